This is an optimization exercise on Yosys and OpenROAD, whose aim is small area, a short achievable clock period and few clock cycles per item, not a production implementation. Where RTL was checked, it was by simulation tests only, not by an equivalence proof against the original. Runs are listed by start time; runs that overlapped did not see each other's results, and the first one shown may already differ from the original design. Not every run is shown, and edits may drop behaviour that the tests do not exercise. Function not checked in runs 1 and 3 to 5: the RTL went through the layout flow alone.

==> flow/design.v <==
`timescale 1ns / 1ps
package tnmh_pkg;
  localparam int unsigned ValueW = 32;
  localparam int unsigned TimeW  = 64;
  localparam int unsigned EntryW = ValueW + TimeW;
  localparam int unsigned PosW   = 11;
  typedef logic signed [ValueW-1:0] value_t;
  typedef logic [TimeW-1:0]         time_t;
  typedef struct packed {
    value_t value;
    time_t  stamp;
  } entry_t;
  typedef struct packed {
    value_t sample_value;
    time_t  sample_time;
  } in_item_t;
  typedef struct packed {
    logic   accepted;
    value_t evicted_value;
    time_t  evicted_time;
    value_t min_value;
    time_t  min_time;
  } out_item_t;
  typedef enum logic [1:0] {
    ST_IDLE,
    ST_RUN,
    ST_OUT
  } state_t;
  localparam entry_t ENTRY_RESET = {1'b1, {(ValueW-1){1'b0}}, {TimeW{1'b0}}};
endpackage
`timescale 1ns / 1ps
module tnmh_cell #(
  parameter int unsigned LEVEL = 1,
  parameter int unsigned TOP_COUNT = 64
) (
  input  logic                      clk,
  input  logic                      rst_n,
  input  logic                      tok_in_valid,
  input  tnmh_pkg::entry_t          tok_in_entry,
  input  logic [tnmh_pkg::PosW-1:0] tok_in_pos,
  output logic                      tok_out_valid,
  output tnmh_pkg::entry_t          tok_out_entry,
  output logic [tnmh_pkg::PosW-1:0] tok_out_pos,
  output logic                      up_wr,
  output tnmh_pkg::entry_t          up_entry,
  input  logic                      dn_wr,
  input  tnmh_pkg::entry_t          dn_entry
);
  localparam int unsigned Base = 1 << LEVEL;
  localparam int unsigned Last = ((2*Base - 1) < TOP_COUNT) ? (2*Base - 1) : TOP_COUNT;
  localparam int unsigned N    = Last - Base + 1;
  localparam int unsigned IdxW = (N > 1) ? $clog2(N) : 1;
  logic [tnmh_pkg::EntryW-1:0] mem_r [N];
  logic [tnmh_pkg::PosW-1:0] lpos, rpos, pick_pos;
  logic [IdxW-1:0] il, ir, ip, iw;
  logic            has_l, has_r, leaf, do_swap;
  tnmh_pkg::entry_t          el, er, pick;
  always_comb begin
    lpos  = {tok_in_pos[tnmh_pkg::PosW-2:0], 1'b0};
    rpos  = lpos | tnmh_pkg::PosW'(1);
    has_l = lpos <= tnmh_pkg::PosW'(TOP_COUNT);
    has_r = rpos <= tnmh_pkg::PosW'(TOP_COUNT);
    il    = IdxW'(lpos - tnmh_pkg::PosW'(Base));
    ir    = IdxW'(rpos - tnmh_pkg::PosW'(Base));
    el    = has_l ? mem_r[il] : tnmh_pkg::ENTRY_RESET;
    er    = has_r ? mem_r[ir] : tnmh_pkg::ENTRY_RESET;
    if (!has_r) begin
      pick = el; pick_pos = lpos;
    end else if (el.value == er.value) begin
      if (el.stamp > er.stamp) begin
        pick = el; pick_pos = lpos;
      end else begin
        pick = er; pick_pos = rpos;
      end
    end else if (el.value < er.value) begin
      pick = el; pick_pos = lpos;
    end else begin
      pick = er; pick_pos = rpos;
    end
    leaf     = pick_pos > tnmh_pkg::PosW'(TOP_COUNT / 2);
    ip       = IdxW'(pick_pos - tnmh_pkg::PosW'(Base));
    iw       = IdxW'(tok_out_pos - tnmh_pkg::PosW'(Base));
    do_swap  = tok_in_valid && has_l && !(tok_in_entry.value < pick.value);
    up_wr    = tok_in_valid;
    up_entry = do_swap ? pick : tok_in_entry;
  end
  always_ff @(posedge clk) begin
    if (!rst_n) begin
      tok_out_valid <= 1'b0;
      for (int unsigned i = 0; i < N; i++) mem_r[i] <= tnmh_pkg::ENTRY_RESET;
    end else begin
      tok_out_valid <= do_swap && !leaf;
      if (do_swap && leaf) mem_r[ip] <= tok_in_entry;
      else if (dn_wr) mem_r[iw] <= dn_entry;
    end
    tok_out_entry <= tok_in_entry;
    tok_out_pos   <= pick_pos;
  end
endmodule
`timescale 1ns / 1ps
module top_n_min_heap_tracker_top #(
  parameter int unsigned TOP_COUNT = 32
) (
  input  logic        clk,
  input  logic        rst_n,
  input  logic        in_valid,
  output logic        in_ready,
  input  logic [31:0] in_sample_value,
  input  logic [63:0] in_sample_time,
  output logic        out_valid,
  input  logic        out_ready,
  output logic        out_accepted,
  output logic [31:0] out_evicted_value,
  output logic [63:0] out_evicted_time,
  output logic [31:0] out_min_value,
  output logic [63:0] out_min_time
);
  localparam int unsigned Levels = $clog2(TOP_COUNT + 1) - 1;
  tnmh_pkg::state_t st_r, st_nxt;
  tnmh_pkg::entry_t root_r;
  tnmh_pkg::entry_t sample_r;
  logic   tok_valid_r;
  logic   acc_r;
  tnmh_pkg::entry_t evict_r;
  logic            tv [Levels+1];
  logic [tnmh_pkg::EntryW-1:0] te [Levels+1];
  logic [tnmh_pkg::PosW-1:0] tp [Levels+1];
  logic            uw [1:Levels+1];
  logic [tnmh_pkg::EntryW-1:0] ue [1:Levels+1];
  tnmh_pkg::in_item_t it;
  logic     take;
  logic     acc;
  logic     busy;
  assign it   = {in_sample_value, in_sample_time};
  assign take = in_valid && in_ready;
  assign acc  = !(it.sample_value < root_r.value);
  assign tv[0] = tok_valid_r;
  assign te[0] = sample_r;
  assign tp[0] = tnmh_pkg::PosW'(1);
  assign uw[Levels+1] = 1'b0;
  assign ue[Levels+1] = tnmh_pkg::ENTRY_RESET;
  for (genvar g = 1; g <= Levels; g++) begin : g_cell
    tnmh_cell #(.LEVEL(g), .TOP_COUNT(TOP_COUNT)) u_cell (
      .clk, .rst_n,
      .tok_in_valid(tv[g-1]), .tok_in_entry(te[g-1]), .tok_in_pos(tp[g-1]),
      .tok_out_valid(tv[g]), .tok_out_entry(te[g]), .tok_out_pos(tp[g]),
      .up_wr(uw[g]), .up_entry(ue[g]),
      .dn_wr(uw[g+1]), .dn_entry(ue[g+1])
    );
  end
  always_comb begin
    busy = 1'b0;
    for (int unsigned i = 0; i <= Levels; i++) busy = busy | tv[i];
  end
  always_comb begin
    st_nxt = st_r;
    case (st_r)
      tnmh_pkg::ST_IDLE: if (in_valid) st_nxt = tnmh_pkg::ST_RUN;
      tnmh_pkg::ST_RUN:  if (!busy) st_nxt = tnmh_pkg::ST_OUT;
      tnmh_pkg::ST_OUT:  if (out_ready) st_nxt = tnmh_pkg::ST_IDLE;
      default: st_nxt = tnmh_pkg::ST_IDLE;
    endcase
  end
  always_comb begin
    in_ready          = (st_r == tnmh_pkg::ST_IDLE);
    out_valid         = (st_r == tnmh_pkg::ST_OUT);
    out_accepted      = acc_r;
    out_evicted_value = evict_r.value;
    out_evicted_time  = evict_r.stamp;
    out_min_value     = root_r.value;
    out_min_time      = root_r.stamp;
  end
  always_ff @(posedge clk) begin
    if (!rst_n) begin
      st_r        <= tnmh_pkg::ST_IDLE;
      root_r      <= tnmh_pkg::ENTRY_RESET;
      tok_valid_r <= 1'b0;
    end else begin
      st_r        <= st_nxt;
      tok_valid_r <= take && acc;
      if (uw[1]) root_r <= ue[1];
    end
    if (take) begin
      sample_r <= {it.sample_value, it.sample_time};
      acc_r    <= acc;
      evict_r  <= acc ? root_r : '0;
    end
  end
endmodule
==> flow/run.sh <==
#!/bin/bash
# synth_recipe.tcl (not shown) runs the flow's synth.tcl, then flattens the netlist and writes it again
# the make line also repeats each setting of config.mk as NAME=value (left out here)
make -C /OpenROAD-flow-scripts/flow DESIGN_CONFIG=/design/flow/config.mk WORK_HOME=/design/flow/orfs CLKGATE_MAP_FILE= SYNTH_SCRIPT=/design/flow/synth_recipe.tcl finish
==> flow/config.mk <==
export PLATFORM = sky130hd
export DESIGN_NAME = top_n_min_heap_tracker_top
export DESIGN_NICKNAME = top_n_min_heap_tracker_top
export VERILOG_FILES = /design/flow/design.v
export SDC_FILE = /design/flow/constraint.sdc
export NUM_CORES = 4
export LEC_CHECK = 0
export CAP_MARGIN = 20
export CORE_MARGIN = 2
export CORE_UTILIZATION = 40
export SETUP_SLACK_MARGIN = 0.5
export SLEW_MARGIN = 20
==> flow/constraint.sdc <==
create_clock -name core_clock -period 11.0 [get_ports {clk}]
set_input_delay 2.2000 -clock core_clock [delete_from_list [all_inputs] [get_ports {clk}]]
set_output_delay 2.2000 -clock core_clock [all_outputs]
set_load 0.01 [all_outputs]
==> results by group, run 1 <==
STA
  – Clock skew: 61.9 ps
  – Final setup viols: 0
  – FMAX: 97.4 MHz
  – Max Slew Vio Count: 0
  – Slew @ Worst Pin: 1210 ps
  – RSZ-0062 raised after global routing: no
  – Final Hold Vio Count: 0
  – Final TNS setup: 0 ps
  – Min Tclk post-route: 10270 ps
  – WHS: 343 ps
  – Final worst path period share: 93.4%
  – Slew headroom: 19.7%

Hold path
  – Min-Delay Path Class: reg -> reg

Synth
  – Register area share after synthesis: 61.3%
  – Post-synth ARST share: 0%
  – Post-synthesis cell count: 13100
  – Mean Syn Cell Area: 13.1 µm²
  – Netlist Area Pre-Place: 171000 µm²
  – Dominant synthesized flop cell: edfxtp_1
  – Number of flops mapped to enable cells by yosys: 3169
  – Yosys Warn Count: 16
  – Synth cell types: 78
  – Syn_nets: 13800
  – Synthesis-stage register bit count: 3666

Placement
  – Detailed placement HPWL: 326000 µm
  – GPL Wtd Cong: 0.853
  – Port-buffer cells: 294

Drt
  – Post-Route WL: 533000 µm
  – Number of DRC markers in iteration 0: 12600
  – Drt pass-1 iters: 6
  – Drt via density: 5.79
  – DRC: 0
  – Antenna Violating Nets Remaining: 0
  – Routed WL per cell: 27.6 µm
  – Vias: 112000

Die
  – Initial Util: 40.2%
  – Die width: 659 µm
  – FP Rows: 240
  – Total Die Area: 434000 µm²
  – Die height: 659 µm
  – I/O pin count: 295
  – Core ar.: 427000 µm²

Cells and area
  – Final net count: 14000
  – Commonest non-fill, non-tap cell in the layout: edfxtp_1
  – Synth-to-Final Area Change: 14.4%
  – Area of the multi-input gates: 61900 µm²
  – Utilization after layout: 45.9%
  – Number of filler cells placed in the layout: 38000
  – Ratio of cells with drive above 1 in the final layout: 14.2%
  – Highest-count cells in the layout ignoring fill and taps: edfxtp_1 (3169), nor2_1 (2750), mux2i_1 (835)
  – Reg area: 105000 µm²

Critical path
  – Critical Path Start: g_cell[3].u_cell.iw[1]
  – Crit path max fanout: 85
  – Worst path max stage delay: 770 ps
  – Arrival time at the worst endpoint: 10950 ps
  – Cell mode on critical path: buf_12
  – Crit path capture type: flip-flop
  – Critical Path Sink: g_cell[4].u_cell.mem_r[11][81]
  – Worst reg2reg setup slack: 730 ps
  – Reg-to-reg endpoint: g_cell[4].u_cell.mem_r[11][81]
  – Slowest cell on the critical path: dfxtp_4
  – R2R Path Start: g_cell[3].u_cell.iw[1]
  – Crit path required time: 11680 ps
  – Critical path class: reg -> reg
  – CP Launch Type: flip-flop
  – R2R depth: 28

Global route
  – Total GRT Usage: 23.9%
  – Vias in the first global route: 112000
  – First-pass GRT wire length: 773000 µm
  – Largest net degree at the start of global routing: 194
  – Total grt overflow: 0
  – Initial antenna violation count: 8

Flow run
  – Max-cap check violation count: 0

Clock tree
  – # clock sinks: 3666
  – CTS tree: built
  – Clk root buf: clkbuf_16
  – Clock Path Buffers: 4
  – H-Tree Depth: 5
  – Cts bufs inserted: 387
  – Clock slew at the register clock pins of the worst setup and hold paths: 60 ps
  – Worst-Skew Late Latency: 1000 ps

Run status
  – Status: complete, no violations
[sequential cells by signal (all words and copies together) (netlist names)]
signal,flops
st_r,2
g_cell.u_cell.mem_r,2976
g_cell.u_cell.tok_out_valid,4
acc_r,1
sample_r,96
root_r,96
g_cell.u_cell.iw,6
evict_r,96
tok_valid_r,1
g_cell.u_cell.tok_out_entry,384
g_cell.u_cell.tok_out_pos,4
[how the worst min path moves through the flow]
stage,cells past startpoint,end,slack [ps],startpoint
floorplan,0,g_cell[4].u_cell.tok_out_pos[1],330,g_cell[3].u_cell.iw[0]
global placement,0,g_cell[2].u_cell.tok_out_entry[61],330,g_cell[1].u_cell.tok_out_entry[61]
detailed placement,0,g_cell[3].u_cell.tok_out_entry[33],340,g_cell[2].u_cell.tok_out_entry[33]
CTS,0,g_cell[2].u_cell.tok_out_entry[28],350,g_cell[1].u_cell.tok_out_entry[28]
global route,0,g_cell[2].u_cell.tok_out_entry[36],350,g_cell[1].u_cell.tok_out_entry[36]
finish,0,g_cell[2].u_cell.tok_out_entry[28],340,g_cell[1].u_cell.tok_out_entry[28]
[layout make-up]
cell class / instances / share of cell area [%]
clock inverters: 165 / 0.926
multi-input cells: 8155 / 31.5
well taps: 5687 / 3.63
repair buffers: 715 / 3.81
diodes: 5 / 0.00638
flip-flops and latches: 3666 / 53.6
inverters: 403 / 0.776
clock buffers: 560 / 5.72
[synthesized netlist by cell type, types with 11 or more instances]
cell type,instances,area share [%]
nand3_1,62,0.18
a211oi_1,270,1.2
ha_1,570,4.2
edfxtp_1,3169,55
and2_1,292,1.1
nand2_1,200,0.44
or2_2,11,0.040
clkbuf_1,613,1.3
nand3b_1,68,0.30
o21ai_0,195,0.57
mux2i_1,836,4.9
o221ai_1,16,0.082
nor2b_1,252,0.92
a21oi_1,477,1.4
and4_1,14,0.072
nor4b_1,67,0.34
o311ai_0,95,0.49
a2bb2oi_1,30,0.15
buf_1,142,0.31
nand2b_1,38,0.14
o21a_1,41,0.18
nand4_1,192,0.70
a21boi_0,32,0.14
buf_6,57,0.37
nor2_1,2752,6.0
buf_2,75,0.22
mux4_2,576,7.6
o21ai_1,13,0.038
or3_1,40,0.15
mux2_2,226,1.5
dfxtp_1,497,5.8
a21o_1,137,0.60
nor4_1,17,0.062
nor3_1,401,1.2
and3_1,103,0.38
o211ai_1,13,0.057
inv_1,401,0.88
[repair_timing]
item                       4_1_cts  5_1_grt
pin swaps                        0        2
hold buffers                     0        0
setup endpoints to repair     3283     1989
gates cloned                     0        2
resized for setup                4        7
setup buffers                    2        2
[per-layer routing]
metal	global-route usage [%]	routed length, µm	share of wire (%)	up-vias
met1	32.5	215000	40	56800
met4	9.31	23200	4.4	4
met3	3.07	42000	7.9	996
met2	39.2	253000	47	5096
li1	-	-	-	49200
met5	0	26	0.0049	-
[stage by stage]
| step | instances | setup WS [ps] | instance area, µm² |
|---|---|---|---|
| after CTS | 19300 | 511 | 196000 |
| final | 19400 | 731 | 196000 |
| after global routing | 19400 | 497 | 196000 |
| after detailed placement | 18600 | -186 | 183000 |
| after global placement | 18600 | -66.0 | 183000 |
| after floorplan | 13100 | -1740 | 172000 |
[logic make-up (layout without fill, tap and decap cells)]
kind of cell | Yosys count | after routing | share of synthesized area (%)
muxes | 1638 | 1638 | 13.9
buffers and inverters | 1295 | 1843 | 3.15
xor gates and xnor gates | 2 | 2 | 0.0102
DFF | 3666 | 3666 | 61.3
and+or+nand+nor | 4531 | 4531 | 12.1
adders and majority gates | 570 | 570 | 4.16
other | 0 | 5 | 0
AOI/OAI and AO/OA | 1413 | 1414 | 5.37
[critical path: cells and delay by family (launching register included)]
family | cells | cell delay [ps]
AND/OR/NAND/NOR | 10 | 2870
AO/OA/AOI/OAI | 7 | 2630
buffers and inverters | 7 | 2110
flip-flops | 1 | 770
adder cells (fa/ha/maj) | 2 | 750
multiplexers | 2 | 660
Power of run 1 is not shown: the default activity estimate is doubtful for this run.
==> inputs of run 2 (changes only) <==
==> flow/design.v (replaced) <==
`timescale 1ns / 1ps
package tnmh_pkg;
  localparam int unsigned ValueW = 32;
  localparam int unsigned TimeW  = 64;
  localparam int unsigned EntryW = ValueW + TimeW;
endpackage
`timescale 1ns / 1ps
module tnmh_cell (
  input  logic [tnmh_pkg::EntryW-1:0] l,
  input  logic [tnmh_pkg::EntryW-1:0] r,
  output logic                        sel_r
);
  localparam int unsigned TW = tnmh_pkg::TimeW;
  localparam int unsigned EW = tnmh_pkg::EntryW;
  always_comb begin
    if (l[EW-1:TW] == r[EW-1:TW]) sel_r = !(l[TW-1:0] > r[TW-1:0]);
    else                          sel_r = r[EW-1:TW] < l[EW-1:TW];
  end
endmodule
`timescale 1ns / 1ps
module top_n_min_heap_tracker_top #(
  parameter int unsigned TOP_COUNT = 32
) (
  input  logic        clk,
  input  logic        rst_n,
  input  logic        in_valid,
  output logic        in_ready,
  input  logic [31:0] in_sample_value,
  input  logic [63:0] in_sample_time,
  output logic        out_valid,
  input  logic        out_ready,
  output logic        out_accepted,
  output logic [31:0] out_evicted_value,
  output logic [63:0] out_evicted_time,
  output logic [31:0] out_min_value,
  output logic [63:0] out_min_time
);
  localparam int unsigned W  = tnmh_pkg::EntryW;
  localparam int unsigned TW = tnmh_pkg::TimeW;
  localparam int unsigned NN = 32;
  logic [NN*W-1:0] nq;
  logic [NN:1]     nv;
  logic [15:1]     sel;    
  logic [NN*W-1:0] nwd;
  logic [NN:1]     nwe;
  logic [15:1]     sel_d;
  logic [15:1]     sel_we;
  logic [W-1:0] h_q;
  logic         h_v;
  logic         o_v;
  logic         acc_q;
  logic [W-1:0] ev_q;
  logic [4:1]     tv;
  logic [4*4-1:0] tp;
  logic [4*W-1:0] ts;
  logic [4*W-1:0] tsib;
  logic [4:1]     ntv;
  logic [4*4-1:0] ntp;
  logic [4*W-1:0] nts;
  logic [4*W-1:0] ntsib;
  logic fire;
  logic [W-1:0] root, r_l, r_r, r_c, r_o;
  logic         acc, r_sw;
  assign root = nq[0 +: W] & {W{nv[1]}};
  assign r_l  = nq[1*W +: W] & {W{nv[2]}};
  assign r_r  = nq[2*W +: W] & {W{nv[3]}};
  assign r_c  = sel[1] ? r_r : r_l;
  assign r_o  = sel[1] ? r_l : r_r;
  assign acc  = !(h_q[W-1:TW] < root[W-1:TW]);
  assign r_sw = acc && !(h_q[W-1:TW] < r_c[W-1:TW]);
  assign fire = h_v && !o_v;
  assign nwe[1]        = fire && acc;
  assign nwd[0 +: W]   = r_sw ? r_c : h_q;
  assign ntv[1]        = fire && r_sw;
  assign ntp[0 +: 4]   = {3'b000, sel[1]};
  assign nts[0 +: W]   = h_q;
  assign ntsib[0 +: W] = r_o;
  for (genvar k = 1; k <= 3; k++) begin : g_lvl
    localparam int unsigned B = 1 << k;
    logic [k-1:0] pos;
    logic [W-1:0] s, sib, cl, cr, c, o, x;
    logic         sp, sw, left, sel_c, sel_s;
    assign pos  = tp[(k-1)*4 +: k];
    assign left = !pos[0];
    if (k == 1) begin : g_s1
      assign s   = h_q;
      assign sib = pos[0] ? (nq[1*W +: W] & {W{nv[2]}}) : (nq[2*W +: W] & {W{nv[3]}});
    end else begin : g_sk
      assign s   = ts[(k-1)*W +: W];
      assign sib = tsib[(k-1)*W +: W];
    end
    always_comb begin
      cl = '0;
      cr = '0;
      sp = 1'b0;
      for (int j = 0; j < B; j++) begin
        cl = cl | ({W{(pos == j) && nv[2*B + 2*j]}} & nq[(2*B + 2*j - 1)*W +: W]);
        cr = cr | ({W{(pos == j) && nv[2*B + 2*j + 1]}} & nq[(2*B + 2*j)*W +: W]);
        sp = sp | ((pos == j) && sel[B + j]);
      end
    end
    assign c  = sp ? cr : cl;
    assign o  = sp ? cl : cr;
    assign sw = !(s[W-1:TW] < c[W-1:TW]);
    assign x  = sw ? c : s;
    assign sel_c = (c[W-1:TW] == sib[W-1:TW])
                 ? (left ? !(c[TW-1:0] > sib[TW-1:0]) : !(sib[TW-1:0] > c[TW-1:0]))
                 : ((c[W-1:TW] < sib[W-1:TW]) ^ left);
    assign sel_s = (s[W-1:TW] == sib[W-1:TW])
                 ? (left ? !(s[TW-1:0] > sib[TW-1:0]) : !(sib[TW-1:0] > s[TW-1:0]))
                 : ((s[W-1:TW] < sib[W-1:TW]) ^ left);
    for (genvar j = 0; j < B; j++) begin : g_wr
      assign nwe[B + j]             = tv[k] && (pos == j);
      assign nwd[(B + j - 1)*W +: W] = x;
    end
    for (genvar j = 0; j < B/2; j++) begin : g_sel
      if (k == 1) begin : g_w1
        assign sel_we[B/2 + j] = tv[k];
      end else begin : g_wk
        assign sel_we[B/2 + j] = tv[k] && (pos[k-1:(k>1?1:0)] == j);
      end
      assign sel_d[B/2 + j]  = sw ? sel_c : sel_s;
    end
    assign ntv[k+1]           = tv[k] && sw;
    assign ntp[k*4 +: 4]      = 4'({pos, sp});
    assign nts[k*W +: W]      = s;
    assign ntsib[k*W +: W]    = o;
  end
  logic [3:0]   l4_pos;
  logic [W-1:0] l4_s, l4_sib, l4_c, l4_x;
  logic         l4_sw, l4_left, l4_sel_c, l4_sel_s;
  assign l4_pos   = tp[12 +: 4];
  assign l4_left  = !l4_pos[0];
  assign l4_s     = ts[3*W +: W];
  assign l4_sib   = tsib[3*W +: W];
  assign l4_c     = nq[31*W +: W] & {W{nv[32]}};
  assign l4_sw    = (l4_pos == 4'd0) && !(l4_s[W-1:TW] < l4_c[W-1:TW]);
  assign l4_x     = l4_sw ? l4_c : l4_s;
  assign l4_sel_c = (l4_c[W-1:TW] == l4_sib[W-1:TW]) ? !(l4_c[TW-1:0] > l4_sib[TW-1:0])
                                                     : !(l4_c[W-1:TW] < l4_sib[W-1:TW]);
  assign l4_sel_s = (l4_s[W-1:TW] == l4_sib[W-1:TW])
                  ? (l4_left ? !(l4_s[TW-1:0] > l4_sib[TW-1:0]) : !(l4_sib[TW-1:0] > l4_s[TW-1:0]))
                  : ((l4_s[W-1:TW] < l4_sib[W-1:TW]) ^ l4_left);
  for (genvar j = 0; j < 16; j++) begin : g_wr4
    assign nwe[16 + j]              = tv[4] && (l4_pos == j);
    assign nwd[(16 + j - 1)*W +: W] = l4_x;
  end
  for (genvar j = 0; j < 8; j++) begin : g_sel4
    assign sel_we[8 + j] = tv[4] && (l4_pos[3:1] == j);
    assign sel_d[8 + j]  = l4_sw ? l4_sel_c : l4_sel_s;
  end
  assign nwe[32]          = tv[4] && l4_sw;
  assign nwd[31*W +: W]   = l4_s;
  for (genvar n = 1; n <= NN; n++) begin : g_node
    always_ff @(posedge clk) begin
      if (nwe[n]) nq[(n-1)*W +: W] <= nwd[(n-1)*W +: W];
      if (!rst_n) nv[n] <= 1'b0;
      else if (nwe[n]) nv[n] <= 1'b1;
    end
  end
  for (genvar q = 1; q <= 15; q++) begin : g_selq
    always_ff @(posedge clk) begin
      if (!rst_n) sel[q] <= 1'b1;
      else if (sel_we[q]) sel[q] <= sel_d[q];
    end
  end
  always_ff @(posedge clk) begin
    if (!rst_n) begin
      h_v <= 1'b0;
      o_v <= 1'b0;
      tv  <= '0;
    end else begin
      if (in_valid && !h_v) h_v <= 1'b1;
      else if (fire) h_v <= 1'b0;
      if (fire) o_v <= 1'b1;
      else if (out_ready) o_v <= 1'b0;
      tv <= ntv;
    end
    if (in_valid && !h_v) h_q <= {~in_sample_value[31], in_sample_value[30:0], in_sample_time};
    if (fire) begin
      acc_q <= acc;
      ev_q  <= acc ? {~root[W-1], root[W-2:0]} : '0;
    end
    tp    <= ntp;
    ts    <= nts;
    tsib  <= ntsib;
  end
  assign in_ready          = !h_v;
  assign out_valid         = o_v;
  assign out_accepted      = acc_q;
  assign out_evicted_value = ev_q[W-1:TW];
  assign out_evicted_time  = ev_q[TW-1:0];
  assign out_min_value     = {~root[W-1], root[W-2:TW]};
  assign out_min_time      = root[TW-1:0];
endmodule
==> run 2 against run 1 <==
Compared with the run above: non-clock buffer count down 252; utilization decreased by 0.28 points; still clean on timing, DRC and antenna; highest routed layer unchanged; area after synthesis shrank 4.4%; critical path depth shrank 12.
==> results by group, run 2 <==
Clock tree
  – Clock Path Buffers: 4 (unchanged)
  – CTS tree: built
  – H-Tree Depth: 5 (unchanged)
  – Post-cts resize count: 0 (-4)
  – Setup Buffers After CTS: 0 (-2)
  – # clock sinks: 3904 (+6.5%)
  – Clock slew at the register clock pins of the worst setup and hold paths: 60 ps (about the same)
  – CTS Hold Bufs: 0 (unchanged)
  – Worst-Skew Late Latency: 960 ps (-40 ps)
  – Clk root buf: clkbuf_16
  – Cts bufs inserted: 383 (-1.0%)

Drt
  – Post-Route WL: 468000 µm (-12%)
  – Routed WL per cell: 26.3 µm (-4.4%)
  – Drt via density: 5.77 (-0.36%)
  – Vias: 103000 (-8.5%)
  – Number of DRC markers in iteration 0: 11100 (-12%)
  – Antenna Violating Nets Remaining: 0 (unchanged)
  – DRC: 0 (unchanged)
  – Drt pass-1 iters: 6 (unchanged)

Synth
  – Post-synth top area share: 59.8% (+4.3 points)
  – Syn_nets: 12800 (-7.3%)
  – Post-synth ARST share: 0% (unchanged)
  – Xor/xnor share of the synthesized area: 0.0107% (+0.00047 points)
  – Dominant synthesized flop cell: edfxtp_1
  – Multiplexer area fraction after synthesis: 4.28% (-9.7 points)
  – Yosys Warn Count: 1 (-15)
  – Main combinational cell family by area after synthesis: compound AO/OA/AOI/OAI gates
  – Compound-cell area share of the yosys netlist: 11.4% (+6.0 points)
  – Synth area leaders: edfxtp_1 (60%), dfxtp_1 (7.8%), ha_1 (7.3%), a22oi_1 (5.3%), mux2i_1 (1.8%)
  – Leading cell type by number of instances after synthesis: edfxtp_1
  – Simple-Gate Fraction of Synth Area: 6.66% (-5.4 points)
  – Adder-cell area share of the yosys netlist: 7.28% (+3.1 points)
  – Netlist Area Pre-Place: 164000 µm² (-4.4%)
  – Post-synthesis cell count: 11700 (-11%)
  – Synthesis-stage register bit count: 3904 (+6.5%)
  – Mean Syn Cell Area: 14.0 µm² (+6.9%)
  – Register area share after synthesis: 67.6% (+6.3 points)
  – Post-synth top area cell: edfxtp_1
  – Number of flops mapped to enable cells by yosys: 3265 (+3.0%)
  – Synth cell types: 78 (unchanged)
  – Synth top cells by count: edfxtp_1 (3265), a22oi_1 (1164), ha_1 (954), nand2_1 (741), dfxtp_1 (639)

Critical path
  – CP Launch Type: flip-flop
  – Crit path capture type: flip-flop
  – Crit path max fanout: 37 (-56%)
  – Crit path required time: 11810 ps (+130 ps)
  – Arrival time at the worst endpoint: 7640 ps (-3310 ps)
  – Critical path class: reg -> reg

Global route
  – Vias in the first global route: 102000 (-8.9%)
  – Total grt overflow: 0 (unchanged)
  – First-pass GRT wire length: 682000 µm (-12%)
  – Total GRT Usage: 21.9% (-2.1 points)
  – Largest net degree at the start of global routing: 193 (-0.52%)
  – Initial antenna violation count: 14 (+6)

STA
  – Max Slew Vio Count: 0 (unchanged)
  – Final TNS setup: 0 ps (unchanged)
  – FMAX: 146 MHz (+50%)
  – Slew @ Worst Pin: 1270 ps (+67.2 ps)
  – Slew headroom: 12.8% (-6.9 points)
  – Final worst path period share: 62.1% (-31 points)
  – RSZ-0062 raised after global routing: no
  – Final setup viols: 0 (unchanged)
  – Clock skew: 39.4 ps (-22.5 ps)
  – Min Tclk post-route: 6830 ps (-3440 ps)
  – Final Hold Vio Count: 0 (unchanged)

Die
  – Total Die Area: 415000 µm² (-4.4%)
  – Core ar.: 409000 µm² (-4.2%)
  – Die height: 644 µm (-2.2%)
  – Initial Util: 40.1% (-0.069 points)
  – I/O pin count: 295 (unchanged)
  – FP Rows: 235 (-2.1%)
  – Die width: 644 µm (-2.2%)

Cells and area
  – Largest register by flop count: nq
  – Final net count: 13000 (-6.9%)
  – Largest register FFs: 3072 (+3.2%)
  – Synth-to-Final Area Change: 13.9%
  – Largest registers: nq x3072, ts x288, tsib x288
  – Highest-count cells in the layout ignoring fill and taps: edfxtp_1 (3265), a22oi_1 (1164), ha_1 (954)
  – Commonest non-fill, non-tap cell in the layout: edfxtp_1
  – Ratio of cells with drive above 1 in the final layout: 8.50% (-5.7 points)

Placement
  – Port-buffer cells: 294 (unchanged)
  – GPL Wtd Cong: 0.900 (+5.5%)
  – Detailed placement HPWL: 298000 µm (-8.6%)

Hold path
  – Min-Delay Path Class: reg -> reg

Run status
  – Status: complete, no violations

Flow run
  – Max-cap check violation count: 0 (unchanged)
-- run 2: through the flow --
stage / cell area (µm²) / hold WS [ps] / setup WS, ps / cells / util, %
floorplan: 164000 / 329 / 995 / 11700 / -
global placement: 173000 / 346 / 3960 / 17000 / 42.4
detailed placement: 174000 / 356 / 4200 / 17000 / 42.4
CTS: 187000 / 368 / 4190 / 17800 / 45.6
global route: 187000 / 370 / 3900 / 17800 / 45.7
finish: 187000 / 356 / 4170 / 17800 / 45.7
-- run 2: cell type report --
class	instances	area [µm²]
inverters	618	2330
multi-input cells	6613	49200
clock inverters	227	2610
clock buffers	488	10400
fillers	35400	222000
repair buffers	463	4420
well taps	5451	6820
diodes	12	30.0
flip-flops and latches	3904	111000
-- run 2: logic make-up (layout without fill, tap and decap cells) --
group | Yosys count | after routing
flops | 3904 | 3904
compound gates | 2704 | 2704
simple gates | 2300 | 2300
buf+inv | 1210 | 1796
fa+ha+maj | 954 | 954
mux | 653 | 653
xor+xnor | 2 | 2
other cells | 0 | 12
-- run 2: worst paths after layout --
path	start	end	slack, ps	cells after the start
worst max register to register	tp[8]	sel[4]	4170	16
worst min-delay path	ts[129]	ts[225]	360	0
worst min register to register	ts[129]	ts[225]	360	0
worst max-delay path	tp[8]	sel[4]	4170	16
-- run 2: critical path, cell delays in order, from the launching register on --
cell and delay [ps]:
dfxtp_1 300, buf_4 420, and4b_4 770, buf_4 700, buf_4 590, a22oi_1 150, nand4_1 200, mux2i_1 230
ha_1 430, nand4_1 160, nor3_1 840, o31a_1 420, o21ai_0 140, a31oi_1 630, xnor2_1 130, o32ai_1 300
mux2i_1 150
-- run 2: routing by layer --
layer	vias to the layer above	share of wire, %	GRT usage (%)
met4	4	2.6	5.79
li1	45800	-	-
met5	-	0.0045	0
met2	4569	45	34.3
met1	51500	44	31.1
met3	658	8.9	4.04
Testbench counts for the RTL of run 2, summed over its fixed seeds: cycles 6,416, items 3,200.
Power of run 2 is not shown: the default activity estimate is doubtful for this run.
==> inputs of run 3 (changes only) <==
--- a/flow/design.v
+++ b/flow/design.v
@@ -7,13 +7,28 @@
 `timescale 1ns / 1ps
-module tnmh_cell (
-  input  logic [tnmh_pkg::EntryW-1:0] l,
-  input  logic [tnmh_pkg::EntryW-1:0] r,
-  output logic                        sel_r
+module tnmh_cell #(
+  parameter int unsigned N = 32
+) (
+  input  logic [N-1:0] a,
+  input  logic [N-1:0] b,
+  output logic         lt,
+  output logic         eq
 );
-  localparam int unsigned TW = tnmh_pkg::TimeW;
-  localparam int unsigned EW = tnmh_pkg::EntryW;
-  always_comb begin
-    if (l[EW-1:TW] == r[EW-1:TW]) sel_r = !(l[TW-1:0] > r[TW-1:0]);
-    else                          sel_r = r[EW-1:TW] < l[EW-1:TW];
-  end
+  localparam int unsigned D = $clog2(N);
+  localparam int unsigned P = 1 << D;
+  logic [2*P-1:1] tl, te;
+  for (genvar i = 0; i < P; i++) begin : g_leaf
+    if (i < N) begin : g_bit
+      assign tl[P+i] = !a[i] && b[i];
+      assign te[P+i] = !(a[i] ^ b[i]);
+    end else begin : g_pad
+      assign tl[P+i] = 1'b0;
+      assign te[P+i] = 1'b1;
+    end
+  end
+  for (genvar n = 1; n < P; n++) begin : g_node
+    assign tl[n] = tl[2*n+1] || (te[2*n+1] && tl[2*n]);
+    assign te[n] = te[2*n+1] && te[2*n];
+  end
+  assign lt = tl[1];
+  assign eq = te[1];
 endmodule
@@ -49,2 +64,7 @@
   logic         h_v;
+  logic [W-1:0] k_q;
+  logic         k_v;
+  logic         take;
+  logic         h_load;
+  logic [W-1:0] in_b;
   logic         o_v;
@@ -63,3 +83,3 @@
   logic         acc, r_sw;
-  assign root = nq[0 +: W] & {W{nv[1]}};
+  assign root = nq[0 +: W];
   assign r_l  = nq[1*W +: W] & {W{nv[2]}};
@@ -68,5 +88,8 @@
   assign r_o  = sel[1] ? r_l : r_r;
-  assign acc  = !(h_q[W-1:TW] < root[W-1:TW]);
-  assign r_sw = acc && !(h_q[W-1:TW] < r_c[W-1:TW]);
-  assign fire = h_v && !o_v;
+  logic acc_lt, acc_eq, r_lt, r_eq;
+  tnmh_cell #(.N(W-TW)) u_acc (.a(h_q[W-1:TW]), .b(root[W-1:TW]), .lt(acc_lt), .eq(acc_eq));
+  tnmh_cell #(.N(W-TW)) u_rsw (.a(h_q[W-1:TW]), .b(r_c[W-1:TW]), .lt(r_lt), .eq(r_eq));
+  assign acc  = !acc_lt;
+  assign r_sw = acc && !r_lt;
+  assign fire = h_v && (!o_v || out_ready) && (!acc || !tv[1]);
   assign nwe[1]        = fire && acc;
@@ -82,9 +105,9 @@
     logic         sp, sw, left, sel_c, sel_s;
+    logic         sw_lt, sw_eq, c_lt, c_eq, s_lt, s_eq;
     assign pos  = tp[(k-1)*4 +: k];
     assign left = !pos[0];
+    assign s = ts[(k-1)*W +: W];
     if (k == 1) begin : g_s1
-      assign s   = h_q;
       assign sib = pos[0] ? (nq[1*W +: W] & {W{nv[2]}}) : (nq[2*W +: W] & {W{nv[3]}});
     end else begin : g_sk
-      assign s   = ts[(k-1)*W +: W];
       assign sib = tsib[(k-1)*W +: W];
@@ -103,10 +126,11 @@
     assign o  = sp ? cl : cr;
-    assign sw = !(s[W-1:TW] < c[W-1:TW]);
+    tnmh_cell #(.N(W-TW)) u_sw (.a(s[W-1:TW]), .b(c[W-1:TW]), .lt(sw_lt), .eq(sw_eq));
+    assign sw = !sw_lt;
     assign x  = sw ? c : s;
-    assign sel_c = (c[W-1:TW] == sib[W-1:TW])
-                 ? (left ? !(c[TW-1:0] > sib[TW-1:0]) : !(sib[TW-1:0] > c[TW-1:0]))
-                 : ((c[W-1:TW] < sib[W-1:TW]) ^ left);
-    assign sel_s = (s[W-1:TW] == sib[W-1:TW])
-                 ? (left ? !(s[TW-1:0] > sib[TW-1:0]) : !(sib[TW-1:0] > s[TW-1:0]))
-                 : ((s[W-1:TW] < sib[W-1:TW]) ^ left);
+    tnmh_cell #(.N(W)) u_c (.a({c[W-1:TW], ~c[TW-1:0]}), .b({sib[W-1:TW], ~sib[TW-1:0]}),
+                            .lt(c_lt), .eq(c_eq));
+    tnmh_cell #(.N(W)) u_s (.a({s[W-1:TW], ~s[TW-1:0]}), .b({sib[W-1:TW], ~sib[TW-1:0]}),
+                            .lt(s_lt), .eq(s_eq));
+    assign sel_c = left ? !c_lt : (c_lt || c_eq);
+    assign sel_s = left ? !s_lt : (s_lt || s_eq);
     for (genvar j = 0; j < B; j++) begin : g_wr
@@ -131,2 +155,3 @@
   logic         l4_sw, l4_left, l4_sel_c, l4_sel_s;
+  logic         l4_sw_lt, l4_sw_eq, l4_c_lt, l4_c_eq, l4_s_lt, l4_s_eq;
   assign l4_pos   = tp[12 +: 4];
@@ -136,9 +161,11 @@
   assign l4_c     = nq[31*W +: W] & {W{nv[32]}};
-  assign l4_sw    = (l4_pos == 4'd0) && !(l4_s[W-1:TW] < l4_c[W-1:TW]);
+  tnmh_cell #(.N(W-TW)) u_sw4 (.a(l4_s[W-1:TW]), .b(l4_c[W-1:TW]), .lt(l4_sw_lt), .eq(l4_sw_eq));
+  assign l4_sw    = (l4_pos == 4'd0) && !l4_sw_lt;
   assign l4_x     = l4_sw ? l4_c : l4_s;
-  assign l4_sel_c = (l4_c[W-1:TW] == l4_sib[W-1:TW]) ? !(l4_c[TW-1:0] > l4_sib[TW-1:0])
-                                                     : !(l4_c[W-1:TW] < l4_sib[W-1:TW]);
-  assign l4_sel_s = (l4_s[W-1:TW] == l4_sib[W-1:TW])
-                  ? (l4_left ? !(l4_s[TW-1:0] > l4_sib[TW-1:0]) : !(l4_sib[TW-1:0] > l4_s[TW-1:0]))
-                  : ((l4_s[W-1:TW] < l4_sib[W-1:TW]) ^ l4_left);
+  tnmh_cell #(.N(W)) u_c4 (.a({l4_c[W-1:TW], ~l4_c[TW-1:0]}), .b({l4_sib[W-1:TW], ~l4_sib[TW-1:0]}),
+                           .lt(l4_c_lt), .eq(l4_c_eq));
+  tnmh_cell #(.N(W)) u_s4 (.a({l4_s[W-1:TW], ~l4_s[TW-1:0]}), .b({l4_sib[W-1:TW], ~l4_sib[TW-1:0]}),
+                           .lt(l4_s_lt), .eq(l4_s_eq));
+  assign l4_sel_c = !l4_c_lt;
+  assign l4_sel_s = l4_left ? !l4_s_lt : (l4_s_lt || l4_s_eq);
   for (genvar j = 0; j < 16; j++) begin : g_wr4
@@ -153,3 +180,8 @@
   assign nwd[31*W +: W]   = l4_s;
-  for (genvar n = 1; n <= NN; n++) begin : g_node
+  always_ff @(posedge clk) begin
+    if (!rst_n) nq[0 +: W] <= '0;
+    else if (nwe[1]) nq[0 +: W] <= nwd[0 +: W];
+  end
+  assign nv[1] = 1'b1;
+  for (genvar n = 2; n <= NN; n++) begin : g_node
     always_ff @(posedge clk) begin
@@ -169,2 +201,3 @@
       h_v <= 1'b0;
+      k_v <= 1'b0;
       o_v <= 1'b0;
@@ -172,4 +205,5 @@
     end else begin
-      if (in_valid && !h_v) h_v <= 1'b1;
-      else if (fire) h_v <= 1'b0;
+      if (h_load) h_v <= k_v || take;
+      if (h_load) k_v <= 1'b0;
+      else if (take) k_v <= 1'b1;
       if (fire) o_v <= 1'b1;
@@ -178,3 +212,4 @@
     end
-    if (in_valid && !h_v) h_q <= {~in_sample_value[31], in_sample_value[30:0], in_sample_time};
+    if (h_load) h_q <= k_v ? k_q : in_b;
+    if (take && !h_load) k_q <= in_b;
     if (fire) begin
@@ -187,3 +222,6 @@
   end
-  assign in_ready          = !h_v;
+  assign in_b              = {~in_sample_value[31], in_sample_value[30:0], in_sample_time};
+  assign take              = in_valid && !k_v;
+  assign h_load            = !h_v || fire;
+  assign in_ready          = !k_v;
   assign out_valid         = o_v;
--- a/flow/config.mk
+++ b/flow/config.mk
@@ -7,2 +7,3 @@
 export LEC_CHECK = 0
+export ABC_CLOCK_PERIOD_IN_PS = 3000
 export CAP_MARGIN = 20
@@ -10,3 +11,3 @@
 export CORE_UTILIZATION = 40
-export SETUP_SLACK_MARGIN = 0.5
+export SETUP_SLACK_MARGIN = 5
 export SLEW_MARGIN = 20
==> run 3 against run 2 <==
Compared with the run above: still clean; count of clock-buffer cells in the layout rose by 24; critical path depth up 4; cell count is 4.3% higher; critical path type unchanged; largest cell class unchanged.
==> results by group, run 3 <==
Drt
  – Routed WL per cell: 24.9 µm (-5.4%)
  – Number of DRC markers in iteration 0: 13200 (+20%)
  – Vias: 105000 (+2.0%)
  – Antenna Violating Nets Remaining: 0 (unchanged)
  – Post-Route WL: 462000 µm (-1.3%)
  – DRC: 0 (unchanged)
  – Drt pass-1 iters: 9 (+3)
  – Drt via density: 5.64 (-2.2%)

Hold path
  – Hold Crit Depth: 0 (unchanged)
  – Hold Path Origin: h_q[32]
  – Worst Hold End: ts[32]
  – Min-Delay Path Class: reg -> reg

Synth
  – Dominant synthesized flop cell: edfxtp_1
  – Syn_nets: 13400 (+4.8%)
  – Register area share after synthesis: 67.7% (+0.080 points)
  – Post-synth top area cell: edfxtp_1
  – Post-synthesis cell count: 12300 (+5.3%)
  – Number of flops mapped to enable cells by yosys: 3265 (unchanged)
  – Synthesis-stage register bit count: 4096 (+4.9%)
  – Post-synth top area share: 57.9% (-1.9 points)
  – Mean Syn Cell Area: 13.7 µm² (-1.8%)
  – Yosys Warn Count: 1 (unchanged)
  – Netlist Area Pre-Place: 169000 µm² (+3.3%)
  – Synth area leaders: edfxtp_1 (58%), dfxtp_1 (9.8%), ha_1 (7.0%), nor2_1 (3.1%), mux2_2 (2.7%)
  – Synth top cells by count: edfxtp_1 (3265), nor2_1 (1391), ha_1 (953), dfxtp_1 (831), nand2_1 (621)
  – Synth cell types: 77 (-1.3%)
  – Leading cell type by number of instances after synthesis: edfxtp_1
  – Post-synth ARST share: 0% (unchanged)

Critical path
  – R2R depth: 20 (+4)
  – CP Launch Type: flip-flop
  – Crit path capture type: flip-flop
  – Crit path max fanout: 42 (+14%)
  – Worst reg2reg setup slack: 5140 ps (+960 ps)
  – Arrival time at the worst endpoint: 6550 ps (-1090 ps)
  – Crit path required time: 11690 ps (-120 ps)
  – Critical path class: reg -> reg
  – R2R Path Start: tp[9]
  – Reg-to-reg endpoint: nq[1095]

STA
  – Final TNS setup: 0 ps (unchanged)
  – Final setup viols: 0 (unchanged)
  – Final worst path period share: 53.3% (-8.8 points)
  – WHS: 351 ps (-4.98 ps)
  – RSZ-0062 raised after global routing: no
  – Min Tclk post-route: 5860 ps (-965 ps)
  – Final Hold Vio Count: 0 (unchanged)
  – Clock skew: 52.8 ps (+13.3 ps)
  – FMAX: 171 MHz (+16%)
  – Slew @ Worst Pin: 1120 ps (-154 ps)
  – Max Slew Vio Count: 0 (unchanged)
  – Slew headroom: 25.4% (+13 points)

Clock tree
  – CTS tree: built
  – # clock sinks: 4096 (+4.9%)
  – Clock slew at the register clock pins of the worst setup and hold paths: 60 ps (about the same)
  – Cts bufs inserted: 400 (+4.4%)
  – H-Tree Depth: 5 (unchanged)
  – Clock Path Buffers: 4 (unchanged)
  – Clk root buf: clkbuf_16
  – CTS Hold Bufs: 0 (unchanged)
  – Worst-Skew Late Latency: 980 ps (+20 ps)

Cells and area
  – Synth-to-Final Area Change: 13.6%
  – Ratio of cells with drive above 1 in the final layout: 10.7% (+2.2 points)
  – Largest register by flop count: nq
  – Commonest non-fill, non-tap cell in the layout: edfxtp_1
  – Largest register FFs: 3072 (unchanged)
  – Final net count: 13600 (+4.1%)
  – Largest registers: nq x3072, ts x384, tsib x288
  – Highest-count cells in the layout ignoring fill and taps: edfxtp_1 (3265), nor2_1 (1363), ha_1 (953)

Run status
  – Status: complete, no violations

Die
  – Die width: 655 µm (+1.6%)
  – Die height: 655 µm (+1.6%)
  – I/O pin count: 295 (unchanged)
  – Total Die Area: 429000 µm² (+3.3%)
  – Initial Util: 40.1% (about the same)
  – Core ar.: 423000 µm² (+3.4%)
  – FP Rows: 239 (+1.7%)

Global route
  – Initial antenna violation count: 7 (-7)
  – Largest net degree at the start of global routing: 173 (-10%)
  – Total grt overflow: 0 (unchanged)
  – Vias in the first global route: 101000 (-1.2%)
  – First-pass GRT wire length: 673000 µm (-1.3%)
  – Total GRT Usage: 20.8% (-1.0 points)

Placement
  – Port-buffer cells: 294 (unchanged)
  – Detailed placement HPWL: 289000 µm (-3.2%)
  – GPL Wtd Cong: 0.875 (-2.8%)

Flow run
  – Max-cap check violation count: 0 (unchanged)
## run 3: cell count changes after synthesis, moves of 206 or more
cell	delta
a222oi_1	+381
o21ai_0	+329
nor2_1	+784
mux2_1	-206
o21ai_1	-215
a22oi_1	-878
mux2_2	+271
## run 3: cell families (layout without fill, tap and decap cells)
group | after synthesis | count (layout) | share of synthesized area (%)
fa+ha+maj | 953 | 953 | 7.04
mux | 585 | 586 | 3.79
buf+inv | 1227 | 1739 | 2.98
simple gates | 2923 | 2930 | 7.62
flops | 4096 | 4096 | 67.7
other cells | 0 | 13 | 0
xor+xnor | 1 | 1 | 0.00517
compound gates | 2561 | 2561 | 10.9
## run 3: what timing repair did
action / in CTS / in global routing
pin swaps: 6 / 5
cloned: 10 / 6
resized for setup: 50 / 44
setup buffers: 5 / 10
setup endpoints to repair: 1027 / 818
## run 3: worst max path at each step
stage | startpoint | slack (ps) | depth (start not counted) | end
3_3_place_gp | tp[9] | 3520 | 18 | nq[1162]
4_1_cts | tp[9] | 4990 | 19 | nq[1004]
5_1_grt | tp[4] | 5000 | 16 | nq[516]
3_5_place_dp | tp[9] | 3620 | 19 | nq[1066]
6_report | tp[9] | 5140 | 20 | nq[1095]
2_1_floorplan | out_ready | 5100 | 3 | k_q[0]
## run 3: layout make-up
class                      count  area, µm²
antenna                       13       32.5
clock buffer                 512      11000
clock inverter               240       2350
fill                       37300     230000
inverter                     500       1890
multi-input combinational   7031      50400
sequential                  4096     115000
tap                         5663       7090
timing repair buffer         487       5020
## run 3: stage by stage
step                      instance area, µm²  utilization (%)  worst slack, ps  std cells
after floorplan                       169000                -             5100      12300
after global placement                178000             42.2             3520      17700
after detailed placement              178000             42.2             3620      17700
after CTS                             192000             45.5             4990      18500
after global routing                  193000             45.5             5000      18500
final                                 193000             45.5             5140      18500
## run 3: critical path, cell delays in order (launching register included)
cell and delay (ps):
dfxtp_1 320, buf_6 250, nor2b_4 210, buf_4 180
and3_4 420, buf_8 330, a222oi_1 170, nand3_1 280
nor2_1 70, nor2_1 370, ha_1 190, nand4_1 150
or3b_2 520, nor2_1 130, o31ai_1 100, and2_1 200
a31oi_4 190, buf_12 260, buf_16 240, bufbuf_16 400
mux2_2 430
## run 3: per-layer routing
layer / GRT usage (%) / up-vias / part of all wire, %
met2: 31.5 / 4494 / 43
met3: 3.18 / 630 / 8.4
met4: 5.83 / 0 / 3.0
met1: 31.1 / 51800 / 45
li1: - / 47700 / -
met5: 0 / - / 0
Power of run 3 is not shown: the default activity estimate is doubtful for this run.
==> inputs of run 4 (changes only) <==
==> flow/design.v (replaced) <==
`timescale 1ns / 1ps
package tnmh_pkg;
  localparam int unsigned ValueW = 32;
  localparam int unsigned TimeW  = 64;
  localparam int unsigned EntryW = ValueW + TimeW;
endpackage
`timescale 1ns / 1ps
module tnmh_cell #(
  parameter int unsigned N = 32
) (
  input  logic [N-1:0] a,
  input  logic [N-1:0] b,
  output logic         lt,
  output logic         eq
);
  localparam int unsigned D = $clog2(N);
  localparam int unsigned P = 1 << D;
  logic [2*P-1:1] tl, te;
  for (genvar i = 0; i < P; i++) begin : g_leaf
    if (i < N) begin : g_bit
      assign tl[P+i] = !a[i] && b[i];
      assign te[P+i] = !(a[i] ^ b[i]);
    end else begin : g_pad
      assign tl[P+i] = 1'b0;
      assign te[P+i] = 1'b1;
    end
  end
  for (genvar n = 1; n < P; n++) begin : g_node
    assign tl[n] = tl[2*n+1] || (te[2*n+1] && tl[2*n]);
    assign te[n] = te[2*n+1] && te[2*n];
  end
  assign lt = tl[1];
  assign eq = te[1];
endmodule
`timescale 1ns / 1ps
module top_n_min_heap_tracker_top #(
  parameter int unsigned TOP_COUNT = 32
) (
  input  logic        clk,
  input  logic        rst_n,
  input  logic        in_valid,
  output logic        in_ready,
  input  logic [31:0] in_sample_value,
  input  logic [63:0] in_sample_time,
  output logic        out_valid,
  input  logic        out_ready,
  output logic        out_accepted,
  output logic [31:0] out_evicted_value,
  output logic [63:0] out_evicted_time,
  output logic [31:0] out_min_value,
  output logic [63:0] out_min_time
);
  localparam int unsigned W  = tnmh_pkg::EntryW;
  localparam int unsigned TW = tnmh_pkg::TimeW;
  localparam int unsigned NN = 32;
  logic [NN*W-1:0] nq;
  logic [NN:1]     nv;
  logic [NN*W-1:0] nwd;
  logic [NN:1]     nwe;
  logic [W-1:0] h_q;
  logic         h_v;
  logic [W-1:0] k_q;
  logic         k_v;
  logic         take;
  logic         h_load;
  logic [W-1:0] in_b;
  logic         o_v;
  logic         acc_q;
  logic [W-1:0] ev_q;
  logic [4:1]     tv;
  logic [4*4-1:0] tp;
  logic [4*W-1:0] ts;
  logic [4:1]     ntv;
  logic [4*4-1:0] ntp;
  logic [4*W-1:0] nts;
  logic fire;
  logic [W-1:0] root, r_l, r_r, r_c;
  logic         acc, r_sp, r_sw;
  logic         acc_lt, acc_eq, r_lt, r_eq, rc_lt, rc_eq;
  assign root = nq[0 +: W];
  assign r_l  = nq[1*W +: W] & {W{nv[2]}};
  assign r_r  = nq[2*W +: W] & {W{nv[3]}};
  tnmh_cell #(.N(W)) u_rc (.a({r_l[W-1:TW], ~r_l[TW-1:0]}), .b({r_r[W-1:TW], ~r_r[TW-1:0]}),
                           .lt(rc_lt), .eq(rc_eq));
  assign r_sp = !rc_lt;
  assign r_c  = r_sp ? r_r : r_l;
  tnmh_cell #(.N(W-TW)) u_acc (.a(h_q[W-1:TW]), .b(root[W-1:TW]), .lt(acc_lt), .eq(acc_eq));
  tnmh_cell #(.N(W-TW)) u_rsw (.a(h_q[W-1:TW]), .b(r_c[W-1:TW]), .lt(r_lt), .eq(r_eq));
  assign acc  = !acc_lt;
  assign r_sw = acc && !r_lt;
  assign fire = h_v && (!o_v || out_ready) && (!acc || !tv[1]);
  assign nwe[1]      = fire && acc;
  assign nwd[0 +: W] = r_sw ? r_c : h_q;
  assign ntv[1]      = fire && r_sw;
  assign ntp[0 +: 4] = {3'b000, r_sp};
  assign nts[0 +: W] = h_q;
  for (genvar k = 1; k <= 3; k++) begin : g_lvl
    localparam int unsigned B = 1 << k;
    logic [k-1:0] pos;
    logic [W-1:0] s, cl, cr, c, x;
    logic         sp, sw;
    logic         sw_lt, sw_eq, c_lt, c_eq;
    assign pos = tp[(k-1)*4 +: k];
    assign s   = ts[(k-1)*W +: W];
    always_comb begin
      cl = '0;
      cr = '0;
      for (int j = 0; j < B; j++) begin
        cl = cl | ({W{(pos == j) && nv[2*B + 2*j]}} & nq[(2*B + 2*j - 1)*W +: W]);
        cr = cr | ({W{(pos == j) && nv[2*B + 2*j + 1]}} & nq[(2*B + 2*j)*W +: W]);
      end
    end
    tnmh_cell #(.N(W)) u_c (.a({cl[W-1:TW], ~cl[TW-1:0]}), .b({cr[W-1:TW], ~cr[TW-1:0]}),
                            .lt(c_lt), .eq(c_eq));
    assign sp = !c_lt;
    assign c  = sp ? cr : cl;
    tnmh_cell #(.N(W-TW)) u_sw (.a(s[W-1:TW]), .b(c[W-1:TW]), .lt(sw_lt), .eq(sw_eq));
    assign sw = !sw_lt;
    assign x  = sw ? c : s;
    for (genvar j = 0; j < B; j++) begin : g_wr
      assign nwe[B + j]              = tv[k] && (pos == j);
      assign nwd[(B + j - 1)*W +: W] = x;
    end
    assign ntv[k+1]      = tv[k] && sw;
    assign ntp[k*4 +: 4] = 4'({pos, sp});
    assign nts[k*W +: W] = s;
  end
  logic [3:0]   l4_pos;
  logic [W-1:0] l4_s, l4_c, l4_x;
  logic         l4_sw, l4_sw_lt, l4_sw_eq;
  assign l4_pos = tp[12 +: 4];
  assign l4_s   = ts[3*W +: W];
  assign l4_c   = nq[31*W +: W] & {W{nv[32]}};
  tnmh_cell #(.N(W-TW)) u_sw4 (.a(l4_s[W-1:TW]), .b(l4_c[W-1:TW]), .lt(l4_sw_lt), .eq(l4_sw_eq));
  assign l4_sw  = (l4_pos == 4'd0) && !l4_sw_lt;
  assign l4_x   = l4_sw ? l4_c : l4_s;
  for (genvar j = 0; j < 16; j++) begin : g_wr4
    assign nwe[16 + j]              = tv[4] && (l4_pos == j);
    assign nwd[(16 + j - 1)*W +: W] = l4_x;
  end
  assign nwe[32]        = tv[4] && l4_sw;
  assign nwd[31*W +: W] = l4_s;
  always_ff @(posedge clk) begin
    if (!rst_n) nq[0 +: W] <= '0;
    else if (nwe[1]) nq[0 +: W] <= nwd[0 +: W];
  end
  assign nv[1] = 1'b1;
  for (genvar n = 2; n <= NN; n++) begin : g_node
    always_ff @(posedge clk) begin
      if (nwe[n]) nq[(n-1)*W +: W] <= nwd[(n-1)*W +: W];
      if (!rst_n) nv[n] <= 1'b0;
      else if (nwe[n]) nv[n] <= 1'b1;
    end
  end
  always_ff @(posedge clk) begin
    if (!rst_n) begin
      h_v <= 1'b0;
      k_v <= 1'b0;
      o_v <= 1'b0;
      tv  <= '0;
    end else begin
      if (h_load) h_v <= k_v || take;
      if (h_load) k_v <= 1'b0;
      else if (take) k_v <= 1'b1;
      if (fire) o_v <= 1'b1;
      else if (out_ready) o_v <= 1'b0;
      tv <= ntv;
    end
    if (h_load) h_q <= k_v ? k_q : in_b;
    if (take && !h_load) k_q <= in_b;
    if (fire) begin
      acc_q <= acc;
      ev_q  <= acc ? {~root[W-1], root[W-2:0]} : '0;
    end
    tp <= ntp;
    ts <= nts;
  end
  assign in_b              = {~in_sample_value[31], in_sample_value[30:0], in_sample_time};
  assign take              = in_valid && !k_v;
  assign h_load            = !h_v || fire;
  assign in_ready          = !k_v;
  assign out_valid         = o_v;
  assign out_accepted      = acc_q;
  assign out_evicted_value = ev_q[W-1:TW];
  assign out_evicted_time  = ev_q[TW-1:0];
  assign out_min_value     = {~root[W-1], root[W-2:TW]};
  assign out_min_time      = root[TW-1:0];
endmodule
==> flow/flow/run.sh (new file) <==
#!/bin/bash
bash standard.sh > standard.log 2>&1
==> flow/standard.sh (new file) <==
#!/bin/bash
# synth_recipe.tcl (not shown) runs the flow's synth.tcl, then flattens the netlist and writes it again
# the make line also repeats each setting of config.mk as NAME=value (left out here)
make -C /OpenROAD-flow-scripts/flow DESIGN_CONFIG=/design/flow/config.mk WORK_HOME=/design/flow/orfs CLKGATE_MAP_FILE= SYNTH_SCRIPT=/design/flow/synth_recipe.tcl "${@:-finish}"
removed: flow/run.sh
==> run 4 against run 3 <==
Compared with the run above: global-route usage grew 3.8 points; utilization grew 3.9 points; sequential cell count shrank 303; first-iteration DRC count grew 2.8%; routed wire length grew 5.3%; fmax shrank 21%; synthesized cell count shrank 21%; sequential share of layout area shrank 0.61 points; still clean on timing, DRC and antenna; critical path depth grew 14; area after synthesis shrank 11%; count of clock-buffer cells in the layout shrank 21; register-to-register slack lost 1500 ps.
==> results by group, run 4 <==
Critical path
  – Critical path class: reg -> reg
  – R2R depth: 34 (+70%)
  – Cell mode on critical path: buf_12
  – Worst path max stage delay: 650 ps (+130 ps)
  – Arrival time at the worst endpoint: 8060 ps (+1510 ps)
  – Crit path required time: 11680 ps (about the same)
  – Critical Path Start: nv[26]
  – R2R Path Start: nv[26]
  – Crit path capture type: flip-flop
  – Slowest cell on the critical path: dfxtp_1
  – Crit path max fanout: 8 (-81%)
  – CP Launch Type: flip-flop

Clock tree
  – Worst-Skew Late Latency: 980 ps (about the same)
  – CTS Hold Bufs: 0 (unchanged)
  – H-Tree Depth: 5 (unchanged)
  – Clk root buf: clkbuf_16
  – CTS tree: built
  – Clock slew at the register clock pins of the worst setup and hold paths: 70 ps (about the same)
  – Clock Path Buffers: 4 (unchanged)
  – # clock sinks: 3793 (-7.4%)
  – Cts bufs inserted: 375 (-6.3%)

Cells and area
  – Fin cells: 15900 (-14%)
  – Synth-to-Final Area Change: 22.8%
  – Highest-count cells in the layout ignoring fill and taps: edfxtp_1 (3265), a22oi_1 (972), ha_1 (540)
  – Final net count: 11200 (-17%)
  – Largest register by flop count: nq
  – Number of filler cells placed in the layout: 30600 (-18%)
  – Largest register FFs: 3072 (unchanged)
  – Commonest non-fill, non-tap cell in the layout: edfxtp_1
  – Ratio of cells with drive above 1 in the final layout: 20.6% (+9.9 points)
  – Finished layout cell area: 184000 µm² (-4.3%)
  – Utilization after layout: 49.4% (+3.9 points)
  – Largest registers: nq x3072, ts x384

Drt
  – Drt via density: 5.96 (+5.7%)
  – Routed WL per cell: 30.7 µm (+23%)
  – Vias: 94600 (-9.5%)
  – Number of DRC markers in iteration 0: 13600 (+2.8%)
  – Drt pass-1 iters: 7 (-2)
  – Post-Route WL: 487000 µm (+5.3%)
  – Antenna Violating Nets Remaining: 0 (unchanged)
  – DRC: 0 (unchanged)

STA
  – Final setup viols: 0 (unchanged)
  – FMAX: 135 MHz (-21%)
  – Slew @ Worst Pin: 1180 ps (+65.2 ps)
  – RSZ-0062 raised after global routing: yes
  – Min Tclk post-route: 7390 ps (+1520 ps)
  – Final worst path period share: 67.2% (+14 points)
  – Final TNS setup: 0 ps (unchanged)
  – Slew headroom: 21.1% (-4.3 points)
  – Max Slew Vio Count: 0 (unchanged)
  – Clock skew: 56.3 ps (+3.50 ps)
  – Final Hold Vio Count: 0 (unchanged)

Placement
  – Dpl cells: 14600 (-18%)
  – GPL Wtd Cong: 0.854 (-2.4%)
  – Cell Area, Placed: 159000 µm² (-11%)
  – Port-buffer cells: 294 (unchanged)
  – Detailed placement HPWL: 251000 µm (-13%)

Global route
  – Initial antenna violation count: 21 (+14)
  – Total grt overflow: 0 (unchanged)
  – Total GRT Usage: 24.7% (+3.8 points)
  – First-pass GRT wire length: 680000 µm (+1.1%)
  – Vias in the first global route: 92000 (-8.7%)
  – Largest net degree at the start of global routing: 98 (-43%)

Synth
  – Yosys Warn Count: 1 (unchanged)
  – Register area share after synthesis: 72.4% (+4.7 points)
  – Post-synth top area share: 65.4% (+7.5 points)
  – Synthesis-stage register bit count: 3793 (-7.4%)
  – Post-synth top area cell: edfxtp_1
  – Dominant synthesized flop cell: edfxtp_1
  – Netlist Area Pre-Place: 150000 µm² (-11%)
  – Post-synthesis cell count: 9718 (-21%)
  – Synth top cells by count: edfxtp_1 (3265), a22oi_1 (1038), ha_1 (566), dfxtp_1 (528), nand2_1 (488)
  – Leading cell type by number of instances after synthesis: edfxtp_1
  – Number of flops mapped to enable cells by yosys: 3265 (unchanged)
  – Synth cell types: 76 (-1.3%)
  – Syn_nets: 10400 (-23%)
  – Synth area leaders: edfxtp_1 (65%), dfxtp_1 (7.0%), a22oi_1 (5.2%), ha_1 (4.7%), mux2_2 (2.9%)
  – Post-synth ARST share: 0% (unchanged)
  – Mean Syn Cell Area: 15.4 µm² (+12%)

Die
  – Core ar.: 373000 µm² (-12%)
  – Total Die Area: 380000 µm² (-11%)
  – I/O pin count: 295 (unchanged)
  – FP Rows: 224 (-6.3%)
  – Die width: 616 µm (-5.9%)
  – Die height: 616 µm (-5.9%)
  – Initial Util: 40.2% (+0.16 points)

Run status
  – Status: complete, no violations

Hold path
  – Hold Path Origin: ts[105]
  – Min-Delay Path Class: reg -> reg
  – Hold Crit Depth: 0 (unchanged)

Flow run
  – Max-cap check violation count: 0 (unchanged)
[run 4: cell count changes after synthesis, moves of 131 or more]
| cell | before | now |
|---|---|---|
| nand2_1 | 621 | 488 |
| nor2_1 | 1391 | 375 |
| inv_1 | 500 | 205 |
| a22o_1 | 333 | 187 |
| ha_1 | 953 | 566 |
| a222oi_1 | 381 | 0 |
| mux2i_1 | 166 | 35 |
| o21ai_0 | 490 | 244 |
| nand3_1 | 346 | 43 |
| a22oi_1 | 286 | 1038 |
| dfxtp_1 | 831 | 528 |
[run 4: what timing repair did]
item,4_1_cts,5_1_grt
pin swaps,202,133
gates cloned,150,12
setup buffers,338,71
setup endpoints to repair,1444,1444
gates resized for setup,784,164
[run 4: per-layer routing]
layer	wire length [µm]	track usage [%]
met5	79	0
met2	222000	39.1
met4	22200	10.1
met3	50700	4.78
met1	192000	33.4
[run 4: metrics by stage]
step / hold WS, ps / setup slack, ps
CTS: 349 / 3740
floorplan: 326 / -1060
finish: 346 / 3610
detailed placement: 338 / 2250
global route: 361 / 3500
global placement: 340 / 2100
[run 4: worst paths after layout]
check / endpoint / slack (ps)
max: nq[1439] / 3610
min: ts[201] / 350
max reg2reg: nq[1439] / 3610
min reg2reg: ts[201] / 350
[run 4: kinds of logic (layout without fill, tap and decap cells)]
kind of cell	after synthesis	count (layout)	synth area share, %
muxes	449	449	3.35
AOI/OAI and AO/OA	2309	2310	11.1
adders and majority gates	566	566	4.72
buffers and inverters	838	1980	2.40
and+or+nand+nor	1763	1789	6.06
other	0	7	0
DFF	3793	3793	72.4
[run 4: critical path: cells and delay by family, from the launching register on]
kind	cells	cell delay [ps]
and+or+nand+nor	11	2390
DFF	1	650
AOI/OAI and AO/OA	10	1700
muxes	1	350
buffers and inverters	10	1500
adders and majority gates	2	450
[run 4: cell type report]
| cell class | instances | area [µm²] | share of cell area [%] |
|---|---|---|---|
| Antenna cell | 7 | 17.5 | 0.00951 |
| Clock buffer | 491 | 10500 | 5.71 |
| Clock inverter | 214 | 2380 | 1.29 |
| Inverter | 206 | 792 | 0.430 |
| Multi-Input combinational cell | 5114 | 41600 | 22.6 |
| Sequential cell | 3793 | 109000 | 59.0 |
| Tap cell | 4972 | 6220 | 3.38 |
| Timing Repair Buffer | 1069 | 14100 | 7.66 |
Power of run 4 is not shown: the default activity estimate is doubtful for this run.
==> inputs of run 5 (changes only) <==
--- a/flow/design.v
+++ b/flow/design.v
@@ -57,4 +57,7 @@
   logic [NN:1]     nv;
+  logic [15:1]     sel;    
   logic [NN*W-1:0] nwd;
   logic [NN:1]     nwe;
+  logic [15:1]     sel_d;
+  logic [15:1]     sel_we;
   logic [W-1:0] h_q;
@@ -72,2 +75,6 @@
   logic [4*W-1:0] ts;
+  logic [4*W-1:0] tsib;
+  logic [3*W-1:0] tl;
+  logic [3*W-1:0] tr;
+  logic [3:1]     tsp;
   logic [4:1]     ntv;
@@ -75,6 +82,12 @@
   logic [4*W-1:0] nts;
+  logic [4*W-1:0] ntsib;
+  logic [3*W-1:0] ntl;
+  logic [3*W-1:0] ntr;
+  logic [3:1]     ntsp;
+  logic [4*W-1:0] lx;
+  logic [4:1]     lselw;
   logic fire;
-  logic [W-1:0] root, r_l, r_r, r_c;
-  logic         acc, r_sp, r_sw;
-  logic         acc_lt, acc_eq, r_lt, r_eq, rc_lt, rc_eq;
+  logic [W-1:0] root, r_l, r_r, r_c, r_o;
+  logic         acc, r_sw;
+  logic         acc_lt, acc_eq, r_lt, r_eq;
   assign root = nq[0 +: W];
@@ -82,6 +95,4 @@
   assign r_r  = nq[2*W +: W] & {W{nv[3]}};
-  tnmh_cell #(.N(W)) u_rc (.a({r_l[W-1:TW], ~r_l[TW-1:0]}), .b({r_r[W-1:TW], ~r_r[TW-1:0]}),
-                           .lt(rc_lt), .eq(rc_eq));
-  assign r_sp = !rc_lt;
-  assign r_c  = r_sp ? r_r : r_l;
+  assign r_c  = sel[1] ? r_r : r_l;
+  assign r_o  = sel[1] ? r_l : r_r;
   tnmh_cell #(.N(W-TW)) u_acc (.a(h_q[W-1:TW]), .b(root[W-1:TW]), .lt(acc_lt), .eq(acc_eq));
@@ -91,7 +102,32 @@
   assign fire = h_v && (!o_v || out_ready) && (!acc || !tv[1]);
-  assign nwe[1]      = fire && acc;
-  assign nwd[0 +: W] = r_sw ? r_c : h_q;
-  assign ntv[1]      = fire && r_sw;
-  assign ntp[0 +: 4] = {3'b000, r_sp};
-  assign nts[0 +: W] = h_q;
+  assign nwe[1]        = fire && acc;
+  assign nwd[0 +: W]   = r_sw ? r_c : h_q;
+  assign ntv[1]        = fire && r_sw;
+  assign ntp[0 +: 4]   = {3'b000, sel[1]};
+  assign nts[0 +: W]   = h_q;
+  assign ntsib[0 +: W] = r_o;
+  for (genvar m = 1; m <= 3; m++) begin : g_pf
+    localparam int unsigned B = 1 << m;
+    logic [m-1:0] pm;
+    logic [m:0]   fp;
+    logic         fv;
+    logic [W-1:0] rl, rr;
+    logic         rs;
+    assign pm = ntp[(m-1)*4 +: m];
+    assign fp = tp[m*4 +: m+1];
+    assign fv = tv[m+1];
+    always_comb begin
+      rl = '0;
+      rr = '0;
+      rs = 1'b0;
+      for (int j = 0; j < B; j++) begin
+        rl = rl | ({W{(pm == j) && nv[2*B + 2*j]}} & nq[(2*B + 2*j - 1)*W +: W]);
+        rr = rr | ({W{(pm == j) && nv[2*B + 2*j + 1]}} & nq[(2*B + 2*j)*W +: W]);
+        rs = rs | ((pm == j) && sel[B + j]);
+      end
+    end
+    assign ntl[(m-1)*W +: W] = (fv && fp == {pm, 1'b0}) ? lx[m*W +: W] : rl;
+    assign ntr[(m-1)*W +: W] = (fv && fp == {pm, 1'b1}) ? lx[m*W +: W] : rr;
+    assign ntsp[m]           = (fv && fp[m:1] == pm) ? lselw[m+1] : rs;
+  end
   for (genvar k = 1; k <= 3; k++) begin : g_lvl
@@ -99,19 +135,14 @@
     logic [k-1:0] pos;
-    logic [W-1:0] s, cl, cr, c, x;
-    logic         sp, sw;
-    logic         sw_lt, sw_eq, c_lt, c_eq;
-    assign pos = tp[(k-1)*4 +: k];
-    assign s   = ts[(k-1)*W +: W];
-    always_comb begin
-      cl = '0;
-      cr = '0;
-      for (int j = 0; j < B; j++) begin
-        cl = cl | ({W{(pos == j) && nv[2*B + 2*j]}} & nq[(2*B + 2*j - 1)*W +: W]);
-        cr = cr | ({W{(pos == j) && nv[2*B + 2*j + 1]}} & nq[(2*B + 2*j)*W +: W]);
-      end
-    end
-    tnmh_cell #(.N(W)) u_c (.a({cl[W-1:TW], ~cl[TW-1:0]}), .b({cr[W-1:TW], ~cr[TW-1:0]}),
-                            .lt(c_lt), .eq(c_eq));
-    assign sp = !c_lt;
-    assign c  = sp ? cr : cl;
+    logic [W-1:0] s, sib, cl, cr, c, o, x;
+    logic         sp, sw, left, sel_c, sel_s;
+    logic         sw_lt, sw_eq, c_lt, c_eq, s_lt, s_eq;
+    assign pos  = tp[(k-1)*4 +: k];
+    assign left = !pos[0];
+    assign s    = ts[(k-1)*W +: W];
+    assign sib  = tsib[(k-1)*W +: W];
+    assign cl   = tl[(k-1)*W +: W];
+    assign cr   = tr[(k-1)*W +: W];
+    assign sp   = tsp[k];
+    assign c    = sp ? cr : cl;
+    assign o    = sp ? cl : cr;
     tnmh_cell #(.N(W-TW)) u_sw (.a(s[W-1:TW]), .b(c[W-1:TW]), .lt(sw_lt), .eq(sw_eq));
@@ -119,2 +150,10 @@
     assign x  = sw ? c : s;
+    tnmh_cell #(.N(W)) u_c (.a({c[W-1:TW], ~c[TW-1:0]}), .b({sib[W-1:TW], ~sib[TW-1:0]}),
+                            .lt(c_lt), .eq(c_eq));
+    tnmh_cell #(.N(W)) u_s (.a({s[W-1:TW], ~s[TW-1:0]}), .b({sib[W-1:TW], ~sib[TW-1:0]}),
+                            .lt(s_lt), .eq(s_eq));
+    assign sel_c = left ? !c_lt : (c_lt || c_eq);
+    assign sel_s = left ? !s_lt : (s_lt || s_eq);
+    assign lx[(k-1)*W +: W] = x;
+    assign lselw[k]         = sw ? sel_c : sel_s;
     for (genvar j = 0; j < B; j++) begin : g_wr
@@ -123,15 +162,36 @@
     end
-    assign ntv[k+1]      = tv[k] && sw;
-    assign ntp[k*4 +: 4] = 4'({pos, sp});
-    assign nts[k*W +: W] = s;
+    if (k == 1) begin : g_sel1
+      assign sel_we[1] = tv[1];
+      assign sel_d[1]  = lselw[1];
+    end else begin : g_selk
+      for (genvar j = 0; j < B/2; j++) begin : g_sel
+        assign sel_we[B/2 + j] = tv[k] && (pos[k-1:(k>1?1:0)] == j);
+        assign sel_d[B/2 + j]  = lselw[k];
+      end
+    end
+    assign ntv[k+1]        = tv[k] && sw;
+    assign ntp[k*4 +: 4]   = 4'({pos, sp});
+    assign nts[k*W +: W]   = s;
+    assign ntsib[k*W +: W] = o;
   end
   logic [3:0]   l4_pos;
-  logic [W-1:0] l4_s, l4_c, l4_x;
-  logic         l4_sw, l4_sw_lt, l4_sw_eq;
-  assign l4_pos = tp[12 +: 4];
-  assign l4_s   = ts[3*W +: W];
-  assign l4_c   = nq[31*W +: W] & {W{nv[32]}};
+  logic [W-1:0] l4_s, l4_sib, l4_c, l4_x;
+  logic         l4_sw, l4_left, l4_sel_c, l4_sel_s;
+  logic         l4_sw_lt, l4_sw_eq, l4_c_lt, l4_c_eq, l4_s_lt, l4_s_eq;
+  assign l4_pos   = tp[12 +: 4];
+  assign l4_left  = !l4_pos[0];
+  assign l4_s     = ts[3*W +: W];
+  assign l4_sib   = tsib[3*W +: W];
+  assign l4_c     = nq[31*W +: W] & {W{nv[32]}};
   tnmh_cell #(.N(W-TW)) u_sw4 (.a(l4_s[W-1:TW]), .b(l4_c[W-1:TW]), .lt(l4_sw_lt), .eq(l4_sw_eq));
-  assign l4_sw  = (l4_pos == 4'd0) && !l4_sw_lt;
-  assign l4_x   = l4_sw ? l4_c : l4_s;
+  assign l4_sw    = (l4_pos == 4'd0) && !l4_sw_lt;
+  assign l4_x     = l4_sw ? l4_c : l4_s;
+  tnmh_cell #(.N(W)) u_c4 (.a({l4_c[W-1:TW], ~l4_c[TW-1:0]}), .b({l4_sib[W-1:TW], ~l4_sib[TW-1:0]}),
+                           .lt(l4_c_lt), .eq(l4_c_eq));
+  tnmh_cell #(.N(W)) u_s4 (.a({l4_s[W-1:TW], ~l4_s[TW-1:0]}), .b({l4_sib[W-1:TW], ~l4_sib[TW-1:0]}),
+                           .lt(l4_s_lt), .eq(l4_s_eq));
+  assign l4_sel_c = !l4_c_lt;
+  assign l4_sel_s = l4_left ? !l4_s_lt : (l4_s_lt || l4_s_eq);
+  assign lx[3*W +: W] = l4_x;
+  assign lselw[4]     = l4_sw ? l4_sel_c : l4_sel_s;
   for (genvar j = 0; j < 16; j++) begin : g_wr4
@@ -139,2 +199,6 @@
     assign nwd[(16 + j - 1)*W +: W] = l4_x;
+  end
+  for (genvar j = 0; j < 8; j++) begin : g_sel4
+    assign sel_we[8 + j] = tv[4] && (l4_pos[3:1] == j);
+    assign sel_d[8 + j]  = lselw[4];
   end
@@ -152,2 +216,8 @@
       else if (nwe[n]) nv[n] <= 1'b1;
+    end
+  end
+  for (genvar q = 1; q <= 15; q++) begin : g_selq
+    always_ff @(posedge clk) begin
+      if (!rst_n) sel[q] <= 1'b1;
+      else if (sel_we[q]) sel[q] <= sel_d[q];
     end
@@ -174,4 +244,8 @@
     end
-    tp <= ntp;
-    ts <= nts;
+    tp   <= ntp;
+    ts   <= nts;
+    tsib <= ntsib;
+    tl   <= ntl;
+    tr   <= ntr;
+    tsp  <= ntsp;
   end
==> flow/flow/run.sh (replaced) <==
#!/bin/bash
set -euo pipefail
MARGIN=${MARGIN:-7}
sed -e "s/SETUP_SLACK_MARGIN=[0-9.-]*/SETUP_SLACK_MARGIN=${MARGIN}/" standard.sh > standard_margin.sh
bash standard_margin.sh > flow.log 2>&1
==> run 5 against run 4 <==
Compared with the run above: global-route usage is 1.8 points lower; critical path type unchanged; first-iteration DRC count is 1.9% lower; register-to-register slack better by 3400 ps; utilization is 2.9 points lower; non-clock buffer count is 428 lower.
==> results by group, run 5 <==
Global route
  – Largest net degree at the start of global routing: 241 (+150%)
  – First-pass GRT wire length: 818000 µm (+20%)
  – Total grt overflow: 0 (unchanged)
  – Total GRT Usage: 22.9% (-1.8 points)
  – Initial antenna violation count: 7 (-67%)
  – Vias in the first global route: 116000 (+26%)

Drt
  – Routed WL per cell: 27.6 µm (-10%)
  – Vias: 121000 (+28%)
  – Number of DRC markers in iteration 0: 13300 (-1.9%)
  – Post-Route WL: 576000 µm (+18%)
  – Antenna Violating Nets Remaining: 0 (unchanged)
  – DRC: 0 (unchanged)
  – Drt pass-1 iters: 6 (-1)
  – Drt via density: 5.77 (-3.2%)

STA
  – Final Hold Vio Count: 0 (unchanged)
  – Clock skew: 61.5 ps (+5.21 ps)
  – WHS: 369 ps (+22.3 ps)
  – RSZ-0062 raised after global routing: yes
  – Max Slew Vio Count: 0 (unchanged)
  – FMAX: 248 MHz (+83%)
  – Final worst path period share: 36.6% (-31 points)
  – Final setup viols: 0 (unchanged)
  – Min Tclk post-route: 4030 ps (-3360 ps)
  – Slew @ Worst Pin: 1190 ps (+9.15 ps)
  – Slew headroom: 20.5% (-0.61 points)

Run status
  – Status: complete, no violations

Die
  – Total Die Area: 482000 µm² (+27%)
  – FP Rows: 253 (+13%)
  – Core ar.: 475000 µm² (+27%)
  – Die width: 694 µm (+13%)
  – I/O pin count: 295 (unchanged)
  – Initial Util: 40.2% (-0.080 points)
  – Die height: 694 µm (+13%)

Critical path
  – R2R depth: 14 (-59%)
  – Critical path class: reg -> reg
  – Crit path max fanout: 16 (+8)
  – Arrival time at the worst endpoint: 4650 ps (-3410 ps)
  – Crit path required time: 11620 ps (-60 ps)
  – CP Launch Type: flip-flop
  – Crit path capture type: flip-flop

Cells and area
  – Highest-count cells in the layout ignoring fill and taps: edfxtp_1 (3265), dfxtp_1 (1416), a21oi_1 (976)
  – Final net count: 15300 (+36%)
  – Area of the multi-input gates: 58400 µm² (+40%)
  – Reg area: 128000 µm² (+18%)
  – Largest registers: nq x3072, ts x384, tsib x384
  – Commonest non-fill, non-tap cell in the layout: edfxtp_1
  – Utilization after layout: 46.5% (-2.9 points)
  – Largest register FFs: 3072 (unchanged)
  – Number of filler cells placed in the layout: 41500 (+36%)
  – Largest register by flop count: nq
  – Ratio of cells with drive above 1 in the final layout: 15.6% (-5.0 points)
  – Synth-to-Final Area Change: 15.8%

Synth
  – Synth cell types: 78 (+2.6%)
  – Leading cell type by number of instances after synthesis: edfxtp_1
  – Syn_nets: 15000 (+44%)
  – Post-synth top area share: 51.4% (-14 points)
  – Yosys Warn Count: 1 (unchanged)
  – Post-synth ARST share: 0% (unchanged)
  – Dominant synthesized flop cell: edfxtp_1
  – Synthesis-stage register bit count: 4771 (+26%)
  – Mean Syn Cell Area: 13.7 µm² (-11%)
  – Register area share after synthesis: 67.2% (-5.2 points)
  – Netlist Area Pre-Place: 191000 µm² (+27%)
  – Post-synthesis cell count: 13900 (+44%)
  – Post-synth top area cell: edfxtp_1
  – Number of flops mapped to enable cells by yosys: 3265 (unchanged)
  – Synth area leaders: edfxtp_1 (51%), dfxtp_1 (16%), ha_1 (6.3%), mux2_2 (3.8%), a22oi_1 (3.0%)
  – Synth top cells by count: edfxtp_1 (3265), dfxtp_1 (1506), a21oi_1 (1002), ha_1 (953), inv_1 (859)

Clock tree
  – Clk root buf: clkbuf_16
  – CTS tree: built
  – CTS Hold Bufs: 0 (unchanged)
  – Cts bufs inserted: 471 (+26%)
  – Worst-Skew Late Latency: 1030 ps (+50 ps)
  – Clock slew at the register clock pins of the worst setup and hold paths: 60 ps (about the same)
  – Clock Path Buffers: 4 (unchanged)
  – # clock sinks: 4771 (+26%)
  – H-Tree Depth: 5 (unchanged)

Placement
  – Port-buffer cells: 294 (unchanged)
  – GPL Wtd Cong: 0.862 (+1.0%)
  – Detailed placement HPWL: 336000 µm (+34%)

Hold path
  – Hold Crit Depth: 0 (unchanged)
  – Min-Delay Path Class: reg -> reg

Flow run
  – Max-cap check violation count: 0 (unchanged)
[run 5: changes by cell type after synthesis, moves of 258 or more]
cell	change
dfxtp_1	+978
a21oi_1	+672
inv_1	+654
nand3_1	+413
ha_1	+387
a221oi_1	+298
mux2i_1	+288
a22oi_1	-265
mux2_2	+258
[run 5: critical path, stage by stage, from the launching register on]
cell and delay (ps):
dfxtp_4 430, buf_8 190, nand2_1 90, inv_1 80, ha_1 230, nor2b_1 130
o21ai_0 140, a21oi_1 90, a2111oi_1 430, o31ai_1 220, a31oi_4 250, buf_12 150
bufbuf_16 310, mux2i_1 540, inv_1 380
[run 5: final cells by class]
class / count / share of cell area, %
Inverter: 860 / 1.48
Timing Repair Buffer: 641 / 3.28
Clock buffer: 688 / 6.20
Clock inverter: 206 / 0.915
Antenna cell: 12 / 0.0136
Sequential cell: 4771 / 58.1
Multi-Input combinational cell: 7470 / 26.4
Tap cell: 6247 / 3.54
[run 5: cells by family after synthesis]
family	Yosys count	synth area share, %
XOR/XNOR	6	0.0276
multiplexers	967	5.52
AND/OR/NAND/NOR	2247	5.84
flip-flops	4771	67.2
adder cells (fa/ha/maj)	953	6.25
buffers and inverters	1716	3.58
AO/OA/AOI/OAI	3287	11.6
[run 5: repair_timing]
action	CTS	global route
setup endpoints to repair	4122	2988
pin swaps	16	17
gates cloned	36	11
gates resized for setup	639	306
setup buffers	67	62
[run 5: through the flow]
stage	instance area (µm²)	cells	worst slack (ps)	setup TNS (ps)
4_1_cts	219000	20800	6960	0
5_1_grt	221000	20900	6830	0
2_1_floorplan	191000	13900	-1270	-121570
3_3_place_gp	200000	19800	4530	0
3_5_place_dp	200000	19800	4610	0
6_report	221000	20900	6970	0
[run 5: final timing paths]
path                            endpoint  slack (ps)     from
worst max register to register  nq[1719]        6970   nv[32]
worst min-delay path              ts[40]         370  h_q[40]
worst min register to register    ts[40]         370  h_q[40]
worst max-delay path            nq[1719]        6970   nv[32]
[run 5: per-layer routing]
layer,vias up,GRT usage [%],wire [µm],share of wire (%)
li1,53700,-,-,-
met1,60800,33.4,254000,44
met2,5304,35.3,256000,44
met3,771,4.12,51500,8.9
met4,8,5.54,14800,2.6
met5,-,0,39,0.0068
Power of run 5 is not shown: the default activity estimate is doubtful for this run.
==> inputs of run 6 (changes only) <==
==> flow/design.v (replaced) <==
`timescale 1ns / 1ps
package tnmh_pkg;
  localparam int unsigned ValueW = 32;
  localparam int unsigned TimeW  = 64;
  localparam int unsigned EntryW = ValueW + TimeW;
endpackage
`timescale 1ns / 1ps
module tnmh_cell #(
  parameter int unsigned N = 32
) (
  input  logic [N-1:0] a,
  input  logic [N-1:0] b,
  output logic         lt,
  output logic         eq
);
  localparam int unsigned D = $clog2(N);
  localparam int unsigned P = 1 << D;
  logic [2*P-1:1] tl, te;
  for (genvar i = 0; i < P; i++) begin : g_leaf
    if (i < N) begin : g_bit
      assign tl[P+i] = !a[i] && b[i];
      assign te[P+i] = !(a[i] ^ b[i]);
    end else begin : g_pad
      assign tl[P+i] = 1'b0;
      assign te[P+i] = 1'b1;
    end
  end
  for (genvar n = 1; n < P; n++) begin : g_node
    assign tl[n] = tl[2*n+1] || (te[2*n+1] && tl[2*n]);
    assign te[n] = te[2*n+1] && te[2*n];
  end
  assign lt = tl[1];
  assign eq = te[1];
endmodule
`timescale 1ns / 1ps
module top_n_min_heap_tracker_top #(
  parameter int unsigned TOP_COUNT = 32
) (
  input  logic        clk,
  input  logic        rst_n,
  input  logic        in_valid,
  output logic        in_ready,
  input  logic [31:0] in_sample_value,
  input  logic [63:0] in_sample_time,
  output logic        out_valid,
  input  logic        out_ready,
  output logic        out_accepted,
  output logic [31:0] out_evicted_value,
  output logic [63:0] out_evicted_time,
  output logic [31:0] out_min_value,
  output logic [63:0] out_min_time
);
  localparam int unsigned W  = tnmh_pkg::EntryW;
  localparam int unsigned TW = tnmh_pkg::TimeW;
  localparam int unsigned NN = 32;
  logic [NN*W-1:0] nq;
  logic [NN:1]     nv;
  logic [15:1]     sel;    
  logic [NN:1]     nwe;
  logic [15:1]     sel_we;
  logic [W-1:0] h_q;
  logic         h_v;
  logic [W-1:0] k_q;
  logic         k_v;
  logic         take;
  logic         h_load;
  logic [W-1:0] in_b;
  logic         o_v;
  logic         acc_q;
  logic [W-1:0] ev_q;
  logic         a_v, a_l2;
  logic [1:0]   a_pos;
  logic [W-1:0] a_s, a_sib, a_l, a_r;
  logic         a_sp;
  logic         b_v, b_l4;
  logic [3:0]   b_pos;
  logic [W-1:0] b_s, b_sib, b_l, b_r;
  logic         b_sp;
  logic fire;
  logic [W-1:0] root, r_l, r_r, r_c, r_o, r_x;
  logic         acc, r_sw;
  logic         acc_lt, acc_eq, r_lt, r_eq;
  assign root = nq[0 +: W];
  assign r_l  = nq[1*W +: W] & {W{nv[2]}};
  assign r_r  = nq[2*W +: W] & {W{nv[3]}};
  assign r_c  = sel[1] ? r_r : r_l;
  assign r_o  = sel[1] ? r_l : r_r;
  tnmh_cell #(.N(W-TW)) u_acc (.a(h_q[W-1:TW]), .b(root[W-1:TW]), .lt(acc_lt), .eq(acc_eq));
  tnmh_cell #(.N(W-TW)) u_rsw (.a(h_q[W-1:TW]), .b(r_c[W-1:TW]), .lt(r_lt), .eq(r_eq));
  assign acc  = !acc_lt;
  assign r_sw = acc && !r_lt;
  assign r_x  = r_sw ? r_c : h_q;
  assign fire   = h_v && (!o_v || out_ready) && (!acc || !(a_v && !a_l2));
  assign nwe[1] = fire && acc;
  logic [W-1:0] a_c, a_o, a_x;
  logic         a_sw, a_left, a_selw;
  logic         a_sw_lt, a_sw_eq, a_c_lt, a_c_eq, a_s_lt, a_s_eq;
  assign a_c    = a_sp ? a_r : a_l;
  assign a_o    = a_sp ? a_l : a_r;
  tnmh_cell #(.N(W-TW)) u_asw (.a(a_s[W-1:TW]), .b(a_c[W-1:TW]), .lt(a_sw_lt), .eq(a_sw_eq));
  assign a_sw   = !a_sw_lt;
  assign a_x    = a_sw ? a_c : a_s;
  assign a_left = !a_pos[0];
  tnmh_cell #(.N(W)) u_ac (.a({a_c[W-1:TW], ~a_c[TW-1:0]}), .b({a_sib[W-1:TW], ~a_sib[TW-1:0]}),
                           .lt(a_c_lt), .eq(a_c_eq));
  tnmh_cell #(.N(W)) u_as (.a({a_s[W-1:TW], ~a_s[TW-1:0]}), .b({a_sib[W-1:TW], ~a_sib[TW-1:0]}),
                           .lt(a_s_lt), .eq(a_s_eq));
  assign a_selw = a_sw ? (a_left ? !a_c_lt : (a_c_lt || a_c_eq))
                       : (a_left ? !a_s_lt : (a_s_lt || a_s_eq));
  logic [W-1:0] b_c, b_o, b_x;
  logic         b_sw, b_left, b_selw, b_kid;
  logic         b_sw_lt, b_sw_eq, b_c_lt, b_c_eq, b_s_lt, b_s_eq;
  assign b_c    = b_sp ? b_r : b_l;
  assign b_o    = b_sp ? b_l : b_r;
  assign b_kid  = !b_l4 || (b_pos == 4'd0);
  tnmh_cell #(.N(W-TW)) u_bsw (.a(b_s[W-1:TW]), .b(b_c[W-1:TW]), .lt(b_sw_lt), .eq(b_sw_eq));
  assign b_sw   = b_kid && !b_sw_lt;
  assign b_x    = b_sw ? b_c : b_s;
  assign b_left = !b_pos[0];
  tnmh_cell #(.N(W)) u_bc (.a({b_c[W-1:TW], ~b_c[TW-1:0]}), .b({b_sib[W-1:TW], ~b_sib[TW-1:0]}),
                           .lt(b_c_lt), .eq(b_c_eq));
  tnmh_cell #(.N(W)) u_bs (.a({b_s[W-1:TW], ~b_s[TW-1:0]}), .b({b_sib[W-1:TW], ~b_sib[TW-1:0]}),
                           .lt(b_s_lt), .eq(b_s_eq));
  assign b_selw = b_sw ? (b_left ? !b_c_lt : (b_c_lt || b_c_eq))
                       : (b_left ? !b_s_lt : (b_s_lt || b_s_eq));
  logic         rp;
  logic [W-1:0] rf_l, rf_r;
  logic         rf_sp, rf_a;
  assign rp    = sel[1];
  assign rf_a  = a_v && a_l2;
  assign rf_l  = (rf_a && a_pos == {rp, 1'b0}) ? a_x
               : (rp ? (nq[5*W +: W] & {W{nv[6]}}) : (nq[3*W +: W] & {W{nv[4]}}));
  assign rf_r  = (rf_a && a_pos == {rp, 1'b1}) ? a_x
               : (rp ? (nq[6*W +: W] & {W{nv[7]}}) : (nq[4*W +: W] & {W{nv[5]}}));
  assign rf_sp = (rf_a && a_pos[1] == rp) ? a_selw : (rp ? sel[3] : sel[2]);
  logic [2:0]   ap;
  logic [W-1:0] pr_l, pr_r, pf_l, pf_r;
  logic         pr_sp, pf_sp, pf_b;
  assign ap = a_l2 ? {a_pos, a_sp} : {1'b0, a_pos[0], a_sp};
  always_comb begin
    pr_l  = '0;
    pr_r  = '0;
    pr_sp = 1'b0;
    for (int j = 0; j < 4; j++) begin
      pr_l  = pr_l | ({W{!a_l2 && ap == j && nv[8 + 2*j]}} & nq[(7 + 2*j)*W +: W]);
      pr_r  = pr_r | ({W{!a_l2 && ap == j && nv[9 + 2*j]}} & nq[(8 + 2*j)*W +: W]);
      pr_sp = pr_sp | (!a_l2 && ap == j && sel[4 + j]);
    end
    for (int j = 0; j < 8; j++) begin
      pr_l  = pr_l | ({W{a_l2 && ap == j && nv[16 + 2*j]}} & nq[(15 + 2*j)*W +: W]);
      pr_r  = pr_r | ({W{a_l2 && ap == j && nv[17 + 2*j]}} & nq[(16 + 2*j)*W +: W]);
      pr_sp = pr_sp | (a_l2 && ap == j && sel[8 + j]);
    end
  end
  assign pf_b  = b_v && (b_l4 == a_l2);
  assign pf_l  = (pf_b && b_pos == {ap, 1'b0}) ? b_x : pr_l;
  assign pf_r  = (pf_b && b_pos == {ap, 1'b1}) ? b_x : pr_r;
  assign pf_sp = (pf_b && b_pos[3:1] == ap) ? b_selw : pr_sp;
  assign nwe[2]  = a_v && !a_l2 && (a_pos[0] == 1'b0);
  assign nwe[3]  = a_v && !a_l2 && (a_pos[0] == 1'b1);
  for (genvar j = 0; j < 4; j++) begin : g_we2
    assign nwe[4 + j] = a_v && a_l2 && (a_pos == j);
  end
  for (genvar j = 0; j < 8; j++) begin : g_we3
    assign nwe[8 + j] = b_v && !b_l4 && (b_pos == j);
  end
  for (genvar j = 0; j < 16; j++) begin : g_we4
    assign nwe[16 + j] = b_v && b_l4 && (b_pos == j);
  end
  assign nwe[32] = b_v && b_l4 && b_sw;
  assign sel_we[1] = a_v && !a_l2;
  for (genvar j = 0; j < 2; j++) begin : g_sw1
    assign sel_we[2 + j] = a_v && a_l2 && (a_pos[1] == j);
  end
  for (genvar j = 0; j < 4; j++) begin : g_sw2
    assign sel_we[4 + j] = b_v && !b_l4 && (b_pos[2:1] == j);
  end
  for (genvar j = 0; j < 8; j++) begin : g_sw3
    assign sel_we[8 + j] = b_v && b_l4 && (b_pos[3:1] == j);
  end
  always_ff @(posedge clk) begin
    if (!rst_n) nq[0 +: W] <= '0;
    else if (nwe[1]) nq[0 +: W] <= r_x;
  end
  assign nv[1] = 1'b1;
  for (genvar n = 2; n <= NN; n++) begin : g_node
    always_ff @(posedge clk) begin
      if (nwe[n]) nq[(n-1)*W +: W] <= (n == 32) ? b_s : (n < 8) ? a_x : b_x;
      if (!rst_n) nv[n] <= 1'b0;
      else if (nwe[n]) nv[n] <= 1'b1;
    end
  end
  for (genvar q = 1; q <= 15; q++) begin : g_selq
    always_ff @(posedge clk) begin
      if (!rst_n) sel[q] <= 1'b1;
      else if (sel_we[q]) sel[q] <= (q < 4) ? a_selw : b_selw;
    end
  end
  logic a_self, b_self;
  assign a_self = a_v && !a_l2;
  assign b_self = b_v && !b_l4;
  always_ff @(posedge clk) begin
    if (!rst_n) begin
      h_v <= 1'b0;
      k_v <= 1'b0;
      o_v <= 1'b0;
      a_v <= 1'b0;
      b_v <= 1'b0;
    end else begin
      if (h_load) h_v <= k_v || take;
      if (h_load) k_v <= 1'b0;
      else if (take) k_v <= 1'b1;
      if (fire) o_v <= 1'b1;
      else if (out_ready) o_v <= 1'b0;
      a_v <= a_self ? a_sw : (fire && r_sw);
      b_v <= b_self ? b_sw : (a_v && a_l2 && a_sw);
    end
    if (h_load) h_q <= k_v ? k_q : in_b;
    if (take && !h_load) k_q <= in_b;
    if (fire) begin
      acc_q <= acc;
      ev_q  <= acc ? {~root[W-1], root[W-2:0]} : '0;
    end
    if (a_self) begin
      a_l2  <= 1'b1;
      a_pos <= {a_pos[0], a_sp};
      a_sib <= a_o;
      a_l   <= pf_l;
      a_r   <= pf_r;
      a_sp  <= pf_sp;
    end else begin
      a_l2  <= 1'b0;
      a_pos <= {1'b0, rp};
      a_s   <= h_q;
      a_sib <= r_o;
      a_l   <= rf_l;
      a_r   <= rf_r;
      a_sp  <= rf_sp;
    end
    if (b_self) begin
      b_l4  <= 1'b1;
      b_pos <= {b_pos[2:0], b_sp};
      b_sib <= b_o;
      b_l   <= nq[31*W +: W] & {W{nv[32]}};
      b_sp  <= 1'b0;
    end else begin
      b_l4  <= 1'b0;
      b_pos <= {1'b0, ap};
      b_s   <= a_s;
      b_sib <= a_o;
      b_l   <= pf_l;
      b_sp  <= pf_sp;
    end
    b_r <= pf_r;   
  end
  assign in_b              = {~in_sample_value[31], in_sample_value[30:0], in_sample_time};
  assign take              = in_valid && !k_v;
  assign h_load            = !h_v || fire;
  assign in_ready          = !k_v;
  assign out_valid         = o_v;
  assign out_accepted      = acc_q;
  assign out_evicted_value = ev_q[W-1:TW];
  assign out_evicted_time  = ev_q[TW-1:0];
  assign out_min_value     = {~root[W-1], root[W-2:TW]};
  assign out_min_time      = root[TW-1:0];
endmodule
==> flow/flow/run.sh (replaced) <==
#!/bin/bash
set -euo pipefail
MARGIN=${MARGIN:-7}
sed -e "s/SETUP_SLACK_MARGIN=[0-9.-]*/SETUP_SLACK_MARGIN=${MARGIN} BUFFER_PORTS_ARGS='-buffer_cell sky130_fd_sc_hd__buf_2'/" \
  standard.sh > standard_margin.sh
bash standard_margin.sh > flow.log 2>&1
--- a/flow/config.mk
+++ b/flow/config.mk
@@ -11,2 +11,4 @@
 export CORE_UTILIZATION = 40
+export CTS_BUF_LIST = sky130_fd_sc_hd__clkbuf_8
+export CTS_CLUSTER_SIZE = 30
 export SETUP_SLACK_MARGIN = 5
==> run 6 against run 5 <==
Compared with the run above: register-to-register slack worse by 390 ps; utilization is 1.5 points higher; synthesized cell count is 14% lower; fmax is 8.8% lower; routed wire length is 2.0% higher; global-route usage is 3.3 points higher; setup slack worse by 390 ps; critical path depth is 4 higher; sequential share of layout area is 0.65 points higher; first-iteration DRC count is 8.7% higher; critical endpoint is now sel[5].
==> results by group, run 6 <==
Run status
  – Status: complete, no violations

Synth
  – Synth cell types: 74 (-5.1%)
  – Synth top cells by count: edfxtp_1 (3457), nand2_1 (941), dfxtp_1 (733), a22oi_1 (657), clkbuf_1 (636)
  – Synthesis-stage register bit count: 4190 (-12%)
  – Dominant synthesized flop cell: edfxtp_1
  – Netlist Area Pre-Place: 169000 µm² (-12%)
  – Synth area leaders: edfxtp_1 (62%), dfxtp_1 (8.7%), ha_1 (3.8%), a22oi_1 (2.9%), mux2_2 (2.1%)
  – Post-synth top area cell: edfxtp_1
  – Mean Syn Cell Area: 14.1 µm² (+3.0%)
  – Yosys Warn Count: 1 (unchanged)
  – Post-synth ARST share: 0% (unchanged)
  – Post-synth top area share: 61.5% (+10 points)
  – Number of flops mapped to enable cells by yosys: 3457 (+5.9%)
  – Syn_nets: 12600 (-16%)
  – Register area share after synthesis: 70.2% (+3.0 points)
  – Post-synthesis cell count: 12000 (-14%)
  – Leading cell type by number of instances after synthesis: edfxtp_1

Clock tree
  – CTS tree: built
  – Cts bufs inserted: 646 (+37%)
  – Clock Path Buffers: 4 (unchanged)
  – Clk root buf: clkbuf_8
  – Worst-Skew Late Latency: 1280 ps (+250 ps)
  – # clock sinks: 4190 (-12%)
  – H-Tree Depth: 6 (+1)
  – Clock slew at the register clock pins of the worst setup and hold paths: 70 ps (about the same)

Global route
  – First-pass GRT wire length: 806000 µm (-1.5%)
  – Total GRT Usage: 26.2% (+3.3 points)
  – Vias in the first global route: 110000 (-4.8%)
  – Total grt overflow: 0 (unchanged)
  – Initial antenna violation count: 17 (+10)
  – Largest net degree at the start of global routing: 110 (-54%)

STA
  – Slew @ Worst Pin: 1270 ps (+78.4 ps)
  – Clock skew: 115 ps (+53.6 ps)
  – Min Tclk post-route: 4420 ps (+389 ps)
  – Final setup viols: 0 (unchanged)
  – FMAX: 226 MHz (-8.8%)
  – Max Slew Vio Count: 0 (unchanged)
  – Final TNS setup: 0 ps (unchanged)
  – Slew headroom: 14.6% (-5.9 points)
  – RSZ-0062 raised after global routing: yes
  – Final Hold Vio Count: 0 (unchanged)
  – Final worst path period share: 40.2% (+3.5 points)

Cells and area
  – Commonest non-fill, non-tap cell in the layout: edfxtp_1
  – Number of filler cells placed in the layout: 36200 (-13%)
  – Area of the multi-input gates: 49800 µm² (-15%)
  – Synth-to-Final Area Change: 19.7%
  – Ratio of cells with drive above 1 in the final layout: 23.3% (+7.7 points)
  – Fin cells: 19100 (-8.5%)
  – Largest register FFs: 3072 (unchanged)
  – Final net count: 13600 (-11%)
  – Largest register by flop count: nq
  – Highest-count cells in the layout ignoring fill and taps: edfxtp_1 (3457), nand2_1 (932), clkbuf_8 (698)
  – Reg area: 119000 µm² (-7.6%)

Critical path
  – CP Launch Type: flip-flop
  – Arrival time at the worst endpoint: 5540 ps (+890 ps)
  – Crit path capture type: flip-flop
  – Critical path class: reg -> reg
  – Crit path required time: 12120 ps (+500 ps)
  – Crit path max fanout: 10 (-6)

Drt
  – Drt via density: 5.99 (+3.7%)
  – Routed WL per cell: 30.7 µm (+11%)
  – Vias: 115000 (-5.1%)
  – Post-Route WL: 588000 µm (+2.0%)
  – Drt pass-1 iters: 8 (+2)
  – DRC: 0 (unchanged)
  – Antenna Violating Nets Remaining: 0 (unchanged)
  – Number of DRC markers in iteration 0: 14500 (+8.7%)

Die
  – Die width: 654 µm (-5.9%)
  – Die height: 654 µm (-5.9%)
  – FP Rows: 238 (-5.9%)
  – I/O pin count: 295 (unchanged)
  – Initial Util: 40.2% (about the same)
  – Total Die Area: 427000 µm² (-11%)
  – Core ar.: 420000 µm² (-12%)

Placement
  – Dpl cells: 17300 (-13%)
  – GPL Wtd Cong: 0.897 (+4.0%)
  – Port-buffer cells: 294 (unchanged)
  – Detailed placement HPWL: 310000 µm (-7.8%)

Hold path
  – Min-Delay Path Class: reg -> reg

Flow run
  – Max-cap check violation count: 0 (unchanged)
## run 6: changes by cell type after synthesis, sizes merged, moves of 116 or more
cell	delta
nand2	+430
a221o	+182
mux2	-320
a21oi	-510
nor4	+132
nand3	-181
and3	-171
a22oi	-116
edfxtp	+192
inv	-364
a211oi	+166
ha	-445
dfxtp	-773
a221oi	-130
## run 6: layout make-up
class	instances	area share, %
Sequential cell	4190	58.8
Antenna cell	6	0.00744
Clock inverter	467	1.20
Multi-Input combinational cell	6454	24.7
Clock buffer	698	4.76
Timing Repair Buffer	960	5.20
Tap cell	5640	3.49
Inverter	496	1.12
Timing Repair inverter	213	0.784
## run 6: final timing paths
path | startpoint | end | slack, ps | cells after the start
worst min register to register | nq[3020] | b_l[44] | 430 | 2
worst max register to register | b_sp | sel[5] | 6580 | 18
worst max-delay path | b_sp | sel[5] | 6580 | 18
worst min-delay path | nq[3020] | b_l[44] | 430 | 2
## run 6: repair_timing
action,CTS,global route
setup buffers,229,162
cloned,211,65
setup endpoints to repair,4025,3678
hold buffers,0,0
resized for setup,1079,455
endpoints found under the hold margin,0,0
pin swaps,181,127
## run 6: cell families (layout without fill, tap and decap cells)
kind of cell / count (synthesis) / after routing / share of synthesized area, %
AND/OR/NAND/NOR: 2266 / 2278 / 6.09
other: 0 / 6 / 0
buffers and inverters: 1350 / 2834 / 3.27
multiplexers: 615 / 615 / 3.89
adder cells (fa/ha/maj): 508 / 508 / 3.77
XOR/XNOR: 4 / 4 / 0.0208
AO/OA/AOI/OAI: 3048 / 3049 / 12.7
flip-flops: 4190 / 4190 / 70.2
## run 6: stage by stage
step           utilization (%)  setup slack, ps  cell area [µm²]  hold slack (ps)
5_1_grt                   48.1             6530           202000              456
6_report                  48.1             6580           202000              434
2_1_floorplan                -             4970           169000              427
3_5_place_dp              42.0             4620           176000              435
4_1_cts                   47.1             6720           198000              423
3_3_place_gp              42.0             4590           176000              430
## run 6: worst max-delay path, cell delays in order, from the launching register on
cell      delay (ps)
dfxtp_4          410
buf_16           170
buf_4            140
buf_12           100
buf_16           140
mux2_4           340
ha_4             280
nand4_1          100
buf_6            140
nor4_4           630
nand4_1          320
o41a_1           550
nand4_1          140
nor4_2            70
nor4_2           150
buf_4            160
a21oi_4           50
buf_12           160
o311ai_2         230
## run 6: routing by layer
metal / wire length, µm / GRT usage (%) / vias to the layer above
met5: 92 / 0 / -
met4: 32300 / 13.3 / 12
met3: 59300 / 4.54 / 1245
met2: 271000 / 41.9 / 6606
met1: 225000 / 34.3 / 58100
li1: - / - / 48500
Testbench counts for the RTL of run 6, summed over its fixed seeds: cycles 5,479, items 3,200.
Power of run 6 is not shown: the default activity estimate is doubtful for this run.
==> inputs of run 7 (changes only) <==
--- a/flow/config.mk
+++ b/flow/config.mk
@@ -8,8 +8,7 @@
 export ABC_CLOCK_PERIOD_IN_PS = 3000
-export CAP_MARGIN = 20
+export CAP_MARGIN = 30
 export CORE_MARGIN = 2
-export CORE_UTILIZATION = 40
-export CTS_BUF_LIST = sky130_fd_sc_hd__clkbuf_8
-export CTS_CLUSTER_SIZE = 30
+export CORE_UTILIZATION = 50
+export PLACE_DENSITY = 0.7
 export SETUP_SLACK_MARGIN = 5
-export SLEW_MARGIN = 20
+export SLEW_MARGIN = 35
==> run 7 against run 6 <==
Compared with the run above: sequential cell count is the same; sequential share of layout area is 0.50 points higher; utilization rose by 11 points; global-route usage is 5.2 points higher; critical path type unchanged; non-clock buffer count is 98 lower; fmax is 1.0% higher.
==> results by group, run 7 <==
Critical path
  – Cell mode on critical path: buf_12
  – Critical path class: reg -> reg
  – Worst path max stage delay: 780 ps (+150 ps)
  – Crit path capture type: flip-flop
  – Arrival time at the worst endpoint: 5150 ps (-390 ps)
  – Crit path max fanout: 27 (+17)
  – Crit path required time: 11770 ps (-350 ps)
  – CP bufs+invs: 7 (unchanged)
  – Slowest cell on the critical path: a22oi_1
  – Worst path depth: 17 (-1)
  – R2R depth: 17 (-1)
  – CP top delay family: compound AO/OA/AOI/OAI gates
  – Worst path cell trace: buf_4, buf_12, buf_16, buf_4, buf_12, mux2_2, ha_1, nand4_1, nor3_1, a21oi_1, a22oi_1, o311a_4, nor4_4, buf_6, buf_12, a21oi_4, o211ai_1
  – CP Launch Type: flip-flop

Synth
  – Synth top cells by count: edfxtp_1 (3457), nand2_1 (941), dfxtp_1 (733), a22oi_1 (657), clkbuf_1 (636)
  – Syn_nets: 12600 (unchanged)
  – Post-synth ARST share: 0% (unchanged)
  – Post-synth top area share: 61.5% (unchanged)
  – Number of flops mapped to enable cells by yosys: 3457 (unchanged)
  – Dominant synthesized flop cell: edfxtp_1
  – Synthesis-stage register bit count: 4190 (unchanged)
  – Synth area leaders: edfxtp_1 (62%), dfxtp_1 (8.7%), ha_1 (3.8%), a22oi_1 (2.9%), mux2_2 (2.1%)
  – Post-synth top area cell: edfxtp_1
  – Post-synthesis cell count: 12000 (unchanged)
  – Netlist Area Pre-Place: 169000 µm² (unchanged)
  – Synth cell types: 74 (unchanged)
  – Register area share after synthesis: 70.2% (unchanged)
  – Yosys Warn Count: 1 (unchanged)
  – Leading cell type by number of instances after synthesis: edfxtp_1
  – Mean Syn Cell Area: 14.1 µm² (unchanged)

Placement
  – GPL Wtd Cong: 0.967 (+7.8%)
  – Detailed placement HPWL: 310000 µm (about the same)
  – Port-buffer cells: 294 (unchanged)

Die
  – Initial Util: 50.2% (+10 points)
  – Total Die Area: 342000 µm² (-20%)
  – I/O pin count: 295 (unchanged)
  – FP Rows: 213 (-11%)
  – Die height: 585 µm (-10%)
  – Core ar.: 336000 µm² (-20%)
  – Die width: 585 µm (-10%)

Global route
  – Total grt overflow: 0 (unchanged)
  – First-pass GRT wire length: 776000 µm (-3.8%)
  – Largest net degree at the start of global routing: 229 (+110%)
  – Vias in the first global route: 110000 (+0.25%)
  – Initial antenna violation count: 8 (-9)
  – Total GRT Usage: 31.4% (+5.2 points)

Drt
  – Post-Route WL: 565000 µm (-3.9%)
  – Number of DRC markers in iteration 0: 17300 (+19%)
  – Drt pass-1 iters: 6 (-2)
  – Vias: 115000 (+0.50%)
  – DRC: 0 (unchanged)
  – Routed WL per cell: 32.5 µm (+5.6%)
  – Antenna Violating Nets Remaining: 0 (unchanged)
  – Drt via density: 6.61 (+10%)

Clock tree
  – Clk root buf: clkbuf_16
  – Worst-Skew Late Latency: 980 ps (-300 ps)
  – Cts bufs inserted: 402 (-38%)
  – H-Tree Depth: 5 (-1)
  – CTS Hold Bufs: 0 (unchanged)
  – Clock Path Buffers: 4 (unchanged)
  – CTS tree: built
  – Clock slew at the register clock pins of the worst setup and hold paths: 60 ps (about the same)
  – # clock sinks: 4190 (unchanged)

STA
  – Max Slew Vio Count: 0 (unchanged)
  – Final Hold Vio Count: 0 (unchanged)
  – Min Tclk post-route: 4370 ps (-44.5 ps)
  – FMAX: 229 MHz (+1.0%)
  – Final worst path period share: 39.8% (-0.40 points)
  – Slew headroom: 7.40% (-7.2 points)
  – RSZ-0062 raised after global routing: yes
  – Slew @ Worst Pin: 1390 ps (+118 ps)
  – Final TNS setup: 0 ps (unchanged)
  – Clock skew: 102 ps (-13.0 ps)
  – Final setup viols: 0 (unchanged)

Hold path
  – Hold Crit Depth: 0 (-2)
  – Min-Delay Path Class: reg -> reg

Cells and area
  – Ratio of cells with drive above 1 in the final layout: 20.6% (-2.7 points)
  – Synth-to-Final Area Change: 18.5%
  – Largest register FFs: 3072 (unchanged)
  – Largest register by flop count: nq
  – Highest-count cells in the layout ignoring fill and taps: edfxtp_1 (3457), nand2_1 (931), dfxtp_1 (723)
  – Commonest non-fill, non-tap cell in the layout: edfxtp_1
  – Final net count: 13200 (-2.9%)

Run status
  – Status: complete, no violations

Flow run
  – Max-cap check violation count: 0 (unchanged)
==> run 7: worst paths after layout <==
| path | start | endpoint | slack, ps |
|---|---|---|---|
| max | b_sp | sel[4] | 6630 |
| min | h_q[33] | a_s[33] | 450 |
| min reg2reg | h_q[33] | a_s[33] | 450 |
| max reg2reg | b_sp | sel[4] | 6630 |
==> run 7: logic make-up after synthesis <==
group / Yosys count / synth area share (%)
fa+ha+maj: 508 / 3.77
compound gates: 3048 / 12.7
flops: 4190 / 70.2
simple gates: 2266 / 6.09
mux: 615 / 3.89
buf+inv: 1350 / 3.27
xor+xnor: 4 / 0.0208
==> run 7: per-stage QoR <==
| stage | instance area (µm²) | setup WS, ps | util [%] | hold slack [ps] | cells |
|---|---|---|---|---|---|
| floorplan | 169000 | 4970 | - | 427 | 12000 |
| global placement | 175000 | 4440 | 51.9 | 437 | 16100 |
| detailed placement | 175000 | 4450 | 52.1 | 434 | 16200 |
| CTS | 195000 | 6790 | 58.0 | 448 | 17200 |
| global route | 200000 | 6570 | 59.4 | 457 | 17400 |
| finish | 200000 | 6630 | 59.4 | 448 | 17400 |
==> run 7: metal layers <==
layer | global-route usage (%) | part of all wire, % | up-vias | wire length, µm
met3 | 6.09 | 12 | 1950 | 66200
li1 | - | - | 47600 | -
met5 | 0 | 0.0023 | - | 13
met2 | 49.2 | 46 | 8645 | 260000
met1 | 39.0 | 34 | 56900 | 191000
met4 | 23.3 | 8.6 | 2 | 48400
==> run 7: timing repair <==
action,4_1_cts,5_1_grt
setup endpoints to repair,3725,3438
hold endpoints to repair,0,0
resized for setup,802,580
setup buffers,183,123
pin swaps,122,198
gates cloned,150,56
==> run 7: area by class of cell <==
cell class                      count  area (µm²)
Sequential cell                  4190      119000
Tap cell                         4515        5650
Fill cell                       24700      136000
Antenna cell                        2        5.00
Inverter                          496        2300
Clock inverter                    197        2040
Timing Repair inverter            160        1220
Multi-Input combinational cell   6454       50100
Clock buffer                      530       11000
Timing Repair Buffer              862        9080
==> run 7: worst reg2reg max path, delay by kind of cell (launching register included) <==
kind            cells  cell delay [ps]
compound gates      5             1540
mux                 1              420
fa+ha+maj           1              350
flops               1              350
simple gates        3              550
buf+inv             7             1040
Power of run 7 is not shown: the default activity estimate is doubtful for this run.
==> inputs of run 8 (changes only) <==
--- a/flow/design.v
+++ b/flow/design.v
@@ -81,3 +81,3 @@
   logic         acc, r_sw;
-  logic         acc_lt, acc_eq, r_lt, r_eq;
+  logic         acc_lt, acc_eq, rl_lt, rl_eq, rr_lt, rr_eq;
   assign root = nq[0 +: W];
@@ -88,5 +88,6 @@
   tnmh_cell #(.N(W-TW)) u_acc (.a(h_q[W-1:TW]), .b(root[W-1:TW]), .lt(acc_lt), .eq(acc_eq));
-  tnmh_cell #(.N(W-TW)) u_rsw (.a(h_q[W-1:TW]), .b(r_c[W-1:TW]), .lt(r_lt), .eq(r_eq));
+  tnmh_cell #(.N(W-TW)) u_rsl (.a(h_q[W-1:TW]), .b(r_l[W-1:TW]), .lt(rl_lt), .eq(rl_eq));
+  tnmh_cell #(.N(W-TW)) u_rsr (.a(h_q[W-1:TW]), .b(r_r[W-1:TW]), .lt(rr_lt), .eq(rr_eq));
   assign acc  = !acc_lt;
-  assign r_sw = acc && !r_lt;
+  assign r_sw = acc && !(sel[1] ? rr_lt : rl_lt);
   assign r_x  = r_sw ? r_c : h_q;
@@ -96,11 +97,17 @@
   logic         a_sw, a_left, a_selw;
-  logic         a_sw_lt, a_sw_eq, a_c_lt, a_c_eq, a_s_lt, a_s_eq;
+  logic         a_swl_lt, a_swl_eq, a_swr_lt, a_swr_eq, a_s_lt, a_s_eq;
+  logic         a_cl_lt, a_cl_eq, a_cr_lt, a_cr_eq, a_c_lt, a_c_eq;
   assign a_c    = a_sp ? a_r : a_l;
   assign a_o    = a_sp ? a_l : a_r;
-  tnmh_cell #(.N(W-TW)) u_asw (.a(a_s[W-1:TW]), .b(a_c[W-1:TW]), .lt(a_sw_lt), .eq(a_sw_eq));
-  assign a_sw   = !a_sw_lt;
+  tnmh_cell #(.N(W-TW)) u_aswl (.a(a_s[W-1:TW]), .b(a_l[W-1:TW]), .lt(a_swl_lt), .eq(a_swl_eq));
+  tnmh_cell #(.N(W-TW)) u_aswr (.a(a_s[W-1:TW]), .b(a_r[W-1:TW]), .lt(a_swr_lt), .eq(a_swr_eq));
+  assign a_sw   = !(a_sp ? a_swr_lt : a_swl_lt);
   assign a_x    = a_sw ? a_c : a_s;
   assign a_left = !a_pos[0];
-  tnmh_cell #(.N(W)) u_ac (.a({a_c[W-1:TW], ~a_c[TW-1:0]}), .b({a_sib[W-1:TW], ~a_sib[TW-1:0]}),
-                           .lt(a_c_lt), .eq(a_c_eq));
+  tnmh_cell #(.N(W)) u_acl (.a({a_l[W-1:TW], ~a_l[TW-1:0]}), .b({a_sib[W-1:TW], ~a_sib[TW-1:0]}),
+                            .lt(a_cl_lt), .eq(a_cl_eq));
+  tnmh_cell #(.N(W)) u_acr (.a({a_r[W-1:TW], ~a_r[TW-1:0]}), .b({a_sib[W-1:TW], ~a_sib[TW-1:0]}),
+                            .lt(a_cr_lt), .eq(a_cr_eq));
+  assign a_c_lt = a_sp ? a_cr_lt : a_cl_lt;
+  assign a_c_eq = a_sp ? a_cr_eq : a_cl_eq;
   tnmh_cell #(.N(W)) u_as (.a({a_s[W-1:TW], ~a_s[TW-1:0]}), .b({a_sib[W-1:TW], ~a_sib[TW-1:0]}),
@@ -111,3 +118,4 @@
   logic         b_sw, b_left, b_selw, b_kid;
-  logic         b_sw_lt, b_sw_eq, b_c_lt, b_c_eq, b_s_lt, b_s_eq;
+  logic         b_swl_lt, b_swl_eq, b_swr_lt, b_swr_eq, b_s_lt, b_s_eq;
+  logic         b_cl_lt, b_cl_eq, b_cr_lt, b_cr_eq, b_c_lt, b_c_eq;
   assign b_c    = b_sp ? b_r : b_l;
@@ -115,8 +123,13 @@
   assign b_kid  = !b_l4 || (b_pos == 4'd0);
-  tnmh_cell #(.N(W-TW)) u_bsw (.a(b_s[W-1:TW]), .b(b_c[W-1:TW]), .lt(b_sw_lt), .eq(b_sw_eq));
-  assign b_sw   = b_kid && !b_sw_lt;
+  tnmh_cell #(.N(W-TW)) u_bswl (.a(b_s[W-1:TW]), .b(b_l[W-1:TW]), .lt(b_swl_lt), .eq(b_swl_eq));
+  tnmh_cell #(.N(W-TW)) u_bswr (.a(b_s[W-1:TW]), .b(b_r[W-1:TW]), .lt(b_swr_lt), .eq(b_swr_eq));
+  assign b_sw   = b_kid && !(b_sp ? b_swr_lt : b_swl_lt);
   assign b_x    = b_sw ? b_c : b_s;
   assign b_left = !b_pos[0];
-  tnmh_cell #(.N(W)) u_bc (.a({b_c[W-1:TW], ~b_c[TW-1:0]}), .b({b_sib[W-1:TW], ~b_sib[TW-1:0]}),
-                           .lt(b_c_lt), .eq(b_c_eq));
+  tnmh_cell #(.N(W)) u_bcl (.a({b_l[W-1:TW], ~b_l[TW-1:0]}), .b({b_sib[W-1:TW], ~b_sib[TW-1:0]}),
+                            .lt(b_cl_lt), .eq(b_cl_eq));
+  tnmh_cell #(.N(W)) u_bcr (.a({b_r[W-1:TW], ~b_r[TW-1:0]}), .b({b_sib[W-1:TW], ~b_sib[TW-1:0]}),
+                            .lt(b_cr_lt), .eq(b_cr_eq));
+  assign b_c_lt = b_sp ? b_cr_lt : b_cl_lt;
+  assign b_c_eq = b_sp ? b_cr_eq : b_cl_eq;
   tnmh_cell #(.N(W)) u_bs (.a({b_s[W-1:TW], ~b_s[TW-1:0]}), .b({b_sib[W-1:TW], ~b_sib[TW-1:0]}),
==> run 8 against run 7 <==
Compared with the run above: sequential cell count unchanged; cell count increased by 2.7%; non-clock buffer count decreased by 269; register-to-register slack improved by 290 ps; global-route usage decreased by 1.7 points; routed wire length decreased by 2.6%; die area increased by 3.6%; critical path type unchanged; critical endpoint is now b_l[58]; largest cell class unchanged.
==> results by group, run 8 <==
STA
  – FMAX: 245 MHz (+7.2%)
  – Final Hold Vio Count: 0 (unchanged)
  – Slew headroom: 30.8% (+23 points)
  – Clock skew: 90.2 ps (-11.8 ps)
  – RSZ-0062 raised after global routing: yes
  – Min Tclk post-route: 4080 ps (-293 ps)
  – Final worst path period share: 37.1% (-2.7 points)
  – Slew @ Worst Pin: 1020 ps (-365 ps)
  – Max Slew Vio Count: 0 (unchanged)
  – Final setup viols: 0 (unchanged)
  – Final TNS setup: 0 ps (unchanged)

Cells and area
  – Utilization after layout: 56.9% (-2.5 points)
  – Synth-to-Final Area Change: 13.5%
  – Commonest non-fill, non-tap cell in the layout: edfxtp_1
  – Largest register FFs: 3072 (unchanged)
  – Ratio of cells with drive above 1 in the final layout: 14.1% (-6.5 points)
  – Largest register by flop count: nq
  – Final net count: 13800 (+4.9%)
  – Number of filler cells placed in the layout: 27300 (+11%)
  – Highest-count cells in the layout ignoring fill and taps: edfxtp_1 (3457), nand2_1 (849), ha_1 (793)

Synth
  – Post-synth ARST share: 0% (unchanged)
  – Synthesis-stage register bit count: 4190 (unchanged)
  – Synth top cells by count: edfxtp_1 (3457), nand2_1 (850), ha_1 (793), dfxtp_1 (733), a21oi_1 (640)
  – Post-synth top area share: 59.4% (-2.1 points)
  – Dominant synthesized flop cell: edfxtp_1
  – Yosys Warn Count: 1 (unchanged)
  – Synth cell types: 79 (+6.8%)
  – Netlist Area Pre-Place: 175000 µm² (+3.6%)
  – Syn_nets: 13600 (+8.0%)
  – Post-synthesis cell count: 12700 (+6.0%)
  – Mean Syn Cell Area: 13.8 µm² (-2.2%)
  – Post-synth top area cell: edfxtp_1
  – Synth area leaders: edfxtp_1 (59%), dfxtp_1 (8.4%), ha_1 (5.7%), a221oi_1 (2.8%), mux2i_1 (2.0%)
  – Register area share after synthesis: 67.8% (-2.5 points)
  – Leading cell type by number of instances after synthesis: edfxtp_1
  – Number of flops mapped to enable cells by yosys: 3457 (unchanged)

Critical path
  – Slowest cell on the critical path: and3_4
  – CP Launch Type: flip-flop
  – Crit path capture type: flip-flop
  – Crit path required time: 11860 ps (+90 ps)
  – Cell mode on critical path: nand2_1
  – Worst path cell trace: nand2b_1, nor2_2, and3_4, buf_12, a22o_1, a221oi_1, nand3_1, nor2_1, a21oi_1, nand2_1, nand2_1
  – CP top delay family: simple AND/OR/NAND/NOR gates
  – Worst path max stage delay: 680 ps (-100 ps)
  – Critical path class: reg -> reg
  – CP bufs+invs: 1 (-6)
  – Crit path max fanout: 71 (+160%)
  – Arrival time at the worst endpoint: 4940 ps (-210 ps)

Clock tree
  – Clock slew at the register clock pins of the worst setup and hold paths: 60 ps (about the same)
  – # clock sinks: 4190 (unchanged)
  – Clock Path Buffers: 4 (unchanged)
  – Cts bufs inserted: 406 (+1.0%)
  – H-Tree Depth: 5 (unchanged)
  – CTS tree: built
  – Worst-Skew Late Latency: 970 ps (about the same)
  – CTS Hold Bufs: 0 (unchanged)
  – Clk root buf: clkbuf_16

Hold path
  – Min-Delay Path Class: reg -> reg

Placement
  – Detailed placement HPWL: 327000 µm (+5.3%)
  – Port-buffer cells: 294 (unchanged)
  – GPL Wtd Cong: 0.991 (+2.5%)

Die
  – I/O pin count: 295 (unchanged)
  – Total Die Area: 354000 µm² (+3.6%)
  – Die width: 595 µm (+1.8%)
  – FP Rows: 217 (+1.9%)
  – Die height: 595 µm (+1.8%)
  – Initial Util: 50.2% (about the same)
  – Core ar.: 349000 µm² (+3.7%)

Run status
  – Status: complete, no violations

Global route
  – Vias in the first global route: 111000 (+0.26%)
  – Largest net degree at the start of global routing: 152 (-34%)
  – Initial antenna violation count: 12 (+4)
  – Met2 usage in global routing: 48.1% (-1.1 points)
  – Total GRT Usage: 29.7% (-1.7 points)
  – Met1 usage: 37.9% (-1.1 points)
  – GRT Max-Usage Layer: met2
  – M3 GR Usage: 4.22% (-1.9 points)
  – Total grt overflow: 0 (unchanged)
  – First-pass GRT wire length: 769000 µm (-0.87%)

Drt
  – Antenna Violating Nets Remaining: 0 (unchanged)
  – Drt pass-1 iters: 6 (unchanged)
  – Drt via density: 6.47 (-2.2%)
  – Post-Route WL: 550000 µm (-2.6%)
  – Number of DRC markers in iteration 0: 14800 (-15%)
  – Vias: 116000 (+0.44%)
  – DRC: 0 (unchanged)
  – Routed WL per cell: 30.8 µm (-5.2%)

Flow run
  – Max-cap check violation count: 0 (unchanged)
[run 8: changes by cell type after synthesis, sizes merged, moves of 120 or more]
cell,delta
ha,+285
a221oi,+277
a22oi,-243
o21ai,-182
nand3,+177
and2,+160
a221o,-149
a21oi,+148
a22o,+120
[run 8: worst paths after layout]
| path | cells past startpoint | slack [ps] | to | start |
|---|---|---|---|---|
| max | 11 | 6920 | b_l[58] | a_l2 |
| min reg2reg | 2 | 430 | b_l[51] | nq[3027] |
| min | 2 | 430 | b_l[51] | nq[3027] |
| max reg2reg | 11 | 6920 | b_l[58] | a_l2 |
[run 8: cell families (layout without fill, tap and decap cells)]
logic type	after synthesis	count (layout)	share of synthesized area, %
flops	4190	4190	67.8
compound gates	3241	3241	13.3
simple gates	2473	2490	6.50
buf+inv	1424	1969	3.31
fa+ha+maj	793	793	5.67
mux	574	574	3.45
xor+xnor	4	4	0.0200
other cells	0	15	0
[run 8: layout make-up]
cell class | count | area, µm² | area share [%]
inverter | 566 | 2370 | 1.19
antenna | 15 | 37.5 | 0.0189
clock inverter | 207 | 1890 | 0.951
clock buffer | 538 | 11200 | 5.62
sequential | 4190 | 119000 | 59.7
timing repair inverter | 65 | 468 | 0.236
tap | 4599 | 5750 | 2.90
timing repair buffer | 593 | 5470 | 2.75
multi-input combinational | 7102 | 52800 | 26.6
[run 8: tightest hold or removal path, cell delays in order (launching register included)]
cell and delay [ps]:
edfxtp_1 320, nand3_1 70, nand2_1 60
[run 8: repair_timing]
action | CTS | global route
endpoints found under the setup margin | 3455 | 3212
cloned | 32 | 58
resized for setup | 232 | 246
pin swaps | 11 | 13
endpoints found under the hold margin | 0 | 0
setup buffers | 29 | 79
[run 8: metal layers]
metal	routed length, µm	vias to the layer above
met3	52200	1383
met2	259000	6713
met5	48	-
li1	-	49900
met1	200000	57600
met4	39500	6
[run 8: per-stage QoR]
| stage | cell area [µm²] | worst slack (ps) | hold WS, ps | cells |
|---|---|---|---|---|
| global placement | 181000 | 5460 | 436 | 16900 |
| finish | 198000 | 6920 | 430 | 17900 |
| detailed placement | 181000 | 5800 | 435 | 16900 |
| CTS | 196000 | 6850 | 437 | 17700 |
| floorplan | 175000 | 5460 | 426 | 12700 |
| global route | 198000 | 6800 | 447 | 17900 |
Testbench counts for the RTL of run 8, summed over its fixed seeds: cycles 5,479, items 3,200.
Power of run 8 is not shown: the default activity estimate is doubtful for this run.
==> inputs of run 9 (changes only) <==
--- a/flow/config.mk
+++ b/flow/config.mk
@@ -11,2 +11,4 @@
 export CORE_UTILIZATION = 50
+export CTS_CLUSTER_DIAMETER = 100
+export CTS_CLUSTER_SIZE = 20
 export PLACE_DENSITY = 0.7
==> run 9 against run 8 <==
Compared with the run above: routed wire length is 0.21% lower; sequential share of layout area rose by 2.0 points; cell area decreased by 3.2%; die area unchanged; setup slack worse by 45 ps; via count is 0.97% lower; global-route usage is 0.27 points lower; fmax down 1.1%; register-to-register slack worse by 50 ps; clock skew grew 13 ps; count of clock-buffer cells in the layout down 163.
==> results by group, run 9 <==
Synth
  – Mean Syn Cell Area: 13.8 µm² (unchanged)
  – Yosys Warn Count: 1 (unchanged)
  – Post-synth top area share: 59.4% (unchanged)
  – Netlist Area Pre-Place: 175000 µm² (unchanged)
  – Dominant synthesized flop cell: edfxtp_1
  – Syn_nets: 13600 (unchanged)
  – Post-synth top area cell: edfxtp_1
  – Number of flops mapped to enable cells by yosys: 3457 (unchanged)
  – Leading cell type by number of instances after synthesis: edfxtp_1
  – Synth area leaders: edfxtp_1 (59%), dfxtp_1 (8.4%), ha_1 (5.7%), a221oi_1 (2.8%), mux2i_1 (2.0%)
  – Register area share after synthesis: 67.8% (unchanged)
  – Post-synth ARST share: 0% (unchanged)
  – Synth cell types: 79 (unchanged)
  – Post-synthesis cell count: 12700 (unchanged)
  – Synthesis-stage register bit count: 4190 (unchanged)
  – Synth top cells by count: edfxtp_1 (3457), nand2_1 (850), ha_1 (793), dfxtp_1 (733), a21oi_1 (640)

Clock tree
  – Clock slew at the register clock pins of the worst setup and hold paths: 90 ps (+30 ps)
  – CTS tree: built
  – CTS Hold Bufs: 0 (unchanged)
  – Clk root buf: clkbuf_16
  – Clock Path Buffers: 4 (unchanged)
  – H-Tree Depth: 4 (-1)
  – Cts bufs inserted: 236 (-42%)
  – Worst-Skew Late Latency: 990 ps (+20 ps)
  – # clock sinks: 4190 (unchanged)

Die
  – Initial Util: 50.2% (unchanged)
  – I/O pin count: 295 (unchanged)
  – Core ar.: 349000 µm² (unchanged)
  – FP Rows: 217 (unchanged)
  – Total Die Area: 354000 µm² (unchanged)
  – Die height: 595 µm (unchanged)
  – Die width: 595 µm (unchanged)

Cells and area
  – Synth-to-Final Area Change: 9.86%
  – Final net count: 13700 (-1.2%)
  – Ratio of cells with drive above 1 in the final layout: 11.9% (-2.2 points)
  – Largest register FFs: 3072 (unchanged)
  – Highest-count cells in the layout ignoring fill and taps: edfxtp_1 (3457), nand2_1 (849), ha_1 (793)
  – Number of filler cells placed in the layout: 28100 (+2.8%)
  – Largest register by flop count: nq
  – Fin cells: 17500 (-2.0%)
  – Commonest non-fill, non-tap cell in the layout: edfxtp_1

Placement
  – Dpl cells: 16900 (unchanged)
  – Pre-CTS setup slack: 5800 ps (unchanged)
  – Detailed placement HPWL: 327000 µm (unchanged)
  – Port-buffer cells: 294 (unchanged)
  – GPL Wtd Cong: 0.991 (unchanged)

Hold path
  – Hold Path Origin: nq[3011]
  – Hold Crit Depth: 2 (unchanged)
  – Worst Hold End: b_l[35]
  – Min-Delay Path Class: reg -> reg

STA
  – Final setup viols: 0 (unchanged)
  – Max Slew Vio Count: 0 (unchanged)
  – Final worst path period share: 37.5% (+0.41 points)
  – Slew @ Worst Pin: 1090 ps (+63.2 ps)
  – Min Tclk post-route: 4130 ps (+45.3 ps)
  – Clock skew: 104 ps (+13.5 ps)
  – Fin worst setup slack: 6870 ps (-45.3 ps)
  – Final Hold Vio Count: 0 (unchanged)
  – RSZ-0062 raised after global routing: yes
  – Slew headroom: 27.5% (-3.3 points)
  – Final TNS setup: 0 ps (unchanged)
  – FMAX: 242 MHz (-1.1%)

Critical path
  – Worst reg2reg setup slack: 6870 ps (-50 ps)
  – Crit path max fanout: 25 (-65%)
  – Critical path class: reg -> reg
  – Arrival time at the worst endpoint: 4990 ps (+50 ps)
  – Crit path capture type: flip-flop
  – Crit path required time: 11860 ps (about the same)
  – CP top delay family: simple AND/OR/NAND/NOR gates
  – Worst path max stage delay: 720 ps (+40 ps)
  – R2R depth: 10 (-1)
  – CP Launch Type: flip-flop
  – CP bufs+invs: 1 (unchanged)
  – Reg-to-reg endpoint: a_r[75]
  – Slowest cell on the critical path: a21oi_1
  – Worst path cell trace: nand2b_1, nor2_4, and3_4, buf_4, a22o_1, a221oi_1, nand3_1, nor2_1, a21oi_1, a21o_1
  – R2R Path Start: a_l2

Drt
  – DRC: 0 (unchanged)
  – Post-Route WL: 549000 µm (-0.21%)
  – Number of DRC markers in iteration 0: 14800 (+0.26%)
  – Drt via density: 6.53 (+1.1%)
  – Antenna Violating Nets Remaining: 0 (unchanged)
  – Vias: 114000 (-0.97%)
  – Drt pass-1 iters: 6 (unchanged)
  – Routed WL per cell: 31.4 µm (+1.8%)

Run status
  – Status: complete, no violations

Global route
  – Largest net degree at the start of global routing: 152 (unchanged)
  – First-pass GRT wire length: 761000 µm (-1.1%)
  – Vias in the first global route: 108000 (-2.1%)
  – Initial antenna violation count: 14 (+2)
  – Total GRT Usage: 29.4% (-0.27 points)
  – Total grt overflow: 0 (unchanged)

Flow run
  – Max-cap check violation count: 0 (unchanged)
[run 9: cell counts after synthesis]
No cell type changed its count.
[run 9: area by class of cell]
type	count	area [µm²]	share of cell area (%)
antenna	11	27.5	0.0143
clock buffer	375	6530	3.40
tap	4599	5750	3.00
inverter	566	2400	1.25
timing repair buffer	596	5410	2.82
timing repair inverter	68	500	0.261
clock inverter	8	111	0.0580
multi-input combinational	7105	52800	27.5
sequential	4190	119000	61.7
[run 9: cell families (layout without fill, tap and decap cells)]
family / count (synthesis) / count (layout) / share of synthesized area, %
muxes: 574 / 574 / 3.45
DFF: 4190 / 4190 / 67.8
other: 0 / 11 / 0
buffers and inverters: 1424 / 1613 / 3.31
AOI/OAI and AO/OA: 3241 / 3241 / 13.3
adders and majority gates: 793 / 793 / 5.67
and+or+nand+nor: 2473 / 2493 / 6.50
xor gates and xnor gates: 4 / 4 / 0.0200
[run 9: repair_timing]
| item | CTS | global route |
|---|---|---|
| gates resized for setup | 249 | 232 |
| setup buffers | 32 | 79 |
| gates cloned | 37 | 61 |
| pin swaps | 11 | 17 |
| setup endpoints to repair | 3450 | 3291 |
[run 9: worst register-to-register path, cell delays in order, from the launching register on]
cell	delay (ps)
dfxtp_2	560
nand2b_1	270
nor2_4	480
and3_4	710
buf_4	600
a22o_1	260
a221oi_1	50
nand3_1	170
nor2_1	60
a21oi_1	720
a21o_1	220
[run 9: layer usage]
metal  global-route usage [%]  vias up  part of all wire, %
met4                     17.2        6                  6.9
met3                     3.79     1250                  9.3
met5                        0        -               0.0067
li1                         -    49300                    -
met1                     38.0    57300                   37
met2                     47.9     6575                   47
[run 9: worst max path at each step]
stage          startpoint  endpoint  slack (ps)  cells past startpoint
6_report             a_l2   a_r[75]        6870                     10
3_3_place_gp      b_r[78]      a_sp        5460                     12
3_5_place_dp        nv[2]    nq[28]        5800                     14
5_1_grt           b_s[81]  nq[2846]        6860                     13
2_1_floorplan        a_l2   nq[288]        5460                      4
4_1_cts           b_s[67]  nq[1374]        6870                     12
[run 9: through the flow]
| stage | instance area [µm²] | hold slack [ps] | utilization (%) |
|---|---|---|---|
| floorplan | 175000 | 426 | - |
| global placement | 181000 | 436 | 51.8 |
| detailed placement | 181000 | 435 | 51.9 |
| CTS | 190000 | 446 | 54.4 |
| global route | 192000 | 461 | 55.1 |
| finish | 192000 | 449 | 55.1 |
Power of run 9 is not shown: the default activity estimate is doubtful for this run.
==> inputs of run 10 (changes only) <==
--- a/flow/config.mk
+++ b/flow/config.mk
@@ -10,6 +10,6 @@
 export CORE_MARGIN = 2
-export CORE_UTILIZATION = 50
+export CORE_UTILIZATION = 60
 export CTS_CLUSTER_DIAMETER = 100
 export CTS_CLUSTER_SIZE = 20
-export PLACE_DENSITY = 0.7
+export PLACE_DENSITY = 0.8
 export SETUP_SLACK_MARGIN = 5
==> run 10 against run 9 <==
Compared with the run above: still clean; synthesized cell count unchanged; critical endpoint is now a_l[28]; cell count shrank 3.9%; global-route usage rose by 7.4 points; critical path depth stayed put; cell area about the same; fmax fell by 0.86%; first-iteration DRC count is 19% higher; sequential cell count unchanged; via count up 3.3%.
==> results by group, run 10 <==
Synth
  – Post-synthesis cell count: 12700 (unchanged)
  – Synth cell types: 79 (unchanged)
  – Post-synth top area cell: edfxtp_1
  – Synthesis-stage register bit count: 4190 (unchanged)
  – Number of flops mapped to enable cells by yosys: 3457 (unchanged)
  – Yosys Warn Count: 1 (unchanged)
  – Mean Syn Cell Area: 13.8 µm² (unchanged)
  – Synth top cells by count: edfxtp_1 (3457), nand2_1 (850), ha_1 (793), dfxtp_1 (733), a21oi_1 (640)
  – Dominant synthesized flop cell: edfxtp_1
  – Post-synth top area share: 59.4% (unchanged)
  – Post-synth ARST share: 0% (unchanged)
  – Synth area leaders: edfxtp_1 (59%), dfxtp_1 (8.4%), ha_1 (5.7%), a221oi_1 (2.8%), mux2i_1 (2.0%)
  – Netlist Area Pre-Place: 175000 µm² (unchanged)
  – Leading cell type by number of instances after synthesis: edfxtp_1
  – Register area share after synthesis: 67.8% (unchanged)
  – Syn_nets: 13600 (unchanged)

Die
  – Die height: 544 µm (-8.7%)
  – FP Rows: 198 (-8.8%)
  – Die width: 544 µm (-8.7%)
  – I/O pin count: 295 (unchanged)
  – Total Die Area: 296000 µm² (-17%)
  – Core ar.: 290000 µm² (-17%)
  – Initial Util: 60.2% (+10 points)

Cells and area
  – Largest register FFs: 3072 (unchanged)
  – Final net count: 13700 (+0.19%)
  – Synth-to-Final Area Change: 9.80% (about the same)
  – Number of filler cells placed in the layout: 19800 (-29%)
  – Utilization after layout: 66.1% (+11 points)
  – Highest-count cells in the layout ignoring fill and taps: edfxtp_1 (3457), nand2_1 (848), ha_1 (793)
  – Largest register by flop count: nq
  – Commonest non-fill, non-tap cell in the layout: edfxtp_1
  – Ratio of cells with drive above 1 in the final layout: 12.7% (+0.76 points)

Critical path
  – Crit path required time: 11850 ps (about the same)
  – Arrival time at the worst endpoint: 5020 ps (+30 ps)
  – Crit path capture type: flip-flop
  – Crit path max fanout: 32 (+28%)
  – CP Launch Type: flip-flop
  – Critical path class: reg -> reg
  – Worst reg2reg setup slack: 6840 ps (-40 ps)

Drt
  – Top routing layer used: met5
  – Vias: 118000 (+3.3%)
  – Met1 Routed Length: 186000 µm (-7.8%)
  – Routed met3 length: 62900 µm (+23%)
  – DRC: 0 (unchanged)
  – Number of DRC markers in iteration 0: 17600 (+19%)
  – Met2 Wirelength: 261000 µm (+1.0%)
  – Antenna Violating Nets Remaining: 0 (unchanged)
  – Routed WL per cell: 33.5 µm (+6.8%)
  – Drt pass-1 iters: 6 (unchanged)
  – Drt via density: 7.02 (+7.4%)
  – Post-Route WL: 564000 µm (+2.7%)

Run status
  – Status: complete, no violations

Global route
  – Total grt overflow: 0 (unchanged)
  – Largest net degree at the start of global routing: 229 (+51%)
  – Total GRT Usage: 36.8% (+7.4 points)
  – First-pass GRT wire length: 785000 µm (+3.3%)
  – Initial antenna violation count: 16 (+2)
  – Vias in the first global route: 115000 (+5.7%)

Clock tree
  – # clock sinks: 4190 (unchanged)
  – Clock slew at the register clock pins of the worst setup and hold paths: 90 ps (about the same)
  – Worst-Skew Late Latency: 1010 ps (+20 ps)
  – Clock Path Buffers: 4 (unchanged)
  – Cts bufs inserted: 237 (+0.42%)
  – Clk root buf: clkbuf_16
  – H-Tree Depth: 4 (unchanged)
  – CTS tree: built

Placement
  – Port-buffer cells: 294 (unchanged)
  – Detailed placement HPWL: 339000 µm (+3.8%)
  – GPL Wtd Cong: 0.998 (+0.79%)
  – Pre-CTS setup slack: 6030 ps (+228 ps)

STA
  – RSZ-0062 raised after global routing: yes
  – Slew @ Worst Pin: 1050 ps (-32.5 ps)
  – Final Hold Vio Count: 0 (unchanged)
  – FMAX: 240 MHz (-0.86%)
  – Slew headroom: 29.7% (+2.2 points)
  – Final setup viols: 0 (unchanged)
  – Final worst path period share: 37.8% (+0.33 points)
  – Clock skew: 109 ps (+4.82 ps)
  – Max Slew Vio Count: 0 (unchanged)
  – Fin worst setup slack: 6840 ps (-35.9 ps)
  – Min Tclk post-route: 4160 ps (+35.9 ps)
  – Final TNS setup: 0 ps (unchanged)

Flow run
  – Max-cap check violation count: 0 (unchanged)

Hold path
  – Min-Delay Path Class: reg -> reg
[run 10: metal layers]
metal / track usage [%] / vias to the layer above
met5: 0 / -
met3: 6.59 / 1989
li1: - / 49300
met4: 30.1 / 12
met1: 44.7 / 58000
met2: 58.1 / 8940
[run 10: path summary, 6_finish.rpt]
path	from	cells past startpoint	to
worst max-delay path	a_sp	10	a_l[28]
worst min-delay path	nq[3044]	2	b_l[68]
worst max register to register	a_sp	10	a_l[28]
worst min register to register	nq[3044]	2	b_l[68]
[run 10: through the flow]
step / hold slack [ps] / instance area [µm²] / instances
floorplan: 426 / 175000 / 12700
global placement: 439 / 180000 / 16200
detailed placement: 436 / 180000 / 16200
CTS: 430 / 190000 / 16700
global route: 441 / 192000 / 16800
finish: 435 / 192000 / 16800
[run 10: kinds of logic after synthesis]
group	Yosys count	share of synthesized area (%)
AND/OR/NAND/NOR	2473	6.50
XOR/XNOR	4	0.0200
buffers and inverters	1424	3.31
adder cells (fa/ha/maj)	793	5.67
flip-flops	4190	67.8
AO/OA/AOI/OAI	3241	13.3
multiplexers	574	3.45
[run 10: what timing repair did]
action	CTS	global route
setup buffers	67	54
pin swaps	12	11
setup endpoints to repair	3518	1825
cloned	66	29
gates resized for setup	380	209
hold buffers	0	0
[run 10: cell type report]
| type | count | area [µm²] | share of cell area, % |
|---|---|---|---|
| timing repair inverter | 68 | 508 | 0.265 |
| tap | 3900 | 4880 | 2.54 |
| clock inverter | 13 | 204 | 0.106 |
| antenna | 14 | 35.0 | 0.0182 |
| inverter | 566 | 2400 | 1.25 |
| clock buffer | 366 | 6410 | 3.34 |
| sequential | 4190 | 119000 | 61.7 |
| timing repair buffer | 626 | 5870 | 3.06 |
| multi-input combinational | 7100 | 53200 | 27.7 |
[run 10: worst max-delay path, stage by stage (launching register included)]
cell	delay, ps
dfxtp_4	670
inv_1	320
buf_4	320
and3_4	420
buf_6	370
a22o_1	290
a221oi_1	200
nand3_1	150
nor3_1	710
a21oi_1	290
a21o_1	260
Power of run 10 is not shown: the default activity estimate is doubtful for this run.
==> inputs of run 11 (changes only) <==
--- a/flow/config.mk
+++ b/flow/config.mk
@@ -8,9 +8,9 @@
 export ABC_CLOCK_PERIOD_IN_PS = 3000
-export CAP_MARGIN = 30
+export CAP_MARGIN = 25
 export CORE_MARGIN = 2
-export CORE_UTILIZATION = 60
+export CORE_UTILIZATION = 50
 export CTS_CLUSTER_DIAMETER = 100
-export CTS_CLUSTER_SIZE = 20
-export PLACE_DENSITY = 0.8
+export CTS_CLUSTER_SIZE = 25
+export PLACE_DENSITY = 0.7
 export SETUP_SLACK_MARGIN = 5
-export SLEW_MARGIN = 35
+export SLEW_MARGIN = 25
==> run 11 against run 10 <==
Compared with the run above: largest cell class unchanged; fmax grew 1.7%; cell count grew 3.7%; critical path type unchanged; global-route usage shrank 7.3 points; still clean; via count shrank 3.6%; critical endpoint is now sel[5]; clock skew shrank 12 ps.
==> results by group, run 11 <==
Run status
  – Status: complete, no violations

Synth
  – Post-synthesis cell count: 12700 (unchanged)
  – Synthesis-stage register bit count: 4190 (unchanged)
  – Register area share after synthesis: 67.8% (unchanged)
  – Netlist Area Pre-Place: 175000 µm² (unchanged)
  – Xor/xnor share of the synthesized area: 0.0200% (unchanged)
  – Post-synth top area share: 59.4% (unchanged)
  – Leading cell type by number of instances after synthesis: edfxtp_1
  – Main combinational cell family by area after synthesis: compound AO/OA/AOI/OAI gates
  – Number of flops mapped to enable cells by yosys: 3457 (unchanged)
  – Synth top cells by count: edfxtp_1 (3457), nand2_1 (850), ha_1 (793), dfxtp_1 (733), a21oi_1 (640)
  – Post-synth ARST share: 0% (unchanged)
  – Dominant synthesized flop cell: edfxtp_1
  – Post-synth top area cell: edfxtp_1
  – Simple-Gate Fraction of Synth Area: 6.50% (unchanged)
  – Adder-cell area share of the yosys netlist: 5.67% (unchanged)
  – Synth area leaders: edfxtp_1 (59%), dfxtp_1 (8.4%), ha_1 (5.7%), a221oi_1 (2.8%), mux2i_1 (2.0%)
  – Yosys Warn Count: 1 (unchanged)
  – Syn_nets: 13600 (unchanged)
  – Mean Syn Cell Area: 13.8 µm² (unchanged)
  – Synth cell types: 79 (unchanged)
  – Compound-cell area share of the yosys netlist: 13.3% (unchanged)
  – Multiplexer area fraction after synthesis: 3.45% (unchanged)

Die
  – FP Rows: 217 (+9.6%)
  – I/O pin count: 295 (unchanged)
  – Core ar.: 349000 µm² (+20%)
  – Die height: 595 µm (+9.5%)
  – Total Die Area: 354000 µm² (+20%)
  – Die width: 595 µm (+9.5%)
  – Initial Util: 50.2% (-10 points)

Clock tree
  – Clock Path Buffers: 4 (unchanged)
  – CTS Hold Bufs: 0 (unchanged)
  – H-Tree Depth: 4 (unchanged)
  – Clock slew at the register clock pins of the worst setup and hold paths: 110 ps (+20 ps)
  – Cts bufs inserted: 196 (-17%)
  – CTS tree: built
  – Clk root buf: clkbuf_16
  – # clock sinks: 4190 (unchanged)
  – Worst-Skew Late Latency: 970 ps (-40 ps)

Drt
  – Antenna Violating Nets Remaining: 0 (unchanged)
  – Routed WL per cell: 31.3 µm (-6.7%)
  – Vias: 114000 (-3.6%)
  – Number of DRC markers in iteration 0: 15100 (-15%)
  – Drt pass-1 iters: 7 (+1)
  – Post-Route WL: 546000 µm (-3.2%)
  – Drt via density: 6.52 (-7.1%)
  – DRC: 0 (unchanged)

Critical path
  – Critical path class: reg -> reg
  – Arrival time at the worst endpoint: 4830 ps (-190 ps)
  – Slowest cell on the critical path: a221oi_1
  – Worst path max stage delay: 520 ps (-190 ps)
  – CP Launch Type: flip-flop
  – Worst reg2reg setup slack: 6910 ps (+70 ps)
  – Crit path required time: 11740 ps (-110 ps)
  – Crit path capture type: flip-flop
  – Worst path cell trace: inv_1, ha_1, a21o_1, a21o_1, a221oi_1, o31ai_1, a31oi_1, o221ai_1, o21ai_0, a211oi_4, buf_4, nor4_1, o21ai_0
  – Crit path max fanout: 5 (-84%)

STA
  – Max Slew Vio Count: 0 (unchanged)
  – Min Tclk post-route: 4090 ps (-70.3 ps)
  – Final Hold Vio Count: 0 (unchanged)
  – Slew headroom: 23.6% (-6.1 points)
  – Clock skew: 96.6 ps (-11.9 ps)
  – Final worst path period share: 37.2% (-0.64 points)
  – RSZ-0062 raised after global routing: yes
  – FMAX: 244 MHz (+1.7%)
  – Final setup viols: 0 (unchanged)
  – Slew @ Worst Pin: 1140 ps (+83.2 ps)
  – Final TNS setup: 0 ps (unchanged)

Global route
  – Vias in the first global route: 108000 (-5.6%)
  – Total GRT Usage: 29.5% (-7.3 points)
  – Total grt overflow: 0 (unchanged)
  – Initial antenna violation count: 13 (-3)
  – Largest net degree at the start of global routing: 152 (-34%)
  – First-pass GRT wire length: 762000 µm (-2.9%)

Cells and area
  – Largest register by flop count: nq
  – Largest register FFs: 3072 (unchanged)
  – Ratio of cells with drive above 1 in the final layout: 11.8% (-0.86 points)
  – Commonest non-fill, non-tap cell in the layout: edfxtp_1
  – Synth-to-Final Area Change: 9.30%
  – Final net count: 13600 (-0.34%)
  – Highest-count cells in the layout ignoring fill and taps: edfxtp_1 (3457), nand2_1 (849), ha_1 (793)

Placement
  – GPL Wtd Cong: 0.991 (-0.78%)
  – Detailed placement HPWL: 327000 µm (-3.7%)
  – Port-buffer cells: 294 (unchanged)

Flow run
  – Max-cap check violation count: 0 (unchanged)

Hold path
  – Min-Delay Path Class: reg -> reg
[run 11: cells by family (layout without fill, tap and decap cells)]
logic type,after synthesis,in the layout
other cells,0,10
buf+inv,1424,1565
fa+ha+maj,793,793
flops,4190,4190
mux,574,574
compound gates,3241,3241
simple gates,2473,2491
xor+xnor,4,4
[run 11: what timing repair did]
item                                     CTS  global route
resized for setup                        307           190
setup buffers                             34            95
pin swaps                                 15            13
endpoints found under the setup margin  3684          3138
endpoints found under the hold margin      0             0
gates cloned                              48            55
[run 11: worst paths after layout]
check,from,end,cells after the start
max,b_l[77],sel[5],13
min,nq[3000],b_l[24],2
max reg2reg,b_l[77],sel[5],13
min reg2reg,nq[3000],b_l[24],2
[run 11: metrics by stage]
step,utilization (%),area (µm²),std cells,worst slack (ps),hold slack [ps]
after floorplan,-,175000,12700,5460,426
after global placement,51.8,181000,16900,5460,436
after detailed placement,51.9,181000,16900,5920,433
after CTS,54.1,189000,17300,6850,438
after global routing,54.8,191000,17500,6740,469
final,54.8,191000,17500,6910,432
[run 11: per-layer routing]
| metal | track usage, % | wire (µm) |
|---|---|---|
| met4 | 18.2 | 38500 |
| met1 | 37.9 | 200000 |
| met2 | 47.8 | 257000 |
| met3 | 3.90 | 49800 |
| met5 | 0 | 165 |
[run 11: worst max-delay path, delay by kind of cell, from the launching register on]
kind                       cells  cell delay [ps]
AOI/OAI and AO/OA              9             2690
DFF                            1              370
adders and majority gates      1              290
and+or+nand+nor                1              270
buffers and inverters          2              260
[run 11: layout make-up]
cell class,count,area [µm²]
antenna,10,25.0
clock buffer,299,5340
clock inverter,15,159
fill,28300,158000
inverter,566,2420
multi-input combinational,7103,52900
sequential,4190,119000
tap,4599,5750
timing repair buffer,609,5490
timing repair inverter,76,563
Power of run 11 is not shown: the default activity estimate is doubtful for this run.
==> inputs of run 12 (changes only) <==
--- a/flow/flow/run.sh
+++ b/flow/flow/run.sh
@@ -2,3 +2,3 @@
 set -euo pipefail
-MARGIN=${MARGIN:-7}
+MARGIN=${MARGIN:-7.45}
 sed -e "s/SETUP_SLACK_MARGIN=[0-9.-]*/SETUP_SLACK_MARGIN=${MARGIN} BUFFER_PORTS_ARGS='-buffer_cell sky130_fd_sc_hd__buf_2'/" \
--- a/flow/config.mk
+++ b/flow/config.mk
@@ -8,3 +8,3 @@
 export ABC_CLOCK_PERIOD_IN_PS = 3000
-export CAP_MARGIN = 25
+export CAP_MARGIN = 30
 export CORE_MARGIN = 2
@@ -12,5 +12,5 @@
 export CTS_CLUSTER_DIAMETER = 100
-export CTS_CLUSTER_SIZE = 25
+export CTS_CLUSTER_SIZE = 20
 export PLACE_DENSITY = 0.7
 export SETUP_SLACK_MARGIN = 5
-export SLEW_MARGIN = 25
+export SLEW_MARGIN = 35
==> run 12 against run 11 <==
Compared with the run above: synthesized cell count unchanged; via count is 4.3% higher; cell area grew 5.3%; still clean.
==> results by group, run 12 <==
Critical path
  – Crit path max fanout: 2 (-3)
  – Worst path cell trace: clkinvlp_4, buf_6
  – R2R Path Start: a_sib[45]
  – CP bufs+invs: 2 (unchanged)
  – Worst reg2reg setup slack: 7280 ps (+370 ps)
  – Critical Path Start: k_v
  – CP top delay family: flip-flops
  – Crit path required time: 8800 ps (-2940 ps)
  – Critical path class: reg -> out
  – Slowest cell on the critical path: dfxtp_4
  – Crit path capture type: output pin
  – CP Launch Type: flip-flop
  – Worst path max stage delay: 360 ps (-160 ps)
  – Arrival time at the worst endpoint: 1540 ps (-3290 ps)

Die
  – Total Die Area: 354000 µm² (unchanged)
  – Initial Util: 50.2% (unchanged)
  – Core ar.: 349000 µm² (unchanged)
  – Die width: 595 µm (unchanged)
  – FP Rows: 217 (unchanged)
  – Die height: 595 µm (unchanged)
  – I/O pin count: 295 (unchanged)

Hold path
  – Hold Path Origin: nq[2992]
  – Min-Delay Path Class: reg -> reg

Global route
  – Vias in the first global route: 113000 (+4.0%)
  – Total grt overflow: 0 (unchanged)
  – Largest net degree at the start of global routing: 176 (+16%)
  – Total GRT Usage: 31.2% (+1.7 points)
  – Initial antenna violation count: 24 (+11)
  – First-pass GRT wire length: 800000 µm (+4.9%)

Placement
  – Port-buffer cells: 294 (unchanged)
  – GPL Wtd Cong: 0.979 (-1.2%)
  – Detailed placement HPWL: 328000 µm (+0.54%)
  – Pre-CTS setup slack: 5720 ps (-206 ps)

Cells and area
  – Number of filler cells placed in the layout: 26800 (-5.2%)
  – Synth-to-Final Area Change: 15.1%
  – Commonest non-fill, non-tap cell in the layout: edfxtp_1
  – Largest register by flop count: nq
  – Largest register FFs: 3072 (unchanged)
  – Reg area: 119000 µm² (+0.15%)
  – Ratio of cells with drive above 1 in the final layout: 18.9% (+7.1 points)
  – Area of the multi-input gates: 55700 µm² (+5.5%)
  – Utilization after layout: 57.7% (+2.9 points)
  – Highest-count cells in the layout ignoring fill and taps: edfxtp_1 (3457), nand2_1 (842), ha_1 (774)
  – Final net count: 14100 (+3.8%)

Synth
  – Yosys Warn Count: 1 (unchanged)
  – Post-synth ARST share: 0% (unchanged)
  – Mean Syn Cell Area: 13.8 µm² (unchanged)
  – Register area share after synthesis: 67.8% (unchanged)
  – Synth area leaders: edfxtp_1 (59%), dfxtp_1 (8.4%), ha_1 (5.7%), a221oi_1 (2.8%), mux2i_1 (2.0%)
  – Leading cell type by number of instances after synthesis: edfxtp_1
  – Post-synth top area cell: edfxtp_1
  – Synth cell types: 79 (unchanged)
  – Post-synthesis cell count: 12700 (unchanged)
  – Syn_nets: 13600 (unchanged)
  – Post-synth top area share: 59.4% (unchanged)
  – Netlist Area Pre-Place: 175000 µm² (unchanged)
  – Dominant synthesized flop cell: edfxtp_1
  – Number of flops mapped to enable cells by yosys: 3457 (unchanged)
  – Synth top cells by count: edfxtp_1 (3457), nand2_1 (850), ha_1 (793), dfxtp_1 (733), a21oi_1 (640)
  – Synthesis-stage register bit count: 4190 (unchanged)

STA
  – Final Hold Vio Count: 0 (unchanged)
  – Fin worst setup slack: 7260 ps (+356 ps)
  – Slew @ Worst Pin: 1310 ps (+172 ps)
  – Slew headroom: 12.7% (-11 points)
  – Final worst path period share: 34.0% (-3.2 points)
  – Final setup viols: 0 (unchanged)
  – Final TNS setup: 0 ps (unchanged)
  – Min Tclk post-route: 3740 ps (-356 ps)
  – FMAX: 268 MHz (+9.5%)
  – RSZ-0062 raised after global routing: yes
  – Clock skew: 97.9 ps (+1.24 ps)
  – Max Slew Vio Count: 0 (unchanged)

Clock tree
  – Clk root buf: clkbuf_16
  – Clock slew at the register clock pins of the worst setup and hold paths: 90 ps (-20 ps)
  – CTS Hold Bufs: 0 (unchanged)
  – H-Tree Depth: 4 (unchanged)
  – # clock sinks: 4190 (unchanged)
  – Worst-Skew Late Latency: 1000 ps (+30 ps)
  – Clock Path Buffers: 4 (unchanged)
  – Cts bufs inserted: 237 (+21%)
  – CTS tree: built

Run status
  – Status: complete, no violations

Drt
  – Routed WL per cell: 32.5 µm (+3.9%)
  – DRC: 0 (unchanged)
  – Drt via density: 6.60 (+1.1%)
  – Vias: 119000 (+4.3%)
  – Drt pass-1 iters: 9 (+2)
  – Post-Route WL: 585000 µm (+7.1%)
  – Antenna Violating Nets Remaining: 0 (unchanged)
  – Number of DRC markers in iteration 0: 17900 (+19%)

Flow run
  – Max-cap check violation count: 0 (unchanged)
==> run 12: kinds of logic after synthesis <==
| logic type | share of synthesized area (%) |
|---|---|
| AOI/OAI and AO/OA | 13.3 |
| and+or+nand+nor | 6.50 |
| buffers and inverters | 3.31 |
| adders and majority gates | 5.67 |
| xor gates and xnor gates | 0.0200 |
| DFF | 67.8 |
| muxes | 3.45 |
==> run 12: final cells by class <==
cell class,instances,area share (%)
tap,4599,2.86
sequential,4190,59.0
clock inverter,10,0.0709
clock buffer,371,3.23
timing repair buffer,992,5.36
antenna,11,0.0137
inverter,566,1.26
timing repair inverter,152,0.564
multi-input combinational,7115,27.7
==> run 12: path summary, 6_finish.rpt <==
check	depth (start not counted)	to
worst max-delay path	2	in_ready
worst min register to register	2	b_l[16]
worst max register to register	10	sel[1]
worst min-delay path	2	b_l[16]
==> run 12: metrics by stage <==
stage          cells  cell area (µm²)  hold WS (ps)
2_1_floorplan  12700           175000           426
3_3_place_gp   16900           181000           437
3_5_place_dp   16900           181000           439
4_1_cts        17600           195000           414
5_1_grt        18000           201000           443
6_report       18000           201000           414
==> run 12: routing by layer <==
metal  part of all wire (%)  GRT usage, %
met4                    7.4          20.6
met2                     46          49.2
met1                     36          40.3
met5                  0.020             0
met3                     11          4.76
==> run 12: what timing repair did <==
item | 4_1_cts | 5_1_grt
endpoints found under the setup margin | 3951 | 3694
pin swaps | 59 | 166
gates cloned | 97 | 126
setup buffers | 245 | 217
resized for setup | 956 | 673
==> run 12: tightest hold or removal path: stages, from the launching register on <==
cell and delay (ps):
edfxtp_1 330, nand3_1 70, nand2_1 70
Power of run 12 is not shown: the default activity estimate is doubtful for this run.
==> inputs of run 13 (changes only) <==
==> flow/flow/run.sh (replaced) <==
#!/bin/bash
set -euo pipefail
MARGIN=${MARGIN:-7.2}
sed -e "s/SETUP_SLACK_MARGIN=[0-9.-]*/SETUP_SLACK_MARGIN=${MARGIN} BUFFER_PORTS_ARGS='-buffer_cell sky130_fd_sc_hd__buf_2'/" \
  standard.sh > standard_margin.sh
bash standard_margin.sh > flow.log 2>&1
==> run 13 against run 12 <==
Compared with the run above: critical path depth increased by 6; cell count decreased by 2.1%; count of clock-buffer cells in the layout decreased by 16; global-route usage decreased by 0.96 points; routed wire length decreased by 4.5%; largest cell class unchanged; highest routed layer unchanged.
==> results by group, run 13 <==
STA
  – Min Tclk post-route: 3910 ps (+168 ps)
  – Slew headroom: 25.4% (+13 points)
  – Slew @ Worst Pin: 1120 ps (-191 ps)
  – FMAX: 256 MHz (-4.3%)
  – Final setup viols: 0 (unchanged)
  – Max Slew Vio Count: 0 (unchanged)
  – Final TNS setup: 0 ps (unchanged)
  – Final worst path period share: 35.5% (+1.5 points)
  – Clock skew: 116 ps (+18.2 ps)
  – RSZ-0062 raised after global routing: yes
  – Final Hold Vio Count: 0 (unchanged)

Cells and area
  – Largest register by flop count: nq
  – Commonest non-fill, non-tap cell in the layout: edfxtp_1
  – Highest-count cells in the layout ignoring fill and taps: edfxtp_1 (3457), nand2_1 (847), ha_1 (786)
  – Synth-to-Final Area Change: 11.0%
  – Ratio of cells with drive above 1 in the final layout: 13.6% (-5.3 points)
  – Number of filler cells placed in the layout: 27700 (+3.3%)
  – Finished layout cell area: 194000 µm² (-3.6%)
  – Utilization after layout: 55.7% (-2.1 points)
  – Final net count: 13800 (-2.6%)
  – Largest register FFs: 3072 (unchanged)

Critical path
  – Critical Path Sink: a_r[83]
  – Crit path capture type: flip-flop
  – Crit path max fanout: 56 (+54)
  – Crit path required time: 11850 ps (+3050 ps)
  – Worst path cell trace: xnor2_1, nand4_1, nor2_4, buf_6, buf_8, nor3_1, a21oi_1, a21o_1
  – R2R Path Start: b_pos[1]
  – R2R depth: 8 (-2)
  – Slowest cell on the critical path: dfxtp_2
  – Critical Path Start: b_pos[1]
  – Worst reg2reg setup slack: 7090 ps (-190 ps)
  – CP Launch Type: flip-flop
  – Reg-to-reg endpoint: a_r[83]
  – Arrival time at the worst endpoint: 4760 ps (+3220 ps)
  – Worst path max stage delay: 650 ps (+290 ps)
  – Critical path class: reg -> reg

Clock tree
  – Cts bufs inserted: 236 (-0.42%)
  – Clock slew at the register clock pins of the worst setup and hold paths: 100 ps (about the same)
  – CTS Hold Bufs: 0 (unchanged)
  – # clock sinks: 4190 (unchanged)
  – Worst-Skew Late Latency: 1010 ps (about the same)
  – H-Tree Depth: 4 (unchanged)
  – Clock Path Buffers: 4 (unchanged)
  – Clk root buf: clkbuf_16
  – CTS tree: built

Run status
  – Status: complete, no violations

Placement
  – Detailed placement HPWL: 324000 µm (-1.4%)
  – GPL Wtd Cong: 0.972 (-0.69%)
  – Cell Area, Placed: 181000 µm² (about the same)
  – Port-buffer cells: 294 (unchanged)

Die
  – Total Die Area: 354000 µm² (unchanged)
  – Die height: 595 µm (unchanged)
  – I/O pin count: 295 (unchanged)
  – Die width: 595 µm (unchanged)
  – Initial Util: 50.2% (unchanged)
  – FP Rows: 217 (unchanged)
  – Core ar.: 349000 µm² (unchanged)

Flow run
  – Max-cap check violation count: 0 (unchanged)

Drt
  – Number of DRC markers in iteration 0: 16000 (-10%)
  – Routed WL per cell: 31.7 µm (-2.4%)
  – Drt pass-1 iters: 8 (-1)
  – Drt via density: 6.56 (-0.49%)
  – DRC: 0 (unchanged)
  – Vias: 116000 (-2.6%)
  – Antenna Violating Nets Remaining: 0 (unchanged)
  – Post-Route WL: 558000 µm (-4.5%)

Synth
  – Synth cell types: 79 (unchanged)
  – Syn_nets: 13600 (unchanged)
  – Mean Syn Cell Area: 13.8 µm² (unchanged)
  – Simple-Gate Fraction of Synth Area: 6.50% (unchanged)
  – Xor/xnor share of the synthesized area: 0.0200% (unchanged)
  – Adder-cell area share of the yosys netlist: 5.67% (unchanged)
  – Synth area leaders: edfxtp_1 (59%), dfxtp_1 (8.4%), ha_1 (5.7%), a221oi_1 (2.8%), mux2i_1 (2.0%)
  – Main combinational cell family by area after synthesis: compound AO/OA/AOI/OAI gates
  – Yosys Warn Count: 1 (unchanged)
  – Post-synthesis cell count: 12700 (unchanged)
  – Synth top cells by count: edfxtp_1 (3457), nand2_1 (850), ha_1 (793), dfxtp_1 (733), a21oi_1 (640)
  – Post-synth top area cell: edfxtp_1
  – Multiplexer area fraction after synthesis: 3.45% (unchanged)
  – Synthesis-stage register bit count: 4190 (unchanged)
  – Leading cell type by number of instances after synthesis: edfxtp_1
  – Register area share after synthesis: 67.8% (unchanged)
  – Post-synth top area share: 59.4% (unchanged)
  – Post-synth ARST share: 0% (unchanged)
  – Dominant synthesized flop cell: edfxtp_1
  – Netlist Area Pre-Place: 175000 µm² (unchanged)
  – Compound-cell area share of the yosys netlist: 13.3% (unchanged)
  – Number of flops mapped to enable cells by yosys: 3457 (unchanged)

Global route
  – Largest net degree at the start of global routing: 194 (+10%)
  – Initial antenna violation count: 16 (-33%)
  – Total GRT Usage: 30.2% (-0.96 points)
  – Total grt overflow: 0 (unchanged)
  – First-pass GRT wire length: 778000 µm (-2.7%)
  – Vias in the first global route: 110000 (-2.2%)

Hold path
  – Min-Delay Path Class: reg -> reg
  – Hold Crit Depth: 0 (-2)
==> run 13: worst min path at each step <==
stage,startpoint,slack (ps),endpoint
after floorplan,h_q[0],430,a_s[0]
after global placement,h_q[17],440,a_s[17]
after detailed placement,h_q[31],430,a_s[31]
after CTS,nq[3026],450,b_l[50]
after global routing,h_q[8],460,a_s[8]
final,h_q[45],450,a_s[45]
==> run 13: through the flow <==
stage	instances	hold WS (ps)	worst slack [ps]
6_report	17600	451	7090
5_1_grt	17600	462	7070
4_1_cts	17500	454	7090
3_5_place_dp	16900	434	5660
3_3_place_gp	16900	438	5550
2_1_floorplan	12700	426	5680
==> run 13: worst max-delay path, delay by kind of cell (launching register included) <==
| family | cells | cell delay, ps |
|---|---|---|
| flops | 1 | 650 |
| xor+xnor | 1 | 180 |
| buf+inv | 2 | 1110 |
| compound gates | 2 | 850 |
| simple gates | 3 | 830 |
==> run 13: logic make-up after synthesis <==
kind of cell,after synthesis
flops,4190
mux,574
simple gates,2473
compound gates,3241
xor+xnor,4
buf+inv,1424
fa+ha+maj,793
==> run 13: routing by layer <==
layer  vias up  part of all wire [%]  GRT usage [%]
met1     57800                    36           38.5
met5         -                 0.013              0
met4        10                   7.4           19.2
met2      6945                    47           48.7
li1      49500                     -              -
met3      1407                    10           4.57
==> run 13: cell type report <==
cell class / count / area (µm²) / share of cell area (%)
Inverter: 566 / 2410 / 1.24
Antenna cell: 17 / 42.5 / 0.0219
Sequential cell: 4190 / 119000 / 61.1
Timing Repair Buffer: 700 / 6620 / 3.41
Timing Repair inverter: 85 / 613 / 0.316
Multi-Input combinational cell: 7103 / 53600 / 27.6
Clock buffer: 355 / 6390 / 3.29
Tap cell: 4599 / 5750 / 2.96
Clock inverter: 10 / 128 / 0.0657
==> run 13: repair_timing <==
item / 4_1_cts / 5_1_grt
cloned: 72 / 47
pin swaps: 33 / 28
resized for setup: 442 / 301
setup buffers: 116 / 82
setup endpoints to repair: 3831 / 3184
Power of run 13 is not shown: the default activity estimate is doubtful for this run.

-- afterwards: timing with drivers on the ports --
How much do the figures lean on ideal ports? The routed layouts below were timed once more, with nothing changed but the port constraints.
Step 1, drivers: a clkbuf_16 drives clk and a buf_2 each remaining input, both assumed.
Step 2, shift: input delay + t, output delay - t, t = (earliest + latest rising clock arrival at the registers) / 2. This alone moves slack from input paths to output paths.
a / b / c = no drivers / after step 1 / after step 2; a / b = the first two.
run	t, ns	setup WS [ns]	slew at the worst register clock pin (ns)
run 1	1.064	0.731 / 0.731 / 0.731	0.07 / 0.07
run 2	1.052	4.171 / 4.171 / 4.171	0.07 / 0.07
run 3	1.061	5.136 / 5.136 / 5.136	0.07 / 0.07
run 4	1.056	3.613 / 3.613 / 3.613	0.07 / 0.07
run 5	1.108	6.970 / 6.961 / 5.890	0.07 / 0.07
run 6	1.334	6.581 / 6.581 / 6.359	0.07 / 0.07
run 7	1.032	6.625 / 6.625 / 6.618	0.07 / 0.07
run 8	1.039	6.918 / 6.918 / 6.718	0.07 / 0.07
run 9	1.047	6.873 / 6.873 / 6.824	0.10 / 0.10
run 10	1.059	6.837 / 6.837 / 6.801	0.10 / 0.10
run 11	1.028	6.907 / 6.907 / 6.584	0.12 / 0.12
run 12	1.067	7.263 / 7.152 / 7.049	0.11 / 0.11
run 13	1.066	7.095 / 7.095 / 6.772	0.10 / 0.10
After both steps every run listed still meets setup and hold. For run 5, which loses most, drivers alone change the setup slack by -0.009 ns; drivers and shift together by -1.080 ns.
